Background: an optimization exercise with open tools, aiming at small area, a short achievable clock period and few clock cycles. Do not read the settings as production practice. Where RTL was checked, it was by simulation tests only, not by an equivalence proof against the original. Order is by start time. A run may have started before the one above it ended, and the first run may already hold edits. Not every run is shown, and edits may drop behaviour that the tests do not exercise. No functional check of the RTL was part of runs 3 and 10.

--- design/flow/config.mk ---
export PLATFORM = sky130hd
export DESIGN_NAME = pooling_unit
export DESIGN_NICKNAME = pooling_unit
export VERILOG_FILES = /design/flow/design.v
export SDC_FILE = /design/flow/constraint.sdc
export NUM_CORES = 4
export LEC_CHECK = 0
export CAP_MARGIN = 20
export CORE_MARGIN = 2
export CORE_UTILIZATION = 40
export SLEW_MARGIN = 20
--- design/flow/constraint.sdc ---
create_clock -name core_clock -period 6.0 [get_ports {clk}]
set_input_delay 1.2000 -clock core_clock [delete_from_list [all_inputs] [get_ports {clk}]]
set_output_delay 1.2000 -clock core_clock [all_outputs]
set_load 0.01 [all_outputs]
--- design/flow/design.v ---
package pooling_pkg;
  typedef enum logic [1:0] {
    IDLE   = 2'd0,
    ACCUM  = 2'd1,
    DIVIDE = 2'd2,
    OUT    = 2'd3
  } state_t;
  typedef enum logic {
    POOL_MEAN = 1'b0,
    POOL_MAX  = 1'b1
  } mode_t;
  function automatic integer len_width(input integer max_len);
    len_width = $clog2(max_len + 1);
  endfunction
  function automatic integer acc_width(input integer il, input integer fl, input integer max_len);
    acc_width = il + fl + len_width(max_len);
  endfunction
endpackage
module pool_divider #(
  parameter int R_W   = 4,
  parameter int LEN_W = 5,
  parameter int M     = 4
) (
  input  logic [R_W-1:0]   r_in,
  input  logic [M-1:0]     d_in,
  input  logic [LEN_W-1:0] divisor,
  output logic [R_W-1:0]   r_out,
  output logic [M-1:0]     q_out
);
  logic [R_W-1:0] r [M+1];
  logic [R_W:0]   z [M];
  logic [R_W+1:0] t [M];
  always_comb begin
    r[0] = r_in;
    for (int i = 0; i < M; i++) begin
      z[i] = {r[i], d_in[M-1-i]};
      t[i] = {1'b0, z[i]} - {{(R_W+1-LEN_W){1'b0}}, divisor};
      q_out[M-1-i] = !t[i][R_W+1];
      r[i+1] = t[i][R_W+1] ? z[i][R_W-1:0] : t[i][R_W-1:0];
    end
    r_out = r[M];
  end
endmodule
module pooling_unit #(
  parameter  int IL       = 4,
  parameter  int FL       = 16,
  parameter  int CHANNELS = 4,
  parameter  int MAX_LEN  = 16,
  localparam int LEN_W    = pooling_pkg::len_width(MAX_LEN),
  localparam int ACC_W    = pooling_pkg::acc_width(IL, FL, MAX_LEN),
  localparam int DW       = IL + FL
) (
  input  logic                 clk,
  input  logic                 rst,
  input  logic                 start,
  input  logic                 mode,
  input  logic [LEN_W-1:0]     len_cfg,
  input  logic [CHANNELS*DW-1:0] in_data,
  input  logic                 in_valid,
  output logic                 in_ready,
  output logic [CHANNELS*DW-1:0] out_data,
  output logic                 out_valid,
  input  logic                 out_ready,
  output logic                 busy
);
  localparam int R_W    = $clog2(MAX_LEN);       
  localparam int SW     = DW + R_W;              
  localparam int DIV_M  = 4;                     
  localparam int NDIV   = DW / DIV_M;            
  localparam int CNT_W  = R_W;
  logic             st_acc, st_div, st_cor, st_out, st_busy;
  logic             mode_q, first_q;
  logic [LEN_W-1:0] len_q;
  logic [CNT_W-1:0] cnt_q;
  logic [LEN_W-1:0] len_clamped;
  logic             start_ok, beat, last_beat, last_div;
  logic [SW-1:0]    acc_q [CHANNELS];
  logic             neg_q [CHANNELS];
  logic [SW-1:0]    ext   [CHANNELS];
  logic [SW-1:0]    sum   [CHANNELS];
  logic             gt    [CHANNELS];
  logic [R_W-1:0]   r_src [CHANNELS];
  logic [R_W-1:0]   r_nxt [CHANNELS];
  logic [DIV_M-1:0] q_nxt [CHANNELS];
  assign in_ready  = st_acc;
  assign out_valid = st_out;
  assign busy      = st_busy;
  always_comb begin
    len_clamped = (len_cfg > LEN_W'(MAX_LEN)) ? LEN_W'(MAX_LEN) : len_cfg;
    start_ok    = start && !st_busy;
    beat        = in_valid && st_acc;
    last_beat   = beat && (cnt_q == '0);
    last_div    = st_div && (cnt_q == '0);
  end
  for (genvar g = 0; g < CHANNELS; g++) begin : g_lane
    always_comb begin
      ext[g] = {{(SW-DW){in_data[g*DW+DW-1]}}, in_data[g*DW +: DW]};
      sum[g] = acc_q[g] + (st_cor ? SW'(neg_q[g] && (acc_q[g][SW-1:DW] != '0)) : ext[g]);
      gt[g]  = {~in_data[g*DW+DW-1], in_data[g*DW +: DW-1]} > {~acc_q[g][DW-1], acc_q[g][DW-2:0]};
      r_src[g] = acc_q[g][SW-1:DW] + ((first_q && acc_q[g][SW-1]) ? len_q[R_W-1:0] : '0);
    end
    pool_divider #(
      .R_W  (R_W),
      .LEN_W(LEN_W),
      .M    (DIV_M)
    ) u_div (
      .r_in   (r_src[g]),
      .d_in   (acc_q[g][DW-1 -: DIV_M]),
      .divisor(len_q),
      .r_out  (r_nxt[g]),
      .q_out  (q_nxt[g])
    );
    always_ff @(posedge clk) begin
      if (start_ok) begin
        acc_q[g] <= '0;
        acc_q[g][DW-1] <= mode && (len_clamped != '0);
      end else if (beat) begin
        if (!mode_q) acc_q[g] <= sum[g];
        else if (gt[g]) acc_q[g][DW-1:0] <= in_data[g*DW +: DW];
      end else if (st_div) begin
        acc_q[g] <= {r_nxt[g], acc_q[g][DW-DIV_M-1:0], q_nxt[g]};
      end else if (st_cor) begin
        acc_q[g][DW-1:0] <= sum[g][DW-1:0];
      end
      if (st_div && first_q) neg_q[g] <= acc_q[g][SW-1];
    end
    assign out_data[g*DW +: DW] = acc_q[g][DW-1:0];
  end
  always_ff @(posedge clk) begin
    if (rst) begin
      st_acc  <= 1'b0;
      st_div  <= 1'b0;
      st_cor  <= 1'b0;
      st_out  <= 1'b0;
      st_busy <= 1'b0;
    end else begin
      if (start_ok) begin
        st_busy <= 1'b1;
        st_acc  <= (len_clamped != '0);
        st_out  <= (len_clamped == '0);
      end
      if (last_beat) begin
        st_acc <= 1'b0;
        if (!mode_q && len_q != LEN_W'(1)) st_div <= 1'b1;
        else st_out <= 1'b1;
      end
      if (last_div) begin
        st_div <= 1'b0;
        st_cor <= 1'b1;
      end
      if (st_cor) begin
        st_cor <= 1'b0;
        st_out <= 1'b1;
      end
      if (st_out && out_ready) begin
        st_out  <= 1'b0;
        st_busy <= 1'b0;
      end
    end
  end
  always_ff @(posedge clk) begin
    if (start_ok) begin
      mode_q <= mode;
      len_q  <= len_clamped;
      cnt_q  <= CNT_W'(len_clamped - LEN_W'(1));
    end else if (last_beat) begin
      cnt_q  <= CNT_W'(NDIV - 1);
    end else if (beat || st_div) begin
      cnt_q  <= cnt_q - CNT_W'(1);
    end
    first_q <= last_beat;
  end
endmodule
--- design/flow/run.sh ---
#!/bin/bash
# synth_recipe.tcl (not shown) runs the flow's synth.tcl, then flattens the netlist and writes it again
# the make line also repeats each setting of config.mk as NAME=value (left out here)
make -C /OpenROAD-flow-scripts/flow DESIGN_CONFIG=/design/flow/config.mk WORK_HOME=/design/flow/orfs CLKGATE_MAP_FILE= SYNTH_SCRIPT=/design/flow/synth_recipe.tcl finish
==> reports/metrics.cfg, run 1 <==
[critical_path]
cpPeakStageDelay_ps = 470
critPathCaptureType = flop
critPathSlowestCell = fa_1
critPathKind = flop to flop
worstSetupStartpointType = flop
required_ps = 6310
cp_max_fo = 5
path_common_cell = o21ai_2
crit_arrival_ps = 6950

[clocking]
htreeDepth = 4
clock_path_buffers = 2
clk_pin_slew_worst_paths_ps = 70
clk_latency_ps = 450
cts_tree = built
cts_buffers = 17
cts_root_buf = clkbuf_16
cts.sinks = 116

[logic_synthesis]
avgSynthCellArea_um2 = 7.87
synth_seq_cells = 116
syn_area_mm2 = 0.0164
ys.flop_type = dfxtp_1
synth-xor-area-share_pct = 5.92
synth.area.mux_share_pct = 2.47
syn_inst = 2088
synth_nets = 2471
synth_enable_flop_cells = 18
synth_comb_area_leader = compound AO/OA/AOI/OAI gates
yosysSeqAreaShare_pct = 15.2
synthSimpleGateAreaFrac_pct = 16.8
synth_fa_ha_area_share_pct = 23.3
synth_compound_gate_area_share_pct = 27.1
async_flop_share_pct = 0
yosys_warnings = 19
synth.distinct_cells = 86

[placement]
gp_congestion = 0.941
dp_slack_ps = -670
hpwl_um = 42800
port_buffers = 173

[layout]
fin_util_pct = 51.5
drive_above_1_share_pct = 17.1
synthToLayoutAreaGrowth_pct = 27.5
fill_cells = 3780
seqCellArea_mm2 = 0.00251
multi_input_area_mm2 = 0.0132
fin_nets = 2715

[sta]
setup_viol = 20
fin_skew_ps = 11.2
tightest_slew_ps = 1080
drv_slew = 0
hold_slack_ps = 509
period_share_pct = 111
period_minus_slack_ps = 6650
rsz0062_at_grt = yes
report.final.hold_viol_count = 0
worst_slack_ps = -645
relSlewSlack_pct = 27.8
fmax_mhz = 150

[global_route]
grt_pass1_wl_um = 89400
grt_max_degree = 79
overflow = 0
first_global_vias = 16300
grt_antenna_before_repair = 4
gr-usage-all-layers_pct = 26.8

[routing]
drc_errors = 0
vias_per_cell = 5.79
wirelength_um = 57800
ant_nets = 0
drtPass1Iterations = 5
via_count = 16700
routedWlPerCell_um = 20.1
drt_iter0_markers = 1070

[floorplanning]
ios = 174
die-width_um = 207
dieHeight_um = 207
core_area_mm2 = 0.0406
dieArea_mm2 = 0.0427
initial_core_util_pct = 40.4
fp-row-count = 74

[worst_hold_path]
min_path_type = flop to flop

[run]
cap_violations = 0

[outcome]
status = finished with violations
failed_checks = setup timing

## cell usage in the layout, fill, tap and decap left out, types with 43 or more instances in the layout
master           Yosys  routed
a211oi_1            70      67
a21o_1              80      78
a21oi_1            143     122
buf_4               80     198
clkdlybuf4s50_1      0     173
dfxtp_1             98      96
ha_1               268     253
inv_1              155     152
nand2_1            100      97
nor2_1             173     163
nor2b_1            104      96
o21ai_0            114      96
xnor2_1             66      65
xor2_1              45      43
## metrics by stage
stage	instance area, um^2	instances	setup TNS, ps
6_report	21000	2878	-8510
2_1_floorplan	16800	2088	-7160
3_5_place_dp	19400	2791	-9230
5_1_grt	20900	2877	-14510
3_3_place_gp	19400	2791	-6210
4_1_cts	20400	2851	-8030
## timing repair
item | 4_1_cts | 5_1_grt
setup buffers | 28 | 28
gates resized for setup | 30 | 75
hold buffers | 0 | 0
pin swaps | 32 | 69
setup endpoints to repair | 20 | 20
## critical path: cells and delay by family (launching register included)
family                     cells  cell delay (ps)
buffers and inverters          1              160
adders and majority gates      6             1720
muxes                          3              820
and+or+nand+nor                9             1540
AOI/OAI and AO/OA             13             1850
DFF                            1              420
## worst paths after layout
check	slack (ps)	cells past startpoint	from	end
hold reg to reg	510	2	st_acc	st_acc
hold / removal	510	2	st_acc	st_acc
setup / recovery	-650	32	len_q[0]	acc_q[0][21]
setup reg to reg	-650	32	len_q[0]	acc_q[0][21]
## flip-flops by register name, indices dropped and copies added (netlist names)
register	flops
st_div	1
mode_q	1
st_busy	1
st_acc	1
st_out	1
first_q	1
st_cor	1
len_q	5
neg_q	4
cnt_q	4
acc_q	96
## metal layers
metal  GRT usage [%]  wire, um  vias up
li1                -         -     8048
met4            9.01      1400        6
met2            43.1     26300      543
met3            5.70      4280      105
met5               0        35        -
met1            35.7     25800     7975
## cell usage after synthesis, types with 21 or more instances
master    count  area, um^2
dfxtp_1      98        1960
nor3_1       29         145
o21a_1       21         158
fa_1         24         480
nor2_1      173         649
inv_1       155         582
nand2_1     100         375
a22oi_1      36         270
a221oi_1     33         289
nor2b_1     104         651
nand2b_1     33         206
xnor2_1      66         578
o21ai_1      23         115
xor2_1       45         394
a21oi_1     143         716
a21o_1       80         601
nand4_1      32         200
clkbuf_1     66         248
a211oi_1     70         526
o21ai_0     114         571
buf_4        80         601
a31oi_1      22         138
ha_1        268        3350
and3_1       24         150
## cell families (layout without fill, tap and decap cells)
logic type | after synthesis | count (layout)
buffers and inverters | 317 | 574
multiplexers | 38 | 38
AND/OR/NAND/NOR | 555 | 555
AO/OA/AOI/OAI | 659 | 659
XOR/XNOR | 111 | 111
other | 0 | 1
flip-flops | 116 | 116
adder cells (fa/ha/maj) | 292 | 292
## layout make-up
type                            count  share of cell area, %
Tap cell                          532                   3.18
Timing Repair Buffer              386                   16.2
Multi-Input combinational cell   1655                   62.8
Sequential cell                   116                   12.0
Inverter                          156                   2.81
Clock inverter                      7                  0.442
Clock buffer                       25                   2.51
Antenna cell                        1                 0.0119
Testbench counts, summed over its fixed seeds: cycles 10,469.
Power of run 1 is not shown: the default activity estimate is doubtful for this run.
==> run 2: changes to the inputs <==
==> design/flow/design.v (replaced) <==
package pooling_pkg;
  typedef enum logic [1:0] {
    IDLE   = 2'd0,
    ACCUM  = 2'd1,
    DIVIDE = 2'd2,
    OUT    = 2'd3
  } state_t;
  typedef enum logic {
    POOL_MEAN = 1'b0,
    POOL_MAX  = 1'b1
  } mode_t;
  function automatic integer len_width(input integer max_len);
    len_width = $clog2(max_len + 1);
  endfunction
  function automatic integer acc_width(input integer il, input integer fl, input integer max_len);
    acc_width = il + fl + len_width(max_len);
  endfunction
endpackage
module pool_divider #(
  parameter int NSTEP = 1
) (
  input  logic [3:0]         r_in,
  input  logic [2*NSTEP-1:0] d_in,
  input  logic [5:0]         n1,
  input  logic [5:0]         n3,
  output logic [3:0]         r_out,
  output logic [2*NSTEP-1:0] q_out
);
  logic [3:0] r [NSTEP+1];
  logic [5:0] z [NSTEP];
  logic [6:0] s1 [NSTEP];
  logic [5:0] s2 [NSTEP];
  logic [6:0] s3 [NSTEP];
  logic       c1 [NSTEP];
  logic       c2 [NSTEP];
  logic       c3 [NSTEP];
  always_comb begin
    r[0] = r_in;
    for (int i = 0; i < NSTEP; i++) begin
      z[i]  = {r[i], d_in[2*NSTEP-1-2*i -: 2]};
      s1[i] = {1'b0, z[i]} + {1'b0, n1};
      s2[i] = {1'b0, z[i][5:1]} + {1'b0, n1[4:0]};
      s3[i] = {1'b0, z[i]} + {1'b0, n3};
      c1[i] = s1[i][6];
      c2[i] = s2[i][5];
      c3[i] = s3[i][6];
      q_out[2*NSTEP-1-2*i -: 2] = {c2[i], c3[i] | (c1[i] & !c2[i])};
      if (c3[i])      r[i+1] = s3[i][3:0];
      else if (c2[i]) r[i+1] = {s2[i][2:0], z[i][0]};
      else if (c1[i]) r[i+1] = s1[i][3:0];
      else            r[i+1] = z[i][3:0];
    end
    r_out = r[NSTEP];
  end
endmodule
module pooling_unit #(
  parameter  int IL       = 4,
  parameter  int FL       = 16,
  parameter  int CHANNELS = 4,
  parameter  int MAX_LEN  = 16,
  localparam int LEN_W    = pooling_pkg::len_width(MAX_LEN),
  localparam int ACC_W    = pooling_pkg::acc_width(IL, FL, MAX_LEN),
  localparam int DW       = IL + FL
) (
  input  logic                 clk,
  input  logic                 rst,
  input  logic                 start,
  input  logic                 mode,
  input  logic [LEN_W-1:0]     len_cfg,
  input  logic [CHANNELS*DW-1:0] in_data,
  input  logic                 in_valid,
  output logic                 in_ready,
  output logic [CHANNELS*DW-1:0] out_data,
  output logic                 out_valid,
  input  logic                 out_ready,
  output logic                 busy
);
  localparam int SW     = DW + 4;                
  localparam int LO     = 12;                    
  localparam int NSTEP  = 1;                     
  localparam int NDIV   = DW / (2 * NSTEP);      
  logic             st_acc, st_fix, st_div, st_cor, st_out, st_busy;
  logic             mode_q, one_q;
  logic [3:0]       lm1_q;                       
  logic [5:0]       n1_q, n3_q;                  
  logic [3:0]       cnt_q;
  logic [LEN_W-1:0] len_clamped;
  logic             start_ok, beat, last_beat, last_div;
  logic [SW-1:0]         acc_q  [CHANNELS];
  logic                  cy_q   [CHANNELS];    
  logic                  neg_q  [CHANNELS];
  logic [DW-1:0]         x      [CHANNELS];
  logic [LO:0]           sum_lo [CHANNELS];
  logic [SW-LO-1:0]      sum_hi [CHANNELS];
  logic                  cin_hi [CHANNELS];
  logic                  cor    [CHANNELS];
  logic                  gt     [CHANNELS];
  logic [2*NSTEP-1:0]    d_in   [CHANNELS];
  logic [3:0]            r_nxt  [CHANNELS];
  logic [2*NSTEP-1:0]    q_nxt  [CHANNELS];
  assign in_ready  = st_acc;
  assign out_valid = st_out;
  assign busy      = st_busy;
  always_comb begin
    len_clamped = (len_cfg > LEN_W'(MAX_LEN)) ? LEN_W'(MAX_LEN) : len_cfg;
    start_ok    = start && !st_busy;
    beat        = in_valid && st_acc;
    last_beat   = beat && (cnt_q == '0);
    last_div    = st_div && (cnt_q == '0);
  end
  for (genvar g = 0; g < CHANNELS; g++) begin : g_lane
    always_comb begin
      x[g]      = in_data[g*DW +: DW];
      cor[g]    = neg_q[g] && (acc_q[g][SW-1:DW] != lm1_q);
      sum_lo[g] = {1'b0, acc_q[g][LO-1:0]} + (st_cor ? (LO+1)'(cor[g]) : {1'b0, x[g][LO-1:0]});
      cin_hi[g] = st_cor ? (cor[g] && (&acc_q[g][LO-1:0])) : cy_q[g];
      sum_hi[g] = acc_q[g][SW-1:LO]
                + ((st_cor || st_fix) ? '0 : {{(SW-DW){x[g][DW-1]}}, x[g][DW-1:LO]})
                + (SW-LO)'(cin_hi[g]);
      gt[g]     = {~x[g][DW-1], x[g][DW-2:0]} > {~acc_q[g][DW-1], acc_q[g][DW-2:0]};
      d_in[g]   = acc_q[g][DW-1 -: 2*NSTEP] ^ {(2*NSTEP){neg_q[g]}};
    end
    pool_divider #(
      .NSTEP(NSTEP)
    ) u_div (
      .r_in (acc_q[g][SW-1:DW]),
      .d_in (d_in[g]),
      .n1   (n1_q),
      .n3   (n3_q),
      .r_out(r_nxt[g]),
      .q_out(q_nxt[g])
    );
    always_ff @(posedge clk) begin
      if (start_ok) begin
        acc_q[g] <= '0;
        acc_q[g][DW-1] <= mode && (len_clamped != '0);
        cy_q[g]  <= 1'b0;
      end else if (beat) begin
        if (!mode_q) begin
          acc_q[g] <= {sum_hi[g], sum_lo[g][LO-1:0]};
          cy_q[g]  <= sum_lo[g][LO];
        end else if (gt[g]) begin
          acc_q[g][DW-1:0] <= x[g];
        end
      end else if (st_fix) begin
        acc_q[g][SW-1:LO] <= {1'b0, sum_hi[g][SW-LO-2:DW-LO] ^ {3{sum_hi[g][SW-LO-1]}}, sum_hi[g][DW-LO-1:0]};
        neg_q[g] <= sum_hi[g][SW-LO-1];
      end else if (st_div) begin
        acc_q[g] <= {r_nxt[g], acc_q[g][DW-2*NSTEP-1:0], q_nxt[g] ^ {(2*NSTEP){neg_q[g]}}};
      end else if (st_cor) begin
        acc_q[g][DW-1:0] <= {sum_hi[g][DW-LO-1:0], sum_lo[g][LO-1:0]};
      end
    end
    assign out_data[g*DW +: DW] = acc_q[g][DW-1:0];
  end
  always_ff @(posedge clk) begin
    if (rst) begin
      st_acc  <= 1'b0;
      st_fix  <= 1'b0;
      st_div  <= 1'b0;
      st_cor  <= 1'b0;
      st_out  <= 1'b0;
      st_busy <= 1'b0;
    end else begin
      if (start_ok) begin
        st_busy <= 1'b1;
        st_acc  <= (len_clamped != '0);
        st_out  <= (len_clamped == '0);
      end
      if (last_beat) begin
        st_acc <= 1'b0;
        if (!mode_q && !one_q) st_fix <= 1'b1;
        else st_out <= 1'b1;
      end
      if (st_fix) begin
        st_fix <= 1'b0;
        st_div <= 1'b1;
      end
      if (last_div) begin
        st_div <= 1'b0;
        st_cor <= 1'b1;
      end
      if (st_cor) begin
        st_cor <= 1'b0;
        st_out <= 1'b1;
      end
      if (st_out && out_ready) begin
        st_out  <= 1'b0;
        st_busy <= 1'b0;
      end
    end
  end
  always_ff @(posedge clk) begin
    if (start_ok) begin
      mode_q <= mode;
      one_q  <= (len_clamped == LEN_W'(1));
      lm1_q  <= 4'(len_clamped - LEN_W'(1));
      n1_q   <= 6'(7'd64 - 7'(len_clamped));
      n3_q   <= 6'(8'd192 - 8'(len_clamped) * 8'd3);
      cnt_q  <= 4'(len_clamped - LEN_W'(1));
    end else if (last_beat) begin
      cnt_q  <= 4'(NDIV - 1);
    end else if (beat || st_div) begin
      cnt_q  <= cnt_q - 4'd1;
    end
  end
endmodule
==> reports/metrics.cfg, run 2 <==
[clocking]
cts_root_buf = clkbuf_16
htreeDepth = 4  ; unchanged
cts_setup_buffers = 0  ; -100%
cts_tree = built
clk_latency_ps = 450  ; about the same
cts.sinks = 131  ; +13%
ctsResizeCount = 0  ; -100%
clock_path_buffers = 2  ; unchanged
hold_buffers = 0  ; unchanged
clk_pin_slew_worst_paths_ps = 60  ; about the same
cts_buffers = 17  ; unchanged

[layout]
reg_top3 = acc_q (96), n1_q (6), n3_q (5)
multi_input_area_mm2 = 0.0121  ; -7.8%
diodes = 0  ; -1
drive_above_1_share_pct = 4.09  ; -13 points
layout_common_cells = ha_1 (243), clkdlybuf4s50_1 (173), a21oi_1 (172), o21ai_0 (127), inv_1 (112)
fill_cells = 3960  ; +4.8%
final_common_cell = ha_1
fin_nets = 2449  ; -9.8%
synthToLayoutAreaGrowth_pct = 14.1
largest_register = acc_q
seqCellArea_mm2 = 0.00292  ; +16%
largest_reg_flops = 96  ; unchanged

[global_route]
overflow = 0  ; unchanged
gr-usage-all-layers_pct = 26.0  ; -0.80 points
first_global_vias = 15600  ; -4.3%
grt_antenna_before_repair = 2  ; -2
grt_pass1_wl_um = 86600  ; -3.1%
grt_max_degree = 57  ; -28%

[placement]
port_buffers = 173  ; unchanged
gp_congestion = 0.888  ; -5.6%
hpwl_um = 42100  ; -1.5%

[run]
cap_violations = 0  ; unchanged

[critical_path]
path_delay_family = compound AO/OA/AOI/OAI gates
critPathKind = flop to flop
path_cells = xnor2_1, nand4_1, nand3_1, o41ai_1, fa_1, inv_1, fa_1, nor2b_1, o2111ai_1, a31oi_1, xnor2_1, a221o_1, a21oi_1, o311a_1
cp_max_fo = 8  ; +3
cpPeakStageDelay_ps = 610  ; +140 ps
crit_arrival_ps = 4490  ; -2460 ps
worstSetupStartpointType = flop
critPathCaptureType = flop
required_ps = 6390  ; +80 ps
critPathSlowestCell = o41ai_1
path_buf_inv = 1  ; unchanged
reg2reg_slack_ps = 1900  ; +2540 ps

[logic_synthesis]
synth_nets = 2397  ; -3.0%
ys.flop_type = dfxtp_1
synth.most_common_cell = ha_1
synth_top_area_share_pct = 18.5  ; -1.9 points
yosysTopAreaCell = ha_1
avgSynthCellArea_um2 = 8.05  ; +2.2%
synth_enable_flop_cells = 29  ; +11
syn_inst = 2039  ; -2.3%
yosys_warnings = 32  ; +13
yosysSeqAreaShare_pct = 17.8  ; +2.5 points
synth_seq_cells = 131  ; +13%
synth_area_leaders = ha_1 (19%), dfxtp_1 (12%), edfxtp_1 (5.3%)
async_flop_share_pct = 0  ; unchanged
yosys-top-cells-count = ha_1 (243), a21oi_1 (172), o21ai_0 (128)
syn_area_mm2 = 0.0164  ; -0.16%
synth.distinct_cells = 69  ; -20%

[routing]
drt_iter0_markers = 1055  ; -1.4%
drc_errors = 0  ; unchanged
ant_nets = 0  ; unchanged
drtPass1Iterations = 7  ; +2
wirelength_um = 55500  ; -4.1%
routedWlPerCell_um = 21.0  ; +4.7%
vias_per_cell = 6.03  ; +4.0%
via_count = 15900  ; -4.8%

[floorplanning]
dieHeight_um = 207  ; about the same
die-width_um = 207  ; about the same
fp-row-count = 74  ; unchanged
dieArea_mm2 = 0.0426  ; -0.16%
ios = 174  ; unchanged
core_area_mm2 = 0.0406  ; unchanged
initial_core_util_pct = 40.4  ; -0.065 points

[sta]
period_minus_slack_ps = 4100  ; -2540 ps
relSlewSlack_pct = 32.1  ; +4.3 points
fin_skew_ps = 11.3  ; +0.153 ps
hold_slack_ps = 513  ; +4.59 ps
report.final.hold_viol_count = 0  ; unchanged
fmax_mhz = 244  ; +62%
tightest_slew_ps = 1020  ; -57.9 ps
period_share_pct = 68.4  ; -42 points
setup_viol = 0  ; -100%
tns_ps = 0  ; +8510 ps
rsz0062_at_grt = no
drv_slew = 0  ; unchanged

[worst_hold_path]
min_path_type = flop to flop

[outcome]
status = timing/DRC/antenna clean

run 2: cell count changes in the layout (fill, tap and decap cells not counted), moves of 16 or more:
cell     before  now
nor2_1      163  101
inv_1       152  112
nor2b_1      96   63
nand4_1      32   48
nor3_1       28   58
and2_1        3   35
buf_4       198   25
a21oi_1     122  172
mux2i_1      11   35
o21ai_0      96  127
run 2: tightest hold or removal path, stage by stage, from the launching register on:
cell and delay, ps:
dfxtp_1 310, nor2_1 100, a211oi_1 50
run 2: final cells by class:
cell class              instances  area share (%)
multi-input cells            1628            64.9
flip-flops and latches        131            15.6
repair buffers                198            10.3
well taps                     532            3.56
clock buffers                  27            3.16
inverters                     115            2.31
clock inverters                 5           0.281
run 2: metrics by stage:
step                      cell area, um^2  std cells  setup WS, ps  utilization, %
after CTS                           18700       2636          1980            46.0
final                               18700       2636          1900            46.0
after detailed placement            18100       2604          1530            44.5
after floorplan                     16400       2039          2360               -
after global routing                18700       2636          1610            46.0
after global placement              18100       2604          1630            44.5
run 2: path summary, 6_finish.rpt:
kind / to / from / cells after the start
setup / recovery: acc_q[1][20] / acc_q[1][20] / 14
hold / removal: st_busy / st_busy / 2
setup reg to reg: acc_q[1][20] / acc_q[1][20] / 14
hold reg to reg: st_busy / st_busy / 2
run 2: cell families after synthesis:
kind of cell,after synthesis,share of synthesized area [%]
simple gates,531,16.9
mux,41,2.55
buf+inv,280,8.37
compound gates,661,26.2
xor+xnor,128,6.83
flops,131,17.8
fa+ha+maj,267,21.5
run 2: metal layers:
metal,part of all wire [%],global-route usage [%]
met3,7.7,5.20
met4,3.9,11.8
met5,0.041,0
met1,44,34.0
met2,45,41.3
Testbench counts for the RTL of run 2, summed over its fixed seeds: cycles 12,707.
Power of run 2 is not shown: the default activity estimate is doubtful for this run.
==> run 3: changes to the inputs <==
--- a/design/flow/design.v
+++ b/design/flow/design.v
@@ -94,3 +94,5 @@
   logic [SW-LO-1:0]      sum_hi [CHANNELS];
-  logic                  cin_hi [CHANNELS];
+  logic [DW-1:0]         xg     [CHANNELS];
+  logic [DW-1:0]         q_new  [CHANNELS];
+  logic                  cl_q   [CHANNELS];    
   logic                  cor    [CHANNELS];
@@ -113,8 +115,8 @@
       x[g]      = in_data[g*DW +: DW];
-      cor[g]    = neg_q[g] && (acc_q[g][SW-1:DW] != lm1_q);
-      sum_lo[g] = {1'b0, acc_q[g][LO-1:0]} + (st_cor ? (LO+1)'(cor[g]) : {1'b0, x[g][LO-1:0]});
-      cin_hi[g] = st_cor ? (cor[g] && (&acc_q[g][LO-1:0])) : cy_q[g];
-      sum_hi[g] = acc_q[g][SW-1:LO]
-                + ((st_cor || st_fix) ? '0 : {{(SW-DW){x[g][DW-1]}}, x[g][DW-1:LO]})
-                + (SW-LO)'(cin_hi[g]);
+      xg[g]     = x[g] & {DW{st_acc}};
+      sum_lo[g] = {1'b0, acc_q[g][LO-1:0]} + (st_cor ? (LO+1)'(cl_q[g]) : {1'b0, x[g][LO-1:0]});
+      sum_hi[g] = acc_q[g][SW-1:LO] + {{(SW-DW){xg[g][DW-1]}}, xg[g][DW-1:LO]}
+                + (SW-LO)'(cy_q[g]);
+      q_new[g]  = {acc_q[g][DW-2*NSTEP-1:0], q_nxt[g] ^ {(2*NSTEP){neg_q[g]}}};
+      cor[g]    = neg_q[g] && (r_nxt[g] != lm1_q);
       gt[g]     = {~x[g][DW-1], x[g][DW-2:0]} > {~acc_q[g][DW-1], acc_q[g][DW-2:0]};
@@ -137,2 +139,3 @@
         cy_q[g]  <= 1'b0;
+        cl_q[g]  <= 1'b0;
       end else if (beat) begin
@@ -148,5 +151,8 @@
       end else if (st_div) begin
-        acc_q[g] <= {r_nxt[g], acc_q[g][DW-2*NSTEP-1:0], q_nxt[g] ^ {(2*NSTEP){neg_q[g]}}};
+        acc_q[g] <= {r_nxt[g], q_new[g]};
+        cl_q[g]  <= cor[g];
+        cy_q[g]  <= cor[g] && (&q_new[g][LO-1:0]);
       end else if (st_cor) begin
         acc_q[g][DW-1:0] <= {sum_hi[g][DW-LO-1:0], sum_lo[g][LO-1:0]};
+        cl_q[g]  <= 1'b0;
       end
--- a/design/flow/config.mk
+++ b/design/flow/config.mk
@@ -10,2 +10,3 @@
 export CORE_UTILIZATION = 40
+export SETUP_SLACK_MARGIN = 2.6
 export SLEW_MARGIN = 20
==> reports/metrics.cfg, run 3 <==
[logic_synthesis]
avgSynthCellArea_um2 = 7.98  ; -0.80%
synth.distinct_cells = 71  ; +2.9%
synth_fa_ha_area_share_pct = 22.0  ; +0.52 points
synth_seq_cells = 135  ; +3.1%
ys.flop_type = dfxtp_1
synth-xor-area-share_pct = 7.82  ; +0.99 points
synth.most_common_cell = ha_1
synthSimpleGateAreaFrac_pct = 17.8  ; +0.98 points
yosys_warnings = 36  ; +13%
yosysSeqAreaShare_pct = 18.6  ; +0.86 points
synth_compound_gate_area_share_pct = 24.5  ; -1.7 points
yosysTopAreaCell = ha_1
yosys-top-cells-count = ha_1 (244), nor2_1 (202), a21oi_1 (123)
syn_inst = 2014  ; -1.2%
synth_enable_flop_cells = 29  ; unchanged
synth_nets = 2373  ; -1.0%
synth_area_leaders = ha_1 (19%), dfxtp_1 (13%), edfxtp_1 (5.4%)
synth_top_area_share_pct = 19.0  ; +0.46 points
synth_comb_area_leader = compound AO/OA/AOI/OAI gates
syn_area_mm2 = 0.0161  ; -2.0%
synth.area.mux_share_pct = 0.880  ; -1.7 points
async_flop_share_pct = 0  ; unchanged

[routing]
drt_iter0_markers = 1172  ; +11%
wl_met2_um = 26600  ; +7.2%
routedWlPerCell_um = 20.7  ; -1.5%
ant_nets = 0  ; unchanged
drc_errors = 0  ; unchanged
routed.top_layer = met5
routed-wl-met3_um = 3520  ; -17%
met1_length_um = 24500  ; +1.3%
wirelength_um = 56400  ; +1.7%
drtPass1Iterations = 7  ; unchanged
via_count = 16200  ; +1.9%
vias_per_cell = 5.94  ; -1.4%

[clocking]
cts_tree = built
clk_latency_ps = 460  ; about the same
cts.sinks = 135  ; +3.1%
clock_path_buffers = 2  ; unchanged
cts_buffers = 17  ; unchanged
cts_root_buf = clkbuf_16
htreeDepth = 4  ; unchanged
clk_pin_slew_worst_paths_ps = 70  ; about the same

[layout]
largest_register = acc_q
layout_common_cells = ha_1 (226), nor2_1 (189), clkdlybuf4s50_1 (132), buf_4 (113), inv_1 (111)
seqCellArea_mm2 = 0.00300  ; +2.9%
multi_input_area_mm2 = 0.0129  ; +6.6%
synthToLayoutAreaGrowth_pct = 28.0
fin_cells = 2724  ; +3.3%
reg_top3 = acc_q (96), n1_q (6), n3_q (5)
fin_nets = 2543  ; +3.8%
drive_above_1_share_pct = 18.0  ; +14 points
fin_util_pct = 51.8  ; +5.8 points
largest_reg_flops = 96  ; unchanged
final_common_cell = ha_1
fill_cells = 3733  ; -5.7%

[sta]
tns_ps = 0  ; unchanged
report.final.hold_viol_count = 0  ; unchanged
fmax_mhz = 270  ; +11%
relSlewSlack_pct = 24.3  ; -7.8 points
drv_slew = 0  ; unchanged
rsz0062_at_grt = yes
period_share_pct = 61.7  ; -6.7 points
period_minus_slack_ps = 3700  ; -401 ps
setup_viol = 0  ; unchanged
fin_skew_ps = 9.49  ; -1.82 ps
hold_slack_ps = 487  ; -26.7 ps
tightest_slew_ps = 1130  ; +114 ps

[global_route]
overflow = 0  ; unchanged
grt_antenna_before_repair = 2  ; unchanged
first_global_vias = 15700  ; +0.63%
grt_max_degree = 80  ; +40%
gr-usage-all-layers_pct = 26.3  ; +0.29 points
grt_pass1_wl_um = 86600  ; about the same

[placement]
dp_cells = 2575  ; -1.1%
hpwl_um = 39400  ; -6.6%
gp_congestion = 0.857  ; -3.5%
port_buffers = 173  ; unchanged

[outcome]
status = timing/DRC/antenna clean

[floorplanning]
core_area_mm2 = 0.0397  ; -2.3%
dieArea_mm2 = 0.0418  ; -2.0%
initial_core_util_pct = 40.5  ; +0.098 points
ios = 174  ; unchanged
fp-row-count = 73  ; -1.4%
dieHeight_um = 204  ; -0.99%
die-width_um = 204  ; -0.99%

[critical_path]
cp_max_fo = 2  ; -6
worstSetupStartpointType = input port
crit_arrival_ps = 4040  ; -450 ps
critPathKind = input port to flop
critPathCaptureType = flop
required_ps = 6340  ; -50 ps

[worst_hold_path]
min_path_type = flop to flop

[run]
cap_violations = 0  ; unchanged

-- run 3: changes by cell type after synthesis, moves of 14 or more --
| cell | change |
|---|---|
| o21ai_1 | -14 |
| nand2b_1 | -15 |
| a221oi_1 | +17 |
| nor3_1 | -14 |
| a211oi_1 | +21 |
| nand4_1 | -22 |
| mux2i_1 | -22 |
| a21o_1 | -14 |
| nor2_1 | +99 |
| a21oi_1 | -49 |
| xor2_1 | +19 |
-- run 3: metrics by stage --
step                cell area [um^2]  setup WS [ps]
floorplan                      16200           2100
global placement               17800           1420
detailed placement             17800           1290
CTS                            19800           2230
global route                   20600           2230
finish                         20600           2300
-- run 3: final cells by class --
cell class                 count  share of cell area (%)
clock buffer                  17                    2.07
tap                          525                    3.19
clock inverter                15                    1.21
timing repair buffer         306                    13.9
antenna                        2                  0.0243
inverter                     115                    2.10
multi-input combinational   1609                    62.9
sequential                   135                    14.6
-- run 3: cells by family after synthesis --
logic type,after synthesis
fa+ha+maj,268
mux,14
simple gates,591
compound gates,591
flops,135
xor+xnor,141
buf+inv,274
-- run 3: path summary, 6_finish.rpt --
path | cells past startpoint | startpoint | endpoint | slack, ps
max | 13 | in_data[72] | acc_q[3][22] | 2300
min | 2 | cl_q[1] | cl_q[1] | 490
max reg2reg | 12 | neg_q[3] | cy_q[3] | 2540
min reg2reg | 2 | cl_q[1] | cl_q[1] | 490
-- run 3: timing repair --
action                                  CTS  global route
hold buffers                              0             0
pin swaps                                95            89
resized for setup                       173           153
cloned                                    3             3
endpoints found under the setup margin  108            99
setup buffers                            83            26
-- run 3: worst max-delay path, stage by stage --
cell       delay [ps]
buf_8             100
and2_4            150
fa_2              370
fa_2              350
a21o_1            180
a21oi_2           180
o21ai_2            80
or4_4             450
a31o_4            250
a21oi_4           170
xnor2_2           150
xnor2_1           110
a2111oi_2         310
-- run 3: layer usage --
metal / global-route usage (%) / up-vias
li1: - / 7634
met1: 34.0 / 7833
met2: 44.4 / 589
met3: 4.07 / 123
met4: 9.24 / 2
met5: 0 / -
Power of run 3 is not shown: the default activity estimate is doubtful for this run.
==> run 4: changes to the inputs <==
--- a/design/flow/design.v
+++ b/design/flow/design.v
@@ -91,2 +91,4 @@
   logic                  neg_q  [CHANNELS];
+  logic                  xr_q   [CHANNELS];    
+  logic [3:0]            r_in   [CHANNELS];
   logic [DW-1:0]         x      [CHANNELS];
@@ -123,2 +125,3 @@
       d_in[g]   = acc_q[g][DW-1 -: 2*NSTEP] ^ {(2*NSTEP){neg_q[g]}};
+      r_in[g]   = acc_q[g][SW-1:DW] ^ {(SW-DW){xr_q[g]}};
     end
@@ -127,3 +130,3 @@
     ) u_div (
-      .r_in (acc_q[g][SW-1:DW]),
+      .r_in (r_in[g]),
       .d_in (d_in[g]),
@@ -148,6 +151,8 @@
       end else if (st_fix) begin
-        acc_q[g][SW-1:LO] <= {1'b0, sum_hi[g][SW-LO-2:DW-LO] ^ {3{sum_hi[g][SW-LO-1]}}, sum_hi[g][DW-LO-1:0]};
+        acc_q[g][SW-1:LO] <= sum_hi[g];
         neg_q[g] <= sum_hi[g][SW-LO-1];
+        xr_q[g]  <= sum_hi[g][SW-LO-1];
       end else if (st_div) begin
         acc_q[g] <= {r_nxt[g], q_new[g]};
+        xr_q[g]  <= 1'b0;
         cl_q[g]  <= cor[g];
--- a/design/flow/config.mk
+++ b/design/flow/config.mk
@@ -10,3 +10,2 @@
 export CORE_UTILIZATION = 40
-export SETUP_SLACK_MARGIN = 2.6
 export SLEW_MARGIN = 20
==> reports/metrics.cfg, run 4 <==
[critical_path]
crit_arrival_ps = 4420  ; +380 ps
critPathKind = input port to flop
critPathSlowestCell = nand3_1
cp_max_fo = 23  ; +21
cpPeakStageDelay_ps = 650  ; +200 ps
required_ps = 6280  ; -60 ps
path_delay_family = simple AND/OR/NAND/NOR gates
critPathCaptureType = flop
worstSetupStartpointType = input port
path_cells = clkdlybuf4s50_1, ha_1, nand2_1, nor4_1, nand2_1, a21oi_1, a2111oi_1, nand4_1, nand3_1, a221oi_1, a221oi_1
path_buf_inv = 1  ; unchanged

[routing]
drc_errors = 0  ; unchanged
drt_iter0_markers = 1078  ; -8.0%
ant_nets = 0  ; unchanged
drtPass1Iterations = 6  ; -1
wirelength_um = 51500  ; -8.6%
via_count = 15100  ; -6.7%
vias_per_cell = 5.78  ; -2.6%
routedWlPerCell_um = 19.8  ; -4.6%

[global_route]
grt_pass1_wl_um = 81500  ; -5.9%
first_global_vias = 14700  ; -6.5%
overflow = 0  ; unchanged
gr-usage-all-layers_pct = 24.4  ; -1.9 points
grt_max_degree = 77  ; -3.8%
grt_antenna_before_repair = 4  ; +2

[sta]
fmax_mhz = 242  ; -11%
report.final.hold_viol_count = 0  ; unchanged
drv_slew = 0  ; unchanged
fin_skew_ps = 10.7  ; +1.21 ps
period_share_pct = 69.0  ; +7.3 points
tns_ps = 0  ; unchanged
setup_viol = 0  ; unchanged
tightest_slew_ps = 1140  ; +6.41 ps
rsz0062_at_grt = no
relSlewSlack_pct = 23.8  ; -0.43 points
period_minus_slack_ps = 4140  ; +438 ps

[floorplanning]
core_area_mm2 = 0.0400  ; +0.69%
dieArea_mm2 = 0.0424  ; +1.4%
die-width_um = 206  ; +0.71%
ios = 174  ; unchanged
fp-row-count = 73  ; unchanged
dieHeight_um = 206  ; +0.71%
initial_core_util_pct = 40.8  ; +0.31 points

[layout]
final_common_cell = ha_1
layout_common_cells = ha_1 (243), nor2_1 (187), clkdlybuf4s50_1 (173), a21oi_1 (129), inv_1 (125)
synthToLayoutAreaGrowth_pct = 13.5
largest_reg_flops = 96  ; unchanged
largest_register = acc_q
reg_top3 = acc_q (96), n1_q (6), n3_q (5)
fin_nets = 2427  ; -4.6%
drive_above_1_share_pct = 4.13  ; -14 points

[clocking]
htreeDepth = 4  ; unchanged
ctsResizeCount = 0  ; -100%
cts_setup_buffers = 0  ; -100%
cts.sinks = 139  ; +3.0%
cts_tree = built
clock_path_buffers = 2  ; unchanged
clk_pin_slew_worst_paths_ps = 60  ; about the same
clk_latency_ps = 440  ; -20 ps
hold_buffers = 0  ; unchanged
cts_root_buf = clkbuf_16
cts_buffers = 17  ; unchanged

[placement]
port_buffers = 173  ; unchanged
gp_congestion = 0.910  ; +6.2%
hpwl_um = 39400  ; about the same

[logic_synthesis]
synth.distinct_cells = 82  ; +15%
synth_top_area_share_pct = 18.6  ; -0.35 points
syn_area_mm2 = 0.0163  ; +1.5%
synth_seq_cells = 139  ; +3.0%
yosysSeqAreaShare_pct = 19.1  ; +0.47 points
synth.most_common_cell = ha_1
synth_area_leaders = ha_1 (19%), dfxtp_1 (13%), edfxtp_1 (6.1%)
async_flop_share_pct = 0  ; unchanged
synth_nets = 2371  ; -0.084%
ys.flop_type = dfxtp_1
syn_inst = 2013  ; -0.050%
avgSynthCellArea_um2 = 8.10  ; +1.5%
synth_enable_flop_cells = 33  ; +14%
yosysTopAreaCell = ha_1
yosys-top-cells-count = ha_1 (243), nor2_1 (188), a21oi_1 (129)
yosys_warnings = 40  ; +11%

[outcome]
status = timing/DRC/antenna clean

[run]
cap_violations = 0  ; unchanged

[worst_hold_path]
min_path_type = flop to flop

==> run 4: cell types whose count changed after synthesis, sizes merged, moves of 6 or more <==
cell and change:
nor4 +6, nand2b +11, xnor2 +13, clkbuf -11
nand2 -6, o21a -6, a31o -6, nor2 -13
a22oi -9, a211oi -9, inv +11
==> run 4: logic make-up (layout without fill, tap and decap cells) <==
group / count (synthesis) / count (layout) / synth area share (%)
simple gates: 580 / 580 / 17.4
compound gates: 568 / 568 / 23.4
buf+inv: 280 / 349 / 8.71
fa+ha+maj: 267 / 267 / 21.6
xor+xnor: 156 / 156 / 8.38
flops: 139 / 139 / 19.1
mux: 23 / 23 / 1.46
other cells: 0 / 2 / 0
==> run 4: metal layers <==
metal	global-route usage (%)	wire length (um)	vias to the layer above
met2	39.9	23800	478
li1	-	-	7321
met4	7.40	1120	4
met1	33.8	23900	7218
met3	2.78	2790	71
met5	0	31	-
==> run 4: final timing paths <==
check / startpoint / cells past startpoint / slack (ps) / end
worst max register to register: st_cor / 13 / 1960 / cy_q[1]
worst max-delay path: in_data[77] / 11 / 1860 / acc_q[3][11]
worst min-delay path: st_out / 1 / 500 / st_busy
worst min register to register: st_out / 1 / 500 / st_busy
==> run 4: layout make-up <==
cell class | instances | area (um^2)
clock buffers | 18 | 429
diodes | 2 | 5.00
fillers | 3962 | 21500
clock inverters | 14 | 179
well taps | 525 | 657
flip-flops and latches | 139 | 3110
repair buffers | 190 | 1860
inverters | 127 | 478
multi-input cells | 1594 | 11800
==> run 4: through the flow <==
| step | std cells | hold slack (ps) | area, um^2 | util, % | setup WS [ps] |
|---|---|---|---|---|---|
| floorplan | 2013 | 444 | 16300 | - | 2450 |
| global placement | 2574 | 471 | 17900 | 44.7 | 1550 |
| detailed placement | 2574 | 483 | 17900 | 44.7 | 1500 |
| CTS | 2606 | 495 | 18500 | 46.2 | 1920 |
| global route | 2609 | 517 | 18500 | 46.3 | 1520 |
| finish | 2609 | 495 | 18500 | 46.3 | 1860 |
Testbench counts for the RTL of run 4, summed over its fixed seeds: cycles 12,707.
Power of run 4 is not shown: the default activity estimate is doubtful for this run.
==> run 5: changes to the inputs <==
--- a/design/flow/config.mk
+++ b/design/flow/config.mk
@@ -10,2 +10,3 @@
 export CORE_UTILIZATION = 40
+export SETUP_SLACK_MARGIN = 2.7
 export SLEW_MARGIN = 20
==> reports/metrics.cfg, run 5 <==
[clocking]
cts_buffers = 17  ; unchanged
cts_tree = built
clk_latency_ps = 440  ; about the same
clk_pin_slew_worst_paths_ps = 60  ; about the same
cts_root_buf = clkbuf_16
clock_path_buffers = 2  ; unchanged
hold_buffers = 0  ; unchanged
htreeDepth = 4  ; unchanged
cts.sinks = 139  ; unchanged

[critical_path]
cp_max_fo = 3  ; -87%
reg2reg_slack_ps = 2680  ; +720 ps
critPathCaptureType = flop
critPathKind = flop to flop
required_ps = 6310  ; +30 ps
crit_arrival_ps = 3630  ; -790 ps
worstSetupStartpointType = flop

[logic_synthesis]
yosys_warnings = 40  ; unchanged
synth.most_common_cell = ha_1
avgSynthCellArea_um2 = 8.10  ; unchanged
yosysTopAreaCell = ha_1
synth_area_leaders = ha_1 (19%), dfxtp_1 (13%), edfxtp_1 (6.1%)
syn_inst = 2013  ; unchanged
synth_nets = 2371  ; unchanged
synth_seq_cells = 139  ; unchanged
async_flop_share_pct = 0  ; unchanged
yosysSeqAreaShare_pct = 19.1  ; unchanged
synth_enable_flop_cells = 33  ; unchanged
ys.flop_type = dfxtp_1
synth.distinct_cells = 82  ; unchanged
syn_area_mm2 = 0.0163  ; unchanged
yosys-top-cells-count = ha_1 (243), nor2_1 (188), a21oi_1 (129)
synth_top_area_share_pct = 18.6  ; unchanged

[worst_hold_path]
min_path_type = flop to flop

[placement]
dp_slack_ps = 1540  ; +35.5 ps
port_buffers = 173  ; unchanged
gp_congestion = 0.909  ; -0.13%
hpwl_um = 39600  ; +0.52%

[floorplanning]
dieHeight_um = 206  ; unchanged
ios = 174  ; unchanged
initial_core_util_pct = 40.8  ; unchanged
die-width_um = 206  ; unchanged
dieArea_mm2 = 0.0424  ; unchanged
fp-row-count = 73  ; unchanged
core_area_mm2 = 0.0400  ; unchanged

[sta]
worst_slack_ps = 2680  ; +819 ps
drv_slew = 0  ; unchanged
rsz0062_at_grt = yes
fin_skew_ps = 9.35  ; -1.35 ps
relSlewSlack_pct = 33.5  ; +9.7 points
report.final.hold_viol_count = 0  ; unchanged
period_share_pct = 55.3  ; -14 points
fmax_mhz = 301  ; +25%
tns_ps = 0  ; unchanged
period_minus_slack_ps = 3320  ; -819 ps
tightest_slew_ps = 987  ; -151 ps
setup_viol = 0  ; unchanged

[global_route]
overflow = 0  ; unchanged
grt_antenna_before_repair = 2  ; -2
gr-usage-all-layers_pct = 25.4  ; +0.92 points
grt_pass1_wl_um = 84900  ; +4.1%
first_global_vias = 15300  ; +4.1%
grt_max_degree = 78  ; +1.3%

[layout]
final_common_cell = ha_1
fin_nets = 2561  ; +5.5%
layout_common_cells = ha_1 (215), nor2_1 (177), buf_4 (129), clkdlybuf4s50_1 (127), inv_1 (117)
drive_above_1_share_pct = 19.9  ; +16 points
seqCellArea_mm2 = 0.00312  ; +0.20%
fin_util_pct = 52.2  ; +6.0 points
reg_top3 = acc_q (96), n1_q (6), n3_q (5)
largest_register = acc_q
fill_cells = 3769  ; -4.9%
synthToLayoutAreaGrowth_pct = 28.1
multi_input_area_mm2 = 0.0131  ; +12%
largest_reg_flops = 96  ; unchanged

[routing]
via_count = 15900  ; +5.3%
ant_nets = 0  ; unchanged
vias_per_cell = 5.80  ; +0.20%
routedWlPerCell_um = 20.4  ; +3.5%
wirelength_um = 56100  ; +8.8%
drc_errors = 0  ; unchanged
drt_iter0_markers = 994  ; -7.8%
drtPass1Iterations = 5  ; -1

[outcome]
status = timing/DRC/antenna clean

[run]
cap_violations = 0  ; unchanged

run 5: cell counts after synthesis:
Identical to the previous run, type by type.
run 5: layout make-up:
| type | count | share of cell area, % |
|---|---|---|
| diodes | 1 | 0.0120 |
| clock buffers | 24 | 2.51 |
| clock inverters | 8 | 0.377 |
| inverters | 127 | 2.32 |
| multi-input cells | 1602 | 62.9 |
| flip-flops and latches | 139 | 14.9 |
| well taps | 525 | 3.14 |
| repair buffers | 316 | 13.8 |
run 5: stage by stage:
step,cells,instance area [um^2],hold WS [ps]
2_1_floorplan,2013,16400,444
3_3_place_gp,2574,17900,468
3_5_place_dp,2574,17900,479
4_1_cts,2693,19800,490
5_1_grt,2741,20900,517
6_report,2742,20900,487
run 5: cell families (layout without fill, tap and decap cells):
group / after synthesis / after routing / synth area share [%]
DFF: 139 / 139 / 19.1
xor gates and xnor gates: 156 / 156 / 8.38
adders and majority gates: 267 / 267 / 21.6
other: 0 / 1 / 0
AOI/OAI and AO/OA: 568 / 568 / 23.4
buffers and inverters: 280 / 475 / 8.71
muxes: 23 / 23 / 1.46
and+or+nand+nor: 580 / 588 / 17.4
run 5: worst paths after layout:
kind,from,end,depth (start not counted)
worst max-delay path,neg_q[1],cy_q[1],14
worst min-delay path,cl_q[3],cl_q[3],2
worst max register to register,neg_q[1],cy_q[1],14
worst min register to register,cl_q[3],cl_q[3],2
run 5: repair_timing:
action | 4_1_cts | 5_1_grt
setup buffers | 80 | 44
endpoints found under the setup margin | 111 | 109
resized for setup | 167 | 184
cloned | 7 | 4
pin swaps | 87 | 104
run 5: layer usage:
metal  vias to the layer above  track usage (%)  share of wire [%]
li1                       7612                -                  -
met3                        90             3.04                5.4
met2                       541             42.1                 47
met4                         0             6.81                2.4
met5                         -                0                  0
met1                      7650             34.7                 45
run 5: worst max-delay path, cell delays in order (launching register included):
cell and delay (ps):
edfxtp_1 460, xor2_2 210, ha_2 220, inv_1 80, fa_2 350, and2b_2 250, o31ai_4 70, a21o_1 190
buf_4 140, or3_1 320, a32oi_2 270, xnor2_1 190, nand3_2 160, a31oi_1 220, a211oi_1 60
Power of run 5 is not shown: the default activity estimate is doubtful for this run.
==> run 6: changes to the inputs <==
--- a/design/flow/config.mk
+++ b/design/flow/config.mk
@@ -10,3 +10,3 @@
 export CORE_UTILIZATION = 40
-export SETUP_SLACK_MARGIN = 2.7
+export SETUP_SLACK_MARGIN = 3.0
 export SLEW_MARGIN = 20
==> reports/metrics.cfg, run 6 <==
[outcome]
status = timing/DRC/antenna clean

[logic_synthesis]
synth_seq_cells = 139  ; unchanged
avgSynthCellArea_um2 = 8.10  ; unchanged
async_flop_share_pct = 0  ; unchanged
syn_area_mm2 = 0.0163  ; unchanged
synth_area_leaders = ha_1 (19%), dfxtp_1 (13%), edfxtp_1 (6.1%)
ys.flop_type = dfxtp_1
synth_nets = 2371  ; unchanged
yosys-top-cells-count = ha_1 (243), nor2_1 (188), a21oi_1 (129)
synth_top_area_share_pct = 18.6  ; unchanged
yosysTopAreaCell = ha_1
synth.most_common_cell = ha_1
synth.distinct_cells = 82  ; unchanged
yosys_warnings = 40  ; unchanged
syn_inst = 2013  ; unchanged
yosysSeqAreaShare_pct = 19.1  ; unchanged
synth_enable_flop_cells = 33  ; unchanged

[global_route]
gr-usage-all-layers_pct = 26.5  ; +1.1 points
overflow = 0  ; unchanged
grt_pass1_wl_um = 88100  ; +3.9%
grt_antenna_before_repair = 2  ; unchanged
first_global_vias = 15900  ; +3.8%
grt_max_degree = 78  ; unchanged

[routing]
drtPass1Iterations = 6  ; +1
routedWlPerCell_um = 20.8  ; +1.7%
via_count = 16300  ; +2.6%
ant_nets = 0  ; unchanged
drc_errors = 0  ; unchanged
drt_iter0_markers = 1091  ; +9.8%
vias_per_cell = 5.85  ; +0.94%
wirelength_um = 58000  ; +3.4%

[layout]
reg_top3 = acc_q (96), n1_q (6), n3_q (5)
largest_reg_flops = 96  ; unchanged
fin_nets = 2607  ; +1.8%
synthToLayoutAreaGrowth_pct = 35.7
diodes = 0  ; -1
drive_above_1_share_pct = 28.5  ; +8.5 points
largest_register = acc_q
final_common_cell = ha_1
layout_common_cells = ha_1 (188), nor2_1 (160), buf_4 (160), inv_1 (109), dfxtp_1 (101)

[sta]
setup_viol = 0  ; unchanged
drv_slew = 0  ; unchanged
rsz0062_at_grt = yes
fin_skew_ps = 10.9  ; +1.58 ps
period_share_pct = 55.4  ; +0.096 points
tns_ps = 0  ; unchanged
fmax_mhz = 301  ; -0.17%
tightest_slew_ps = 961  ; -26.2 ps
report.final.hold_viol_count = 0  ; unchanged
period_minus_slack_ps = 3320  ; +5.77 ps
relSlewSlack_pct = 35.3  ; +1.8 points

[worst_hold_path]
min_path_type = flop to flop
hold_start = cl_q[3]

[floorplanning]
ios = 174  ; unchanged
initial_core_util_pct = 40.8  ; unchanged
core_area_mm2 = 0.0400  ; unchanged
die-width_um = 206  ; unchanged
dieArea_mm2 = 0.0424  ; unchanged
fp-row-count = 73  ; unchanged
dieHeight_um = 206  ; unchanged

[critical_path]
critPathCaptureType = flop
critPathKind = flop to flop
cp_max_fo = 4  ; +1
worstSetupStartpointType = flop
path_cells = xor2_2, ha_2, inv_2, fa_2, and2b_2, o31ai_4, a21o_1, a221o_2, xnor2_1, o41ai_2, nand3_2, a32oi_1, nor2_1
crit_arrival_ps = 3640  ; about the same
worstReg2RegStart = neg_q[1]
cpPeakStageDelay_ps = 520  ; +60 ps
cp-startpoint = neg_q[1]
required_ps = 6310  ; about the same
critPathSlowestCell = edfxtp_1

[clocking]
htreeDepth = 4  ; unchanged
clk_latency_ps = 440  ; about the same
cts.sinks = 139  ; unchanged
hold_buffers = 0  ; unchanged
cts_root_buf = clkbuf_16
clk_pin_slew_worst_paths_ps = 60  ; about the same
cts_buffers = 17  ; unchanged
cts_tree = built
clock_path_buffers = 2  ; unchanged

[placement]
port_buffers = 173  ; unchanged
gp_congestion = 0.927  ; +2.0%
hpwl_um = 39500  ; -0.33%

[run]
cap_violations = 0  ; unchanged

run 6: per-layer routing:
| layer | part of all wire [%] | wire length [um] | global-route usage [%] | vias up |
|---|---|---|---|---|
| met2 | 47 | 27100 | 43.1 | 583 |
| li1 | - | - | - | 7713 |
| met3 | 6.1 | 3550 | 3.85 | 116 |
| met4 | 3.2 | 1840 | 9.36 | 4 |
| met1 | 44 | 25400 | 35.8 | 7890 |
| met5 | 0.043 | 25 | 0 | - |
run 6: critical path, delay by kind of cell (launching register included):
kind,cells,cell delay [ps]
AOI/OAI and AO/OA,5,1180
xor gates and xnor gates,2,380
adders and majority gates,2,590
buffers and inverters,1,50
DFF,1,520
and+or+nand+nor,3,490
run 6: kinds of logic (layout without fill, tap and decap cells):
kind of cell | after synthesis | after routing | synth area share, %
AND/OR/NAND/NOR | 580 | 591 | 17.4
multiplexers | 23 | 23 | 1.46
AO/OA/AOI/OAI | 568 | 568 | 23.4
buffers and inverters | 280 | 518 | 8.71
adder cells (fa/ha/maj) | 267 | 267 | 21.6
flip-flops | 139 | 139 | 19.1
XOR/XNOR | 156 | 156 | 8.38
run 6: final cells by class:
type / instances / area, um^2
fill: 3661 / 17900
multi-input combinational: 1605 / 14000
timing repair buffer: 359 / 3190
sequential: 139 / 3120
tap: 525 / 657
inverter: 127 / 531
clock buffer: 19 / 443
clock inverter: 13 / 150
run 6: what timing repair did:
item	in CTS	in global routing
pin swaps	166	159
setup buffers	114	55
endpoints found under the setup margin	118	122
gates cloned	13	2
resized for setup	385	242
run 6: per-stage QoR:
step | instance area, um^2 | hold slack [ps] | std cells | setup WS (ps) | util (%)
floorplan | 16800 | 444 | 2013 | 2750 | -
global placement | 18300 | 469 | 2571 | 1810 | 45.7
detailed placement | 18300 | 468 | 2571 | 1800 | 45.7
CTS | 20900 | 489 | 2730 | 2710 | 52.3
global route | 22100 | 514 | 2787 | 2620 | 55.3
finish | 22100 | 480 | 2787 | 2680 | 55.3
run 6: path summary, 6_finish.rpt:
path	to	slack [ps]	cells after the start
min	cl_q[3]	480	2
max	cl_q[1]	2680	13
min reg2reg	cl_q[3]	480	2
max reg2reg	cl_q[1]	2680	13
Power of run 6 is not shown: the default activity estimate is doubtful for this run.
==> run 7: changes to the inputs <==
--- a/design/flow/design.v
+++ b/design/flow/design.v
@@ -82,2 +82,3 @@
   logic             st_acc, st_fix, st_div, st_cor, st_out, st_busy;
+  logic             st_first;                    
   logic             mode_q, one_q;
@@ -91,3 +92,3 @@
   logic                  neg_q  [CHANNELS];
-  logic                  xr_q   [CHANNELS];    
+  logic                  neg    [CHANNELS];
   logic [3:0]            r_in   [CHANNELS];
@@ -121,7 +122,8 @@
                 + (SW-LO)'(cy_q[g]);
-      q_new[g]  = {acc_q[g][DW-2*NSTEP-1:0], q_nxt[g] ^ {(2*NSTEP){neg_q[g]}}};
+      q_new[g]  = {acc_q[g][DW-2*NSTEP-1:0], q_nxt[g] ^ {(2*NSTEP){neg[g]}}};
       cor[g]    = neg_q[g] && (r_nxt[g] != lm1_q);
       gt[g]     = {~x[g][DW-1], x[g][DW-2:0]} > {~acc_q[g][DW-1], acc_q[g][DW-2:0]};
-      d_in[g]   = acc_q[g][DW-1 -: 2*NSTEP] ^ {(2*NSTEP){neg_q[g]}};
-      r_in[g]   = acc_q[g][SW-1:DW] ^ {(SW-DW){xr_q[g]}};
+      neg[g]    = st_first ? acc_q[g][SW-1] : neg_q[g];
+      d_in[g]   = acc_q[g][DW-1 -: 2*NSTEP] ^ {(2*NSTEP){neg[g]}};
+      r_in[g]   = acc_q[g][SW-1:DW] ^ {(SW-DW){st_first && acc_q[g][SW-1]}};
     end
@@ -152,7 +154,5 @@
         acc_q[g][SW-1:LO] <= sum_hi[g];
-        neg_q[g] <= sum_hi[g][SW-LO-1];
-        xr_q[g]  <= sum_hi[g][SW-LO-1];
       end else if (st_div) begin
         acc_q[g] <= {r_nxt[g], q_new[g]};
-        xr_q[g]  <= 1'b0;
+        neg_q[g] <= neg[g];
         cl_q[g]  <= cor[g];
@@ -170,2 +170,3 @@
       st_fix  <= 1'b0;
+      st_first <= 1'b0;
       st_div  <= 1'b0;
@@ -185,2 +186,3 @@
       end
+      st_first <= st_fix;
       if (st_fix) begin
==> design/flow/flow/run.sh (new file) <==
#!/bin/bash
# The standard layout, with the port buffers made of plain buffers
# (sky130_fd_sc_hd__buf_2) instead of the delay cells buffer_ports picks.
set -euo pipefail
export BUFFER_PORTS_ARGS="-buffer_cell sky130_fd_sc_hd__buf_2"
bash standard.sh > standard.log 2>&1
==> design/flow/standard.sh (new file) <==
#!/bin/bash
# synth_recipe.tcl (not shown) runs the flow's synth.tcl, then flattens the netlist and writes it again
# the make line also repeats each setting of config.mk as NAME=value (left out here)
make -C /OpenROAD-flow-scripts/flow DESIGN_CONFIG=/design/flow/config.mk WORK_HOME=/design/flow/orfs CLKGATE_MAP_FILE= SYNTH_SCRIPT=/design/flow/synth_recipe.tcl "${@:-finish}"
--- a/design/flow/config.mk
+++ b/design/flow/config.mk
@@ -10,3 +10,3 @@
 export CORE_UTILIZATION = 40
-export SETUP_SLACK_MARGIN = 3.0
+export SETUP_SLACK_MARGIN = 2.7
 export SLEW_MARGIN = 20
removed: design/flow/run.sh
==> reports/metrics.cfg, run 7 <==
[clocking]
cts.sinks = 136  ; -2.2%
clk_pin_slew_worst_paths_ps = 70  ; about the same
hold_buffers = 0  ; unchanged
clock_path_buffers = 2  ; unchanged
clk_latency_ps = 460  ; +20 ps
cts_buffers = 17  ; unchanged
cts_root_buf = clkbuf_16
htreeDepth = 4  ; unchanged
cts_tree = built

[layout]
synthToLayoutAreaGrowth_pct = 15.5
largest_register = acc_q
layout_common_cells = ha_1 (239), buf_2 (173), inv_1 (151), nor2_1 (149), a21oi_1 (120)
fin_nets = 2506  ; -3.9%
reg_top3 = acc_q (96), n1_q (6), n3_q (5)
largest_reg_flops = 96  ; unchanged
final_common_cell = ha_1
design_area_mm2 = 0.0190  ; -14%
drive_above_1_share_pct = 18.8  ; -9.7 points

[global_route]
grt_antenna_before_repair = 10  ; +8
grt_pass1_wl_um = 86500  ; -1.8%
overflow = 0  ; unchanged
grt_max_degree = 105  ; +35%
first_global_vias = 15500  ; -2.3%
gr-usage-all-layers_pct = 26.2  ; -0.34 points

[critical_path]
worstSetupStartpointType = flop
cpPeakStageDelay_ps = 420  ; -100 ps
critPathSlowestCell = or4_1
required_ps = 6330  ; +20 ps
crit_arrival_ps = 3930  ; +290 ps
path_cells = buf_12, mux2i_4, xnor2_2, ha_2, inv_2, fa_2, nor2b_2, o2111ai_2, and2_4, a211o_1, a31o_1, xor2_1, or4_1, a32o_1
critPathCaptureType = flop
critPathKind = flop to flop
cp_max_fo = 4  ; unchanged

[routing]
via_count = 16000  ; -2.0%
drtPass1Iterations = 8  ; +2
wirelength_um = 56900  ; -1.9%
ant_nets = 0  ; unchanged
vias_per_cell = 5.93  ; +1.4%
routedWlPerCell_um = 21.1  ; +1.5%
drc_errors = 0  ; unchanged
drt_iter0_markers = 1409  ; +29%

[sta]
tns_ps = 0  ; unchanged
period_share_pct = 59.9  ; +4.5 points
fin_skew_ps = 15.4  ; +4.47 ps
report.final.hold_viol_count = 0  ; unchanged
fmax_mhz = 278  ; -7.5%
period_minus_slack_ps = 3600  ; +270 ps
worst_slack_ps = 2400  ; -270 ps
rsz0062_at_grt = yes
setup_viol = 0  ; unchanged
drv_slew = 0  ; unchanged
relSlewSlack_pct = 35.7  ; +0.45 points
hold_slack_ps = 504  ; +24.4 ps
tightest_slew_ps = 964  ; +3.39 ps

[floorplanning]
fp-row-count = 74  ; +1.4%
ios = 174  ; unchanged
initial_core_util_pct = 40.4  ; -0.33 points
dieHeight_um = 207  ; +0.37%
die-width_um = 207  ; +0.37%
core_area_mm2 = 0.0406  ; +1.6%
dieArea_mm2 = 0.0427  ; +0.75%

[logic_synthesis]
yosysSeqAreaShare_pct = 18.3  ; -0.75 points
synth_top_area_share_pct = 18.6  ; -0.066 points
yosys_warnings = 40  ; unchanged
syn_inst = 2041  ; +1.4%
synth_enable_flop_cells = 29  ; -12%
synth_nets = 2400  ; +1.2%
ys.flop_type = dfxtp_1
synth_area_leaders = ha_1 (19%), dfxtp_1 (13%), edfxtp_1 (5.3%)
avgSynthCellArea_um2 = 8.05  ; -0.62%
synth.most_common_cell = ha_1
async_flop_share_pct = 0  ; unchanged
syn_area_mm2 = 0.0164  ; +0.77%
synth.distinct_cells = 74  ; -9.8%
yosysTopAreaCell = ha_1
synth_seq_cells = 136  ; -2.2%
yosys-top-cells-count = ha_1 (244), inv_1 (157), nor2_1 (153)

[worst_hold_path]
min_path_type = flop to flop

[placement]
dp_slack_ps = 1850  ; +55.6 ps
place_area_mm2 = 0.0173  ; -5.3%
gp_congestion = 0.948  ; +2.3%
port_buffers = 173  ; unchanged
hpwl_um = 42200  ; +6.9%

[outcome]
status = timing/DRC/antenna clean

[run]
cap_violations = 0  ; unchanged

[run 7: cell types whose count changed in the layout (fill, tap and decap cells not counted), sizes merged, moves of 23 or more]
cell           previous run  this run
clkdlybuf4s50            94         0
dlygate4sd2              23         0
xor2                     74        44
nor2                    191       153
inv                     123       157
buf                     207       238
[run 7: critical path: cells and delay by family, from the launching register on]
kind	cells	cell delay, ps
AOI/OAI and AO/OA	4	960
and+or+nand+nor	3	740
adders and majority gates	2	570
DFF	1	390
xor gates and xnor gates	2	330
muxes	1	320
buffers and inverters	2	170
[run 7: worst paths after layout]
kind	from	end	slack, ps	cells after the start
min	st_out	st_busy	500	1
max	st_first	cl_q[0]	2400	14
max reg2reg	st_first	cl_q[0]	2400	14
min reg2reg	st_out	st_busy	500	1
[run 7: layout make-up]
cell class	instances	area, um^2
flip-flops and latches	136	3020
multi-input cells	1594	12600
repair buffers	238	1470
clock buffers	22	507
well taps	532	666
diodes	2	5.00
clock inverters	10	138
inverters	160	606
fillers	3928	21700
[run 7: what timing repair did]
| action | CTS | global route |
|---|---|---|
| pin swaps | 21 | 26 |
| setup buffers | 26 | 22 |
| gates cloned | 1 | 0 |
| gates resized for setup | 57 | 69 |
| endpoints found under the setup margin | 70 | 69 |
| hold endpoints to repair | 0 | 0 |
[run 7: routing by layer]
metal  vias up  GRT usage, %  wire (um)
met2       563          43.8      26800
met3       110          5.34       3970
met5         -             0         96
met1      7724          32.8      24100
met4        14          10.5       1970
li1       7570             -          -
[run 7: cells by family (layout without fill, tap and decap cells)]
logic type	count (synthesis)	count (layout)	synth area share, %
adder cells (fa/ha/maj)	268	268	21.5
AO/OA/AOI/OAI	592	592	24.5
AND/OR/NAND/NOR	567	568	17.2
multiplexers	20	20	1.42
buffers and inverters	312	430	9.01
XOR/XNOR	146	146	8.08
other	0	2	0
flip-flops	136	136	18.3
[run 7: per-stage QoR]
| step | std cells | util, % |
|---|---|---|
| 6_report | 2694 | 46.7 |
| 5_1_grt | 2692 | 46.7 |
| 4_1_cts | 2670 | 45.4 |
| 3_5_place_dp | 2611 | 42.7 |
| 3_3_place_gp | 2610 | 42.6 |
| 2_1_floorplan | 2041 | - |
Testbench counts for the RTL of run 7, summed over its fixed seeds: cycles 12,707.
Power of run 7 is not shown: the default activity estimate is doubtful for this run.
==> run 8: changes to the inputs <==
--- a/design/flow/config.mk
+++ b/design/flow/config.mk
@@ -9,4 +9,5 @@
 export CORE_MARGIN = 2
-export CORE_UTILIZATION = 40
-export SETUP_SLACK_MARGIN = 2.7
+export CORE_UTILIZATION = 60
+export PLACE_DENSITY = 0.75
+export SETUP_SLACK_MARGIN = 2.8
 export SLEW_MARGIN = 20
==> reports/metrics.cfg, run 8 <==
[clocking]
clk_latency_ps = 430  ; -30 ps
clock_path_buffers = 2  ; unchanged
cts_buffers = 17  ; unchanged
htreeDepth = 4  ; unchanged
clk_pin_slew_worst_paths_ps = 60  ; about the same
cts_root_buf = clkbuf_16
cts_tree = built
hold_buffers = 0  ; unchanged
cts.sinks = 136  ; unchanged

[placement]
gp_congestion = 0.977  ; +3.1%
place_area_mm2 = 0.0171  ; -1.1%
dp_cells = 2419  ; -7.4%
port_buffers = 173  ; unchanged
hpwl_um = 38500  ; -8.6%

[routing]
drtPass1Iterations = 9  ; +1
via_count = 16500  ; +3.5%
wirelength_um = 53400  ; -6.1%
routedWlPerCell_um = 21.2  ; +0.25%
ant_nets = 0  ; unchanged
drt_iter0_markers = 1713  ; +22%
vias_per_cell = 6.56  ; +11%
drc_errors = 0  ; unchanged

[layout]
synthToLayoutAreaGrowth_pct = 16.1
final_common_cell = ha_1
drive_above_1_share_pct = 20.8  ; +2.0 points
fin_nets = 2524  ; +0.72%
reg_top3 = acc_q (96), n1_q (6), n3_q (5)
design_area_mm2 = 0.0191  ; +0.51%
largest_reg_flops = 96  ; unchanged
largest_register = acc_q
layout_common_cells = ha_1 (235), buf_2 (173), inv_1 (151), nor2_1 (150), nand2_1 (113)
fin_cells = 2523  ; -6.3%

[critical_path]
crit_arrival_ps = 3920  ; about the same
r2r_cells = 14  ; unchanged
reg2reg_slack_ps = 2400  ; about the same
required_ps = 6320  ; about the same
worstSetupStartpointType = flop
critPathCaptureType = flop
critPathKind = flop to flop
cp_max_fo = 5  ; +1

[logic_synthesis]
synth.distinct_cells = 74  ; unchanged
syn_area_mm2 = 0.0164  ; unchanged
yosys_warnings = 40  ; unchanged
synth_seq_cells = 136  ; unchanged
ys.flop_type = dfxtp_1
synth.most_common_cell = ha_1
yosys-top-cells-count = ha_1 (244), inv_1 (157), nor2_1 (153)
syn_inst = 2041  ; unchanged
avgSynthCellArea_um2 = 8.05  ; unchanged
synth_top_area_share_pct = 18.6  ; unchanged
synth_enable_flop_cells = 29  ; unchanged
synth_nets = 2400  ; unchanged
async_flop_share_pct = 0  ; unchanged
synth_area_leaders = ha_1 (19%), dfxtp_1 (13%), edfxtp_1 (5.3%)
yosysTopAreaCell = ha_1
yosysSeqAreaShare_pct = 18.3  ; unchanged

[run]
cap_violations = 0  ; unchanged

[floorplanning]
initial_core_util_pct = 61.0  ; +21 points
fp-row-count = 60  ; -19%
dieHeight_um = 170  ; -18%
die-width_um = 170  ; -18%
core_area_mm2 = 0.0270  ; -34%
dieArea_mm2 = 0.0287  ; -33%
ios = 174  ; unchanged

[outcome]
status = timing/DRC/antenna clean

[sta]
relSlewSlack_pct = 30.1  ; -5.7 points
fin_skew_ps = 15.4  ; +0.0181 ps
tightest_slew_ps = 1040  ; +73.9 ps
period_minus_slack_ps = 3600  ; +2.02 ps
setup_viol = 0  ; unchanged
period_share_pct = 60.0  ; about the same
tns_ps = 0  ; unchanged
drv_slew = 0  ; unchanged
rsz0062_at_grt = yes
report.final.hold_viol_count = 0  ; unchanged
fmax_mhz = 278  ; about the same

[global_route]
grt_pass1_wl_um = 81800  ; -5.5%
overflow = 0  ; unchanged
grt_max_degree = 49  ; -53%
grt_antenna_before_repair = 5  ; -5
gr-usage-all-layers_pct = 35.7  ; +9.6 points
first_global_vias = 15700  ; +1.2%

[worst_hold_path]
min_path_type = flop to flop
hold-path-cell-count = 1  ; unchanged

run 8: cell counts after synthesis:
No cell type changed its count.
run 8: routing by layer:
metal  global-route usage [%]  routed length [um]  up-vias
met3                     4.99                4590      149
met1                     46.7               22100     7944
met4                     15.4                2290        0
met5                        0                   0        -
li1                         -                   -     7617
met2                     59.1               24400      835
run 8: stage by stage:
stage	worst slack (ps)	hold WS [ps]	utilization, %
after floorplan	2570	442	-
after global placement	2100	477	63.6
after detailed placement	1940	485	63.6
after CTS	2480	504	68.5
after global routing	2340	523	70.8
final	2400	500	70.8
run 8: kinds of logic after synthesis:
logic type               count (synthesis)  synth area share (%)
AO/OA/AOI/OAI                          592                  24.5
AND/OR/NAND/NOR                        567                  17.2
flip-flops                             136                  18.3
adder cells (fa/ha/maj)                268                  21.5
buffers and inverters                  312                  9.01
XOR/XNOR                               146                  8.08
multiplexers                            20                  1.42
run 8: final cells by class:
type	instances	area (um^2)
clock inverter	15	199
timing repair buffer	257	1620
clock buffer	17	425
multi-input combinational	1593	12800
tap	341	427
antenna	4	10.0
inverter	160	609
fill	2102	7870
sequential	136	3020
run 8: repair_timing:
action	CTS	global route
resized for setup	77	79
gates cloned	0	2
setup endpoints to repair	76	81
pin swaps	30	36
setup buffers	40	26
run 8: critical path, cell delays in order, from the launching register on:
cell       delay [ps]
dfxtp_4           420
buf_12            120
mux2i_4           260
xnor2_2           160
ha_2              220
inv_2              60
fa_2              360
nor2b_2           130
o2111ai_2         190
and2_4            210
a211o_1           280
a31o_1            250
xor2_1            160
or4_1             420
a32o_1            230
run 8: worst paths after layout:
kind / endpoint / start
max: cl_q[0] / st_first
min: st_busy / st_out
max reg2reg: cl_q[0] / st_first
min reg2reg: st_busy / st_out
Power of run 8 is not shown: the default activity estimate is doubtful for this run.
==> run 9: changes to the inputs <==
--- a/design/flow/design.v
+++ b/design/flow/design.v
@@ -82,3 +82,2 @@
   logic             st_acc, st_fix, st_div, st_cor, st_out, st_busy;
-  logic             st_first;                    
   logic             mode_q, one_q;
@@ -92,3 +91,3 @@
   logic                  neg_q  [CHANNELS];
-  logic                  neg    [CHANNELS];
+  logic                  xr_q   [CHANNELS];    
   logic [3:0]            r_in   [CHANNELS];
@@ -122,8 +121,7 @@
                 + (SW-LO)'(cy_q[g]);
-      q_new[g]  = {acc_q[g][DW-2*NSTEP-1:0], q_nxt[g] ^ {(2*NSTEP){neg[g]}}};
+      q_new[g]  = {acc_q[g][DW-2*NSTEP-1:0], q_nxt[g] ^ {(2*NSTEP){neg_q[g]}}};
       cor[g]    = neg_q[g] && (r_nxt[g] != lm1_q);
       gt[g]     = {~x[g][DW-1], x[g][DW-2:0]} > {~acc_q[g][DW-1], acc_q[g][DW-2:0]};
-      neg[g]    = st_first ? acc_q[g][SW-1] : neg_q[g];
-      d_in[g]   = acc_q[g][DW-1 -: 2*NSTEP] ^ {(2*NSTEP){neg[g]}};
-      r_in[g]   = acc_q[g][SW-1:DW] ^ {(SW-DW){st_first && acc_q[g][SW-1]}};
+      d_in[g]   = acc_q[g][DW-1 -: 2*NSTEP] ^ {(2*NSTEP){neg_q[g]}};
+      r_in[g]   = acc_q[g][SW-1:DW] ^ {(SW-DW){xr_q[g]}};
     end
@@ -154,5 +152,7 @@
         acc_q[g][SW-1:LO] <= sum_hi[g];
+        neg_q[g] <= sum_hi[g][SW-LO-1];
+        xr_q[g]  <= sum_hi[g][SW-LO-1];
       end else if (st_div) begin
         acc_q[g] <= {r_nxt[g], q_new[g]};
-        neg_q[g] <= neg[g];
+        xr_q[g]  <= 1'b0;
         cl_q[g]  <= cor[g];
@@ -170,3 +170,2 @@
       st_fix  <= 1'b0;
-      st_first <= 1'b0;
       st_div  <= 1'b0;
@@ -186,3 +185,2 @@
       end
-      st_first <= st_fix;
       if (st_fix) begin
--- a/design/flow/config.mk
+++ b/design/flow/config.mk
@@ -9,5 +9,4 @@
 export CORE_MARGIN = 2
-export CORE_UTILIZATION = 60
-export PLACE_DENSITY = 0.75
-export SETUP_SLACK_MARGIN = 2.8
+export CORE_UTILIZATION = 40
+export SETUP_SLACK_MARGIN = 2.7
 export SLEW_MARGIN = 20
==> reports/metrics.cfg, run 9 <==
[outcome]
status = timing/DRC/antenna clean

[floorplanning]
fp-row-count = 73  ; +22%
ios = 174  ; unchanged
dieHeight_um = 206  ; +21%
core_area_mm2 = 0.0400  ; +48%
die-width_um = 206  ; +21%
dieArea_mm2 = 0.0424  ; +48%
initial_core_util_pct = 40.8  ; -20 points

[layout]
largest_reg_flops = 96  ; unchanged
reg_top3 = acc_q (96), n1_q (6), n3_q (5)
largest_register = acc_q
fin_nets = 2491  ; -1.3%
drive_above_1_share_pct = 20.6  ; -0.19 points
synthToLayoutAreaGrowth_pct = 15.1
final_common_cell = ha_1
layout_common_cells = ha_1 (234), nor2_1 (181), buf_2 (172), inv_1 (120), a21oi_1 (113)

[run]
cap_violations = 0  ; unchanged

[sta]
report.final.hold_viol_count = 0  ; unchanged
drv_slew = 0  ; unchanged
tns_ps = 0  ; unchanged
fmax_mhz = 301  ; +8.3%
period_share_pct = 55.4  ; -4.6 points
setup_viol = 0  ; unchanged
rsz0062_at_grt = yes
hold_slack_ps = 489  ; -11.2 ps
fin_skew_ps = 15.8  ; +0.349 ps
tightest_slew_ps = 1040  ; +3.40 ps
relSlewSlack_pct = 30.6  ; +0.50 points
period_minus_slack_ps = 3320  ; -276 ps

[routing]
met1_length_um = 23600  ; +6.8%
wirelength_um = 51900  ; -2.9%
routedWlPerCell_um = 19.4  ; -8.5%
via_count = 15400  ; -7.1%
drtPass1Iterations = 5  ; -4
drt_iter0_markers = 1062  ; -38%
vias_per_cell = 5.74  ; -12%
drc_errors = 0  ; unchanged
ant_nets = 0  ; unchanged
wl_met2_um = 24100  ; -1.4%
routed-wl-met3_um = 2790  ; -39%
routed.top_layer = met4

[placement]
hpwl_um = 38700  ; +0.39%
gp_congestion = 0.914  ; -6.5%
port_buffers = 173  ; unchanged

[logic_synthesis]
synth_seq_cells = 139  ; +2.2%
ys.flop_type = dfxtp_1
synth_nets = 2371  ; -1.2%
synth_area_leaders = ha_1 (19%), dfxtp_1 (13%), edfxtp_1 (6.1%)
yosysTopAreaCell = ha_1
syn_area_mm2 = 0.0163  ; -0.76%
async_flop_share_pct = 0  ; unchanged
yosysSeqAreaShare_pct = 19.1  ; +0.75 points
synth_top_area_share_pct = 18.6  ; +0.066 points
yosys-top-cells-count = ha_1 (243), nor2_1 (188), a21oi_1 (129)
yosys_warnings = 40  ; unchanged
synth.distinct_cells = 82  ; +11%
synth.most_common_cell = ha_1
synth_enable_flop_cells = 33  ; +14%
avgSynthCellArea_um2 = 8.10  ; +0.62%
syn_inst = 2013  ; -1.4%

[critical_path]
cpPeakStageDelay_ps = 520  ; +100 ps
r2r_cells = 10  ; -4
reg2reg_slack_ps = 2680  ; +280 ps
worstReg2RegStart = xr_q[0]
cp_max_fo = 6  ; +1
cp-startpoint = xr_q[0]
critPathSlowestCell = edfxtp_1
path_cells = xor2_1, ha_1, a21oi_1, nand2_2, a32o_1, a21oi_2, xor2_1, o2111ai_2, a32oi_1, nor2_1
required_ps = 6290  ; -30 ps
crit_arrival_ps = 3610  ; -310 ps
worstSetupStartpointType = flop
critPathKind = flop to flop
critPathCaptureType = flop
reg2reg_to = cl_q[0]
path_common_cell = xor2_1

[clocking]
clk_pin_slew_worst_paths_ps = 70  ; about the same
clk_latency_ps = 440  ; about the same
hold_buffers = 0  ; unchanged
cts_buffers = 17  ; unchanged
cts_root_buf = clkbuf_16
clock_path_buffers = 2  ; unchanged
htreeDepth = 4  ; unchanged
cts.sinks = 139  ; +2.2%
cts_tree = built

[global_route]
overflow = 0  ; unchanged
grt_antenna_before_repair = 8  ; +3
gr-usage-all-layers_pct = 24.1  ; -12 points
grt_pass1_wl_um = 80900  ; -1.1%
grt_max_degree = 78  ; +59%
first_global_vias = 15000  ; -4.4%

[worst_hold_path]
holdPathEnd = cl_q[3]
min_path_type = flop to flop
hold_start = cl_q[3]
hold-path-cell-count = 2  ; +1

## run 9: worst max-delay path by stage
stage,cells past startpoint,end
floorplan,13,cy_q[2]
CTS,12,cl_q[0]
global placement,11,acc_q[3][11]
finish,10,cl_q[0]
detailed placement,11,acc_q[3][11]
global route,11,cl_q[0]
## run 9: cell families (layout without fill, tap and decap cells)
family	after synthesis	in the layout	synth area share, %
flip-flops	139	139	19.1
buffers and inverters	280	411	8.71
adder cells (fa/ha/maj)	267	267	21.6
AO/OA/AOI/OAI	568	568	23.4
XOR/XNOR	156	156	8.38
other	0	7	0
multiplexers	23	23	1.46
AND/OR/NAND/NOR	580	581	17.4
## run 9: repair_timing
item,CTS,global route
cloned,0,1
gates resized for setup,60,86
setup buffers,31,36
pin swaps,24,55
setup endpoints to repair,92,67
## run 9: cell type report
cell class | count | area, um^2
fill | 3950 | 21200
sequential | 139 | 3120
tap | 525 | 657
inverter | 127 | 484
clock buffer | 17 | 425
multi-input combinational | 1595 | 12400
timing repair buffer | 253 | 1480
antenna | 7 | 17.5
clock inverter | 14 | 148
## run 9: routing by layer
layer	up-vias	GRT usage, %
met5	-	0
met4	0	9.29
met3	72	3.42
met2	474	39.1
met1	7375	32.4
li1	7449	-
## run 9: worst max-delay path: cells and delay by family (launching register included)
family	cells	cell delay (ps)
xor gates and xnor gates	2	650
AOI/OAI and AO/OA	5	1350
adders and majority gates	1	340
and+or+nand+nor	2	320
DFF	1	520
## run 9: stage by stage
step | std cells | setup WS [ps] | area, um^2 | utilization (%)
2_1_floorplan | 2013 | 2660 | 16400 | -
4_1_cts | 2633 | 2630 | 18100 | 45.3
6_report | 2677 | 2680 | 18800 | 46.9
3_5_place_dp | 2571 | 1900 | 17100 | 42.6
5_1_grt | 2676 | 2580 | 18800 | 46.9
3_3_place_gp | 2571 | 2050 | 17100 | 42.6
Testbench counts for the RTL of run 9, summed over its fixed seeds: cycles 12,707.
Power of run 9 is not shown: the default activity estimate is doubtful for this run.
==> run 10: changes to the inputs <==
--- a/design/flow/design.v
+++ b/design/flow/design.v
@@ -98,3 +98,3 @@
   logic [DW-1:0]         q_new  [CHANNELS];
-  logic                  cl_q   [CHANNELS];    
+  logic                  cin_hi [CHANNELS];
   logic                  cor    [CHANNELS];
@@ -118,7 +118,8 @@
       xg[g]     = x[g] & {DW{st_acc}};
-      sum_lo[g] = {1'b0, acc_q[g][LO-1:0]} + (st_cor ? (LO+1)'(cl_q[g]) : {1'b0, x[g][LO-1:0]});
+      cor[g]    = neg_q[g] && (acc_q[g][SW-1:DW] != lm1_q);
+      sum_lo[g] = {1'b0, acc_q[g][LO-1:0]} + (st_cor ? (LO+1)'(cor[g]) : {1'b0, x[g][LO-1:0]});
+      cin_hi[g] = st_cor ? (cor[g] && (&acc_q[g][LO-1:0])) : cy_q[g];
       sum_hi[g] = acc_q[g][SW-1:LO] + {{(SW-DW){xg[g][DW-1]}}, xg[g][DW-1:LO]}
-                + (SW-LO)'(cy_q[g]);
+                + (SW-LO)'(cin_hi[g]);
       q_new[g]  = {acc_q[g][DW-2*NSTEP-1:0], q_nxt[g] ^ {(2*NSTEP){neg_q[g]}}};
-      cor[g]    = neg_q[g] && (r_nxt[g] != lm1_q);
       gt[g]     = {~x[g][DW-1], x[g][DW-2:0]} > {~acc_q[g][DW-1], acc_q[g][DW-2:0]};
@@ -142,3 +143,2 @@
         cy_q[g]  <= 1'b0;
-        cl_q[g]  <= 1'b0;
       end else if (beat) begin
@@ -157,7 +157,4 @@
         xr_q[g]  <= 1'b0;
-        cl_q[g]  <= cor[g];
-        cy_q[g]  <= cor[g] && (&q_new[g][LO-1:0]);
       end else if (st_cor) begin
         acc_q[g][DW-1:0] <= {sum_hi[g][DW-LO-1:0], sum_lo[g][LO-1:0]};
-        cl_q[g]  <= 1'b0;
       end
==> reports/metrics.cfg, run 10 <==
[outcome]
status = timing/DRC/antenna clean

[global_route]
first_global_vias = 14700  ; -1.6%
grt_max_degree = 75  ; -3.8%
gr-usage-all-layers_pct = 24.5  ; +0.39 points
grt_pass1_wl_um = 80600  ; -0.37%
grt_antenna_before_repair = 3  ; -5
overflow = 0  ; unchanged

[sta]
rsz0062_at_grt = yes
report.final.hold_viol_count = 0  ; unchanged
setup_viol = 0  ; unchanged
fmax_mhz = 258  ; -14%
drv_slew = 0  ; unchanged
hold_slack_ps = 505  ; +16.1 ps
relSlewSlack_pct = 38.4  ; +7.9 points
tightest_slew_ps = 924  ; -118 ps
fin_skew_ps = 15.0  ; -0.744 ps
period_minus_slack_ps = 3880  ; +556 ps
worst_slack_ps = 2120  ; -556 ps
tns_ps = 0  ; unchanged
period_share_pct = 64.6  ; +9.3 points

[logic_synthesis]
synth_nets = 2321  ; -2.1%
ys.flop_type = dfxtp_1
synth_comb_area_leader = compound AO/OA/AOI/OAI gates
synthSimpleGateAreaFrac_pct = 16.3  ; -1.1 points
yosysSeqAreaShare_pct = 19.1  ; +0.058 points
syn_area_mm2 = 0.0158  ; -2.9%
syn_inst = 1963  ; -2.5%
synth_top_area_share_pct = 19.2  ; +0.55 points
avgSynthCellArea_um2 = 8.07  ; -0.40%
async_flop_share_pct = 0  ; unchanged
synth_area_leaders = ha_1 (19%), dfxtp_1 (13%), edfxtp_1 (6.3%)
synth_compound_gate_area_share_pct = 24.2  ; +0.82 points
yosys-top-cells-count = ha_1 (243), nor2_1 (155), a21oi_1 (133), o21ai_0 (133), inv_1 (113)
synth_seq_cells = 135  ; -2.9%
synth-xor-area-share_pct = 8.24  ; -0.14 points
synth.area.mux_share_pct = 1.47  ; +0.011 points
synth_enable_flop_cells = 33  ; unchanged
synth.distinct_cells = 67  ; -18%
synth_fa_ha_area_share_pct = 22.2  ; +0.64 points
synth.most_common_cell = ha_1
yosysTopAreaCell = ha_1
yosys_warnings = 40  ; unchanged

[layout]
largest_reg_flops = 96  ; unchanged
reg_top3 = acc_q (96), n1_q (6), n3_q (5)
design_area_mm2 = 0.0184  ; -2.1%
drive_above_1_share_pct = 19.7  ; -0.94 points
largest_register = acc_q
final_common_cell = ha_1
synthToLayoutAreaGrowth_pct = 16.0
layout_common_cells = ha_1 (238), buf_2 (173), nor2_1 (154), a21oi_1 (125), inv_1 (110)
fin_nets = 2425  ; -2.6%

[critical_path]
reg2reg_slack_ps = 2120  ; -560 ps
worstReg2RegStart = lm1_q[1]
reg2reg_to = xr_q[0]
r2r_cells = 13  ; +3
crit_arrival_ps = 4080  ; +470 ps
critPathCaptureType = flop
required_ps = 6200  ; -90 ps
worstSetupStartpointType = flop
critPathKind = flop to flop
cp_max_fo = 3  ; -3

[clocking]
clk_latency_ps = 450  ; about the same
cts.sinks = 135  ; -2.9%
clock_path_buffers = 2  ; unchanged
cts_tree = built
htreeDepth = 4  ; unchanged
hold_buffers = 0  ; unchanged
cts_buffers = 17  ; unchanged
clk_pin_slew_worst_paths_ps = 70  ; about the same
cts_root_buf = clkbuf_16

[routing]
vias_per_cell = 5.78  ; +0.62%
drt_iter0_markers = 1079  ; +1.6%
routedWlPerCell_um = 19.8  ; +2.3%
wirelength_um = 51500  ; -0.67%
drtPass1Iterations = 7  ; +2
ant_nets = 0  ; unchanged
drc_errors = 0  ; unchanged
via_count = 15000  ; -2.3%

[worst_hold_path]
min_path_type = flop to flop
hold_start = st_busy
holdPathEnd = st_busy
hold-path-cell-count = 2  ; unchanged

[placement]
dp_slack_ps = 1790  ; -109 ps
hpwl_um = 37800  ; -2.2%
port_buffers = 173  ; unchanged
gp_congestion = 0.911  ; -0.32%
place_area_mm2 = 0.0167  ; -2.2%

[floorplanning]
ios = 174  ; unchanged
dieArea_mm2 = 0.0412  ; -2.8%
fp-row-count = 72  ; -1.4%
initial_core_util_pct = 40.8  ; about the same
die-width_um = 203  ; -1.4%
core_area_mm2 = 0.0388  ; -2.9%
dieHeight_um = 203  ; -1.4%

[run]
cap_violations = 0  ; unchanged

## run 10: layout make-up
| cell class | count | area [um^2] |
|---|---|---|
| multi-input cells | 1556 | 12200 |
| clock buffers | 17 | 425 |
| inverters | 114 | 447 |
| diodes | 2 | 5.00 |
| clock inverters | 15 | 168 |
| fillers | 3782 | 20500 |
| repair buffers | 243 | 1450 |
| well taps | 518 | 648 |
| flip-flops and latches | 135 | 3050 |
## run 10: what timing repair did
| action | CTS | global route |
|---|---|---|
| gates resized for setup | 78 | 77 |
| gates cloned | 1 | 0 |
| hold endpoints to repair | 0 | 0 |
| pin swaps | 31 | 53 |
| setup endpoints to repair | 112 | 105 |
| setup buffers | 31 | 24 |
## run 10: cells by family (layout without fill, tap and decap cells)
| group | Yosys count | count (layout) |
|---|---|---|
| AOI/OAI and AO/OA | 592 | 592 |
| and+or+nand+nor | 524 | 525 |
| buffers and inverters | 273 | 389 |
| adders and majority gates | 267 | 267 |
| xor gates and xnor gates | 149 | 149 |
| DFF | 135 | 135 |
| muxes | 23 | 23 |
| other | 0 | 2 |
## run 10: worst max-delay path, stage by stage (launching register included)
cell	delay (ps)
edfxtp_1	420
xor2_1	160
o41a_1	520
and3_1	220
a21oi_2	120
fa_2	250
nor2b_4	50
o31a_1	260
or4_4	430
a311o_1	300
or4_1	420
and3_4	210
xnor2_2	140
and2_1	150
## run 10: per-layer routing
layer	share of wire (%)	global-route usage, %
met5	0.052	0
met4	3.2	8.79
met3	5.9	3.80
met2	47	41.3
met1	44	31.7
## run 10: worst max-delay path by stage
stage	from	end	slack, ps	depth (start not counted)
5_1_grt	lm1_q[1]	xr_q[0]	2010	13
3_3_place_gp	in_valid	acc_q[0][6]	1850	10
2_1_floorplan	lm1_q[1]	xr_q[0]	2310	14
4_1_cts	lm1_q[1]	xr_q[0]	2170	13
6_report	lm1_q[1]	xr_q[0]	2120	13
3_5_place_dp	in_valid	acc_q[0][6]	1790	10
## run 10: stage by stage
stage               instances  util, %
floorplan                1963        -
CTS                      2574     46.0
global placement         2510     43.0
finish                   2600     47.3
detailed placement       2510     43.0
global route             2598     47.3
Power of run 10 is not shown: the default activity estimate is doubtful for this run.
==> run 11: changes to the inputs <==
--- a/design/flow/design.v
+++ b/design/flow/design.v
@@ -26,3 +26,4 @@
   output logic [3:0]         r_out,
-  output logic [2*NSTEP-1:0] q_out
+  output logic [2*NSTEP-1:0] q_out,
+  output logic               r_top
 );
@@ -53,2 +54,4 @@
     r_out = r[NSTEP];
+    r_top = (s1[NSTEP-1][5:0] == 6'h3f) || ({s2[NSTEP-1][4:0], z[NSTEP-1][0]} == 6'h3f)
+         || (s3[NSTEP-1][5:0] == 6'h3f) || (z[NSTEP-1] == {~n1[3:0], 2'b11});
   end
@@ -98,4 +101,5 @@
   logic [DW-1:0]         q_new  [CHANNELS];
-  logic                  cin_hi [CHANNELS];
+  logic                  cl_q   [CHANNELS];    
   logic                  cor    [CHANNELS];
+  logic                  r_top  [CHANNELS];
   logic                  gt     [CHANNELS];
@@ -118,8 +122,7 @@
       xg[g]     = x[g] & {DW{st_acc}};
-      cor[g]    = neg_q[g] && (acc_q[g][SW-1:DW] != lm1_q);
-      sum_lo[g] = {1'b0, acc_q[g][LO-1:0]} + (st_cor ? (LO+1)'(cor[g]) : {1'b0, x[g][LO-1:0]});
-      cin_hi[g] = st_cor ? (cor[g] && (&acc_q[g][LO-1:0])) : cy_q[g];
+      sum_lo[g] = {1'b0, acc_q[g][LO-1:0]} + (st_cor ? (LO+1)'(cl_q[g]) : {1'b0, x[g][LO-1:0]});
       sum_hi[g] = acc_q[g][SW-1:LO] + {{(SW-DW){xg[g][DW-1]}}, xg[g][DW-1:LO]}
-                + (SW-LO)'(cin_hi[g]);
+                + (SW-LO)'(cy_q[g]);
       q_new[g]  = {acc_q[g][DW-2*NSTEP-1:0], q_nxt[g] ^ {(2*NSTEP){neg_q[g]}}};
+      cor[g]    = neg_q[g] && !r_top[g];
       gt[g]     = {~x[g][DW-1], x[g][DW-2:0]} > {~acc_q[g][DW-1], acc_q[g][DW-2:0]};
@@ -136,3 +139,4 @@
       .r_out(r_nxt[g]),
-      .q_out(q_nxt[g])
+      .q_out(q_nxt[g]),
+      .r_top(r_top[g])
     );
@@ -143,2 +147,3 @@
         cy_q[g]  <= 1'b0;
+        cl_q[g]  <= 1'b0;
       end else if (beat) begin
@@ -157,4 +162,7 @@
         xr_q[g]  <= 1'b0;
+        cl_q[g]  <= cor[g];
+        cy_q[g]  <= cor[g] && (&q_new[g][LO-1:0]);
       end else if (st_cor) begin
         acc_q[g][DW-1:0] <= {sum_hi[g][DW-LO-1:0], sum_lo[g][LO-1:0]};
+        cl_q[g]  <= 1'b0;
       end
==> reports/metrics.cfg, run 11 <==
[logic_synthesis]
async_flop_share_pct = 0  ; unchanged
yosysTopAreaCell = ha_1
yosysSeqAreaShare_pct = 17.4  ; -1.8 points
syn_inst = 2167  ; +10%
synth_area_leaders = ha_1 (18%), dfxtp_1 (12%), edfxtp_1 (5.0%)
avgSynthCellArea_um2 = 7.96  ; -1.4%
ys.flop_type = dfxtp_1
synth_nets = 2525  ; +8.8%
yosys-top-cells-count = ha_1 (243), nor2_1 (148), a21oi_1 (144)
synth_seq_cells = 135  ; unchanged
synth_enable_flop_cells = 29  ; -12%
syn_area_mm2 = 0.0172  ; +8.9%
synth.most_common_cell = ha_1
synth.distinct_cells = 79  ; +18%
yosys_warnings = 41  ; +2.5%
synth_top_area_share_pct = 17.6  ; -1.6 points

[clocking]
cts_tree = built
cts.sinks = 135  ; unchanged
htreeDepth = 4  ; unchanged
clk_pin_slew_worst_paths_ps = 70  ; about the same
cts_buffers = 17  ; unchanged
clock_path_buffers = 2  ; unchanged
hold_buffers = 0  ; unchanged
cts_root_buf = clkbuf_16
clk_latency_ps = 450  ; about the same

[sta]
tightest_slew_ps = 1150  ; +226 ps
period_share_pct = 54.7  ; -9.9 points
period_minus_slack_ps = 3280  ; -597 ps
fin_skew_ps = 14.7  ; -0.345 ps
drv_slew = 0  ; unchanged
rsz0062_at_grt = yes
tns_ps = 0  ; unchanged
relSlewSlack_pct = 23.1  ; -15 points
setup_viol = 0  ; unchanged
report.final.hold_viol_count = 0  ; unchanged
fmax_mhz = 305  ; +18%

[global_route]
grt_max_degree = 58  ; -23%
gr-usage-all-layers_pct = 26.2  ; +1.7 points
overflow = 0  ; unchanged
grt_pass1_wl_um = 92100  ; +14%
grt_antenna_before_repair = 4  ; +1
first_global_vias = 16100  ; +9.5%

[routing]
via_count = 17100  ; +14%
drc_errors = 0  ; unchanged
drt_iter0_markers = 1329  ; +23%
drtPass1Iterations = 5  ; -2
routedWlPerCell_um = 21.3  ; +7.7%
ant_nets = 0  ; unchanged
wirelength_um = 60100  ; +17%
vias_per_cell = 6.08  ; +5.2%

[floorplanning]
initial_core_util_pct = 40.3  ; -0.49 points
core_area_mm2 = 0.0428  ; +10%
die-width_um = 212  ; +4.3%
ios = 174  ; unchanged
dieArea_mm2 = 0.0448  ; +8.7%
fp-row-count = 76  ; +5.6%
dieHeight_um = 212  ; +4.3%

[critical_path]
worstSetupStartpointType = input port
crit_arrival_ps = 3620  ; -460 ps
critPathCaptureType = flop
cp_max_fo = 3  ; unchanged
required_ps = 6340  ; +140 ps
critPathKind = input port to flop

[layout]
final_common_cell = ha_1
fill_cells = 4304  ; +14%
fin_nets = 2612  ; +7.7%
synthToLayoutAreaGrowth_pct = 12.3
reg_top3 = acc_q (96), n1_q (6), n3_q (5)
drive_above_1_share_pct = 16.1  ; -3.6 points
layout_common_cells = ha_1 (242), buf_2 (173), nor2_1 (146), nand2_1 (140), a21oi_1 (133)
largest_register = acc_q
largest_reg_flops = 96  ; unchanged

[placement]
port_buffers = 173  ; unchanged
gp_congestion = 0.961  ; +5.4%
hpwl_um = 44800  ; +18%

[run]
cap_violations = 0  ; unchanged

[worst_hold_path]
min_path_type = flop to flop

[outcome]
status = timing/DRC/antenna clean

[run 11: stage by stage]
| stage | instance area [um^2] | setup WS [ps] | hold slack [ps] | instances | util (%) |
|---|---|---|---|---|---|
| detailed placement | 18100 | 2020 | 463 | 2745 | 42.2 |
| global placement | 18100 | 1980 | 452 | 2745 | 42.2 |
| finish | 19400 | 2720 | 479 | 2817 | 45.3 |
| CTS | 18900 | 2640 | 479 | 2784 | 44.1 |
| floorplan | 17300 | 2600 | 432 | 2167 | - |
| global route | 19400 | 2610 | 508 | 2814 | 45.2 |
[run 11: path summary, 6_finish.rpt]
path,startpoint,endpoint,slack [ps],cells after the start
max,in_data[72],acc_q[3][22],2720,11
min,cl_q[1],cl_q[1],480,2
max reg2reg,acc_q[1][19],cl_q[1],2740,11
min reg2reg,cl_q[1],cl_q[1],480,2
[run 11: logic make-up (layout without fill, tap and decap cells)]
| group | count (synthesis) | in the layout | synth area share [%] |
|---|---|---|---|
| simple gates | 614 | 614 | 17.6 |
| mux | 27 | 27 | 1.61 |
| buf+inv | 292 | 391 | 8.41 |
| compound gates | 672 | 673 | 26.5 |
| other cells | 0 | 4 | 0 |
| flops | 135 | 135 | 17.4 |
| xor+xnor | 160 | 160 | 8.12 |
| fa+ha+maj | 267 | 267 | 20.4 |
[run 11: worst max-delay path: stages]
cell       delay (ps)
buf_2             140
and2_4            160
fa_2              360
fa_2              350
a21o_1            170
a211o_1           320
a2111oi_4         370
o41ai_1           130
xor2_1            170
o221ai_1          190
nor2_1             60
[run 11: what timing repair did]
action	in CTS	in global routing
setup buffers	7	28
gates resized for setup	24	41
pin swaps	1	15
endpoints found under the hold margin	0	0
gates cloned	0	1
setup endpoints to repair	55	75
[run 11: layout make-up]
| type | count | area, um^2 | area share [%] |
|---|---|---|---|
| Clock inverter | 10 | 87.6 | 0.452 |
| Antenna cell | 4 | 10.0 | 0.0517 |
| Sequential cell | 135 | 3000 | 15.5 |
| Multi-Input combinational cell | 1741 | 13200 | 68.3 |
| Timing Repair Buffer | 231 | 1370 | 7.06 |
| Inverter | 128 | 482 | 2.49 |
| Tap cell | 546 | 683 | 3.53 |
| Clock buffer | 22 | 517 | 2.67 |
[run 11: metal layers]
| layer | wire, um | global-route usage [%] |
|---|---|---|
| met1 | 27000 | 35.5 |
| met2 | 27400 | 42.5 |
| met3 | 4040 | 4.06 |
| met4 | 1680 | 8.67 |
| met5 | 13 | 0 |
Testbench counts for the RTL of run 11, summed over its fixed seeds: cycles 12,707.
Power of run 11 is not shown: the default activity estimate is doubtful for this run.
==> run 12: changes to the inputs <==
--- a/design/flow/design.v
+++ b/design/flow/design.v
@@ -26,4 +26,3 @@
   output logic [3:0]         r_out,
-  output logic [2*NSTEP-1:0] q_out,
-  output logic               r_top
+  output logic [2*NSTEP-1:0] q_out
 );
@@ -54,4 +53,2 @@
     r_out = r[NSTEP];
-    r_top = (s1[NSTEP-1][5:0] == 6'h3f) || ({s2[NSTEP-1][4:0], z[NSTEP-1][0]} == 6'h3f)
-         || (s3[NSTEP-1][5:0] == 6'h3f) || (z[NSTEP-1] == {~n1[3:0], 2'b11});
   end
@@ -103,3 +100,2 @@
   logic                  cor    [CHANNELS];
-  logic                  r_top  [CHANNELS];
   logic                  gt     [CHANNELS];
@@ -126,3 +122,3 @@
       q_new[g]  = {acc_q[g][DW-2*NSTEP-1:0], q_nxt[g] ^ {(2*NSTEP){neg_q[g]}}};
-      cor[g]    = neg_q[g] && !r_top[g];
+      cor[g]    = neg_q[g] && (r_nxt[g] != lm1_q);
       gt[g]     = {~x[g][DW-1], x[g][DW-2:0]} > {~acc_q[g][DW-1], acc_q[g][DW-2:0]};
@@ -139,4 +135,3 @@
       .r_out(r_nxt[g]),
-      .q_out(q_nxt[g]),
-      .r_top(r_top[g])
+      .q_out(q_nxt[g])
     );
--- a/design/flow/config.mk
+++ b/design/flow/config.mk
@@ -7,3 +7,3 @@
 export LEC_CHECK = 0
-export CAP_MARGIN = 20
+export CAP_MARGIN = 10
 export CORE_MARGIN = 2
@@ -11,2 +11,2 @@
 export SETUP_SLACK_MARGIN = 2.7
-export SLEW_MARGIN = 20
+export SLEW_MARGIN = 10
==> reports/metrics.cfg, run 12 <==
[outcome]
status = timing/DRC/antenna clean

[clocking]
htreeDepth = 4  ; unchanged
hold_buffers = 0  ; unchanged
clock_path_buffers = 2  ; unchanged
clk_pin_slew_worst_paths_ps = 70  ; about the same
cts_tree = built
cts.sinks = 139  ; +3.0%
cts_root_buf = clkbuf_16
clk_latency_ps = 440  ; about the same
cts_buffers = 17  ; unchanged

[floorplanning]
dieHeight_um = 206  ; -2.7%
initial_core_util_pct = 40.8  ; +0.46 points
die-width_um = 206  ; -2.7%
ios = 174  ; unchanged
fp-row-count = 73  ; -3.9%
dieArea_mm2 = 0.0424  ; -5.3%
core_area_mm2 = 0.0400  ; -6.5%

[routing]
wirelength_um = 51900  ; -14%
drc_errors = 0  ; unchanged
drt_iter0_markers = 1062  ; -20%
drtPass1Iterations = 5  ; unchanged
routedWlPerCell_um = 19.4  ; -9.2%
via_count = 15400  ; -10%
vias_per_cell = 5.74  ; -5.6%
ant_nets = 0  ; unchanged

[sta]
setup_viol = 0  ; unchanged
report.final.hold_viol_count = 0  ; unchanged
fmax_mhz = 301  ; -1.2%
fin_skew_ps = 15.8  ; +1.09 ps
tightest_slew_ps = 1040  ; -108 ps
relSlewSlack_pct = 30.6  ; +7.5 points
tns_ps = 0  ; unchanged
period_minus_slack_ps = 3320  ; +40.6 ps
drv_slew = 0  ; unchanged
period_share_pct = 55.4  ; +0.68 points
rsz0062_at_grt = yes

[critical_path]
path_delay_family = compound AO/OA/AOI/OAI gates
cpPeakStageDelay_ps = 520  ; +150 ps
worstSetupStartpointType = flop
worstSetupPathDepth = 10  ; -1
path_cells = xor2_1, ha_1, a21oi_1, nand2_2, a32o_1, a21oi_2, xor2_1, o2111ai_2, a32oi_1, nor2_1
critPathCaptureType = flop
critPathSlowestCell = edfxtp_1
r2r_cells = 10  ; -1
critPathKind = flop to flop
crit_arrival_ps = 3610  ; about the same
path_common_cell = xor2_1
required_ps = 6290  ; -50 ps
cp_max_fo = 6  ; +3
path_buf_inv = 0  ; -1

[global_route]
grt_pass1_wl_um = 80900  ; -12%
gr-usage-met1_pct = 32.4  ; -3.1 points
overflow = 0  ; unchanged
grt_use_met3_pct = 3.42  ; -0.64 points
grtUsageMet2_pct = 39.1  ; -3.5 points
grt_max_degree = 78  ; +34%
top_usage_layer = met2
first_global_vias = 15000  ; -7.1%
gr-usage-all-layers_pct = 24.1  ; -2.1 points
grt_antenna_before_repair = 8  ; +4

[logic_synthesis]
syn_inst = 2013  ; -7.1%
async_flop_share_pct = 0  ; unchanged
yosysTopAreaCell = ha_1
synth_top_area_share_pct = 18.6  ; +1.0 points
synth_nets = 2371  ; -6.1%
synth_seq_cells = 139  ; +3.0%
synth.distinct_cells = 82  ; +3.8%
synth.most_common_cell = ha_1
synth_enable_flop_cells = 33  ; +14%
avgSynthCellArea_um2 = 8.10  ; +1.8%
ys.flop_type = dfxtp_1
yosysSeqAreaShare_pct = 19.1  ; +1.7 points
synth_area_leaders = ha_1 (19%), dfxtp_1 (13%), edfxtp_1 (6.1%)
yosys-top-cells-count = ha_1 (243), nor2_1 (188), a21oi_1 (129)
syn_area_mm2 = 0.0163  ; -5.4%
yosys_warnings = 40  ; -2.4%

[layout]
reg_top3 = acc_q (96), n1_q (6), n3_q (5)
largest_register = acc_q
synthToLayoutAreaGrowth_pct = 15.1
layout_common_cells = ha_1 (234), nor2_1 (181), buf_2 (172), inv_1 (120), a21oi_1 (113)
fin_cells = 2677  ; -5.0%
fin_nets = 2491  ; -4.6%
fill_cells = 3950  ; -8.2%
largest_reg_flops = 96  ; unchanged
final_common_cell = ha_1
drive_above_1_share_pct = 20.6  ; +4.5 points

[placement]
port_buffers = 173  ; unchanged
hpwl_um = 38700  ; -14%
dp_cells = 2571  ; -6.3%
gp_congestion = 0.914  ; -4.8%

[worst_hold_path]
hold-path-cell-count = 2  ; unchanged
min_path_type = flop to flop

[run]
cap_violations = 0  ; unchanged

[run 12: cell types whose count changed in the layout (fill, tap and decap cells not counted), moves of 14 or more]
cell      change
a21oi_1      -20
a211oi_1     +25
o21ai_0      -14
o211ai_1     -18
a22oi_1      -15
buf_4        +25
nor2_1       +35
nor3_1       -16
a311oi_1     -23
a31oi_1      -18
nand2_1      -38
[run 12: worst paths after layout]
| check | start | to | slack [ps] |
|---|---|---|---|
| setup / recovery | xr_q[0] | cl_q[0] | 2680 |
| hold / removal | cl_q[3] | cl_q[3] | 490 |
| setup reg to reg | xr_q[0] | cl_q[0] | 2680 |
| hold reg to reg | cl_q[3] | cl_q[3] | 490 |
[run 12: routing by layer]
metal | routed length (um) | up-vias
li1 | - | 7449
met1 | 23600 | 7375
met2 | 24100 | 474
met3 | 2790 | 72
met4 | 1370 | 0
met5 | 0 | -
[run 12: layout make-up]
type                       count  area, um^2  share of cell area, %
multi-input combinational   1595       12400                   66.3
sequential                   139        3120                   16.6
timing repair buffer         253        1480                   7.90
tap                          525         657                   3.50
inverter                     127         484                   2.58
clock buffer                  17         425                   2.27
clock inverter                14         148                  0.786
antenna                        7        17.5                 0.0933
[run 12: cells by family (layout without fill, tap and decap cells)]
logic type,after synthesis,in the layout,share of synthesized area (%)
adders and majority gates,267,267,21.6
xor gates and xnor gates,156,156,8.38
and+or+nand+nor,580,581,17.4
DFF,139,139,19.1
muxes,23,23,1.46
other,0,7,0
AOI/OAI and AO/OA,568,568,23.4
buffers and inverters,280,411,8.71
[run 12: stage by stage]
| step | hold slack (ps) | util [%] | setup slack [ps] | cell area (um^2) |
|---|---|---|---|---|
| 2_1_floorplan | 444 | - | 2660 | 16400 |
| 5_1_grt | 535 | 46.9 | 2580 | 18800 |
| 4_1_cts | 484 | 45.3 | 2630 | 18100 |
| 6_report | 489 | 46.9 | 2680 | 18800 |
| 3_5_place_dp | 469 | 42.6 | 1900 | 17100 |
| 3_3_place_gp | 471 | 42.6 | 2050 | 17100 |
[run 12: repair_timing]
item	in CTS	in global routing
hold endpoints to repair	0	0
setup buffers	31	36
cloned	0	1
setup endpoints to repair	92	67
pin swaps	24	55
gates resized for setup	60	86
[run 12: worst register-to-register path: cells and delay by family, from the launching register on]
family / cells / cell delay (ps)
flops: 1 / 520
fa+ha+maj: 1 / 340
compound gates: 5 / 1350
simple gates: 2 / 320
xor+xnor: 2 / 650
Testbench counts for the RTL of run 12, summed over its fixed seeds: cycles 12,707.
Power of run 12 is not shown: the default activity estimate is doubtful for this run.
==> run 13: changes to the inputs <==
--- a/design/flow/design.v
+++ b/design/flow/design.v
@@ -26,3 +26,4 @@
   output logic [3:0]         r_out,
-  output logic [2*NSTEP-1:0] q_out
+  output logic [2*NSTEP-1:0] q_out,
+  output logic               r_top
 );
@@ -53,2 +54,4 @@
     r_out = r[NSTEP];
+    r_top = (s1[NSTEP-1][5:0] == 6'h3f) || ({s2[NSTEP-1][4:0], z[NSTEP-1][0]} == 6'h3f)
+         || (s3[NSTEP-1][5:0] == 6'h3f) || (z[NSTEP-1] == {~n1[3:0], 2'b11});
   end
@@ -82,2 +85,3 @@
   logic             st_acc, st_fix, st_div, st_cor, st_out, st_busy;
+  logic             st_first;                    
   logic             mode_q, one_q;
@@ -91,3 +95,2 @@
   logic                  neg_q  [CHANNELS];
-  logic                  xr_q   [CHANNELS];    
   logic [3:0]            r_in   [CHANNELS];
@@ -98,4 +101,4 @@
   logic [DW-1:0]         q_new  [CHANNELS];
-  logic                  cl_q   [CHANNELS];    
   logic                  cor    [CHANNELS];
+  logic                  r_top  [CHANNELS];
   logic                  gt     [CHANNELS];
@@ -118,3 +121,3 @@
       xg[g]     = x[g] & {DW{st_acc}};
-      sum_lo[g] = {1'b0, acc_q[g][LO-1:0]} + (st_cor ? (LO+1)'(cl_q[g]) : {1'b0, x[g][LO-1:0]});
+      sum_lo[g] = {1'b0, acc_q[g][LO-1:0]} + (st_cor ? (LO+1)'(neg_q[g]) : {1'b0, x[g][LO-1:0]});
       sum_hi[g] = acc_q[g][SW-1:LO] + {{(SW-DW){xg[g][DW-1]}}, xg[g][DW-1:LO]}
@@ -122,6 +125,6 @@
       q_new[g]  = {acc_q[g][DW-2*NSTEP-1:0], q_nxt[g] ^ {(2*NSTEP){neg_q[g]}}};
-      cor[g]    = neg_q[g] && (r_nxt[g] != lm1_q);
+      cor[g]    = neg_q[g] && !r_top[g];
       gt[g]     = {~x[g][DW-1], x[g][DW-2:0]} > {~acc_q[g][DW-1], acc_q[g][DW-2:0]};
       d_in[g]   = acc_q[g][DW-1 -: 2*NSTEP] ^ {(2*NSTEP){neg_q[g]}};
-      r_in[g]   = acc_q[g][SW-1:DW] ^ {(SW-DW){xr_q[g]}};
+      r_in[g]   = acc_q[g][SW-1:DW] ^ {(SW-DW){st_first && acc_q[g][SW-1]}};
     end
@@ -135,3 +138,4 @@
       .r_out(r_nxt[g]),
-      .q_out(q_nxt[g])
+      .q_out(q_nxt[g]),
+      .r_top(r_top[g])
     );
@@ -142,3 +146,2 @@
         cy_q[g]  <= 1'b0;
-        cl_q[g]  <= 1'b0;
       end else if (beat) begin
@@ -153,7 +156,5 @@
         neg_q[g] <= sum_hi[g][SW-LO-1];
-        xr_q[g]  <= sum_hi[g][SW-LO-1];
       end else if (st_div) begin
         acc_q[g] <= {r_nxt[g], q_new[g]};
-        xr_q[g]  <= 1'b0;
-        cl_q[g]  <= cor[g];
+        if (last_div) neg_q[g] <= cor[g];
         cy_q[g]  <= cor[g] && (&q_new[g][LO-1:0]);
@@ -161,3 +162,2 @@
         acc_q[g][DW-1:0] <= {sum_hi[g][DW-LO-1:0], sum_lo[g][LO-1:0]};
-        cl_q[g]  <= 1'b0;
       end
@@ -170,2 +170,3 @@
       st_fix  <= 1'b0;
+      st_first <= 1'b0;
       st_div  <= 1'b0;
@@ -185,2 +186,3 @@
       end
+      st_first <= st_fix;
       if (st_fix) begin
--- a/design/flow/config.mk
+++ b/design/flow/config.mk
@@ -7,3 +7,3 @@
 export LEC_CHECK = 0
-export CAP_MARGIN = 10
+export CAP_MARGIN = 20
 export CORE_MARGIN = 2
@@ -11,2 +11,2 @@
 export SETUP_SLACK_MARGIN = 2.7
-export SLEW_MARGIN = 10
+export SLEW_MARGIN = 20
==> reports/metrics.cfg, run 13 <==
[outcome]
status = timing/DRC/antenna clean

[routing]
drt_iter0_markers = 1313  ; +24%
drtPass1Iterations = 6  ; +1
ant_nets = 0  ; unchanged
via_count = 17200  ; +12%
drc_errors = 0  ; unchanged
routedWlPerCell_um = 20.2  ; +4.1%
wirelength_um = 58300  ; +12%
vias_per_cell = 5.94  ; +3.4%

[run]
cap_violations = 0  ; unchanged

[placement]
hpwl_um = 43900  ; +14%
gp_congestion = 0.932  ; +1.9%
port_buffers = 173  ; unchanged
dp_cells = 2826  ; +9.9%

[floorplanning]
ios = 174  ; unchanged
initial_core_util_pct = 40.6  ; -0.18 points
die-width_um = 213  ; +3.6%
dieArea_mm2 = 0.0455  ; +7.3%
core_area_mm2 = 0.0432  ; +7.9%
dieHeight_um = 213  ; +3.6%
fp-row-count = 76  ; +4.1%

[critical_path]
crit_arrival_ps = 3530  ; -80 ps
cpPeakStageDelay_ps = 730  ; +210 ps
worstReg2RegStart = st_acc
path_delay_family = compound AO/OA/AOI/OAI gates
reg2reg_to = acc_q[2][19]
worstSetupPathDepth = 7  ; -3
reg2reg_slack_ps = 2760  ; +80 ps
cp_max_fo = 52  ; +46
r2r_cells = 7  ; -3
path_buf_inv = 1  ; +1
worstSetupStartpointType = input port
critPathCaptureType = flop
cp-startpoint = in_valid
critPathSlowestCell = and3_4
path_cells = buf_2, and3_4, o211a_1, o31ai_1, a211oi_2, a21oi_4, or2_2
critPathKind = input port to flop
required_ps = 6200  ; -90 ps
endpoint = acc_q[2][19]

[logic_synthesis]
synth_seq_cells = 128  ; -7.9%
yosysTopAreaCell = ha_1
yosysSeqAreaShare_pct = 16.1  ; -3.0 points
yosys_warnings = 37  ; -7.5%
synth_top_area_share_pct = 17.3  ; -1.3 points
syn_area_mm2 = 0.0175  ; +7.4%
synth.most_common_cell = ha_1
syn_inst = 2211  ; +9.8%
avgSynthCellArea_um2 = 7.93  ; -2.2%
synth_nets = 2569  ; +8.4%
ys.flop_type = dfxtp_1
async_flop_share_pct = 0  ; unchanged
synth_area_leaders = ha_1 (17%), dfxtp_1 (12%), edfxtp_1 (4.3%)
yosys-top-cells-count = ha_1 (243), inv_1 (154), a21oi_1 (146)
synth_enable_flop_cells = 25  ; -24%
synth.distinct_cells = 83  ; +1.2%

[global_route]
gr-usage-all-layers_pct = 25.3  ; +1.2 points
overflow = 0  ; unchanged
grt_antenna_before_repair = 8  ; unchanged
grt_max_degree = 57  ; -27%
grt_pass1_wl_um = 90500  ; +12%
first_global_vias = 16600  ; +11%

[layout]
largest_register = acc_q
largest_reg_flops = 96  ; unchanged
layout_common_cells = ha_1 (242), buf_2 (173), inv_1 (152), o21ai_0 (141), a21oi_1 (139)
final_common_cell = ha_1
fin_util_pct = 44.8  ; -2.1 points
reg_top3 = acc_q (96), n1_q (6), n3_q (5)
synthToLayoutAreaGrowth_pct = 10.4
fin_nets = 2647  ; +6.3%
drive_above_1_share_pct = 15.6  ; -5.0 points
fin_cells = 2892  ; +8.0%

[clocking]
cts_buffers = 17  ; unchanged
clk_pin_slew_worst_paths_ps = 60  ; about the same
clock_path_buffers = 2  ; unchanged
cts_root_buf = clkbuf_16
hold_buffers = 0  ; unchanged
cts.sinks = 128  ; -7.9%
cts_tree = built
clk_latency_ps = 450  ; about the same
htreeDepth = 4  ; unchanged

[sta]
tightest_slew_ps = 950  ; -91.5 ps
relSlewSlack_pct = 36.2  ; +5.6 points
fmax_mhz = 301  ; about the same
period_share_pct = 55.4  ; about the same
period_minus_slack_ps = 3320  ; +3.14 ps
report.final.hold_viol_count = 0  ; unchanged
tns_ps = 0  ; unchanged
drv_slew = 0  ; unchanged
hold_slack_ps = 517  ; +28.4 ps
setup_viol = 0  ; unchanged
rsz0062_at_grt = yes
fin_skew_ps = 9.23  ; -6.55 ps

[worst_hold_path]
min_path_type = flop to flop

-- run 13: changes by cell type after synthesis, sizes merged, moves of 19 or more --
cell   previous run  this run
nor2            189       134
o21ai           123       160
inv             126       154
o31ai             5        33
a21oi           131       154
nor2b            68        87
-- run 13: worst min-delay path by stage --
stage	to	startpoint	depth (start not counted)
2_1_floorplan	acc_q[1][15]	acc_q[1][15]	2
3_3_place_gp	st_busy	st_busy	2
3_5_place_dp	st_busy	st_busy	2
4_1_cts	st_busy	st_busy	2
5_1_grt	st_busy	st_busy	2
6_report	st_busy	st_busy	2
-- run 13: what timing repair did --
item / 4_1_cts / 5_1_grt
endpoints found under the setup margin: 43 / 55
resized for setup: 17 / 42
setup buffers: 9 / 18
pin swaps: 2 / 2
cloned: 1 / 1
-- run 13: logic make-up after synthesis --
group	after synthesis	share of synthesized area, %
compound gates	724	28.5
buf+inv	318	8.90
xor+xnor	138	6.94
mux	22	1.29
flops	128	16.1
fa+ha+maj	267	20.1
simple gates	614	18.2
-- run 13: layout make-up --
class                      count  area [um^2]
fill                        4389        23800
multi-input combinational   1767        13500
sequential                   128         2820
timing repair buffer         221         1240
tap                          585          732
inverter                     154          584
clock buffer                  18          429
clock inverter                14         76.3
antenna                        5         12.5
-- run 13: per-layer routing --
metal,global-route usage (%),vias up,part of all wire [%]
met5,0,-,0.043
met4,10.7,4,3.8
met3,3.84,128,6.4
met2,41.1,589,45
met1,33.5,8183,45
li1,-,8272,-
-- run 13: worst register-to-register path: stages (launching register included) --
cell	delay, ps
dfxtp_1	330
buf_4	380
and3_4	810
o211a_1	320
o31ai_1	100
a211oi_2	480
a21oi_4	230
or2_2	350
-- run 13: metrics by stage --
stage	worst slack, ps	cell area (um^2)
floorplan	2710	17500
global placement	2020	18300
detailed placement	1900	18300
CTS	2640	19000
global route	2600	19300
finish	2680	19400
Testbench counts for the RTL of run 13, summed over its fixed seeds: cycles 12,707.
Power of run 13 is not shown: the default activity estimate is doubtful for this run.
==> run 14: changes to the inputs <==
==> design/flow/design.v: back to that of run 4 <==
--- a/design/flow/config.mk
+++ b/design/flow/config.mk
@@ -10,2 +10,3 @@
 export CORE_UTILIZATION = 40
+export GPL_TIMING_DRIVEN = 0
 export SETUP_SLACK_MARGIN = 2.7
==> reports/metrics.cfg, run 14 <==
[placement]
gp_congestion = 0.941  ; +1.0%
port_buffers = 173  ; unchanged
hpwl_um = 45000  ; +2.5%

[critical_path]
path_delay_family = compound AO/OA/AOI/OAI gates
cp_max_fo = 2  ; -96%
critPathSlowestCell = fa_2
worstSetupStartpointType = input port
path_cells = buf_8, inv_4, o21ai_2, ha_2, fa_2, a21oi_2, o21ai_2, a2111oi_4, o41a_1, nor2b_1, o21a_1, o21ai_1, a21oi_1, a41o_1
cp-startpoint = in_data[40]
cpPeakStageDelay_ps = 390  ; -340 ps
required_ps = 6340  ; +140 ps
path_common_cell = o21ai_2
r2r_cells = 15  ; +8
reg2reg_to = cl_q[1]
reg2reg_slack_ps = 2730  ; -30 ps
critPathCaptureType = flop
worstReg2RegStart = neg_q[1]
path_buf_inv = 2  ; +1
crit_arrival_ps = 3620  ; +90 ps
critPathKind = input port to flop

[sta]
fmax_mhz = 304  ; +1.2%
report.final.hold_viol_count = 0  ; unchanged
drv_slew = 0  ; unchanged
setup_viol = 0  ; unchanged
period_share_pct = 54.7  ; -0.67 points
rsz0062_at_grt = yes
period_minus_slack_ps = 3280  ; -40.0 ps
tightest_slew_ps = 1130  ; +175 ps
tns_ps = 0  ; unchanged
fin_skew_ps = 9.02  ; -0.207 ps
relSlewSlack_pct = 24.7  ; -11 points

[routing]
drc_errors = 0  ; unchanged
vias_per_cell = 5.76  ; -3.0%
wirelength_um = 57700  ; -1.1%
ant_nets = 0  ; unchanged
drt_iter0_markers = 1246  ; -5.1%
drtPass1Iterations = 6  ; unchanged
routedWlPerCell_um = 20.6  ; +2.3%
via_count = 16100  ; -6.2%

[global_route]
first_global_vias = 15500  ; -6.7%
grt_pass1_wl_um = 88000  ; -2.7%
overflow = 0  ; unchanged
grt_antenna_before_repair = 2  ; -6
gr-usage-all-layers_pct = 26.8  ; +1.5 points
grt_max_degree = 27  ; -53%

[logic_synthesis]
synth_enable_flop_cells = 33  ; +32%
synth_nets = 2371  ; -7.7%
ys.flop_type = dfxtp_1
yosysTopAreaCell = ha_1
syn_area_mm2 = 0.0163  ; -6.9%
avgSynthCellArea_um2 = 8.10  ; +2.2%
synth_seq_cells = 139  ; +8.6%
syn_inst = 2013  ; -9.0%
yosys_warnings = 40  ; +8.1%
synth.distinct_cells = 82  ; -1.2%
async_flop_share_pct = 0  ; unchanged
synth.most_common_cell = ha_1
yosysSeqAreaShare_pct = 19.1  ; +3.0 points
synth_area_leaders = ha_1 (19%), dfxtp_1 (13%), edfxtp_1 (6.1%)
synth_top_area_share_pct = 18.6  ; +1.3 points
yosys-top-cells-count = ha_1 (243), nor2_1 (188), a21oi_1 (129)

[floorplanning]
initial_core_util_pct = 40.8  ; +0.18 points
ios = 174  ; unchanged
core_area_mm2 = 0.0400  ; -7.3%
dieArea_mm2 = 0.0424  ; -6.8%
die-width_um = 206  ; -3.5%
dieHeight_um = 206  ; -3.5%
fp-row-count = 73  ; -3.9%

[clocking]
cts_buffers = 17  ; unchanged
cts_tree = built
cts.sinks = 139  ; +8.6%
htreeDepth = 4  ; unchanged
clk_pin_slew_worst_paths_ps = 60  ; about the same
clk_latency_ps = 440  ; about the same
clock_path_buffers = 2  ; unchanged
hold_buffers = 0  ; unchanged
cts_root_buf = clkbuf_16

[layout]
synthToLayoutAreaGrowth_pct = 20.8
multi_input_area_mm2 = 0.0126  ; -6.5%
fill_cells = 3942  ; -10%
layout_common_cells = ha_1 (234), nor2_1 (179), buf_2 (177), buf_4 (138), inv_1 (118)
fin_nets = 2615  ; -1.2%
reg_top3 = acc_q (96), n1_q (6), n3_q (5)
seqCellArea_mm2 = 0.00312  ; +11%
largest_register = acc_q
final_common_cell = ha_1
largest_reg_flops = 96  ; unchanged
drive_above_1_share_pct = 23.7  ; +8.1 points

[worst_hold_path]
min_path_type = flop to flop
holdPathEnd = cl_q[3]
hold-path-cell-count = 2  ; unchanged
hold_start = cl_q[3]

[outcome]
status = timing/DRC/antenna clean

[run]
cap_violations = 0  ; unchanged

==> run 14: cell types whose count changed after synthesis, moves of 17 or more <==
cell	delta
o21ai_0	-26
o31ai_1	-29
nor2b_1	-19
a21oi_1	-17
nor2_1	+54
inv_1	-28
==> run 14: worst max-delay path by stage <==
stage                        end  cells past startpoint
global placement    acc_q[2][18]                      9
floorplan                cy_q[2]                     13
detailed placement  acc_q[3][15]                      9
finish                   cy_q[2]                     14
CTS                      cl_q[0]                     14
global route             cl_q[1]                     14
==> run 14: routing by layer <==
layer | vias up | part of all wire (%) | global-route usage (%)
li1 | 7705 | - | -
met1 | 7744 | 45 | 35.9
met2 | 566 | 47 | 44.4
met3 | 104 | 5.2 | 3.23
met4 | 0 | 3.1 | 9.57
met5 | - | 0 | 0
==> run 14: cells by family (layout without fill, tap and decap cells) <==
| logic type | Yosys count | in the layout | share of synthesized area [%] |
|---|---|---|---|
| AND/OR/NAND/NOR | 580 | 580 | 17.4 |
| AO/OA/AOI/OAI | 568 | 568 | 23.4 |
| buffers and inverters | 280 | 537 | 8.71 |
| adder cells (fa/ha/maj) | 267 | 267 | 21.6 |
| XOR/XNOR | 156 | 156 | 8.38 |
| flip-flops | 139 | 139 | 19.1 |
| multiplexers | 23 | 23 | 1.46 |
| other | 0 | 2 | 0 |
==> run 14: area by class of cell <==
class	instances	area share (%)
Clock buffer	18	2.18
Sequential cell	139	15.8
Antenna cell	2	0.0254
Buffer	153	5.10
Inverter	127	2.46
Clock inverter	14	0.654
Tap cell	525	3.33
Multi-Input combinational cell	1594	63.9
Timing Repair Buffer	225	6.56
==> run 14: metrics by stage <==
stage / hold WS (ps) / setup slack [ps] / instances / util [%] / area, um^2
floorplan: 444 / 2660 / 2013 / - / 16400
global placement: 476 / 1970 / 2711 / 44.7 / 17900
CTS: 492 / 2610 / 2762 / 47.3 / 18900
finish: 503 / 2720 / 2797 / 49.3 / 19700
global route: 536 / 2610 / 2796 / 49.3 / 19700
detailed placement: 483 / 1910 / 2711 / 44.7 / 17900
==> run 14: what timing repair did <==
action                                  CTS  global route
endpoints found under the setup margin   77            94
setup buffers                            19            33
pin swaps                                22            65
resized for setup                        76           156
==> run 14: worst min-delay path, cell delays in order, from the launching register on <==
cell and delay [ps]:
dfxtp_1 320, nand3_1 60, o21ai_0 70
Testbench counts for the RTL of run 14, summed over its fixed seeds: cycles 12,707.
Power of run 14 is not shown: the default activity estimate is doubtful for this run.
==> run 15: changes to the inputs <==
--- a/design/flow/design.v
+++ b/design/flow/design.v
@@ -81,3 +81,3 @@
   localparam int NDIV   = DW / (2 * NSTEP);      
-  logic             st_acc, st_fix, st_div, st_cor, st_out, st_busy;
+  logic             st_acc, st_fix, st_div, st_cor, st_cor2, st_out, st_busy;
   logic             mode_q, one_q;
@@ -87,3 +87,3 @@
   logic [LEN_W-1:0] len_clamped;
-  logic             start_ok, beat, last_beat, last_div;
+  logic             start_ok, beat, last_beat, last_div, any_cor2;
   logic [SW-1:0]         acc_q  [CHANNELS];
@@ -98,3 +98,2 @@
   logic [DW-1:0]         q_new  [CHANNELS];
-  logic                  cl_q   [CHANNELS];    
   logic                  cor    [CHANNELS];
@@ -117,4 +116,5 @@
       x[g]      = in_data[g*DW +: DW];
+      cor[g]    = neg_q[g] && (acc_q[g][SW-1:DW] != lm1_q);
       xg[g]     = x[g] & {DW{st_acc}};
-      sum_lo[g] = {1'b0, acc_q[g][LO-1:0]} + (st_cor ? (LO+1)'(cl_q[g]) : {1'b0, x[g][LO-1:0]});
+      sum_lo[g] = {1'b0, acc_q[g][LO-1:0]} + (st_cor ? (LO+1)'(cor[g]) : {1'b0, x[g][LO-1:0]});
       sum_hi[g] = acc_q[g][SW-1:LO] + {{(SW-DW){xg[g][DW-1]}}, xg[g][DW-1:LO]}
@@ -122,3 +122,2 @@
       q_new[g]  = {acc_q[g][DW-2*NSTEP-1:0], q_nxt[g] ^ {(2*NSTEP){neg_q[g]}}};
-      cor[g]    = neg_q[g] && (r_nxt[g] != lm1_q);
       gt[g]     = {~x[g][DW-1], x[g][DW-2:0]} > {~acc_q[g][DW-1], acc_q[g][DW-2:0]};
@@ -142,3 +141,2 @@
         cy_q[g]  <= 1'b0;
-        cl_q[g]  <= 1'b0;
       end else if (beat) begin
@@ -157,7 +155,7 @@
         xr_q[g]  <= 1'b0;
-        cl_q[g]  <= cor[g];
-        cy_q[g]  <= cor[g] && (&q_new[g][LO-1:0]);
       end else if (st_cor) begin
-        acc_q[g][DW-1:0] <= {sum_hi[g][DW-LO-1:0], sum_lo[g][LO-1:0]};
-        cl_q[g]  <= 1'b0;
+        acc_q[g][LO-1:0] <= sum_lo[g][LO-1:0];
+        cy_q[g]  <= sum_lo[g][LO];
+      end else if (st_cor2) begin
+        acc_q[g][SW-1:LO] <= sum_hi[g];
       end
@@ -165,2 +163,6 @@
     assign out_data[g*DW +: DW] = acc_q[g][DW-1:0];
+  end
+  always_comb begin
+    any_cor2 = 1'b0;
+    for (int c = 0; c < CHANNELS; c++) any_cor2 |= cor[c] && (&acc_q[c][LO-1:0]);
   end
@@ -172,2 +174,3 @@
       st_cor  <= 1'b0;
+      st_cor2 <= 1'b0;
       st_out  <= 1'b0;
@@ -195,3 +198,8 @@
         st_cor <= 1'b0;
-        st_out <= 1'b1;
+        if (any_cor2) st_cor2 <= 1'b1;
+        else st_out <= 1'b1;
+      end
+      if (st_cor2) begin
+        st_cor2 <= 1'b0;
+        st_out  <= 1'b1;
       end
--- a/design/flow/config.mk
+++ b/design/flow/config.mk
@@ -10,3 +10,2 @@
 export CORE_UTILIZATION = 40
-export GPL_TIMING_DRIVEN = 0
 export SETUP_SLACK_MARGIN = 2.7
==> reports/metrics.cfg, run 15 <==
[outcome]
status = timing/DRC/antenna clean

[clocking]
clk_pin_slew_worst_paths_ps = 70  ; about the same
clock_path_buffers = 2  ; unchanged
cts_tree = built
clk_latency_ps = 450  ; about the same
cts.sinks = 136  ; -2.2%
cts_root_buf = clkbuf_16
hold_buffers = 0  ; unchanged
htreeDepth = 4  ; unchanged
cts_buffers = 17  ; unchanged

[run]
cap_violations = 0  ; unchanged

[routing]
drc_errors = 0  ; unchanged
wirelength_um = 52900  ; -8.3%
via_count = 15100  ; -6.2%
routedWlPerCell_um = 20.5  ; -0.50%
ant_nets = 0  ; unchanged
drt_iter0_markers = 961  ; -23%
drtPass1Iterations = 5  ; -1
vias_per_cell = 5.87  ; +1.8%

[logic_synthesis]
synth_comb_area_leader = compound AO/OA/AOI/OAI gates
synthSimpleGateAreaFrac_pct = 16.4  ; -1.0 points
syn_inst = 1963  ; -2.5%
yosys_warnings = 38  ; -5.0%
synth.most_common_cell = ha_1
synth.area.mux_share_pct = 1.32  ; -0.14 points
yosys-top-cells-count = ha_1 (244), a21oi_1 (135), nand2_1 (133)
synth_top_area_share_pct = 19.0  ; +0.33 points
synth_fa_ha_area_share_pct = 22.0  ; +0.37 points
synth_nets = 2322  ; -2.1%
ys.flop_type = dfxtp_1
synth.distinct_cells = 79  ; -3.7%
avgSynthCellArea_um2 = 8.20  ; +1.2%
synth_compound_gate_area_share_pct = 24.7  ; +1.4 points
synth_area_leaders = ha_1 (19%), dfxtp_1 (13%), edfxtp_1 (6.2%)
syn_area_mm2 = 0.0161  ; -1.3%
yosysSeqAreaShare_pct = 19.0  ; -0.12 points
synth_seq_cells = 136  ; -2.2%
synth-xor-area-share_pct = 7.89  ; -0.49 points
yosysTopAreaCell = ha_1
synth_enable_flop_cells = 33  ; unchanged
async_flop_share_pct = 0  ; unchanged

[sta]
tightest_slew_ps = 1090  ; -34.7 ps
setup_viol = 0  ; unchanged
tns_ps = 0  ; unchanged
drv_slew = 0  ; unchanged
report.final.hold_viol_count = 0  ; unchanged
rsz0062_at_grt = yes
fmax_mhz = 306  ; +0.50%
relSlewSlack_pct = 26.7  ; +2.0 points
fin_skew_ps = 15.1  ; +6.05 ps
period_share_pct = 54.5  ; -0.27 points
period_minus_slack_ps = 3270  ; -16.4 ps

[floorplanning]
fp-row-count = 73  ; unchanged
core_area_mm2 = 0.0397  ; -0.68%
die-width_um = 205  ; -0.65%
dieHeight_um = 205  ; -0.65%
ios = 174  ; unchanged
dieArea_mm2 = 0.0419  ; -1.3%
initial_core_util_pct = 40.5  ; -0.26 points

[critical_path]
critPathKind = flop to flop
required_ps = 6400  ; +60 ps
critPathCaptureType = flop
worstSetupStartpointType = flop
cp_max_fo = 6  ; +4
crit_arrival_ps = 3660  ; +40 ps
cp-startpoint = neg_q[0]
worstReg2RegStart = neg_q[0]

[global_route]
overflow = 0  ; unchanged
grt_antenna_before_repair = 6  ; +4
first_global_vias = 14700  ; -5.2%
grt_max_degree = 63  ; +130%
grt_pass1_wl_um = 81800  ; -7.0%
gr-usage-all-layers_pct = 24.9  ; -1.9 points

[layout]
largest_reg_flops = 96  ; unchanged
reg_top3 = acc_q (96), n1_q (6), n3_q (5)
fin_nets = 2398  ; -8.3%
layout_common_cells = ha_1 (240), buf_2 (173), nand2_1 (129), a21oi_1 (126), nor2_1 (122)
largest_register = acc_q
synthToLayoutAreaGrowth_pct = 10.7
fin_util_pct = 44.8  ; -4.4 points
design_area_mm2 = 0.0178  ; -9.6%
fin_cells = 2578  ; -7.8%
final_common_cell = ha_1
drive_above_1_share_pct = 15.8  ; -8.0 points

[placement]
gp_congestion = 0.902  ; -4.2%
port_buffers = 173  ; unchanged
hpwl_um = 39500  ; -12%
place_area_mm2 = 0.0168  ; -6.0%
dp_cells = 2524  ; -6.9%

[worst_hold_path]
min_path_type = flop to flop
hold_start = st_cor

-- run 15: critical path, cell delays in order, from the launching register on --
cell	delay (ps)
edfxtp_1	510
xor2_1	210
ha_1	270
fa_1	440
nand3_1	100
a21oi_1	70
a211oi_2	460
o21ai_0	300
xnor2_1	240
a2111oi_0	440
a31o_2	160
-- run 15: layout make-up --
cell class	instances	area (um^2)
clock buffers	18	429
repair buffers	212	1170
flip-flops and latches	136	3060
clock inverters	14	158
diodes	1	2.50
well taps	525	657
fillers	3942	21900
inverters	120	453
multi-input cells	1552	11900
-- run 15: path summary, 6_finish.rpt --
kind	to	slack [ps]	depth (start not counted)
worst max-delay path	acc_q[0][0]	2730	10
worst min-delay path	st_cor	440	1
worst max register to register	acc_q[0][0]	2730	10
worst min register to register	st_cor	440	1
-- run 15: what timing repair did --
action                     in CTS  in global routing
hold endpoints to repair        0                  0
pin swaps                       2                 27
setup buffers                   7                 14
gates resized for setup         7                 57
setup endpoints to repair      18                 48
-- run 15: cell families after synthesis --
| logic type | after synthesis |
|---|---|
| compound gates | 588 |
| xor+xnor | 145 |
| fa+ha+maj | 268 |
| buf+inv | 275 |
| flops | 136 |
| mux | 21 |
| simple gates | 530 |
-- run 15: through the flow --
stage                     setup slack, ps  hold WS [ps]
after global routing                 2510           449
after CTS                            2600           437
after global placement               2310           423
final                                2730           435
after detailed placement             2200           427
after floorplan                      2730           427
-- run 15: metal layers --
| layer | vias up | global-route usage (%) | share of wire [%] |
|---|---|---|---|
| li1 | 7294 | - | - |
| met5 | - | 0 | 0.060 |
| met2 | 472 | 40.1 | 45 |
| met4 | 6 | 9.76 | 3.4 |
| met1 | 7246 | 33.1 | 45 |
| met3 | 108 | 4.26 | 6.4 |
Testbench counts for the RTL of run 15, summed over its fixed seeds: cycles 12,707.
Power of run 15 is not shown: the default activity estimate is doubtful for this run.
==> run 16: changes to the inputs <==
--- a/design/flow/config.mk
+++ b/design/flow/config.mk
@@ -10,3 +10,3 @@
 export CORE_UTILIZATION = 40
-export SETUP_SLACK_MARGIN = 2.7
+export SETUP_SLACK_MARGIN = 3.0
 export SLEW_MARGIN = 20
==> reports/metrics.cfg, run 16 <==
[floorplanning]
dieHeight_um = 205  ; unchanged
die-width_um = 205  ; unchanged
fp-row-count = 73  ; unchanged
initial_core_util_pct = 40.5  ; unchanged
ios = 174  ; unchanged
dieArea_mm2 = 0.0419  ; unchanged
core_area_mm2 = 0.0397  ; unchanged

[logic_synthesis]
synth.distinct_cells = 79  ; unchanged
synth.most_common_cell = ha_1
async_flop_share_pct = 0  ; unchanged
synth_area_leaders = ha_1 (19%), dfxtp_1 (13%), edfxtp_1 (6.2%)
yosysSeqAreaShare_pct = 19.0  ; unchanged
avgSynthCellArea_um2 = 8.20  ; unchanged
yosysTopAreaCell = ha_1
synth_seq_cells = 136  ; unchanged
syn_area_mm2 = 0.0161  ; unchanged
syn_inst = 1963  ; unchanged
synth_enable_flop_cells = 33  ; unchanged
synth_nets = 2322  ; unchanged
ys.flop_type = dfxtp_1
yosys_warnings = 38  ; unchanged
yosys-top-cells-count = ha_1 (244), a21oi_1 (135), nand2_1 (133)
synth_top_area_share_pct = 19.0  ; unchanged

[placement]
gp_congestion = 0.896  ; -0.68%
hpwl_um = 39700  ; +0.40%
port_buffers = 173  ; unchanged

[routing]
routedWlPerCell_um = 20.7  ; +0.84%
vias_per_cell = 5.90  ; +0.51%
wirelength_um = 54100  ; +2.3%
drc_errors = 0  ; unchanged
drtPass1Iterations = 7  ; +2
ant_nets = 0  ; unchanged
via_count = 15400  ; +2.0%
drt_iter0_markers = 1183  ; +23%

[outcome]
status = timing/DRC/antenna clean

[sta]
relSlewSlack_pct = 34.8  ; +8.1 points
setup_viol = 0  ; unchanged
period_minus_slack_ps = 3110  ; -154 ps
hold_slack_ps = 492  ; +56.7 ps
fmax_mhz = 321  ; +4.9%
drv_slew = 0  ; unchanged
fin_skew_ps = 10.6  ; -4.50 ps
report.final.hold_viol_count = 0  ; unchanged
tns_ps = 0  ; unchanged
period_share_pct = 51.9  ; -2.6 points
rsz0062_at_grt = yes
tightest_slew_ps = 975  ; -116 ps

[global_route]
grt_pass1_wl_um = 83300  ; +1.8%
gr-usage-all-layers_pct = 25.2  ; +0.28 points
grt_max_degree = 61  ; -3.2%
grt_antenna_before_repair = 7  ; +1
first_global_vias = 14800  ; +0.74%
overflow = 0  ; unchanged

[clocking]
clk_latency_ps = 450  ; about the same
clk_pin_slew_worst_paths_ps = 60  ; about the same
cts_root_buf = clkbuf_16
hold_buffers = 0  ; unchanged
cts.sinks = 136  ; unchanged
cts_tree = built
cts_buffers = 17  ; unchanged
htreeDepth = 4  ; unchanged
clock_path_buffers = 2  ; unchanged

[layout]
largest_reg_flops = 96  ; unchanged
drive_above_1_share_pct = 22.9  ; +7.1 points
fin_nets = 2431  ; +1.4%
synthToLayoutAreaGrowth_pct = 18.2
largest_register = acc_q
layout_common_cells = ha_1 (214), buf_2 (170), nand2_1 (126), nor2_1 (116)
fill_cells = 3863  ; -2.0%
reg_top3 = acc_q (96), n1_q (6), n3_q (5)
final_common_cell = ha_1

[critical_path]
cp_max_fo = 4  ; -2
critPathCaptureType = flop
critPathKind = flop to flop
crit_arrival_ps = 3480  ; -180 ps
required_ps = 6360  ; -40 ps
worstSetupStartpointType = flop

[run]
cap_violations = 0  ; unchanged

[worst_hold_path]
min_path_type = flop to flop

[run 16: cell counts after synthesis]
Identical to the previous run, type by type.
[run 16: layout make-up]
cell class	count	area, um^2	share of cell area (%)
well taps	525	657	3.45
multi-input cells	1556	12800	67.3
repair buffers	241	1440	7.57
clock inverters	14	158	0.829
inverters	120	454	2.39
diodes	5	12.5	0.0658
flip-flops and latches	136	3060	16.1
clock buffers	18	429	2.26
[run 16: kinds of logic after synthesis]
logic type,count (synthesis),share of synthesized area (%)
AO/OA/AOI/OAI,588,24.7
AND/OR/NAND/NOR,530,16.4
buffers and inverters,275,8.73
adder cells (fa/ha/maj),268,22.0
XOR/XNOR,145,7.89
flip-flops,136,19.0
multiplexers,21,1.32
[run 16: path summary, 6_finish.rpt]
check                start      endpoint  slack (ps)  cells after the start
hold reg to reg    st_cor2       st_cor2         490                      1
setup reg to reg  lm1_q[0]  acc_q[3][11]        2890                     12
setup / recovery  lm1_q[0]  acc_q[3][11]        2890                     12
hold / removal     st_cor2       st_cor2         490                      1
[run 16: worst max-delay path, stage by stage, from the launching register on]
cell      delay (ps)
edfxtp_1         520
xor2_1           190
o41a_1           530
nand2_1          100
o21ai_1           70
ha_2             210
a21oi_2          140
o211ai_1         180
or4_4            460
a41o_1           210
xor2_1           150
a21oi_1           80
a211oi_1         190
[run 16: routing by layer]
metal,track usage (%),share of wire [%],up-vias
met1,33.9,45,7513
met3,3.79,5.5,91
met4,8.36,2.9,4
met5,0,0.055,-
li1,-,-,7353
met2,41.2,47,461
[run 16: metrics by stage]
step                utilization [%]  worst slack [ps]  area [um^2]  std cells
detailed placement             43.3              2120        17200       2521
global route                   47.9              2740        19000       2614
global placement               43.3              2230        17200       2521
floorplan                         -              2900        16500       1963
CTS                            45.6              2790        18100       2569
finish                         47.9              2890        19000       2615
[run 16: what timing repair did]
| action | CTS | global route |
|---|---|---|
| setup endpoints to repair | 83 | 87 |
| gates resized for setup | 56 | 123 |
| pin swaps | 25 | 84 |
| gates cloned | 2 | 2 |
| setup buffers | 14 | 39 |
Power of run 16 is not shown: the default activity estimate is doubtful for this run.
==> run 17: changes to the inputs <==
--- a/design/flow/config.mk
+++ b/design/flow/config.mk
@@ -10,3 +10,3 @@
 export CORE_UTILIZATION = 40
-export SETUP_SLACK_MARGIN = 3.0
+export SETUP_SLACK_MARGIN = 3.25
 export SLEW_MARGIN = 20
==> reports/metrics.cfg, run 17 <==
[outcome]
status = timing/DRC/antenna clean

[routing]
drtPass1Iterations = 5  ; -2
vias_per_cell = 5.94  ; +0.71%
via_count = 16300  ; +5.4%
routedWlPerCell_um = 21.5  ; +3.8%
drt_iter0_markers = 1079  ; -8.8%
drc_errors = 0  ; unchanged
wirelength_um = 58800  ; +8.7%
ant_nets = 0  ; unchanged

[clocking]
cts.sinks = 136  ; unchanged
cts_root_buf = clkbuf_16
cts_tree = built
hold_buffers = 0  ; unchanged
htreeDepth = 4  ; unchanged
clk_pin_slew_worst_paths_ps = 70  ; about the same
cts_buffers = 17  ; unchanged
clk_latency_ps = 450  ; about the same
clock_path_buffers = 2  ; unchanged

[logic_synthesis]
synth_top_area_share_pct = 19.0  ; unchanged
async_flop_share_pct = 0  ; unchanged
synth_enable_flop_cells = 33  ; unchanged
synth.most_common_cell = ha_1
ys.flop_type = dfxtp_1
synth_area_leaders = ha_1 (19%), dfxtp_1 (13%), edfxtp_1 (6.2%)
syn_area_mm2 = 0.0161  ; unchanged
synth.distinct_cells = 79  ; unchanged
avgSynthCellArea_um2 = 8.20  ; unchanged
syn_inst = 1963  ; unchanged
yosys_warnings = 38  ; unchanged
yosys-top-cells-count = ha_1 (244), a21oi_1 (135), nand2_1 (133)
synth_seq_cells = 136  ; unchanged
yosysSeqAreaShare_pct = 19.0  ; unchanged
yosysTopAreaCell = ha_1
synth_nets = 2322  ; unchanged

[global_route]
grt_pass1_wl_um = 90000  ; +8.1%
overflow = 0  ; unchanged
first_global_vias = 16000  ; +8.3%
grt_max_degree = 71  ; +16%
grt_antenna_before_repair = 4  ; -3
gr-usage-all-layers_pct = 27.4  ; +2.2 points

[layout]
largest_reg_flops = 96  ; unchanged
reg_top3 = acc_q (96), n1_q (6), n3_q (5)
drive_above_1_share_pct = 36.9  ; +14 points
fill_cells = 3563  ; -7.8%
fin_nets = 2555  ; +5.1%
final_common_cell = ha_1
synthToLayoutAreaGrowth_pct = 36.0
largest_register = acc_q
layout_common_cells = ha_1 (167), buf_2 (157), buf_4 (137), nand2_1 (115)

[sta]
setup_viol = 0  ; unchanged
rsz0062_at_grt = yes
hold_slack_ps = 477  ; -14.8 ps
report.final.hold_viol_count = 0  ; unchanged
relSlewSlack_pct = 42.1  ; +7.4 points
fmax_mhz = 323  ; +0.50%
tightest_slew_ps = 868  ; -107 ps
worst_slack_ps = 2900  ; +15.5 ps
period_share_pct = 51.6  ; -0.26 points
period_minus_slack_ps = 3100  ; -15.5 ps
tns_ps = 0  ; unchanged
drv_slew = 0  ; unchanged
fin_skew_ps = 16.2  ; +5.60 ps

[critical_path]
worstSetupStartpointType = flop
path_delay_family = compound AO/OA/AOI/OAI gates
cpPeakStageDelay_ps = 520  ; about the same
path_buf_inv = 1  ; +1
critPathSlowestCell = o41a_1
cp_max_fo = 3  ; -1
crit_arrival_ps = 3460  ; -20 ps
path_cells = buf_6, xor2_1, o41a_1, nand2_1, o21ai_2, ha_2, a21oi_2, o211ai_1, or4_1, a41o_1, xor2_1, a21oi_2, a211oi_2
critPathCaptureType = flop
required_ps = 6360  ; about the same
critPathKind = flop to flop

[placement]
hpwl_um = 40100  ; +1.0%
dp_slack_ps = 2300  ; +188 ps
gp_congestion = 0.892  ; -0.42%
port_buffers = 173  ; unchanged

[floorplanning]
dieHeight_um = 205  ; unchanged
fp-row-count = 73  ; unchanged
core_area_mm2 = 0.0397  ; unchanged
initial_core_util_pct = 40.5  ; unchanged
ios = 174  ; unchanged
dieArea_mm2 = 0.0419  ; unchanged
die-width_um = 205  ; unchanged

[run]
cap_violations = 0  ; unchanged

[worst_hold_path]
min_path_type = flop to flop

[run 17: logic make-up after synthesis]
kind of cell	Yosys count	synth area share [%]
fa+ha+maj	268	22.0
buf+inv	275	8.73
simple gates	530	16.4
compound gates	588	24.7
mux	21	1.32
flops	136	19.0
xor+xnor	145	7.89
[run 17: worst paths after layout]
| kind | startpoint | to | slack, ps | cells past startpoint |
|---|---|---|---|---|
| hold / removal | st_cor2 | st_cor2 | 480 | 1 |
| hold reg to reg | st_cor2 | st_cor2 | 480 | 1 |
| setup / recovery | lm1_q[2] | acc_q[3][11] | 2900 | 13 |
| setup reg to reg | lm1_q[2] | acc_q[3][11] | 2900 | 13 |
[run 17: metrics by stage]
step / cells / cell area (um^2) / utilization [%]
2_1_floorplan: 1963 / 17400 / -
3_3_place_gp: 2520 / 18100 / 45.5
3_5_place_dp: 2520 / 18100 / 45.5
4_1_cts: 2670 / 20600 / 51.7
5_1_grt: 2737 / 21900 / 55.1
6_report: 2737 / 21900 / 55.1
[run 17: timing repair]
item / 4_1_cts / 5_1_grt
resized for setup: 213 / 178
gates cloned: 8 / 2
endpoints found under the setup margin: 115 / 116
pin swaps: 144 / 150
setup buffers: 110 / 62
[run 17: layout make-up]
| type | count | area, um^2 | area share [%] |
|---|---|---|---|
| antenna | 3 | 7.51 | 0.0343 |
| clock buffer | 17 | 425 | 1.94 |
| clock inverter | 15 | 131 | 0.600 |
| inverter | 120 | 503 | 2.30 |
| multi-input combinational | 1561 | 14400 | 66.0 |
| sequential | 136 | 3060 | 14.0 |
| tap | 525 | 657 | 3.00 |
| timing repair buffer | 360 | 2660 | 12.1 |
[run 17: routing by layer]
metal,global-route usage [%],part of all wire (%),vias to the layer above
li1,-,-,7614
met5,0,0,-
met4,8.44,2.2,0
met1,36.9,44,8009
met2,45.5,48,552
met3,3.37,5.9,81
Power of run 17 is not shown: the default activity estimate is doubtful for this run.
==> run 18: changes to the inputs <==
--- a/design/flow/design.v
+++ b/design/flow/design.v
@@ -82,2 +82,3 @@
   logic             st_acc, st_fix, st_div, st_cor, st_cor2, st_out, st_busy;
+  logic             st_first;                    
   logic             mode_q, one_q;
@@ -91,3 +92,2 @@
   logic                  neg_q  [CHANNELS];
-  logic                  xr_q   [CHANNELS];    
   logic [3:0]            r_in   [CHANNELS];
@@ -118,3 +118,3 @@
       xg[g]     = x[g] & {DW{st_acc}};
-      sum_lo[g] = {1'b0, acc_q[g][LO-1:0]} + (st_cor ? (LO+1)'(cor[g]) : {1'b0, x[g][LO-1:0]});
+      sum_lo[g] = {1'b0, acc_q[g][LO-1:0]} + (st_cor ? (LO+1)'(1) : {1'b0, x[g][LO-1:0]});
       sum_hi[g] = acc_q[g][SW-1:LO] + {{(SW-DW){xg[g][DW-1]}}, xg[g][DW-1:LO]}
@@ -124,3 +124,3 @@
       d_in[g]   = acc_q[g][DW-1 -: 2*NSTEP] ^ {(2*NSTEP){neg_q[g]}};
-      r_in[g]   = acc_q[g][SW-1:DW] ^ {(SW-DW){xr_q[g]}};
+      r_in[g]   = acc_q[g][SW-1:DW] ^ {(SW-DW){st_first && acc_q[g][SW-1]}};
     end
@@ -151,9 +151,7 @@
         neg_q[g] <= sum_hi[g][SW-LO-1];
-        xr_q[g]  <= sum_hi[g][SW-LO-1];
       end else if (st_div) begin
         acc_q[g] <= {r_nxt[g], q_new[g]};
-        xr_q[g]  <= 1'b0;
       end else if (st_cor) begin
-        acc_q[g][LO-1:0] <= sum_lo[g][LO-1:0];
-        cy_q[g]  <= sum_lo[g][LO];
+        if (cor[g]) acc_q[g][LO-1:0] <= sum_lo[g][LO-1:0];
+        cy_q[g]  <= cor[g] && sum_lo[g][LO];
       end else if (st_cor2) begin
@@ -172,2 +170,3 @@
       st_fix  <= 1'b0;
+      st_first <= 1'b0;
       st_div  <= 1'b0;
@@ -188,2 +187,3 @@
       end
+      st_first <= st_fix;
       if (st_fix) begin
--- a/design/flow/config.mk
+++ b/design/flow/config.mk
@@ -10,3 +10,3 @@
 export CORE_UTILIZATION = 40
-export SETUP_SLACK_MARGIN = 3.25
+export SETUP_SLACK_MARGIN = 2.7
 export SLEW_MARGIN = 20
==> reports/metrics.cfg, run 18 <==
[outcome]
status = timing/DRC/antenna clean

[layout]
layout_common_cells = ha_1 (245), buf_2 (173), a21oi_1 (166), nand2_1 (133), inv_1 (121)
synthToLayoutAreaGrowth_pct = 9.56
design_area_mm2 = 0.0175  ; -20%
multi_input_area_mm2 = 0.0118  ; -18%
fin_nets = 2376  ; -7.0%
seqCellArea_mm2 = 0.00296  ; -3.3%
drive_above_1_share_pct = 14.3  ; -23 points
largest_register = acc_q
final_common_cell = ha_1
fill_cells = 3923  ; +10%
largest_reg_flops = 96  ; unchanged
reg_top3 = acc_q (96), n1_q (6), n3_q (5)

[sta]
period_minus_slack_ps = 3240  ; +143 ps
drv_slew = 0  ; unchanged
tightest_slew_ps = 988  ; +120 ps
setup_viol = 0  ; unchanged
report.final.hold_viol_count = 0  ; unchanged
period_share_pct = 54.0  ; +2.4 points
fmax_mhz = 308  ; -4.4%
relSlewSlack_pct = 33.3  ; -8.9 points
fin_skew_ps = 9.83  ; -6.34 ps
tns_ps = 0  ; unchanged
rsz0062_at_grt = yes

[logic_synthesis]
avgSynthCellArea_um2 = 8.14  ; -0.68%
syn_inst = 1958  ; -0.25%
synth_nets = 2318  ; -0.17%
synth.distinct_cells = 67  ; -15%
yosysSeqAreaShare_pct = 18.5  ; -0.45 points
yosysTopAreaCell = ha_1
ys.flop_type = dfxtp_1
syn_area_mm2 = 0.0159  ; -0.93%
synth_area_leaders = ha_1 (19%), dfxtp_1 (13%), a21oi_1 (5.5%)
yosys-top-cells-count = ha_1 (245), a21oi_1 (174), nand2_1 (134)
synth_enable_flop_cells = 29  ; -12%
yosys_warnings = 36  ; -5.3%
synth_seq_cells = 133  ; -2.2%
synth_top_area_share_pct = 19.2  ; +0.26 points
async_flop_share_pct = 0  ; unchanged
synth.most_common_cell = ha_1

[clocking]
cts_root_buf = clkbuf_16
htreeDepth = 4  ; unchanged
clock_path_buffers = 2  ; unchanged
cts_buffers = 17  ; unchanged
clk_latency_ps = 440  ; about the same
hold_buffers = 0  ; unchanged
cts.sinks = 133  ; -2.2%
clk_pin_slew_worst_paths_ps = 60  ; about the same
cts_tree = built

[global_route]
grt_pass1_wl_um = 79000  ; -12%
gr-usage-all-layers_pct = 24.0  ; -3.4 points
grt_antenna_before_repair = 4  ; unchanged
overflow = 0  ; unchanged
first_global_vias = 14200  ; -11%
grt_max_degree = 72  ; +1.4%

[critical_path]
cp_max_fo = 3  ; unchanged
crit_arrival_ps = 3520  ; +60 ps
critPathCaptureType = flop
path_cells = buf_2, or2_2, ha_1, fa_1, a21o_1, a21oi_2, o21ai_1, a221oi_2, xnor2_1, a211oi_1, a211oi_1
critPathKind = input port to flop
path_common_cell = a211oi_1
reg2reg_to = acc_q[3][2]
cpPeakStageDelay_ps = 410  ; -110 ps
path_delay_family = compound AO/OA/AOI/OAI gates
required_ps = 6280  ; -80 ps
worstReg2RegStart = lm1_q[0]
cp-startpoint = in_data[0]
worstSetupStartpointType = input port
path_buf_inv = 1  ; unchanged
critPathSlowestCell = fa_1
endpoint = acc_q[0][10]
r2r_cells = 6  ; -7
worstSetupPathDepth = 11  ; -2
reg2reg_slack_ps = 2880  ; -20 ps

[worst_hold_path]
min_path_type = flop to flop

[routing]
drc_errors = 0  ; unchanged
via_count = 14800  ; -8.8%
routedWlPerCell_um = 19.6  ; -9.0%
drtPass1Iterations = 6  ; +1
vias_per_cell = 5.80  ; -2.4%
ant_nets = 0  ; unchanged
wirelength_um = 50000  ; -15%
drt_iter0_markers = 1051  ; -2.6%

[floorplanning]
initial_core_util_pct = 40.3  ; -0.19 points
die-width_um = 204  ; -0.46%
fp-row-count = 73  ; unchanged
core_area_mm2 = 0.0395  ; -0.46%
ios = 174  ; unchanged
dieArea_mm2 = 0.0415  ; -0.92%
dieHeight_um = 204  ; -0.46%

[run]
cap_violations = 0  ; unchanged

[placement]
port_buffers = 173  ; unchanged
place_area_mm2 = 0.0167  ; -7.5%
gp_congestion = 0.885  ; -0.83%
hpwl_um = 38200  ; -4.7%

==> run 18: cell count changes after synthesis, sizes merged, moves of 13 or more <==
cell,previous run,this run
o21ai,114,101
a31oi,23,10
xnor2,57,79
a21o,44,62
xor2,88,66
a21oi,135,175
and4,16,1
nor2,125,110
a22oi,58,40
nand4,18,34
==> run 18: area by class of cell <==
class	instances	share of cell area (%)
Inverter	122	2.64
Sequential cell	133	16.9
Tap cell	525	3.76
Clock inverter	14	0.652
Multi-Input combinational cell	1551	67.8
Clock buffer	18	2.46
Antenna cell	4	0.0573
Timing Repair Buffer	191	5.73
==> run 18: how the worst min path moves through the flow <==
stage | from | end | slack, ps | cells past startpoint
finish | st_cor2 | st_cor2 | 470 | 1
global route | st_cor2 | st_cor2 | 490 | 1
CTS | st_cor2 | st_cor2 | 460 | 1
detailed placement | st_cor2 | st_cor2 | 450 | 1
global placement | st_cor2 | st_cor2 | 450 | 1
floorplan | st_cor2 | st_cor2 | 420 | 1
==> run 18: timing repair <==
item                       in CTS  in global routing
setup buffers                   0                  3
hold endpoints to repair        0                  0
pin swaps                       0                  7
gates resized for setup        10                 30
setup endpoints to repair      38                 50
==> run 18: cells by family after synthesis <==
family	Yosys count	share of synthesized area, %
fa+ha+maj	269	22.2
simple gates	502	15.5
flops	133	18.5
xor+xnor	145	7.97
mux	19	1.25
compound gates	616	26.0
buf+inv	274	8.57
==> run 18: metrics by stage <==
step | util [%] | hold slack [ps] | worst slack, ps | cells
floorplan | - | 422 | 2700 | 1958
global route | 44.2 | 488 | 2680 | 2558
CTS | 43.7 | 460 | 2720 | 2550
global placement | 42.3 | 455 | 1970 | 2518
detailed placement | 42.3 | 452 | 1910 | 2518
finish | 44.2 | 468 | 2760 | 2558
==> run 18: layer usage <==
layer	vias to the layer above	wire, um	track usage [%]
met5	-	0	0
met4	0	1430	9.44
met3	80	2490	3.02
met2	438	22900	38.0
met1	7066	23200	33.2
li1	7246	-	-
Testbench counts for the RTL of run 18, summed over its fixed seeds: cycles 12,707.
Power of run 18 is not shown: the default activity estimate is doubtful for this run.
==> run 19: changes to the inputs <==
--- a/design/flow/config.mk
+++ b/design/flow/config.mk
@@ -10,3 +10,3 @@
 export CORE_UTILIZATION = 40
-export SETUP_SLACK_MARGIN = 2.7
+export SETUP_SLACK_MARGIN = 2.9
 export SLEW_MARGIN = 20
==> reports/metrics.cfg, run 19 <==
[logic_synthesis]
async_flop_share_pct = 0  ; unchanged
syn_area_mm2 = 0.0159  ; unchanged
yosysSeqAreaShare_pct = 18.5  ; unchanged
synth.most_common_cell = ha_1
synth_top_area_share_pct = 19.2  ; unchanged
synth_area_leaders = ha_1 (19%), dfxtp_1 (13%), a21oi_1 (5.5%)
yosys-top-cells-count = ha_1 (245), a21oi_1 (174), nand2_1 (134)
avgSynthCellArea_um2 = 8.14  ; unchanged
syn_inst = 1958  ; unchanged
synth_enable_flop_cells = 29  ; unchanged
yosys_warnings = 36  ; unchanged
synth_seq_cells = 133  ; unchanged
synth_nets = 2318  ; unchanged
synth.distinct_cells = 67  ; unchanged
yosysTopAreaCell = ha_1
ys.flop_type = dfxtp_1

[critical_path]
required_ps = 6290  ; about the same
critPathKind = input port to flop
crit_arrival_ps = 3330  ; -190 ps
cp_max_fo = 3  ; unchanged
worstSetupStartpointType = input port
critPathCaptureType = flop

[global_route]
gr-usage-all-layers_pct = 24.4  ; +0.39 points
first_global_vias = 14500  ; +2.6%
grt_max_degree = 66  ; -8.3%
grt_pass1_wl_um = 80600  ; +2.0%
overflow = 0  ; unchanged
grt_antenna_before_repair = 6  ; +2

[layout]
fin_nets = 2397  ; +0.88%
fill_cells = 3914  ; -0.23%
drive_above_1_share_pct = 17.6  ; +3.2 points
seqCellArea_mm2 = 0.00296  ; about the same
multi_input_area_mm2 = 0.0122  ; +2.9%
final_common_cell = ha_1
largest_reg_flops = 96  ; unchanged
reg_top3 = acc_q (96), n1_q (6), n3_q (5)
largest_register = acc_q
synthToLayoutAreaGrowth_pct = 13.1
layout_common_cells = ha_1 (241), buf_2 (173), a21oi_1 (162), nand2_1 (133), inv_1 (120)

[sta]
tightest_slew_ps = 1090  ; +107 ps
period_share_pct = 50.8  ; -3.3 points
relSlewSlack_pct = 26.1  ; -7.2 points
fmax_mhz = 328  ; +6.5%
period_minus_slack_ps = 3050  ; -197 ps
hold_slack_ps = 478  ; +9.89 ps
report.final.hold_viol_count = 0  ; unchanged
fin_skew_ps = 10.0  ; +0.165 ps
drv_slew = 0  ; unchanged
worst_slack_ps = 2950  ; +197 ps
setup_viol = 0  ; unchanged
rsz0062_at_grt = yes
tns_ps = 0  ; unchanged

[placement]
gp_congestion = 0.892  ; +0.79%
dp_slack_ps = 2300  ; +390 ps
hpwl_um = 38900  ; +1.7%
port_buffers = 173  ; unchanged

[floorplanning]
core_area_mm2 = 0.0395  ; unchanged
dieHeight_um = 204  ; unchanged
dieArea_mm2 = 0.0415  ; unchanged
fp-row-count = 73  ; unchanged
initial_core_util_pct = 40.3  ; unchanged
die-width_um = 204  ; unchanged
ios = 174  ; unchanged

[clocking]
htreeDepth = 4  ; unchanged
hold_buffers = 0  ; unchanged
clk_latency_ps = 440  ; about the same
cts.sinks = 133  ; unchanged
clk_pin_slew_worst_paths_ps = 60  ; about the same
cts_root_buf = clkbuf_16
clock_path_buffers = 2  ; unchanged
cts_tree = built
cts_buffers = 17  ; unchanged

[routing]
routedWlPerCell_um = 19.8  ; +1.4%
wirelength_um = 51200  ; +2.3%
drt_iter0_markers = 1167  ; +11%
via_count = 15000  ; +0.98%
drc_errors = 0  ; unchanged
ant_nets = 0  ; unchanged
vias_per_cell = 5.80  ; about the same
drtPass1Iterations = 5  ; -1

[outcome]
status = timing/DRC/antenna clean

[worst_hold_path]
min_path_type = flop to flop

[run]
cap_violations = 0  ; unchanged

run 19: final cells by class:
| type | instances | area share, % |
|---|---|---|
| Multi-Input combinational cell | 1552 | 67.6 |
| Timing Repair Buffer | 211 | 6.58 |
| Inverter | 122 | 2.55 |
| Tap cell | 525 | 3.64 |
| Sequential cell | 133 | 16.4 |
| Clock buffer | 17 | 2.36 |
| Antenna cell | 6 | 0.0833 |
| Clock inverter | 15 | 0.777 |
run 19: routing by layer:
layer / vias up / GRT usage [%] / wire length, um
li1: 7286 / - / -
met1: 7189 / 33.8 / 23700
met2: 416 / 39.3 / 23700
met3: 84 / 2.75 / 2430
met5: - / 0 / 0
met4: 0 / 8.32 / 1300
run 19: cell families after synthesis:
logic type      after synthesis  share of synthesized area (%)
buf+inv                     274                           8.57
mux                          19                           1.25
fa+ha+maj                   269                           22.2
compound gates              616                           26.0
xor+xnor                    145                           7.97
flops                       133                           18.5
simple gates                502                           15.5
run 19: timing repair:
item	in CTS	in global routing
endpoints found under the hold margin	0	0
gates resized for setup	15	59
pin swaps	2	31
cloned	0	1
setup buffers	2	18
setup endpoints to repair	51	77
run 19: critical path: stages:
cell and delay [ps]:
buf_2 120, or2_4 230, ha_4 170, fa_2 360, a21o_1 220, a21oi_4 190
o21ai_4 80, a221oi_2 330, xnor2_1 120, a211oi_1 240, a211oi_1 70
run 19: per-stage QoR:
step	cells	utilization [%]	cell area, um^2
after floorplan	1958	-	16100
after global placement	2522	42.7	16900
after detailed placement	2522	42.7	16900
after CTS	2556	44.4	17600
after global routing	2581	45.6	18000
final	2581	45.6	18000
run 19: path summary, 6_finish.rpt:
kind                            depth (start not counted)  slack, ps       start            to
worst min register to register                          1        480     st_cor2       st_cor2
worst max-delay path                                   11       2950  in_data[0]  acc_q[0][10]
worst max register to register                          9       3010    st_first   acc_q[3][0]
worst min-delay path                                    1        480     st_cor2       st_cor2
Power of run 19 is not shown: the default activity estimate is doubtful for this run.
==> run 20: changes to the inputs <==
--- a/design/flow/config.mk
+++ b/design/flow/config.mk
@@ -10,3 +10,4 @@
 export CORE_UTILIZATION = 40
-export SETUP_SLACK_MARGIN = 2.9
+export CTS_BUF_LIST = sky130_fd_sc_hd__clkbuf_4 sky130_fd_sc_hd__clkbuf_8
+export SETUP_SLACK_MARGIN = 2.7
 export SLEW_MARGIN = 20
==> reports/metrics.cfg, run 20 <==
[sta]
tightest_slew_ps = 1040  ; -58.3 ps
period_minus_slack_ps = 3200  ; +158 ps
relSlewSlack_pct = 30.0  ; +3.9 points
drv_slew = 0  ; unchanged
fmax_mhz = 312  ; -4.9%
tns_ps = 0  ; unchanged
rsz0062_at_grt = no
setup_viol = 0  ; unchanged
period_share_pct = 53.4  ; +2.6 points
fin_skew_ps = 12.1  ; +2.14 ps
report.final.hold_viol_count = 0  ; unchanged

[critical_path]
cp_max_fo = 3  ; unchanged
path_delay_family = compound AO/OA/AOI/OAI gates
critPathSlowestCell = fa_1
cpPeakStageDelay_ps = 430  ; +70 ps
crit_arrival_ps = 3550  ; +220 ps
required_ps = 6340  ; +50 ps
critPathKind = input port to flop
worstSetupStartpointType = input port
critPathCaptureType = flop
path_cells = buf_2, or2_2, ha_1, fa_1, a21oi_2, o2111ai_1, a41oi_2, xnor2_1, nor2_1, a221oi_1, a211oi_2
path_buf_inv = 1  ; unchanged

[global_route]
overflow = 0  ; unchanged
grt_max_degree = 72  ; +9.1%
first_global_vias = 14200  ; -2.7%
gr-usage-all-layers_pct = 24.0  ; -0.44 points
grt_pass1_wl_um = 78800  ; -2.3%
grt_antenna_before_repair = 5  ; -1

[routing]
drt_iter0_markers = 958  ; -18%
met1_length_um = 23200  ; -2.3%
routed.top_layer = met4
routed-wl-met3_um = 2520  ; +3.7%
via_count = 14800  ; -1.1%
ant_nets = 0  ; unchanged
wl_met2_um = 22700  ; -4.1%
wirelength_um = 49900  ; -2.4%
routedWlPerCell_um = 19.5  ; -1.6%
vias_per_cell = 5.78  ; -0.30%
drtPass1Iterations = 6  ; +1
drc_errors = 0  ; unchanged

[logic_synthesis]
yosys_warnings = 36  ; unchanged
synth_enable_flop_cells = 29  ; unchanged
yosys-top-cells-count = ha_1 (245), a21oi_1 (174), nand2_1 (134)
synth_seq_cells = 133  ; unchanged
yosysTopAreaCell = ha_1
synth_area_leaders = ha_1 (19%), dfxtp_1 (13%), a21oi_1 (5.5%)
async_flop_share_pct = 0  ; unchanged
syn_area_mm2 = 0.0159  ; unchanged
ys.flop_type = dfxtp_1
syn_inst = 1958  ; unchanged
synth.distinct_cells = 67  ; unchanged
avgSynthCellArea_um2 = 8.14  ; unchanged
synth_nets = 2318  ; unchanged
synth_top_area_share_pct = 19.2  ; unchanged
synth.most_common_cell = ha_1
yosysSeqAreaShare_pct = 18.5  ; unchanged

[outcome]
status = timing/DRC/antenna clean

[layout]
fin_nets = 2377  ; -0.83%
fill_cells = 3941  ; +0.69%
layout_common_cells = ha_1 (245), buf_2 (173), a21oi_1 (167), nand2_1 (134), inv_1 (121)
drive_above_1_share_pct = 14.1  ; -3.4 points
final_common_cell = ha_1
synthToLayoutAreaGrowth_pct = 8.09
largest_reg_flops = 96  ; unchanged
reg_top3 = acc_q (96), n1_q (6), n3_q (5)
largest_register = acc_q

[placement]
hpwl_um = 38200  ; -1.7%
gp_congestion = 0.885  ; -0.78%
port_buffers = 173  ; unchanged

[run]
cap_violations = 0  ; unchanged

[clocking]
clk_latency_ps = 480  ; +40 ps
cts_root_buf = clkbuf_8
clk_pin_slew_worst_paths_ps = 80  ; +20 ps
clock_path_buffers = 2  ; unchanged
cts.sinks = 133  ; unchanged
cts_buffers = 17  ; unchanged
cts_tree = built
htreeDepth = 4  ; unchanged
hold_buffers = 0  ; unchanged

[worst_hold_path]
min_path_type = flop to flop

[floorplanning]
die-width_um = 204  ; unchanged
initial_core_util_pct = 40.3  ; unchanged
fp-row-count = 73  ; unchanged
dieHeight_um = 204  ; unchanged
core_area_mm2 = 0.0395  ; unchanged
ios = 174  ; unchanged
dieArea_mm2 = 0.0415  ; unchanged

-- run 20: timing repair --
action | in CTS | in global routing
pin swaps | 0 | 5
setup endpoints to repair | 33 | 34
setup buffers | 0 | 4
gates resized for setup | 7 | 24
-- run 20: layout make-up --
cell class                 count  area (um^2)  area share, %
inverter                     122          460           2.67
tap                          525          657           3.81
timing repair buffer         192         1010           5.85
clock inverter                14          114          0.661
clock buffer                  18          241           1.40
multi-input combinational   1551        11800           68.4
sequential                   133         2960           17.2
antenna                        5         12.5         0.0726
-- run 20: metal layers --
layer  vias up  track usage, %
met3        88            3.21
met2       436            38.0
met1      7037            32.9
li1       7248               -
met5         -               0
met4         0            9.31
-- run 20: final timing paths --
path	startpoint	end	slack, ps	depth (start not counted)
max	in_data[20]	acc_q[1][10]	2800	11
min	st_cor2	st_cor2	470	1
max reg2reg	lm1_q[0]	acc_q[3][2]	2800	6
min reg2reg	st_cor2	st_cor2	470	1
-- run 20: per-stage QoR --
step	cell area (um^2)	cells	hold WS [ps]	utilization (%)	worst slack (ps)
6_report	17200	2560	470	43.6	2800
5_1_grt	17200	2559	491	43.6	2710
4_1_cts	17100	2550	463	43.2	2720
3_5_place_dp	16700	2518	452	42.3	1910
3_3_place_gp	16700	2518	455	42.3	1970
2_1_floorplan	16000	1958	422	-	2700
-- run 20: cell families (layout without fill, tap and decap cells) --
kind of cell	after synthesis	count (layout)	synth area share (%)
AO/OA/AOI/OAI	616	616	26.0
AND/OR/NAND/NOR	502	502	15.5
buffers and inverters	274	346	8.57
adder cells (fa/ha/maj)	269	269	22.2
XOR/XNOR	145	145	7.97
flip-flops	133	133	18.5
multiplexers	19	19	1.25
other	0	5	0
-- run 20: worst reg2reg max path: stages, from the launching register on --
cell	delay, ps
edfxtp_1	550
xor2_1	210
o41ai_2	890
o21ai_0	320
and2_1	420
and2_1	420
a311oi_1	290
Power of run 20 is not shown: the default activity estimate is doubtful for this run.
==> run 21: changes to the inputs <==
--- a/design/flow/config.mk
+++ b/design/flow/config.mk
@@ -10,4 +10,3 @@
 export CORE_UTILIZATION = 40
-export CTS_BUF_LIST = sky130_fd_sc_hd__clkbuf_4 sky130_fd_sc_hd__clkbuf_8
-export SETUP_SLACK_MARGIN = 2.7
+export SETUP_SLACK_MARGIN = 3.1
 export SLEW_MARGIN = 20
==> reports/metrics.cfg, run 21 <==
[outcome]
status = timing/DRC/antenna clean

[logic_synthesis]
yosys-top-cells-count = ha_1 (245), a21oi_1 (174), nand2_1 (134)
synth_enable_flop_cells = 29  ; unchanged
yosys_warnings = 36  ; unchanged
synth.distinct_cells = 67  ; unchanged
yosysSeqAreaShare_pct = 18.5  ; unchanged
ys.flop_type = dfxtp_1
synth_nets = 2318  ; unchanged
synth_seq_cells = 133  ; unchanged
synth_top_area_share_pct = 19.2  ; unchanged
avgSynthCellArea_um2 = 8.14  ; unchanged
yosysTopAreaCell = ha_1
synth.most_common_cell = ha_1
syn_area_mm2 = 0.0159  ; unchanged
synth_area_leaders = ha_1 (19%), dfxtp_1 (13%), a21oi_1 (5.5%)
syn_inst = 1958  ; unchanged
async_flop_share_pct = 0  ; unchanged

[placement]
hpwl_um = 40100  ; +4.9%
port_buffers = 173  ; unchanged
gp_congestion = 0.913  ; +3.2%

[sta]
setup_viol = 0  ; unchanged
fin_skew_ps = 15.1  ; +2.94 ps
period_minus_slack_ps = 3010  ; -190 ps
rsz0062_at_grt = yes
drv_slew = 0  ; unchanged
tightest_slew_ps = 858  ; -178 ps
period_share_pct = 50.2  ; -3.2 points
fmax_mhz = 332  ; +6.3%
tns_ps = 0  ; unchanged
report.final.hold_viol_count = 0  ; unchanged
relSlewSlack_pct = 42.7  ; +13 points

[floorplanning]
core_area_mm2 = 0.0395  ; unchanged
ios = 174  ; unchanged
initial_core_util_pct = 40.3  ; unchanged
dieHeight_um = 204  ; unchanged
dieArea_mm2 = 0.0415  ; unchanged
die-width_um = 204  ; unchanged
fp-row-count = 73  ; unchanged

[critical_path]
path_buf_inv = 2  ; +1
path_cells = buf_8, and2_4, fa_2, a211oi_2, o21bai_1, a31oi_1, o211ai_1, buf_4, or2_4, xnor2_2, a221oi_2
critPathKind = input port to flop
critPathCaptureType = flop
crit_arrival_ps = 3360  ; -190 ps
critPathSlowestCell = fa_2
required_ps = 6340  ; about the same
path_delay_family = compound AO/OA/AOI/OAI gates
cpPeakStageDelay_ps = 380  ; -50 ps
cp_max_fo = 3  ; unchanged
worstSetupStartpointType = input port

[routing]
drc_errors = 0  ; unchanged
ant_nets = 0  ; unchanged
via_count = 15500  ; +4.5%
drtPass1Iterations = 7  ; +1
drt_iter0_markers = 1139  ; +19%
vias_per_cell = 5.90  ; +1.9%
routedWlPerCell_um = 20.8  ; +6.7%
wirelength_um = 54600  ; +9.4%

[layout]
largest_reg_flops = 96  ; unchanged
reg_top3 = acc_q (96), n1_q (6), n3_q (5)
final_common_cell = ha_1
drive_above_1_share_pct = 25.3  ; +11 points
layout_common_cells = ha_1 (229), buf_2 (164), a21oi_1 (147), nand2_1 (126), inv_1 (116)
synthToLayoutAreaGrowth_pct = 21.3
fin_nets = 2442  ; +2.7%
largest_register = acc_q

[clocking]
cts_root_buf = clkbuf_16
clk_pin_slew_worst_paths_ps = 60  ; -20 ps
cts.sinks = 133  ; unchanged
clk_latency_ps = 440  ; -40 ps
cts_tree = built
cts_buffers = 17  ; unchanged
clock_path_buffers = 2  ; unchanged
htreeDepth = 4  ; unchanged

[global_route]
gr-usage-all-layers_pct = 25.4  ; +1.5 points
overflow = 0  ; unchanged
first_global_vias = 14800  ; +4.3%
grt_antenna_before_repair = 3  ; -2
grt_pass1_wl_um = 83300  ; +5.8%
grt_max_degree = 81  ; +13%

[worst_hold_path]
min_path_type = flop to flop

[run]
cap_violations = 0  ; unchanged

==> run 21: changes by cell type in the layout (fill, tap and decap cells not counted), moves of 15 or more <==
cell / delta
a21oi_1: -20
a211oi_1: -18
clkbuf_16: +20
a211oi_2: +17
ha_1: -16
o21ai_0: -23
ha_4: +15
a21oi_2: +15
buf_4: +48
==> run 21: area by class of cell <==
cell class | count | area (um^2)
Fill cell | 3778 | 20200
Antenna cell | 3 | 7.51
Timing Repair Buffer | 252 | 1610
Tap cell | 525 | 657
Sequential cell | 133 | 2960
Clock inverter | 10 | 88.8
Multi-Input combinational cell | 1556 | 13000
Clock buffer | 22 | 528
Inverter | 122 | 463
==> run 21: metrics by stage <==
step / util [%] / setup WS (ps) / instance area, um^2 / hold WS (ps) / std cells
finish: 48.9 / 2990 / 19300 / 488 / 2623
CTS: 46.7 / 2880 / 18500 / 476 / 2587
floorplan: - / 2840 / 16400 / 422 / 1958
global route: 48.9 / 2900 / 19300 / 497 / 2623
global placement: 43.3 / 2300 / 17100 / 465 / 2519
detailed placement: 43.3 / 2280 / 17100 / 465 / 2519
==> run 21: kinds of logic after synthesis <==
kind of cell	synth area share, %
buffers and inverters	8.57
AND/OR/NAND/NOR	15.5
adder cells (fa/ha/maj)	22.2
AO/OA/AOI/OAI	26.0
multiplexers	1.25
XOR/XNOR	7.97
flip-flops	18.5
==> run 21: metal layers <==
metal	part of all wire, %	GRT usage (%)	vias to the layer above	wire [um]
li1	-	-	7402	-
met1	45	34.5	7483	24500
met5	0	0	-	0
met3	5.1	2.64	90	2780
met4	2.8	8.55	0	1540
met2	47	42.1	494	25700
==> run 21: worst register-to-register path, stage by stage (launching register included) <==
cell	delay, ps
edfxtp_1	470
xor2_1	190
ha_1	270
fa_1	430
a21o_1	180
a21oi_1	180
o21ai_2	130
mux2_2	290
a21oi_1	140
o21ai_0	150
o221a_2	290
==> run 21: worst paths after layout <==
check / startpoint / end / slack, ps / cells past startpoint
worst min-delay path: st_cor2 / st_cor2 / 490 / 1
worst max register to register: neg_q[2] / acc_q[2][23] / 3180 / 10
worst min register to register: st_cor2 / st_cor2 / 490 / 1
worst max-delay path: in_data[32] / acc_q[1][21] / 2990 / 11
==> run 21: what timing repair did <==
action / 4_1_cts / 5_1_grt
gates cloned: 2 / 5
setup endpoints to repair: 104 / 95
setup buffers: 34 / 28
pin swaps: 51 / 74
resized for setup: 76 / 135
hold buffers: 0 / 0
Power of run 21 is not shown: the default activity estimate is doubtful for this run.
==> run 22: changes to the inputs <==
--- a/design/flow/config.mk
+++ b/design/flow/config.mk
@@ -10,3 +10,4 @@
 export CORE_UTILIZATION = 40
-export SETUP_SLACK_MARGIN = 3.1
+export CTS_BUF_LIST = sky130_fd_sc_hd__clkbuf_4 sky130_fd_sc_hd__clkbuf_8
+export SETUP_SLACK_MARGIN = 2.9
 export SLEW_MARGIN = 20
==> reports/metrics.cfg, run 22 <==
[layout]
reg_top3 = acc_q (96), n1_q (6), n3_q (5)
final_common_cell = ha_1
fin_util_pct = 44.8  ; -4.1 points
fin_nets = 2393  ; -2.0%
largest_register = acc_q
layout_common_cells = ha_1 (241), buf_2 (173), a21oi_1 (164), nand2_1 (133), inv_1 (120)
drive_above_1_share_pct = 17.0  ; -8.2 points
largest_reg_flops = 96  ; unchanged
synthToLayoutAreaGrowth_pct = 11.1
design_area_mm2 = 0.0177  ; -8.4%

[logic_synthesis]
avgSynthCellArea_um2 = 8.14  ; unchanged
ys.flop_type = dfxtp_1
synth_nets = 2318  ; unchanged
synth_seq_cells = 133  ; unchanged
yosys-top-cells-count = ha_1 (245), a21oi_1 (174), nand2_1 (134)
yosys_warnings = 36  ; unchanged
syn_area_mm2 = 0.0159  ; unchanged
synth_area_leaders = ha_1 (19%), dfxtp_1 (13%), a21oi_1 (5.5%)
synth_top_area_share_pct = 19.2  ; unchanged
yosysTopAreaCell = ha_1
yosysSeqAreaShare_pct = 18.5  ; unchanged
synth.distinct_cells = 67  ; unchanged
synth_enable_flop_cells = 29  ; unchanged
syn_inst = 1958  ; unchanged
async_flop_share_pct = 0  ; unchanged
synth.most_common_cell = ha_1

[routing]
routedWlPerCell_um = 19.8  ; -4.8%
via_count = 15000  ; -3.0%
ant_nets = 0  ; unchanged
drt_iter0_markers = 1050  ; -7.8%
vias_per_cell = 5.82  ; -1.2%
drc_errors = 0  ; unchanged
wirelength_um = 51100  ; -6.4%
drtPass1Iterations = 5  ; -2

[sta]
setup_viol = 0  ; unchanged
drv_slew = 0  ; unchanged
period_minus_slack_ps = 3040  ; +21.9 ps
tightest_slew_ps = 1070  ; +213 ps
period_share_pct = 50.6  ; +0.37 points
tns_ps = 0  ; unchanged
report.final.hold_viol_count = 0  ; unchanged
fin_skew_ps = 18.1  ; +3.07 ps
rsz0062_at_grt = yes
fmax_mhz = 329  ; -0.72%
relSlewSlack_pct = 27.7  ; -15 points

[critical_path]
path_delay_family = compound AO/OA/AOI/OAI gates
crit_arrival_ps = 3400  ; +40 ps
r2r_cells = 7  ; -3
critPathCaptureType = flop
reg2reg_slack_ps = 3000  ; -180 ps
reg2reg_to = st_out
required_ps = 6360  ; +20 ps
path_buf_inv = 1  ; -1
cp_max_fo = 3  ; unchanged
worstSetupStartpointType = input port
worstReg2RegStart = lm1_q[0]
cpPeakStageDelay_ps = 370  ; about the same
critPathKind = input port to flop
path_cells = buf_2, and2_1, fa_2, a211oi_2, o21bai_1, a31oi_1, o211ai_1, o41ai_2, xor2_1, o221a_2
critPathSlowestCell = fa_2

[placement]
gp_congestion = 0.892  ; -2.4%
place_area_mm2 = 0.0169  ; -1.4%
hpwl_um = 38900  ; -3.0%
port_buffers = 173  ; unchanged

[floorplanning]
fp-row-count = 73  ; unchanged
die-width_um = 204  ; unchanged
dieArea_mm2 = 0.0415  ; unchanged
ios = 174  ; unchanged
initial_core_util_pct = 40.3  ; unchanged
dieHeight_um = 204  ; unchanged
core_area_mm2 = 0.0395  ; unchanged

[clocking]
cts_buffers = 17  ; unchanged
cts.sinks = 133  ; unchanged
clk_pin_slew_worst_paths_ps = 80  ; +20 ps
clk_latency_ps = 480  ; +40 ps
cts_tree = built
htreeDepth = 4  ; unchanged
clock_path_buffers = 2  ; unchanged
cts_root_buf = clkbuf_8
hold_buffers = 0  ; unchanged

[worst_hold_path]
min_path_type = flop to flop
hold-path-cell-count = 1  ; unchanged
holdPathEnd = st_cor2
hold_start = st_cor2

[global_route]
overflow = 0  ; unchanged
grt_pass1_wl_um = 80500  ; -3.4%
grt_max_degree = 66  ; -19%
first_global_vias = 14500  ; -2.0%
grt_antenna_before_repair = 6  ; +3
gr-usage-all-layers_pct = 24.3  ; -1.1 points

[outcome]
status = timing/DRC/antenna clean

[run]
cap_violations = 0  ; unchanged

## run 22: cell counts after synthesis
Identical to the previous run, type by type.
## run 22: layout make-up
type | instances | area, um^2
Tap cell | 525 | 657
Timing Repair Buffer | 207 | 1140
Antenna cell | 6 | 15.0
Clock buffer | 17 | 234
Inverter | 122 | 460
Multi-Input combinational cell | 1552 | 12100
Sequential cell | 133 | 2960
Clock inverter | 15 | 140
Fill cell | 3956 | 21800
## run 22: what timing repair did
action / in CTS / in global routing
pin swaps: 0 / 8
setup endpoints to repair: 29 / 73
resized for setup: 13 / 45
gates cloned: 0 / 1
setup buffers: 0 / 16
## run 22: through the flow
stage / cells / worst slack (ps) / hold WS (ps)
floorplan: 1958 / 2810 / 422
CTS: 2554 / 2890 / 475
global route: 2577 / 2850 / 490
global placement: 2522 / 2400 / 458
finish: 2577 / 2960 / 469
detailed placement: 2522 / 2300 / 458
## run 22: logic make-up after synthesis
family / Yosys count / synth area share (%)
xor gates and xnor gates: 145 / 7.97
adders and majority gates: 269 / 22.2
AOI/OAI and AO/OA: 616 / 26.0
buffers and inverters: 274 / 8.57
and+or+nand+nor: 502 / 15.5
DFF: 133 / 18.5
muxes: 19 / 1.25
## run 22: worst register-to-register path, stage by stage (launching register included)
cell      delay (ps)
edfxtp_1         530
xor2_1           210
o41ai_2          830
nor4_1           310
or4_1            620
inv_1            130
a21oi_2           90
a211oi_2         210
## run 22: layer usage
layer | part of all wire (%) | vias up | GRT usage (%)
li1 | - | 7278 | -
met1 | 47 | 7230 | 33.8
met2 | 47 | 424 | 39.1
met3 | 4.5 | 77 | 2.76
met4 | 2.3 | 0 | 8.16
met5 | 0 | - | 0
## run 22: worst max-delay path by stage
stage | start | end | slack, ps | cells after the start
floorplan | in_data[0] | acc_q[0][10] | 2810 | 10
global placement | in_valid | cy_q[1] | 2400 | 10
detailed placement | in_valid | cy_q[1] | 2300 | 10
CTS | neg_q[3] | acc_q[3][0] | 2890 | 10
global route | acc_q[2][23] | acc_q[2][0] | 2850 | 10
finish | in_data[32] | acc_q[1][23] | 2960 | 10
Power of run 22 is not shown: the default activity estimate is doubtful for this run.
==> run 23: changes to the inputs <==
--- a/design/flow/config.mk
+++ b/design/flow/config.mk
@@ -11,3 +11,3 @@
 export CTS_BUF_LIST = sky130_fd_sc_hd__clkbuf_4 sky130_fd_sc_hd__clkbuf_8
-export SETUP_SLACK_MARGIN = 2.9
+export SETUP_SLACK_MARGIN = 3.0
 export SLEW_MARGIN = 20
==> reports/metrics.cfg, run 23 <==
[outcome]
status = timing/DRC/antenna clean

[layout]
largest_register = acc_q
synthToLayoutAreaGrowth_pct = 14.6
reg_top3 = acc_q (96), n1_q (6), n3_q (5)
largest_reg_flops = 96  ; unchanged
final_common_cell = ha_1
fin_cells = 2599  ; +0.85%
fin_nets = 2415  ; +0.92%
drive_above_1_share_pct = 20.2  ; +3.2 points
layout_common_cells = ha_1 (237), buf_2 (170), a21oi_1 (154), nand2_1 (132), inv_1 (119)

[sta]
report.final.hold_viol_count = 0  ; unchanged
fin_skew_ps = 16.3  ; -1.89 ps
drv_slew = 0  ; unchanged
fmax_mhz = 334  ; +1.5%
tightest_slew_ps = 1120  ; +48.1 ps
setup_viol = 0  ; unchanged
rsz0062_at_grt = yes
tns_ps = 0  ; unchanged
relSlewSlack_pct = 24.4  ; -3.3 points
period_share_pct = 49.8  ; -0.74 points
hold_slack_ps = 465  ; -3.85 ps
period_minus_slack_ps = 2990  ; -44.3 ps

[global_route]
grt_antenna_before_repair = 7  ; +1
grt_pass1_wl_um = 79100  ; -1.7%
overflow = 0  ; unchanged
first_global_vias = 14300  ; -1.3%
grt_max_degree = 89  ; +35%
gr-usage-all-layers_pct = 24.0  ; -0.37 points

[clocking]
clk_latency_ps = 480  ; about the same
cts_root_buf = clkbuf_8
cts.sinks = 133  ; unchanged
htreeDepth = 4  ; unchanged
cts_buffers = 17  ; unchanged
hold_buffers = 0  ; unchanged
cts_tree = built
clock_path_buffers = 2  ; unchanged
clk_pin_slew_worst_paths_ps = 80  ; about the same

[logic_synthesis]
synth_top_area_share_pct = 19.2  ; unchanged
avgSynthCellArea_um2 = 8.14  ; unchanged
synth.distinct_cells = 67  ; unchanged
syn_area_mm2 = 0.0159  ; unchanged
synth_area_leaders = ha_1 (19%), dfxtp_1 (13%), a21oi_1 (5.5%)
yosys_warnings = 36  ; unchanged
ys.flop_type = dfxtp_1
synth_enable_flop_cells = 29  ; unchanged
async_flop_share_pct = 0  ; unchanged
synth_seq_cells = 133  ; unchanged
yosysTopAreaCell = ha_1
synth_nets = 2318  ; unchanged
yosys-top-cells-count = ha_1 (245), a21oi_1 (174), nand2_1 (134)
syn_inst = 1958  ; unchanged
yosysSeqAreaShare_pct = 18.5  ; unchanged
synth.most_common_cell = ha_1

[routing]
drt_iter0_markers = 1139  ; +8.5%
via_count = 15200  ; +1.5%
wirelength_um = 51200  ; +0.32%
vias_per_cell = 5.86  ; +0.68%
routedWlPerCell_um = 19.7  ; -0.53%
drtPass1Iterations = 7  ; +2
ant_nets = 0  ; unchanged
drc_errors = 0  ; unchanged

[placement]
port_buffers = 173  ; unchanged
dp_cells = 2519  ; -0.12%
hpwl_um = 38600  ; -0.73%
gp_congestion = 0.912  ; +2.3%

[critical_path]
cp_max_fo = 3  ; unchanged
path_delay_family = compound AO/OA/AOI/OAI gates
path_cells = buf_2, nor2b_1, ha_1, nor4_2, o2111ai_1, a31oi_1, o21ai_0, xor2_1, a211oi_1, a211oi_1
worstSetupStartpointType = input port
cpPeakStageDelay_ps = 430  ; +60 ps
crit_arrival_ps = 3300  ; -100 ps
critPathSlowestCell = nor4_2
path_common_cell = a211oi_1
path_buf_inv = 1  ; unchanged
required_ps = 6310  ; -50 ps
critPathKind = input port to flop
critPathCaptureType = flop

[floorplanning]
dieArea_mm2 = 0.0415  ; unchanged
core_area_mm2 = 0.0395  ; unchanged
fp-row-count = 73  ; unchanged
initial_core_util_pct = 40.3  ; unchanged
die-width_um = 204  ; unchanged
dieHeight_um = 204  ; unchanged
ios = 174  ; unchanged

[worst_hold_path]
min_path_type = flop to flop

[run]
cap_violations = 0  ; unchanged

run 23: cell type report:
class,count,area [um^2]
Fill cell,3869,21300
Multi-Input combinational cell,1553,12400
Sequential cell,133,2960
Timing Repair Buffer,228,1360
Tap cell,525,657
Inverter,122,460
Clock buffer,18,241
Clock inverter,14,175
Antenna cell,6,15.0
run 23: what timing repair did:
item | in CTS | in global routing
pin swaps | 3 | 42
setup endpoints to repair | 70 | 80
gates cloned | 0 | 2
gates resized for setup | 27 | 80
setup buffers | 8 | 32
run 23: layer usage:
layer  track usage [%]  routed length [um]
met3              2.76                2490
met5                 0                  11
met2              38.9               23800
met1              32.9               23700
met4              8.08                1220
run 23: cells by family (layout without fill, tap and decap cells):
logic type	count (synthesis)	count (layout)	synth area share (%)
xor gates and xnor gates	145	145	7.97
buffers and inverters	274	382	8.57
other	0	6	0
muxes	19	19	1.25
AOI/OAI and AO/OA	616	617	26.0
adders and majority gates	269	269	22.2
and+or+nand+nor	502	503	15.5
DFF	133	133	18.5
run 23: metrics by stage:
stage          util, %  worst slack (ps)  cell area (um^2)
2_1_floorplan        -              2840             16300
3_3_place_gp      43.0              2270             17000
3_5_place_dp      43.0              2250             17000
5_1_grt           46.2              2930             18300
4_1_cts           44.6              2900             17600
6_report          46.2              3010             18300
run 23: path summary, 6_finish.rpt:
path,startpoint,end,slack [ps],cells after the start
setup / recovery,in_data[7],acc_q[0][11],3010,10
hold / removal,st_cor2,st_cor2,470,1
setup reg to reg,neg_q[1],acc_q[1][21],3090,10
hold reg to reg,st_cor2,st_cor2,470,1
Power of run 23 is not shown: the default activity estimate is doubtful for this run.
==> run 24: changes to the inputs <==
--- a/design/flow/design.v
+++ b/design/flow/design.v
@@ -81,6 +81,7 @@
   localparam int NDIV   = DW / (2 * NSTEP);      
-  logic             st_acc, st_fix, st_div, st_cor, st_cor2, st_out, st_busy;
+  logic             st_acc, st_fix, st_div, st_cor, st_cor2, st_out;
+  logic             st_busy;                     
   logic             st_first;                    
-  logic             mode_q, one_q;
-  logic [3:0]       lm1_q;                       
+  logic             mode_q;
+  logic [3:0]       lm1;                         
   logic [5:0]       n1_q, n3_q;                  
@@ -105,3 +106,5 @@
   assign out_valid = st_out;
+  assign st_busy   = st_acc || st_fix || st_div || st_cor || st_cor2 || st_out;
   assign busy      = st_busy;
+  assign lm1       = ~n1_q[3:0];
   always_comb begin
@@ -116,3 +119,3 @@
       x[g]      = in_data[g*DW +: DW];
-      cor[g]    = neg_q[g] && (acc_q[g][SW-1:DW] != lm1_q);
+      cor[g]    = neg_q[g] && (acc_q[g][SW-1:DW] != lm1);
       xg[g]     = x[g] & {DW{st_acc}};
@@ -175,6 +178,4 @@
       st_out  <= 1'b0;
-      st_busy <= 1'b0;
     end else begin
       if (start_ok) begin
-        st_busy <= 1'b1;
         st_acc  <= (len_clamped != '0);
@@ -184,3 +185,3 @@
         st_acc <= 1'b0;
-        if (!mode_q && !one_q) st_fix <= 1'b1;
+        if (!mode_q && !(&n1_q)) st_fix <= 1'b1;
         else st_out <= 1'b1;
@@ -207,3 +208,2 @@
         st_out  <= 1'b0;
-        st_busy <= 1'b0;
       end
@@ -214,4 +214,2 @@
       mode_q <= mode;
-      one_q  <= (len_clamped == LEN_W'(1));
-      lm1_q  <= 4'(len_clamped - LEN_W'(1));
       n1_q   <= 6'(7'd64 - 7'(len_clamped));
--- a/design/flow/config.mk
+++ b/design/flow/config.mk
@@ -11,3 +11,3 @@
 export CTS_BUF_LIST = sky130_fd_sc_hd__clkbuf_4 sky130_fd_sc_hd__clkbuf_8
-export SETUP_SLACK_MARGIN = 3.0
+export SETUP_SLACK_MARGIN = 2.9
 export SLEW_MARGIN = 20
==> reports/metrics.cfg, run 24 <==
[sta]
relSlewSlack_pct = 42.8  ; +18 points
tightest_slew_ps = 855  ; -264 ps
tns_ps = 0  ; unchanged
rsz0062_at_grt = yes
report.final.hold_viol_count = 0  ; unchanged
fmax_mhz = 331  ; -0.97%
drv_slew = 0  ; unchanged
fin_skew_ps = 17.2  ; +0.964 ps
setup_viol = 0  ; unchanged
period_minus_slack_ps = 3020  ; +29.4 ps
period_share_pct = 50.3  ; +0.49 points

[outcome]
status = timing/DRC/antenna clean

[logic_synthesis]
yosysTopAreaCell = ha_1
avgSynthCellArea_um2 = 7.98  ; -2.1%
syn_inst = 1976  ; +0.92%
synth.distinct_cells = 67  ; unchanged
synth_area_leaders = ha_1 (19%), dfxtp_1 (13%), xnor2_1 (4.8%)
ys.flop_type = dfxtp_1
synth_enable_flop_cells = 24  ; -17%
synth_top_area_share_pct = 19.3  ; +0.066 points
syn_area_mm2 = 0.0158  ; -1.2%
synth.most_common_cell = ha_1
yosys-top-cells-count = ha_1 (243), a21oi_1 (151), nor2_1 (135)
synth_nets = 2334  ; +0.69%
synth_seq_cells = 127  ; -4.5%
yosys_warnings = 36  ; unchanged
async_flop_share_pct = 0  ; unchanged
yosysSeqAreaShare_pct = 17.7  ; -0.86 points

[critical_path]
path_common_cell = fa_1
worstSetupStartpointType = input port
cpPeakStageDelay_ps = 420  ; about the same
path_delay_family = compound AO/OA/AOI/OAI gates
critPathKind = input port to flop
path_buf_inv = 2  ; +1
crit_arrival_ps = 3370  ; +70 ps
critPathSlowestCell = fa_1
cp_max_fo = 3  ; unchanged
required_ps = 6350  ; +40 ps
critPathCaptureType = flop
path_cells = buf_2, and2_1, fa_1, inv_1, fa_1, nor2b_1, o2111ai_2, a31oi_2, a31oi_1, xnor2_1, a22oi_1, a21oi_1

[floorplanning]
dieArea_mm2 = 0.0410  ; -1.1%
initial_core_util_pct = 40.7  ; +0.37 points
die-width_um = 202  ; -0.57%
ios = 174  ; unchanged
dieHeight_um = 202  ; -0.57%
core_area_mm2 = 0.0387  ; -2.1%
fp-row-count = 72  ; -1.4%

[run]
cap_violations = 0  ; unchanged

[layout]
final_common_cell = ha_1
fill_cells = 3986  ; +3.0%
drive_above_1_share_pct = 15.7  ; -4.5 points
fin_cells = 2583  ; -0.62%
fin_nets = 2408  ; -0.29%
reg_top3 = acc_q (96), n1_q (6), n3_q (5)
largest_reg_flops = 96  ; unchanged
synthToLayoutAreaGrowth_pct = 10.7
largest_register = acc_q
layout_common_cells = ha_1 (243), buf_2 (173), a21oi_1 (140), nor2_1 (134), nand2_1 (113)

[global_route]
grt_max_degree = 47  ; -47%
overflow = 0  ; unchanged
grt_use_met3_pct = 3.63  ; +0.86 points
first_global_vias = 14400  ; +1.2%
top_usage_layer = met2
grt_antenna_before_repair = 3  ; -4
gr-usage-met1_pct = 32.8  ; -0.13 points
grt_pass1_wl_um = 80600  ; +1.9%
grtUsageMet2_pct = 40.9  ; +2.1 points
gr-usage-all-layers_pct = 24.7  ; +0.74 points

[placement]
port_buffers = 173  ; unchanged
gp_congestion = 0.895  ; -1.9%
hpwl_um = 39100  ; +1.3%
dp_cells = 2531  ; +0.48%

[clocking]
htreeDepth = 4  ; unchanged
cts.sinks = 127  ; -4.5%
clock_path_buffers = 2  ; unchanged
cts_root_buf = clkbuf_8
cts_tree = built
clk_latency_ps = 480  ; about the same
hold_buffers = 0  ; unchanged
clk_pin_slew_worst_paths_ps = 80  ; about the same
cts_buffers = 17  ; unchanged

[routing]
via_count = 15100  ; -1.2%
drtPass1Iterations = 5  ; -2
drt_iter0_markers = 1165  ; +2.3%
routedWlPerCell_um = 19.9  ; +1.1%
ant_nets = 0  ; unchanged
drc_errors = 0  ; unchanged
vias_per_cell = 5.83  ; -0.62%
wirelength_um = 51500  ; +0.48%

[worst_hold_path]
min_path_type = flop to flop

## run 24: cell count changes after synthesis, moves of 8 or more
| cell | previous run | this run |
|---|---|---|
| o21ai_1 | 5 | 42 |
| a311oi_1 | 27 | 0 |
| nor2_1 | 108 | 135 |
| a21oi_1 | 174 | 151 |
| nand2_1 | 134 | 116 |
| clkbuf_1 | 48 | 64 |
| nor3_1 | 42 | 58 |
| o21ai_0 | 96 | 83 |
| inv_1 | 122 | 110 |
| a211oi_1 | 60 | 71 |
| o211ai_1 | 18 | 29 |
| xor2_1 | 66 | 55 |
| buf_2 | 18 | 10 |
| xnor2_1 | 79 | 87 |
## run 24: path summary, 6_finish.rpt
kind                start            to  slack (ps)  cells past startpoint
min                st_out        st_out         480                      1
max reg2reg  acc_q[3][23]   acc_q[3][0]        3000                     10
max           in_data[32]  acc_q[1][22]        2980                     12
min reg2reg        st_out        st_out         480                      1
## run 24: layer usage
layer  wire length, um  share of wire (%)
met5                 0                  0
met1             23300                 45
met3              2710                5.3
met2             23900                 46
met4              1510                2.9
## run 24: worst register-to-register path, delay by kind of cell (launching register included)
family          cells  cell delay [ps]
compound gates      6             1260
xor+xnor            2              640
fa+ha+maj           1              300
flops               1              510
simple gates        1              220
## run 24: cell families after synthesis
logic type,synth area share [%]
AO/OA/AOI/OAI,25.6
AND/OR/NAND/NOR,17.0
buffers and inverters,8.37
adder cells (fa/ha/maj),22.3
XOR/XNOR,7.89
flip-flops,17.7
multiplexers,1.11
## run 24: repair_timing
action | CTS | global route
endpoints found under the setup margin | 59 | 73
setup buffers | 4 | 14
pin swaps | 2 | 10
gates resized for setup | 19 | 40
## run 24: cell type report
type	count	area, um^2	area share, %
multi-input cells	1581	12000	68.8
flip-flops and latches	127	2790	16.0
repair buffers	212	1180	6.75
well taps	518	648	3.71
inverters	111	423	2.42
clock buffers	17	234	1.34
clock inverters	15	168	0.961
diodes	2	5.00	0.0287
## run 24: stage by stage
step                      worst slack (ps)  cell area, um^2  util (%)  hold WS, ps
after detailed placement              1790            16600      42.9          462
after global placement                1870            16600      42.9          456
after global routing                  2790            17400      45.0          509
after floorplan                       2800            15800         -          449
final                                 2980            17500      45.1          475
after CTS                             2910            17100      44.3          474
Testbench counts for the RTL of run 24, summed over its fixed seeds: cycles 12,707.
Power of run 24 is not shown: the default activity estimate is doubtful for this run.
==> run 25: changes to the inputs <==
--- a/design/flow/config.mk
+++ b/design/flow/config.mk
@@ -11,3 +11,3 @@
 export CTS_BUF_LIST = sky130_fd_sc_hd__clkbuf_4 sky130_fd_sc_hd__clkbuf_8
-export SETUP_SLACK_MARGIN = 2.9
+export SETUP_SLACK_MARGIN = 3.0
 export SLEW_MARGIN = 20
==> reports/metrics.cfg, run 25 <==
[clocking]
clock_path_buffers = 2  ; unchanged
cts_buffers = 17  ; unchanged
cts_tree = built
hold_buffers = 0  ; unchanged
cts_root_buf = clkbuf_8
clk_latency_ps = 480  ; about the same
htreeDepth = 4  ; unchanged
clk_pin_slew_worst_paths_ps = 80  ; about the same
cts.sinks = 127  ; unchanged

[logic_synthesis]
yosysTopAreaCell = ha_1
synth-xor-area-share_pct = 7.89  ; unchanged
synthSimpleGateAreaFrac_pct = 17.0  ; unchanged
synth.distinct_cells = 67  ; unchanged
synth_top_area_share_pct = 19.3  ; unchanged
yosys_warnings = 36  ; unchanged
synth_compound_gate_area_share_pct = 25.6  ; unchanged
yosysSeqAreaShare_pct = 17.7  ; unchanged
synth.area.mux_share_pct = 1.11  ; unchanged
syn_area_mm2 = 0.0158  ; unchanged
yosys-top-cells-count = ha_1 (243), a21oi_1 (151), nor2_1 (135)
synth.most_common_cell = ha_1
ys.flop_type = dfxtp_1
synth_seq_cells = 127  ; unchanged
synth_area_leaders = ha_1 (19%), dfxtp_1 (13%), xnor2_1 (4.8%)
synth_nets = 2334  ; unchanged
syn_inst = 1976  ; unchanged
synth_fa_ha_area_share_pct = 22.3  ; unchanged
synth_comb_area_leader = compound AO/OA/AOI/OAI gates
async_flop_share_pct = 0  ; unchanged
synth_enable_flop_cells = 24  ; unchanged
avgSynthCellArea_um2 = 7.98  ; unchanged

[floorplanning]
dieArea_mm2 = 0.0410  ; unchanged
dieHeight_um = 202  ; unchanged
fp-row-count = 72  ; unchanged
initial_core_util_pct = 40.7  ; unchanged
core_area_mm2 = 0.0387  ; unchanged
die-width_um = 202  ; unchanged
ios = 174  ; unchanged

[layout]
drive_above_1_share_pct = 18.6  ; +3.0 points
reg_top3 = acc_q (96), n1_q (6), n3_q (5)
largest_register = acc_q
design_area_mm2 = 0.0180  ; +3.0%
layout_common_cells = ha_1 (229), buf_2 (171), a21oi_1 (135), nor2_1 (134), nand2_1 (111)
largest_reg_flops = 96  ; unchanged
fin_nets = 2414  ; +0.25%
synthToLayoutAreaGrowth_pct = 14.1
final_common_cell = ha_1

[routing]
drt_iter0_markers = 1150  ; -1.3%
routedWlPerCell_um = 20.5  ; +3.0%
drc_errors = 0  ; unchanged
wirelength_um = 53200  ; +3.3%
drtPass1Iterations = 7  ; +2
vias_per_cell = 5.94  ; +2.0%
ant_nets = 0  ; unchanged
via_count = 15400  ; +2.3%

[global_route]
first_global_vias = 14600  ; +0.75%
overflow = 0  ; unchanged
grt_max_degree = 71  ; +51%
grt_antenna_before_repair = 4  ; +1
gr-usage-all-layers_pct = 25.0  ; +0.24 points
grt_pass1_wl_um = 81000  ; +0.55%

[critical_path]
critPathKind = input port to flop
path_cells = buf_8, and2_4, fa_2, a21oi_2, o211ai_1, o41ai_4, o211ai_1, or4_1, a21oi_2, a211oi_1
crit_arrival_ps = 3380  ; about the same
reg2reg_slack_ps = 3090  ; +90 ps
critPathCaptureType = flop
cpPeakStageDelay_ps = 440  ; +20 ps
required_ps = 6340  ; about the same
r2r_cells = 11  ; +1
critPathSlowestCell = o41ai_4
cp_max_fo = 3  ; unchanged
worstSetupStartpointType = input port

[sta]
drv_slew = 0  ; unchanged
rsz0062_at_grt = yes
fmax_mhz = 329  ; -0.77%
report.final.hold_viol_count = 0  ; unchanged
tns_ps = 0  ; unchanged
setup_viol = 0  ; unchanged
tightest_slew_ps = 898  ; +43.0 ps
relSlewSlack_pct = 40.1  ; -2.7 points
period_minus_slack_ps = 3040  ; +23.4 ps
period_share_pct = 50.7  ; +0.39 points
fin_skew_ps = 17.2  ; +0.00630 ps

[placement]
hpwl_um = 38900  ; -0.49%
place_area_mm2 = 0.0167  ; +0.69%
gp_congestion = 0.901  ; +0.67%
port_buffers = 173  ; unchanged

[worst_hold_path]
min_path_type = flop to flop
hold-path-cell-count = 1  ; unchanged

[run]
cap_violations = 0  ; unchanged

[outcome]
status = timing/DRC/antenna clean

-- run 25: cell counts after synthesis --
Identical to the previous run, type by type.
-- run 25: final timing paths --
check                                  from            to
worst min-delay path                 st_out        st_out
worst max register to register       st_acc  acc_q[3][23]
worst min register to register       st_out        st_out
worst max-delay path            in_data[72]  acc_q[3][23]
-- run 25: kinds of logic after synthesis --
logic type | Yosys count
AOI/OAI and AO/OA | 616
xor gates and xnor gates | 142
adders and majority gates | 267
buffers and inverters | 268
DFF | 127
muxes | 17
and+or+nand+nor | 539
-- run 25: layout make-up --
type / instances / area (um^2)
diodes: 3 / 7.51
clock buffers: 22 / 278
clock inverters: 10 / 95.1
fillers: 3870 / 20800
inverters: 111 / 425
multi-input cells: 1584 / 12500
flip-flops and latches: 127 / 2790
well taps: 518 / 648
repair buffers: 215 / 1260
-- run 25: routing by layer --
metal  wire, um  vias up  global-route usage, %  share of wire [%]
met5         16        -                      0              0.030
met4       2040        2                   11.0                3.8
met3       3730      123                   4.82                7.0
met2      23800      552                   39.5                 45
met1      23600     7390                   33.0                 44
li1           -     7330                      -                  -
-- run 25: per-stage QoR --
step | utilization, % | hold slack, ps | std cells | setup WS, ps
after global routing | 46.4 | 501 | 2588 | 2860
final | 46.4 | 478 | 2590 | 2960
after global placement | 43.2 | 462 | 2526 | 2070
after CTS | 44.6 | 477 | 2561 | 3000
after detailed placement | 43.2 | 466 | 2526 | 2060
after floorplan | - | 449 | 1976 | 2810
-- run 25: repair_timing --
action	in CTS	in global routing
setup buffers	3	23
setup endpoints to repair	125	83
pin swaps	3	24
gates cloned	0	3
gates resized for setup	28	87
-- run 25: worst max-delay path, delay by kind of cell --
family / cells / cell delay [ps]
AOI/OAI and AO/OA: 6 / 1140
and+or+nand+nor: 2 / 590
adders and majority gates: 1 / 360
buffers and inverters: 1 / 100
Power of run 25 is not shown: the default activity estimate is doubtful for this run.
==> run 26: changes to the inputs <==
==> design/flow/flow/run.sh (replaced) <==
#!/bin/bash
# The standard layout, with the port buffers made of plain buffers
# (sky130_fd_sc_hd__buf_1) instead of the delay cells buffer_ports picks.
set -euo pipefail
export BUFFER_PORTS_ARGS="-buffer_cell sky130_fd_sc_hd__buf_1"
bash standard.sh > standard.log 2>&1
--- a/design/flow/config.mk
+++ b/design/flow/config.mk
@@ -11,3 +11,3 @@
 export CTS_BUF_LIST = sky130_fd_sc_hd__clkbuf_4 sky130_fd_sc_hd__clkbuf_8
-export SETUP_SLACK_MARGIN = 3.0
+export SETUP_SLACK_MARGIN = 2.9
 export SLEW_MARGIN = 20
==> reports/metrics.cfg, run 26 <==
[layout]
largest_register = acc_q
final_common_cell = ha_1
drive_above_1_share_pct = 8.03  ; -11 points
layout_common_cells = ha_1 (242), buf_1 (172), a21oi_1 (139), nor2_1 (134), nand2_1 (111)
largest_reg_flops = 96  ; unchanged
synthToLayoutAreaGrowth_pct = 9.96
fin_nets = 2411  ; -0.12%
reg_top3 = acc_q (96), n1_q (6), n3_q (5)
fin_util_pct = 44.7  ; -1.7 points
fin_cells = 2585  ; -0.19%

[critical_path]
required_ps = 6410  ; +70 ps
cp_max_fo = 8  ; +5
reg2reg_slack_ps = 3010  ; -80 ps
worstSetupStartpointType = input port
critPathCaptureType = flop
reg2reg_to = acc_q[2][20]
crit_arrival_ps = 3480  ; +100 ps
r2r_cells = 10  ; -1
critPathKind = input port to flop
worstReg2RegStart = neg_q[2]

[routing]
routedWlPerCell_um = 20.0  ; -2.8%
drt_iter0_markers = 1103  ; -4.1%
drtPass1Iterations = 5  ; -2
vias_per_cell = 5.85  ; -1.5%
via_count = 15100  ; -1.7%
drc_errors = 0  ; unchanged
wirelength_um = 51600  ; -3.0%
ant_nets = 0  ; unchanged

[clocking]
clock_path_buffers = 2  ; unchanged
htreeDepth = 4  ; unchanged
cts.sinks = 127  ; unchanged
cts_root_buf = clkbuf_8
clk_latency_ps = 470  ; about the same
cts_buffers = 17  ; unchanged
clk_pin_slew_worst_paths_ps = 80  ; about the same
hold_buffers = 0  ; unchanged
cts_tree = built

[sta]
setup_viol = 0  ; unchanged
rsz0062_at_grt = yes
tightest_slew_ps = 862  ; -35.9 ps
fin_skew_ps = 16.1  ; -1.16 ps
relSlewSlack_pct = 42.0  ; +1.9 points
tns_ps = 0  ; unchanged
fmax_mhz = 326  ; -0.79%
hold_slack_ps = 475  ; -2.98 ps
period_share_pct = 51.1  ; +0.40 points
report.final.hold_viol_count = 0  ; unchanged
period_minus_slack_ps = 3070  ; +24.2 ps
drv_slew = 0  ; unchanged

[worst_hold_path]
min_path_type = flop to flop
hold-path-cell-count = 1  ; unchanged
holdPathEnd = st_out
hold_start = st_out

[outcome]
status = timing/DRC/antenna clean

[global_route]
grt_pass1_wl_um = 80800  ; -0.26%
first_global_vias = 14600  ; +0.22%
overflow = 0  ; unchanged
grt_antenna_before_repair = 2  ; -2
gr-usage-all-layers_pct = 24.7  ; -0.22 points
grt_max_degree = 69  ; -2.8%

[logic_synthesis]
yosysSeqAreaShare_pct = 17.7  ; unchanged
yosys-top-cells-count = ha_1 (243), a21oi_1 (151), nor2_1 (135)
synth_nets = 2334  ; unchanged
syn_area_mm2 = 0.0158  ; unchanged
yosysTopAreaCell = ha_1
synth.most_common_cell = ha_1
synth.distinct_cells = 67  ; unchanged
synth_top_area_share_pct = 19.3  ; unchanged
async_flop_share_pct = 0  ; unchanged
ys.flop_type = dfxtp_1
synth_enable_flop_cells = 24  ; unchanged
synth_area_leaders = ha_1 (19%), dfxtp_1 (13%), xnor2_1 (4.8%)
syn_inst = 1976  ; unchanged
synth_seq_cells = 127  ; unchanged
avgSynthCellArea_um2 = 7.98  ; unchanged
yosys_warnings = 36  ; unchanged

[floorplanning]
fp-row-count = 72  ; unchanged
ios = 174  ; unchanged
initial_core_util_pct = 40.7  ; unchanged
dieArea_mm2 = 0.0410  ; unchanged
dieHeight_um = 202  ; unchanged
die-width_um = 202  ; unchanged
core_area_mm2 = 0.0387  ; unchanged

[placement]
gp_congestion = 0.912  ; +1.2%
hpwl_um = 38300  ; -1.4%
dp_cells = 2527  ; +0.040%
port_buffers = 173  ; unchanged

[run]
cap_violations = 0  ; unchanged

## run 26: worst max-delay path by stage
stage                         to  slack [ps]        start  cells past startpoint
floorplan           acc_q[3][23]        2800  in_data[72]                      9
global placement    acc_q[3][11]        2000     in_valid                      9
detailed placement  acc_q[3][11]        1920     in_valid                      9
CTS                 acc_q[3][23]        2900  in_data[72]                     11
global route        acc_q[2][11]        2800  in_data[41]                     10
finish              acc_q[1][12]        2930  in_data[38]                      9
## run 26: logic make-up (layout without fill, tap and decap cells)
logic type | after synthesis | count (layout) | share of synthesized area, %
adder cells (fa/ha/maj) | 267 | 267 | 22.3
multiplexers | 17 | 17 | 1.11
AO/OA/AOI/OAI | 616 | 617 | 25.6
flip-flops | 127 | 127 | 17.7
AND/OR/NAND/NOR | 539 | 539 | 17.0
XOR/XNOR | 142 | 142 | 7.89
buffers and inverters | 268 | 357 | 8.37
other | 0 | 1 | 0
## run 26: per-layer routing
layer	track usage [%]	up-vias	wire (um)	share of wire (%)
li1	-	7316	-	-
met1	32.8	7248	23300	45
met2	41.3	475	24000	46
met3	3.50	90	2840	5.5
met4	8.29	2	1440	2.8
met5	0	-	9	0.017
## run 26: critical path, cell delays in order
cell and delay [ps]:
buf_1 160, ha_1 370, nand4_2 200, nor4_4 330, a21boi_2 260, a211oi_4 90
a22o_4 320, or4_1 420, a21oi_1 130
## run 26: cell type report
class,instances,area [um^2]
diodes,1,2.50
fillers,3947,21400
repair buffers,214,975
flip-flops and latches,127,2790
clock inverters,12,118
well taps,518,648
clock buffers,20,263
inverters,111,418
multi-input cells,1582,12100
## run 26: what timing repair did
item | 4_1_cts | 5_1_grt
pin swaps | 3 | 16
gates resized for setup | 21 | 50
setup buffers | 10 | 14
gates cloned | 0 | 1
setup endpoints to repair | 73 | 68
## run 26: stage by stage
stage,instance area [um^2],worst slack [ps]
detailed placement,16400,1920
floorplan,15800,2800
global route,17300,2800
global placement,16400,2000
finish,17300,2930
CTS,16900,2900
Power of run 26 is not shown: the default activity estimate is doubtful for this run.
==> run 27: changes to the inputs <==
==> design/flow/flow/run.sh (replaced) <==
#!/bin/bash
# The standard layout, with the port buffers made of plain buffers
# (sky130_fd_sc_hd__buf_2) instead of the delay cells buffer_ports picks.
set -euo pipefail
export BUFFER_PORTS_ARGS="-buffer_cell sky130_fd_sc_hd__buf_2"
bash standard.sh > standard.log 2>&1
--- a/design/flow/config.mk
+++ b/design/flow/config.mk
@@ -13 +13,2 @@
 export SLEW_MARGIN = 20
+export TNS_END_PERCENT = 0
==> reports/metrics.cfg, run 27 <==
[routing]
drc_errors = 0  ; unchanged
vias_per_cell = 5.85  ; about the same
drtPass1Iterations = 5  ; unchanged
drt_iter0_markers = 1091  ; -1.1%
via_count = 15100  ; -0.32%
routedWlPerCell_um = 20.0  ; +0.41%
wirelength_um = 51700  ; +0.10%
ant_nets = 0  ; unchanged

[critical_path]
r2r_cells = 6  ; -4
critPathKind = input port to flop
worstReg2RegStart = mode_q
cp-startpoint = in_data[40]
worstSetupStartpointType = input port
endpoint = acc_q[2][10]
reg2reg_slack_ps = 2890  ; -120 ps
reg2reg_to = acc_q[3][12]
critPathCaptureType = flop
cp_max_fo = 3  ; -5
required_ps = 6340  ; -70 ps
crit_arrival_ps = 3490  ; about the same

[floorplanning]
die-width_um = 202  ; unchanged
fp-row-count = 72  ; unchanged
dieHeight_um = 202  ; unchanged
ios = 174  ; unchanged
dieArea_mm2 = 0.0410  ; unchanged
core_area_mm2 = 0.0387  ; unchanged
initial_core_util_pct = 40.7  ; unchanged

[layout]
fin_nets = 2398  ; -0.54%
largest_register = acc_q
largest_reg_flops = 96  ; unchanged
drive_above_1_share_pct = 13.9  ; +5.8 points
final_common_cell = ha_1
layout_common_cells = ha_1 (243), buf_2 (173), a21oi_1 (144), nor2_1 (135), nand2_1 (114)
reg_top3 = acc_q (96), n1_q (6), n3_q (5)
synthToLayoutAreaGrowth_pct = 9.54
fin_cells = 2577  ; -0.31%

[sta]
setup_viol = 0  ; unchanged
hold_slack_ps = 472  ; -2.30 ps
period_share_pct = 52.6  ; +1.5 points
period_minus_slack_ps = 3160  ; +87.7 ps
relSlewSlack_pct = 30.3  ; -12 points
report.final.hold_viol_count = 0  ; unchanged
tightest_slew_ps = 1050  ; +183 ps
fin_skew_ps = 11.2  ; -4.83 ps
drv_slew = 0  ; unchanged
fmax_mhz = 317  ; -2.8%
rsz0062_at_grt = yes
tns_ps = 0  ; unchanged

[logic_synthesis]
synth.distinct_cells = 67  ; unchanged
synth.most_common_cell = ha_1
yosysTopAreaCell = ha_1
yosys_warnings = 36  ; unchanged
synth_top_area_share_pct = 19.3  ; unchanged
yosys-top-cells-count = ha_1 (243), a21oi_1 (151), nor2_1 (135)
avgSynthCellArea_um2 = 7.98  ; unchanged
yosysSeqAreaShare_pct = 17.7  ; unchanged
syn_area_mm2 = 0.0158  ; unchanged
synth_area_leaders = ha_1 (19%), dfxtp_1 (13%), xnor2_1 (4.8%)
syn_inst = 1976  ; unchanged
synth_seq_cells = 127  ; unchanged
synth_enable_flop_cells = 24  ; unchanged
synth_nets = 2334  ; unchanged
ys.flop_type = dfxtp_1
async_flop_share_pct = 0  ; unchanged

[placement]
gp_congestion = 0.905  ; -0.81%
dp_cells = 2531  ; +0.16%
hpwl_um = 38900  ; +1.5%
port_buffers = 173  ; unchanged

[clocking]
hold_buffers = 0  ; unchanged
htreeDepth = 4  ; unchanged
cts_buffers = 17  ; unchanged
cts_tree = built
cts.sinks = 127  ; unchanged
clk_latency_ps = 470  ; about the same
clk_pin_slew_worst_paths_ps = 80  ; about the same
clock_path_buffers = 2  ; unchanged
cts_root_buf = clkbuf_8

[global_route]
grt_antenna_before_repair = 4  ; +2
gr-usage-all-layers_pct = 24.8  ; +0.087 points
first_global_vias = 14500  ; -0.66%
overflow = 0  ; unchanged
grt_pass1_wl_um = 81000  ; +0.25%
grt_max_degree = 69  ; unchanged

[outcome]
status = timing/DRC/antenna clean

[run]
cap_violations = 0  ; unchanged

[worst_hold_path]
min_path_type = flop to flop

==> run 27: cell types whose count changed in the layout (fill, tap and decap cells not counted), moves of 5 or more <==
cell      previous run  this run
a21oi_1            139       144
buf_1              172         0
buf_2                0       173
buf_4               39        26
clkbuf_8            18        23
diode_2              1         6
fa_1                17        22
fa_2                 7         2
==> run 27: how the worst min path moves through the flow <==
stage	from	endpoint	slack, ps	cells after the start
final	st_out	st_out	470	1
after global routing	st_out	st_out	520	1
after CTS	st_out	st_out	470	1
after detailed placement	st_out	st_out	460	1
after global placement	st_out	st_out	460	1
after floorplan	st_cor2	st_cor2	450	1
==> run 27: critical path, stage by stage <==
cell      delay (ps)
buf_2            120
inv_1             80
nand2_1           60
ha_1             230
fa_1             420
a21o_1           170
a21oi_1          280
o21ai_1          140
a41oi_1          340
xnor2_1          120
a211oi_1         250
a211oi_1          80
==> run 27: through the flow <==
stage,cell area (um^2),util [%],setup WS (ps)
CTS,17100,44.0,2750
finish,17300,44.6,2840
global placement,16600,42.8,2080
floorplan,15800,-,2800
global route,17300,44.5,2740
detailed placement,16600,42.8,2030
==> run 27: timing repair <==
item	in CTS	in global routing
setup endpoints to repair	94	73
pin swaps	0	5
resized for setup	9	24
setup buffers	3	5
==> run 27: area by class of cell <==
cell class	instances	area (um^2)
antenna	6	15.0
clock buffer	27	347
clock inverter	5	75.1
fill	3997	21500
inverter	111	418
multi-input combinational	1581	11900
sequential	127	2790
tap	518	648
timing repair buffer	202	1110
==> run 27: routing by layer <==
layer / up-vias / track usage [%] / wire length (um)
li1: 7301 / - / -
met1: 7184 / 33.8 / 23700
met2: 494 / 40.3 / 23700
met3: 103 / 3.26 / 2740
met4: 0 / 8.79 / 1520
met5: - / 0 / 0
==> run 27: logic make-up after synthesis <==
kind of cell               after synthesis  share of synthesized area (%)
xor gates and xnor gates               142                           7.89
muxes                                   17                           1.11
and+or+nand+nor                        539                           17.0
AOI/OAI and AO/OA                      616                           25.6
DFF                                    127                           17.7
adders and majority gates              267                           22.3
buffers and inverters                  268                           8.37
Power of run 27 is not shown: the default activity estimate is doubtful for this run.
==> run 28: changes to the inputs <==
--- a/design/flow/config.mk
+++ b/design/flow/config.mk
@@ -11,4 +11,3 @@
 export CTS_BUF_LIST = sky130_fd_sc_hd__clkbuf_4 sky130_fd_sc_hd__clkbuf_8
-export SETUP_SLACK_MARGIN = 2.9
+export SETUP_SLACK_MARGIN = 2.8
 export SLEW_MARGIN = 20
-export TNS_END_PERCENT = 0
==> reports/metrics.cfg, run 28 <==
[routing]
drc_errors = 0  ; unchanged
via_count = 15100  ; -0.033%
ant_nets = 0  ; unchanged
routedWlPerCell_um = 20.1  ; about the same
wirelength_um = 51700  ; about the same
drtPass1Iterations = 8  ; +3
drt_iter0_markers = 1081  ; -0.92%
vias_per_cell = 5.85  ; about the same

[layout]
largest_register = acc_q
synthToLayoutAreaGrowth_pct = 9.69
final_common_cell = ha_1
largest_reg_flops = 96  ; unchanged
fin_nets = 2399  ; +0.042%
fill_cells = 3994  ; -0.075%
seqCellArea_mm2 = 0.00279  ; unchanged
layout_common_cells = ha_1 (243), buf_2 (173), a21oi_1 (144), nor2_1 (135), nand2_1 (113)
reg_top3 = acc_q (96), n1_q (6), n3_q (5)
multi_input_area_mm2 = 0.0119  ; +0.14%
drive_above_1_share_pct = 14.0  ; +0.14 points

[sta]
drv_slew = 0  ; unchanged
fin_skew_ps = 12.7  ; +1.44 ps
period_share_pct = 52.2  ; -0.35 points
fmax_mhz = 319  ; +0.66%
report.final.hold_viol_count = 0  ; unchanged
setup_viol = 0  ; unchanged
tns_ps = 0  ; unchanged
tightest_slew_ps = 1090  ; +48.0 ps
rsz0062_at_grt = yes
period_minus_slack_ps = 3130  ; -20.8 ps
relSlewSlack_pct = 26.2  ; -4.2 points

[worst_hold_path]
min_path_type = flop to flop
hold-path-cell-count = 1  ; unchanged
holdPathEnd = st_out
hold_start = st_out

[run]
cap_violations = 0  ; unchanged

[critical_path]
crit_arrival_ps = 3540  ; +50 ps
worstSetupStartpointType = input port
cp_max_fo = 8  ; +5
critPathCaptureType = flop
worstReg2RegStart = n1_q[2]
required_ps = 6400  ; +60 ps
reg2reg_to = st_out
reg2reg_slack_ps = 2870  ; -20 ps
r2r_cells = 7  ; +1
critPathKind = input port to flop

[logic_synthesis]
synth_enable_flop_cells = 24  ; unchanged
synth_nets = 2334  ; unchanged
yosysTopAreaCell = ha_1
async_flop_share_pct = 0  ; unchanged
yosys_warnings = 36  ; unchanged
synth.distinct_cells = 67  ; unchanged
yosysSeqAreaShare_pct = 17.7  ; unchanged
syn_inst = 1976  ; unchanged
ys.flop_type = dfxtp_1
synth_top_area_share_pct = 19.3  ; unchanged
synth_seq_cells = 127  ; unchanged
synth_area_leaders = ha_1 (19%), dfxtp_1 (13%), xnor2_1 (4.8%)
yosys-top-cells-count = ha_1 (243), a21oi_1 (151), nor2_1 (135)
syn_area_mm2 = 0.0158  ; unchanged
avgSynthCellArea_um2 = 7.98  ; unchanged
synth.most_common_cell = ha_1

[global_route]
first_global_vias = 14500  ; +0.041%
grt_antenna_before_repair = 4  ; unchanged
grt_pass1_wl_um = 81100  ; about the same
gr-usage-all-layers_pct = 24.8  ; +0.025 points
grt_max_degree = 69  ; unchanged
overflow = 0  ; unchanged

[floorplanning]
dieHeight_um = 202  ; unchanged
die-width_um = 202  ; unchanged
initial_core_util_pct = 40.7  ; unchanged
fp-row-count = 72  ; unchanged
ios = 174  ; unchanged
core_area_mm2 = 0.0387  ; unchanged
dieArea_mm2 = 0.0410  ; unchanged

[clocking]
clk_latency_ps = 470  ; about the same
clock_path_buffers = 2  ; unchanged
htreeDepth = 4  ; unchanged
cts_tree = built
cts_buffers = 17  ; unchanged
cts.sinks = 127  ; unchanged
hold_buffers = 0  ; unchanged
clk_pin_slew_worst_paths_ps = 80  ; about the same
cts_root_buf = clkbuf_8

[placement]
hpwl_um = 38900  ; unchanged
gp_congestion = 0.905  ; unchanged
port_buffers = 173  ; unchanged

[outcome]
status = timing/DRC/antenna clean

[run 28: area by class of cell]
class / count / area share [%]
Tap cell: 518 / 3.75
Antenna cell: 5 / 0.0724
Inverter: 111 / 2.42
Clock inverter: 5 / 0.434
Timing Repair Buffer: 203 / 6.50
Sequential cell: 127 / 16.1
Clock buffer: 27 / 2.00
Multi-Input combinational cell: 1581 / 68.7
[run 28: worst max-delay path by stage]
| stage | slack [ps] | startpoint | end |
|---|---|---|---|
| floorplan | 2800 | in_data[12] | acc_q[0][22] |
| finish | 2870 | in_data[27] | acc_q[1][12] |
| detailed placement | 2030 | in_data[59] | acc_q[2][12] |
| global route | 2760 | st_acc | acc_q[1][22] |
| global placement | 2080 | in_data[59] | acc_q[2][12] |
| CTS | 2820 | in_data[72] | acc_q[3][23] |
[run 28: cells by family (layout without fill, tap and decap cells)]
group	Yosys count	count (layout)	synth area share, %
DFF	127	127	17.7
AOI/OAI and AO/OA	616	616	25.6
other	0	5	0
adders and majority gates	267	267	22.3
xor gates and xnor gates	142	142	7.89
muxes	17	17	1.11
buffers and inverters	268	346	8.37
and+or+nand+nor	539	539	17.0
[run 28: layer usage]
| metal | up-vias | global-route usage, % | part of all wire, % |
|---|---|---|---|
| met3 | 95 | 3.26 | 5.5 |
| met4 | 0 | 8.79 | 2.9 |
| met1 | 7217 | 33.8 | 45 |
| met5 | - | 0 | 0 |
| li1 | 7288 | - | - |
| met2 | 477 | 40.3 | 46 |
[run 28: timing repair]
item	4_1_cts	5_1_grt
pin swaps	0	8
resized for setup	12	25
setup buffers	3	6
setup endpoints to repair	61	35
cloned	0	0
[run 28: through the flow]
stage / util (%) / setup WS, ps / instance area [um^2] / std cells / hold slack, ps
final: 44.6 / 2870 / 17300 / 2577 / 473
after global routing: 44.6 / 2760 / 17300 / 2575 / 518
after CTS: 44.1 / 2820 / 17100 / 2566 / 471
after detailed placement: 42.8 / 2030 / 16600 / 2531 / 459
after global placement: 42.8 / 2080 / 16600 / 2531 / 461
after floorplan: - / 2800 / 15800 / 1976 / 449
[run 28: critical path, cell delays in order]
cell,delay (ps)
buf_2,110
ha_1,300
nand4_1,260
nor4_4,340
a21boi_2,200
a211oi_1,80
a22o_1,360
or4_1,540
a21oi_1,140
Power of run 28 is not shown: the default activity estimate is doubtful for this run.
==> run 29: changes to the inputs <==
--- a/design/flow/config.mk
+++ b/design/flow/config.mk
@@ -11,3 +11,4 @@
 export CTS_BUF_LIST = sky130_fd_sc_hd__clkbuf_4 sky130_fd_sc_hd__clkbuf_8
-export SETUP_SLACK_MARGIN = 2.8
+export PLACE_DENSITY = 0.7
+export SETUP_SLACK_MARGIN = 2.9
 export SLEW_MARGIN = 20
==> reports/metrics.cfg, run 29 <==
[logic_synthesis]
yosys_warnings = 36  ; unchanged
yosysSeqAreaShare_pct = 17.7  ; unchanged
synth.most_common_cell = ha_1
synth_comb_area_leader = compound AO/OA/AOI/OAI gates
synth_seq_cells = 127  ; unchanged
synth_fa_ha_area_share_pct = 22.3  ; unchanged
synthSimpleGateAreaFrac_pct = 17.0  ; unchanged
yosysTopAreaCell = ha_1
synth_area_leaders = ha_1 (19%), dfxtp_1 (13%), xnor2_1 (4.8%)
avgSynthCellArea_um2 = 7.98  ; unchanged
syn_inst = 1976  ; unchanged
synth_compound_gate_area_share_pct = 25.6  ; unchanged
syn_area_mm2 = 0.0158  ; unchanged
synth_nets = 2334  ; unchanged
ys.flop_type = dfxtp_1
synth.distinct_cells = 67  ; unchanged
synth.area.mux_share_pct = 1.11  ; unchanged
synth-xor-area-share_pct = 7.89  ; unchanged
async_flop_share_pct = 0  ; unchanged
yosys-top-cells-count = ha_1 (243), a21oi_1 (151), nor2_1 (135)
synth_top_area_share_pct = 19.3  ; unchanged
synth_enable_flop_cells = 24  ; unchanged

[critical_path]
critPathKind = flop to primary output
path_cells = buf_4, nor2_1, nand3_1, buf_2
critPathCaptureType = primary output
critPathSlowestCell = buf_4
cp_max_fo = 48  ; +40
cpPeakStageDelay_ps = 490  ; -50 ps
worstSetupStartpointType = flop
crit_arrival_ps = 1830  ; -1710 ps
r2r_cells = 10  ; +3
required_ps = 4800  ; -1600 ps
worstReg2RegStart = neg_q[3]
reg2reg_slack_ps = 3010  ; +140 ps
reg2reg_to = acc_q[3][0]

[layout]
largest_reg_flops = 96  ; unchanged
fill_cells = 3904  ; -2.3%
final_common_cell = ha_1
reg_top3 = acc_q (96), n1_q (6), n3_q (5)
synthToLayoutAreaGrowth_pct = 10.6
fin_nets = 2403  ; +0.17%
design_area_mm2 = 0.0174  ; +0.81%
largest_register = acc_q
drive_above_1_share_pct = 15.4  ; +1.3 points
fin_util_pct = 45.0  ; +0.36 points
layout_common_cells = ha_1 (242), buf_2 (173), a21oi_1 (141), nor2_1 (135), nand2_1 (112)

[global_route]
grt_max_degree = 56  ; -19%
grt_antenna_before_repair = 5  ; +1
gr-usage-all-layers_pct = 24.0  ; -0.84 points
overflow = 0  ; unchanged
first_global_vias = 15000  ; +3.2%
grt_pass1_wl_um = 79300  ; -2.2%

[run]
cap_violations = 0  ; unchanged

[worst_hold_path]
holdPathEnd = st_out
min_path_type = flop to flop
hold-path-cell-count = 1  ; unchanged
hold_start = st_out

[floorplanning]
dieHeight_um = 202  ; unchanged
dieArea_mm2 = 0.0410  ; unchanged
initial_core_util_pct = 40.7  ; unchanged
fp-row-count = 72  ; unchanged
core_area_mm2 = 0.0387  ; unchanged
die-width_um = 202  ; unchanged
ios = 174  ; unchanged

[placement]
port_buffers = 173  ; unchanged
gp_congestion = 0.932  ; +3.0%
place_area_mm2 = 0.0166  ; +0.26%
hpwl_um = 38100  ; -2.1%

[routing]
vias_per_cell = 5.98  ; +2.2%
via_count = 15400  ; +2.3%
ant_nets = 0  ; unchanged
drt_iter0_markers = 1209  ; +12%
wirelength_um = 50800  ; -1.8%
drc_errors = 0  ; unchanged
routedWlPerCell_um = 19.7  ; -1.8%
drtPass1Iterations = 7  ; -1

[clocking]
clock_path_buffers = 2  ; unchanged
cts_tree = built
clk_pin_slew_worst_paths_ps = 80  ; about the same
cts_root_buf = clkbuf_8
cts.sinks = 127  ; unchanged
cts_buffers = 17  ; unchanged
clk_latency_ps = 480  ; about the same
htreeDepth = 4  ; unchanged
hold_buffers = 0  ; unchanged

[sta]
fin_skew_ps = 13.7  ; +0.968 ps
drv_slew = 0  ; unchanged
relSlewSlack_pct = 24.2  ; -2.0 points
tightest_slew_ps = 1140  ; +41.8 ps
tns_ps = 0  ; unchanged
report.final.hold_viol_count = 0  ; unchanged
period_minus_slack_ps = 3030  ; -109 ps
hold_slack_ps = 493  ; +19.5 ps
rsz0062_at_grt = yes
fmax_mhz = 331  ; +3.6%
setup_viol = 0  ; unchanged
period_share_pct = 50.4  ; -1.8 points

[outcome]
status = timing/DRC/antenna clean

[run 29: metal layers]
metal  wire length (um)  GRT usage (%)  up-vias
met5                 21              0        -
met4               2360           12.0        4
met3               3880           4.82      143
met2              23300           39.4      605
met1              21200           30.0     7364
li1                   -              -     7306
[run 29: worst max-delay path by stage]
stage / from / end
2_1_floorplan: in_data[72] / acc_q[3][23]
3_3_place_gp: in_valid / acc_q[1][8]
3_5_place_dp: in_valid / acc_q[0][8]
4_1_cts: st_acc / acc_q[1][12]
5_1_grt: in_data[1] / acc_q[0][11]
6_report: st_cor / busy
[run 29: what timing repair did]
action	4_1_cts	5_1_grt
setup buffers	6	7
endpoints found under the setup margin	53	50
gates cloned	0	0
pin swaps	0	15
resized for setup	14	42
[run 29: stage by stage]
| stage | setup slack [ps] | instances |
|---|---|---|
| after global placement | 2060 | 2531 |
| final | 2970 | 2578 |
| after detailed placement | 1980 | 2531 |
| after CTS | 2860 | 2569 |
| after global routing | 2830 | 2576 |
| after floorplan | 2800 | 1976 |
[run 29: cell families (layout without fill, tap and decap cells)]
kind of cell | after synthesis | after routing
DFF | 127 | 127
AOI/OAI and AO/OA | 616 | 616
buffers and inverters | 268 | 350
adders and majority gates | 267 | 267
other | 0 | 2
xor gates and xnor gates | 142 | 142
muxes | 17 | 17
and+or+nand+nor | 539 | 539
[run 29: worst max-delay path, delay by kind of cell, from the launching register on]
family        cells  cell delay [ps]
buf+inv           2              680
flops             1              340
simple gates      2              330
[run 29: final cells by class]
cell class,count,area (um^2),share of cell area (%)
Antenna cell,2,5.00,0.0287
Clock buffer,19,249,1.43
Clock inverter,13,170,0.976
Inverter,111,417,2.39
Multi-Input combinational cell,1581,12000,69.0
Sequential cell,127,2790,16.0
Tap cell,518,648,3.72
Timing Repair Buffer,207,1120,6.45
Power of run 29 is not shown: the default activity estimate is doubtful for this run.

-- afterwards: timing with drivers on the ports --
How much do the figures lean on ideal ports? The routed layouts below were timed once more, with nothing changed but the port constraints.
Step 1 (the two cells are an assumption about what drives the block):
set clk [get_ports {clk}]
set_driving_cell -lib_cell sky130_fd_sc_hd__clkbuf_16 $clk
set_driving_cell -lib_cell sky130_fd_sc_hd__buf_2 [delete_from_list [all_inputs] $clk]
Step 2 adds t to the input delays and takes it off the output delays; t is the mean of the earliest and latest rising clock arrival at the registers after step 1. Input paths then give back, and output paths get back, about the clock's delay inside the block.
Slacks: ideal ports / drivers / drivers and shift; pairs: ideal ports / drivers.
run | t, ns | setup slack, ns | cell pins on the clock port's net
run 1 | 0.498 | -0.645 / -0.645 / -0.645 | 1
run 2 | 0.495 | 1.898 / 1.898 / 1.469 | 1
run 3 | 0.515 | 2.299 / 2.317 / 1.802 | 1
run 4 | 0.487 | 1.861 / 1.893 / 1.406 | 1
run 5 | 0.487 | 2.681 / 2.681 / 2.258 | 1
run 6 | 0.485 | 2.675 / 2.675 / 2.365 | 1
run 7 | 0.506 | 2.405 / 2.405 / 2.285 | 1
run 8 | 0.480 | 2.403 / 2.403 / 2.370 | 1
run 9 | 0.486 | 2.679 / 2.679 / 2.294 | 1
run 10 | 0.489 | 2.123 / 2.123 / 2.068 | 1
run 11 | 0.498 | 2.719 / 2.737 / 2.256 | 1
run 12 | 0.486 | 2.679 / 2.679 / 2.294 | 1
run 13 | 0.494 | 2.676 / 2.666 / 2.172 | 1
run 14 | 0.497 | 2.716 / 2.731 / 2.234 | 1
run 15 | 0.498 | 2.732 / 2.732 / 2.294 | 1
run 16 | 0.495 | 2.886 / 2.886 / 2.428 | 1
run 17 | 0.493 | 2.901 / 2.901 / 2.460 | 1
run 18 | 0.481 | 2.758 / 2.790 / 2.309 | 1
run 19 | 0.480 | 2.955 / 2.961 / 2.481 | 1
run 20 | 0.522 | 2.797 / 2.799 / 2.291 | 1
run 21 | 0.482 | 2.987 / 2.985 / 2.502 | 1
run 22 | 0.514 | 2.965 / 2.960 / 2.447 | 1
run 23 | 0.520 | 3.009 / 3.033 / 2.513 | 1
run 24 | 0.522 | 2.980 / 2.948 / 2.426 | 1
run 25 | 0.524 | 2.956 / 2.962 / 2.439 | 1
run 26 | 0.513 | 2.932 / 2.954 / 2.441 | 1
run 27 | 0.520 | 2.844 / 2.855 / 2.335 | 1
run 28 | 0.520 | 2.865 / 2.869 / 2.363 | 1
run 29 | 0.516 | 2.975 / 2.926 / 2.439 | 1
For run 24, which loses most, drivers alone change the setup slack by -0.032 ns; drivers and shift together by -0.554 ns.
